Source: an optimization exercise on an open RTL-to-GDS flow (aim: a short achievable clock period and few clock cycles). Production flows keep margins and buffers that such runs may drop.
Where RTL was checked, it was by simulation tests only, not by an equivalence proof against the original.
Runs are listed by start time; runs that overlapped did not see each other's results, and the first one shown may already differ from the original design.
The series may have gaps, and a smaller design here may also do less where the tests do not look.
For runs 2 to 4, 6, 7, 10 to 12 and 14, only the layout was checked, not whether the RTL still works.

## flow/config.mk

```make
export PLATFORM = sky130hd
export DESIGN_NAME = cpuTop
export DESIGN_NICKNAME = cpuTop
export VERILOG_FILES = /design/flow/design.v
export SDC_FILE = /design/flow/constraint.sdc
export NUM_CORES = 4
export LEC_CHECK = 0
export CAP_MARGIN = 20
export CORE_MARGIN = 2
export CORE_UTILIZATION = 40
export SLEW_MARGIN = 20
```

## flow/constraint.sdc

```tcl
create_clock -name core_clock -period 11.0 [get_ports {clk}]
set_input_delay 2.2000 -clock core_clock [delete_from_list [all_inputs] [get_ports {clk}]]
set_output_delay 2.2000 -clock core_clock [all_outputs]
set_load 0.01 [all_outputs]
```

## flow/design.v

```verilog
package isaPkg;
	typedef logic [17:0] instrT;
	typedef logic [15:0] dataT;
	typedef logic [3:0] regSelT;
	typedef logic [3:0] opcodeT;
	typedef struct packed {
		logic low;
		logic negative;
		logic zero;
	} flagsT;
	localparam int NUM_REGS = 16;
	localparam regSelT LINK_REG = 4'd12;
	localparam regSelT SP_REG = 4'd13;
	localparam logic [1:0] TYPE_N = 2'b00;
	localparam opcodeT N_REG_ALU = 4'd0;
	localparam opcodeT N_MEM_REG = 4'd1;
	localparam opcodeT MOVMR = 4'd0;
	localparam opcodeT MOVRM = 4'd1;
	localparam opcodeT ALU_INC = 4'd0;
	localparam opcodeT ALU_DEC = 4'd1;
	localparam opcodeT ADD = 4'd2;
	localparam opcodeT SUB = 4'd3;
	localparam opcodeT AND = 4'd4;
	localparam opcodeT OR = 4'd5;
	localparam opcodeT XOR = 4'd6;
	localparam opcodeT NOT = 4'd7;
	localparam opcodeT LSH = 4'd8;
	localparam opcodeT RSH = 4'd9;
	localparam opcodeT ARSH = 4'd10;
	localparam opcodeT CMP = 4'd11;
	localparam opcodeT MOVR = 4'd12;
	localparam opcodeT MUL = 4'd13;
	localparam opcodeT FMUL = 4'd14;
	localparam opcodeT CALL = 4'd4;
	localparam opcodeT MOVMRI = 4'd5;
	localparam opcodeT MOVRMI = 4'd6;
	localparam opcodeT RET = 4'd7;
	localparam opcodeT JL = 4'd8;
	localparam opcodeT JLE = 4'd9;
	localparam opcodeT JNE = 4'd10;
	localparam opcodeT JE = 4'd11;
	localparam opcodeT POP = 4'd12;
	localparam opcodeT PUSH = 4'd13;
	localparam opcodeT PUSHI = 4'd14;
	localparam opcodeT INCDEC = 4'd15;
	localparam logic [1:0] INCR = 2'd0;
	localparam logic [1:0] DECR = 2'd1;
endpackage
package corePkg;
	typedef enum logic [1:0] {
		ST_FETCH,
		ST_EXEC,
		ST_MEM,
		ST_WB
	} seqStateT;
	typedef enum logic {
		OPB_REG,
		OPB_IMM
	} operandSelT;
	typedef enum logic [1:0] {
		WB_ALU,
		WB_MEM,
		WB_PCLINK
	} wbDataSelT;
	typedef enum logic [1:0] {
		PC_INC,
		PC_JUMP,
		PC_LINK
	} pcSelT;
	typedef enum logic [1:0] {
		ADR_PC,
		ADR_IMM,
		ADR_SRCREG,
		ADR_SP
	} addrSelT;
endpackage
module controlUnit (
	input  logic          clk,
	input  logic          rst,
	input  isaPkg::instrT instruction,
	input  isaPkg::flagsT flags,
	input  logic          busDone,
	output isaPkg::opcodeT     ctrl_aluOp,
	output isaPkg::regSelT     ctrl_destSel,
	output isaPkg::regSelT     ctrl_destSel2,
	output isaPkg::regSelT     ctrl_srcSel,
	output isaPkg::dataT       ctrl_immediate,
	output isaPkg::dataT       ctrl_address,
	output corePkg::operandSelT ctrl_operandSel,
	output corePkg::wbDataSelT ctrl_wbDataSel,
	output corePkg::addrSelT   ctrl_addrSel,
	output corePkg::pcSelT     ctrl_pcSel,
	output logic          ctrl_writeEn1,
	output logic          ctrl_writeEn2,
	output logic          ctrl_flagWrite,
	output logic          ctrl_pcLoad,
	output logic          ctrl_memWrite,
	output logic          ctrl_busReq
);
	corePkg::seqStateT state;
	isaPkg::instrT instrReg;
	isaPkg::opcodeT special, op;
	isaPkg::regSelT dst;
	corePkg::addrSelT addrSelDec;
	logic wrDest, wrSp, flagWr, isMem, storeOp;
	logic takeJump, highDst, wbPhase;
	function automatic logic isHighReg(isaPkg::regSelT r);
		isHighReg = (r == isaPkg::LINK_REG) || (r == isaPkg::SP_REG);
	endfunction
	assign special = instrReg[17:14];
	always_comb begin
		case (special)
			isaPkg::JL: takeJump = flags.low | flags.negative;
			isaPkg::JLE: takeJump = flags.low | flags.negative | flags.zero;
			isaPkg::JNE: takeJump = !flags.zero;
			isaPkg::JE: takeJump = flags.zero;
			default: takeJump = 1'b0;
		endcase
	end
	always_comb begin
		op = instrReg[7:4];
		dst = instrReg[11:8];
		ctrl_srcSel = instrReg[3:0];
		ctrl_immediate = {8'd0, instrReg[7:0]};
		ctrl_address = {2'd0, instrReg[13:0]};
		ctrl_operandSel = corePkg::OPB_REG;
		ctrl_wbDataSel = corePkg::WB_ALU;
		ctrl_pcSel = corePkg::PC_INC;
		addrSelDec = corePkg::ADR_SRCREG;
		wrDest = 1'b0;
		wrSp = 1'b0;
		flagWr = 1'b0;
		isMem = 1'b0;
		storeOp = 1'b0;
		if (instrReg[17:16] == isaPkg::TYPE_N) begin
			if (instrReg[15:12] == isaPkg::N_MEM_REG) begin
				if (instrReg[7:4] == isaPkg::MOVMR) begin
					isMem = 1'b1;
					wrDest = 1'b1;
					ctrl_wbDataSel = corePkg::WB_MEM;
				end else if (instrReg[7:4] == isaPkg::MOVRM) begin
					isMem = 1'b1;
					storeOp = 1'b1;
				end
			end else begin
				if (instrReg[15:12] != isaPkg::N_REG_ALU) begin
					op = instrReg[15:12];
					ctrl_operandSel = corePkg::OPB_IMM;
					ctrl_srcSel = dst;
				end
				if (op >= isaPkg::ADD && op <= isaPkg::ARSH) begin
					flagWr = 1'b1;
					wrDest = 1'b1;
				end else if (op == isaPkg::CMP) begin
					flagWr = 1'b1;
				end else if (op == isaPkg::MOVR) begin
					wrDest = 1'b1;
				end
			end
		end else begin
			case (special)
				isaPkg::CALL: begin
					dst = isaPkg::LINK_REG;
					wrDest = 1'b1;
					ctrl_wbDataSel = corePkg::WB_PCLINK;
					ctrl_pcSel = corePkg::PC_JUMP;
				end
				isaPkg::MOVMRI: begin
					isMem = 1'b1;
					wrDest = 1'b1;
					ctrl_wbDataSel = corePkg::WB_MEM;
					addrSelDec = corePkg::ADR_IMM;
				end
				isaPkg::MOVRMI: begin
					isMem = 1'b1;
					storeOp = 1'b1;
					addrSelDec = corePkg::ADR_IMM;
				end
				isaPkg::RET: begin
					ctrl_srcSel = isaPkg::LINK_REG;
					ctrl_pcSel = corePkg::PC_LINK;
				end
				isaPkg::JL, isaPkg::JLE, isaPkg::JNE, isaPkg::JE: begin
					if (takeJump)
						ctrl_pcSel = corePkg::PC_JUMP;
				end
				isaPkg::POP: begin
					dst = instrReg[13:10];
					addrSelDec = corePkg::ADR_SP;
					if (!isHighReg(instrReg[13:10])) begin
						isMem = 1'b1;
						wrDest = 1'b1;
						wrSp = 1'b1;
						ctrl_wbDataSel = corePkg::WB_MEM;
					end
				end
				isaPkg::PUSH: begin
					dst = instrReg[13:10];
					addrSelDec = corePkg::ADR_SP;
					isMem = 1'b1;
					storeOp = 1'b1;
					wrSp = 1'b1;
				end
				isaPkg::INCDEC: begin
					if (instrReg[13:12] == isaPkg::INCR || instrReg[13:12] == isaPkg::DECR) begin
						op = (instrReg[13:12] == isaPkg::INCR) ? isaPkg::ALU_INC : isaPkg::ALU_DEC;
						wrDest = 1'b1;
					end
				end
				default: ;
			endcase
		end
		highDst = isHighReg(dst);
		ctrl_aluOp = op;
		ctrl_destSel = dst;
		ctrl_destSel2 = wrSp ? isaPkg::SP_REG : dst;
	end
	always_comb begin
		wbPhase = ((state == corePkg::ST_EXEC) && !isMem) || ((state == corePkg::ST_WB) && isMem);
		ctrl_writeEn1 = wbPhase && wrDest && !highDst;
		ctrl_writeEn2 = wbPhase && ((wrDest && highDst) || wrSp);
		ctrl_flagWrite = (state == corePkg::ST_EXEC) && flagWr;
		ctrl_pcLoad = (state == corePkg::ST_EXEC);
		ctrl_memWrite = storeOp && (state != corePkg::ST_FETCH);
		ctrl_addrSel = (state == corePkg::ST_FETCH) ? corePkg::ADR_PC : addrSelDec;
		ctrl_busReq = ((state == corePkg::ST_FETCH) || (state == corePkg::ST_MEM)) && !busDone;
	end
	always_ff @(posedge clk) begin
		if (rst) begin
			state <= corePkg::ST_FETCH;
		end else begin
			case (state)
				corePkg::ST_FETCH: if (busDone) state <= corePkg::ST_EXEC;
				corePkg::ST_EXEC: state <= isMem ? corePkg::ST_MEM : corePkg::ST_FETCH;
				corePkg::ST_MEM: if (busDone) state <= corePkg::ST_WB;
				default: state <= corePkg::ST_FETCH;
			endcase
		end
	end
	always_ff @(posedge clk) begin
		if (state == corePkg::ST_FETCH && busDone)
			instrReg <= instruction;
	end
endmodule
module aluUnit (
	input  logic          clk,
	input  logic          rst,
	input  isaPkg::opcodeT ctrl_aluOp,
	input  corePkg::operandSelT ctrl_operandSel,
	input  isaPkg::dataT ctrl_immediate,
	input  logic ctrl_flagWrite,
	input  isaPkg::dataT  operandA,
	input  isaPkg::dataT  operandB,
	output isaPkg::dataT  result,
	output isaPkg::flagsT flags
);
	isaPkg::dataT opB, res;
	logic [16:0] diff;
	assign opB = (ctrl_operandSel == corePkg::OPB_IMM) ? ctrl_immediate : operandB;
	assign diff = {1'b0, operandA} - {1'b0, opB};
	always_comb begin
		case (ctrl_aluOp)
			isaPkg::ADD: res = operandA + opB;
			isaPkg::SUB, isaPkg::CMP: res = diff[15:0];
			isaPkg::AND: res = operandA & opB;
			isaPkg::OR: res = operandA | opB;
			isaPkg::XOR: res = operandA ^ opB;
			isaPkg::NOT: res = ~opB;
			isaPkg::LSH: res = operandA << opB[3:0];
			isaPkg::RSH: res = operandA >> opB[3:0];
			isaPkg::ARSH: res = isaPkg::dataT'($signed(operandA) >>> opB[3:0]);
			isaPkg::MOVR: res = opB;
			isaPkg::ALU_INC: res = operandA + 16'd1;
			isaPkg::ALU_DEC: res = operandA - 16'd1;
			default: res = '0;
		endcase
	end
	assign result = res;
	always_ff @(posedge clk) begin
		if (rst) begin
			flags <= '0;
		end else if (ctrl_flagWrite) begin
			flags.low <= (ctrl_aluOp == isaPkg::SUB || ctrl_aluOp == isaPkg::CMP) ? diff[16] : 1'b0;
			flags.negative <= res[15];
			flags.zero <= (res == '0);
		end
	end
endmodule
module regFile #(
	parameter int regCount = isaPkg::NUM_REGS
) (
	input  logic         clk,
	input  logic         rst,
	input  isaPkg::regSelT ctrl_destSel,
	input  isaPkg::regSelT ctrl_srcSel,
	input  logic ctrl_memWrite,
	input  corePkg::addrSelT ctrl_addrSel,
	input  logic ctrl_writeEn1,
	input  logic ctrl_writeEn2,
	input  isaPkg::regSelT ctrl_destSel2,
	input  isaPkg::dataT writeData,
	output isaPkg::dataT destData,
	output isaPkg::dataT srcData,
	output isaPkg::dataT spData
);
	localparam int idxWidth = $clog2(regCount);
	localparam int spIdx = isaPkg::SP_REG % regCount;
	isaPkg::dataT regs [regCount];
	isaPkg::dataT spNext, port2Data;
	assign destData = regs[ctrl_destSel[idxWidth-1:0]];
	assign srcData = regs[ctrl_srcSel[idxWidth-1:0]];
	assign spData = ctrl_memWrite ? regs[spIdx] : regs[spIdx] - 16'd1;
	assign spNext = ctrl_memWrite ? regs[spIdx] + 16'd1 : regs[spIdx] - 16'd1;
	assign port2Data = (ctrl_addrSel == corePkg::ADR_SP) ? spNext : writeData;
	always_ff @(posedge clk) begin
		if (rst) begin
			for (int i = 0; i < regCount; i++)
				regs[i] <= '0;
		end else begin
			if (ctrl_writeEn1)
				regs[ctrl_destSel[idxWidth-1:0]] <= writeData;
			if (ctrl_writeEn2)
				regs[ctrl_destSel2[idxWidth-1:0]] <= port2Data;
		end
	end
endmodule
module pcUnit (
	input  logic         clk,
	input  logic         rst,
	input  logic ctrl_pcLoad,
	input  corePkg::pcSelT ctrl_pcSel,
	input  isaPkg::dataT ctrl_address,
	input  isaPkg::dataT linkData,
	output isaPkg::dataT pc,
	output isaPkg::dataT pcPlusOne
);
	assign pcPlusOne = pc + 16'd1;
	always_ff @(posedge clk) begin
		if (rst) begin
			pc <= '0;
		end else if (ctrl_pcLoad) begin
			case (ctrl_pcSel)
				corePkg::PC_JUMP: pc <= ctrl_address;
				corePkg::PC_LINK: pc <= linkData;
				default: pc <= pcPlusOne;
			endcase
		end
	end
endmodule
module wbMaster (
	input  logic          clk,
	input  logic          rst,
	input  corePkg::addrSelT ctrl_addrSel,
	input  isaPkg::dataT ctrl_address,
	input  logic ctrl_busReq,
	input  logic ctrl_memWrite,
	input  isaPkg::dataT  pc,
	input  isaPkg::dataT  srcData,
	input  isaPkg::dataT  spData,
	input  isaPkg::dataT  storeData,
	input  isaPkg::instrT wbDatIn,
	input  logic          wbAck,
	output isaPkg::dataT  wbAdr,
	output isaPkg::dataT  wbDatOut,
	output logic          wbWe,
	output logic          wbCyc,
	output logic          wbStb,
	output isaPkg::instrT readData,
	output logic          busDone
);
	isaPkg::dataT nextAdr;
	logic start;
	always_comb begin
		case (ctrl_addrSel)
			corePkg::ADR_PC: nextAdr = pc;
			corePkg::ADR_IMM: nextAdr = ctrl_address;
			corePkg::ADR_SRCREG: nextAdr = srcData;
			default: nextAdr = spData;
		endcase
	end
	assign start = ctrl_busReq && !wbCyc;
	assign wbStb = wbCyc;
	always_ff @(posedge clk) begin
		if (rst) begin
			wbCyc <= 1'b0;
			wbWe <= 1'b0;
			busDone <= 1'b0;
		end else begin
			busDone <= 1'b0;
			if (wbCyc && wbAck) begin
				wbCyc <= 1'b0;
				wbWe <= 1'b0;
				busDone <= 1'b1;
			end else if (start) begin
				wbCyc <= 1'b1;
				wbWe <= ctrl_memWrite;
			end
		end
	end
	always_ff @(posedge clk) begin
		if (start) begin
			wbAdr <= nextAdr;
			wbDatOut <= storeData;
		end
		if (wbCyc && wbAck)
			readData <= wbDatIn;
	end
endmodule
module cpuTop (
	input  logic          clk,
	input  logic          rst,
	input  isaPkg::instrT wbDatIn,
	input  logic          wbAck,
	output isaPkg::dataT  wbAdr,
	output isaPkg::dataT  wbDatOut,
	output logic          wbWe,
	output logic          wbCyc,
	output logic          wbStb
);
	isaPkg::dataT aluResult, writeData;
	isaPkg::dataT destData, srcData, spData;
	isaPkg::dataT pc, pcPlusOne;
	isaPkg::instrT readData;
	isaPkg::flagsT flags;
	logic busDone;
	isaPkg::opcodeT ctrl_aluOp;
	isaPkg::regSelT ctrl_destSel;
	isaPkg::regSelT ctrl_destSel2;
	isaPkg::regSelT ctrl_srcSel;
	isaPkg::dataT ctrl_immediate;
	isaPkg::dataT ctrl_address;
	corePkg::operandSelT ctrl_operandSel;
	corePkg::wbDataSelT ctrl_wbDataSel;
	corePkg::addrSelT ctrl_addrSel;
	corePkg::pcSelT ctrl_pcSel;
	logic ctrl_writeEn1;
	logic ctrl_writeEn2;
	logic ctrl_flagWrite;
	logic ctrl_pcLoad;
	logic ctrl_memWrite;
	logic ctrl_busReq;
	assign writeData = (ctrl_wbDataSel == corePkg::WB_MEM) ? readData[15:0] :
		(ctrl_wbDataSel == corePkg::WB_PCLINK) ? pcPlusOne : aluResult;
	controlUnit i_controlUnit (
		.clk         (clk),
		.rst         (rst),
		.instruction (readData),
		.flags       (flags),
		.busDone     (busDone),
		.ctrl_aluOp (ctrl_aluOp),
		.ctrl_destSel (ctrl_destSel),
		.ctrl_destSel2 (ctrl_destSel2),
		.ctrl_srcSel (ctrl_srcSel),
		.ctrl_immediate (ctrl_immediate),
		.ctrl_address (ctrl_address),
		.ctrl_operandSel (ctrl_operandSel),
		.ctrl_wbDataSel (ctrl_wbDataSel),
		.ctrl_addrSel (ctrl_addrSel),
		.ctrl_pcSel (ctrl_pcSel),
		.ctrl_writeEn1 (ctrl_writeEn1),
		.ctrl_writeEn2 (ctrl_writeEn2),
		.ctrl_flagWrite (ctrl_flagWrite),
		.ctrl_pcLoad (ctrl_pcLoad),
		.ctrl_memWrite (ctrl_memWrite),
		.ctrl_busReq (ctrl_busReq)
	);
	aluUnit i_aluUnit (
		.clk      (clk),
		.rst      (rst),
		.ctrl_aluOp (ctrl_aluOp),
		.ctrl_operandSel (ctrl_operandSel),
		.ctrl_immediate (ctrl_immediate),
		.ctrl_flagWrite (ctrl_flagWrite),
		.operandA (destData),
		.operandB (srcData),
		.result   (aluResult),
		.flags    (flags)
	);
	regFile i_regFile (
		.clk       (clk),
		.rst       (rst),
		.ctrl_destSel (ctrl_destSel),
		.ctrl_srcSel (ctrl_srcSel),
		.ctrl_memWrite (ctrl_memWrite),
		.ctrl_addrSel (ctrl_addrSel),
		.ctrl_writeEn1 (ctrl_writeEn1),
		.ctrl_writeEn2 (ctrl_writeEn2),
		.ctrl_destSel2 (ctrl_destSel2),
		.writeData (writeData),
		.destData  (destData),
		.srcData   (srcData),
		.spData    (spData)
	);
	pcUnit i_pcUnit (
		.clk       (clk),
		.rst       (rst),
		.ctrl_pcLoad (ctrl_pcLoad),
		.ctrl_pcSel (ctrl_pcSel),
		.ctrl_address (ctrl_address),
		.linkData  (srcData),
		.pc        (pc),
		.pcPlusOne (pcPlusOne)
	);
	wbMaster i_wbMaster (
		.clk       (clk),
		.rst       (rst),
		.ctrl_addrSel (ctrl_addrSel),
		.ctrl_address (ctrl_address),
		.ctrl_busReq (ctrl_busReq),
		.ctrl_memWrite (ctrl_memWrite),
		.pc        (pc),
		.srcData   (srcData),
		.spData    (spData),
		.storeData (destData),
		.wbDatIn   (wbDatIn),
		.wbAck     (wbAck),
		.wbAdr     (wbAdr),
		.wbDatOut  (wbDatOut),
		.wbWe      (wbWe),
		.wbCyc     (wbCyc),
		.wbStb     (wbStb),
		.readData  (readData),
		.busDone   (busDone)
	);
endmodule
```

## flow/run.sh

```bash
#!/bin/bash
# synth_recipe.tcl (not shown) runs the flow's synth.tcl, then flattens the netlist and writes it again
# the make line also repeats each setting of config.mk as NAME=value (left out here)
make -C /OpenROAD-flow-scripts/flow DESIGN_CONFIG=/design/flow/config.mk WORK_HOME=/design/flow/orfs CLKGATE_MAP_FILE= SYNTH_SCRIPT=/design/flow/synth_recipe.tcl finish
```

==> reports/results.ini, run 1 <==
[status]
status = no timing/DRC/antenna violations

[synth]
synthArstFlopShare_pct = 0
syn_area_mm2 = 0.0244
synth-seq-cells = 348
yosys-top-cells-count = 390 x nor2_1, 324 x edfxtp_1, 257 x nand2_1
synth_edf_count = 324
synth_nets = 2750
post_synth_num_cell_types = 100
synth_top_area_cell = edfxtp_1
ys_top_cells_by_area = edfxtp_1 40%, nor2_1 6.0%, mux2i_1 5.8%
synthCells = 2655
synth_top_area_share_pct = 39.9
synth_warnings = 5
yosysSeqAreaShare_pct = 41.9
synth_area_per_cell_um2 = 9.18
yosysMostFrequentCell = nor2_1
synthFlopType = edfxtp_1

[clock_network]
cts_root_buf = clkbuf_16
cts_buffer_depth = 3
hold_buffers = 0
insertion_delay_ns = 0.62
cts_tree = done
htreeDepth = 2
cts_made_buffers = 42
cts_resized = 0
cts_sinks = 348
path_clk_slew_ns = 0.06
postCtsSetupBuffers = 0

[layout]
stdcell_count = 3437
drive_above_1_share_pct = 8.70
syn_to_final_growth_pct = 11.1
post-route-util_pct = 45.0
nets = 2719

[grt]
grt_pass1_vias = 22100
grt_start_max_net_pins = 65
antenna_found_initial = 5
grt_pass1_wl_um = 153000
overflow = 0
track_usage_pct = 33.1

[timing]
tightest_slew_ns = 1.23
hold_slack_ns = 0.464
period_needed_ns = 9.70
drv_slew = 0
max-slew-margin-rel_pct = 17.4
hold_viol_final = 0
finClkSkew_ns = 0.0727
period_share_pct = 88.2
setup_viol = 0
setup_tns_ns = 0
rsz0062_at_grt = no
fmax_mhz = 103

[worst_setup_path]
r2r_start = i_controlUnit.instrReg[15]$_DFFE_PP_
crit_type = reg2reg
r2r_end = i_regFile.regs[12][9]$_DFFE_PP_
cp_max_fo = 49
end_kind = register
arrival_ns = 10.00
critPathLaunchType = register
slowest_stage = a21oi_2
path_common_cell = a211oi_1
cp_num_buf_inv = 1
crit_required_ns = 11.30
r2r_cells = 26
slowest_delay_ns = 0.86
path_delay_family = compound AO/OA/AOI/OAI gates
ff2ff_setup_slack_ns = 1.30
crit_start = i_controlUnit.instrReg[15]$_DFFE_PP_

[routing]
ant_nets = 0
vias = 23200
drt-total-wl_um = 107000
firstDrtPassIters = 6
drc = 0
vias_per_cell = 6.74
wl_per_cell_um = 31.1
first_iter_violations = 3073

[placement]
port_buffers = 55
hpwl_um = 75300
dp.cells = 3360
routabilityCongestion = 0.999

[floorplanning]
row_count = 90
die_w_um = 251
core_mm2 = 0.0602
start_util_pct = 40.4
die_area_mm2 = 0.0629
dieHeight_um = 251
io_pins = 56

[min_path]
hold_path_end = i_controlUnit.instrReg[12]$_DFFE_PP_
min_path_cells = 0
hold_start = i_wbMaster.readData[12]$_DFFE_PP_
hold_class = reg2reg

[job]
cap_violations = 0

## how the worst max path moves through the flow
stage | cells after the start | end | slack, ns
after global routing | 25 | i_regFile.regs[13][9]$_DFFE_PP_ | 0.99
after CTS | 25 | i_regFile.regs[12][10]$_DFFE_PP_ | 1.67
after global placement | 27 | i_regFile.regs[12][9]$_DFFE_PP_ | 1.31
after detailed placement | 26 | i_regFile.regs[12][10]$_DFFE_PP_ | 1.72
after floorplan | 32 | i_regFile.regs[10][15]$_DFFE_PP_ | 4.08
final | 26 | i_regFile.regs[12][9]$_DFFE_PP_ | 1.30
## layout make-up
| cell class | count | area [um^2] |
|---|---|---|
| antenna | 1 | 2.50 |
| clock buffer | 53 | 1120 |
| clock inverter | 21 | 290 |
| fill | 5798 | 33200 |
| inverter | 66 | 249 |
| multi-input combinational | 2033 | 13100 |
| sequential | 348 | 10200 |
| tap | 782 | 978 |
| timing repair buffer | 133 | 1140 |
## logic make-up (layout without fill, tap and decap cells)
| logic type | Yosys count | count (layout) | synth area share (%) |
|---|---|---|---|
| simple gates | 1000 | 1000 | 18.8 |
| compound gates | 721 | 721 | 20.9 |
| flops | 348 | 348 | 41.9 |
| buf+inv | 274 | 273 | 4.98 |
| mux | 161 | 161 | 6.74 |
| xor+xnor | 76 | 76 | 2.73 |
| fa+ha+maj | 75 | 75 | 3.90 |
| other cells | 0 | 1 | 0 |
## cells in the final DEF, fill, tap and decap left out, types with 24 or more instances in the layout
cell type / count
clkbuf_16: 42
clkdlybuf4s50_1: 54
nand2_1: 256
a31oi_1: 29
buf_4: 76
dfxtp_1: 24
ha_1: 72
edfxtp_1: 324
nor3_1: 49
o211ai_1: 26
nand3_1: 56
xnor2_1: 50
a211oi_1: 132
mux2i_1: 141
nor2_1: 386
a21oi_1: 138
xor2_1: 26
o21ai_0: 101
inv_1: 59
a32oi_1: 44
o22ai_1: 39
and3_1: 88
## worst reg2reg max path, stage by stage (launching register included)
cell and delay (ns):
edfxtp_1 0.69, or3_1 0.60, mux2_4 0.59, nand2_4 0.57, a211oi_1 0.45, a31oi_1 0.12, a211oi_1 0.31, a21o_1 0.69
inv_2 0.43, nor2_1 0.49, and4_1 0.28, nand3_1 0.09, xnor2_1 0.18, a21oi_1 0.12, ha_1 0.39, nand2_1 0.07
a211oi_1 0.32, nor2_1 0.11, xnor2_1 0.15, a221oi_1 0.38, o221ai_1 0.29, a311oi_1 0.38, o211ai_1 0.20, nor3_1 0.33
a211oi_1 0.11, a21oi_2 0.86, a211oi_1 0.19
## sequential cells by signal, indices dropped and copies added, names as in the netlist
register and cells:
i_aluUnit.flags 3, i_wbMaster.readData 18, i_regFile.regs 256, i_wbMaster.wbCyc 1, i_wbMaster.busDone 1, i_pcUnit.pc 16
i_controlUnit.state 2, i_wbMaster.wbAdr 16, i_wbMaster.wbWe 1, i_wbMaster.wbDatOut 16, i_controlUnit.instrReg 18
## layer usage
metal / wire, um / track usage (%) / vias up
met3: 11200 / 7.32 / 361
li1: - / - / 9920
met1: 40600 / 42.0 / 11300
met4: 7390 / 19.9 / 10
met5: 132 / 0 / -
met2: 47700 / 51.7 / 1544
## through the flow
stage / instance area [um^2] / setup slack, ns
after floorplan: 24400 / 4.08
final: 27100 / 1.30
after global routing: 27100 / 0.992
after detailed placement: 25600 / 1.72
after CTS: 27000 / 1.67
after global placement: 25600 / 1.31
Testbench counts, summed over its fixed seeds: cycles 131,066.
Power of run 1 is not shown: the default activity estimate is doubtful for this run.
==> run 2: changes to the inputs <==
==> flow/design.v (replaced) <==
package isaPkg;
	typedef logic [17:0] instrT;
	typedef logic [15:0] dataT;
	typedef logic [3:0] regSelT;
	typedef logic [3:0] opcodeT;
	typedef struct packed {
		logic low;
		logic negative;
		logic zero;
	} flagsT;
	localparam int NUM_REGS = 16;
	localparam regSelT LINK_REG = 4'd12;
	localparam regSelT SP_REG = 4'd13;
	localparam logic [1:0] TYPE_N = 2'b00;
	localparam opcodeT N_REG_ALU = 4'd0;
	localparam opcodeT N_MEM_REG = 4'd1;
	localparam opcodeT MOVMR = 4'd0;
	localparam opcodeT MOVRM = 4'd1;
	localparam opcodeT ALU_INC = 4'd0;
	localparam opcodeT ALU_DEC = 4'd1;
	localparam opcodeT ADD = 4'd2;
	localparam opcodeT SUB = 4'd3;
	localparam opcodeT AND = 4'd4;
	localparam opcodeT OR = 4'd5;
	localparam opcodeT XOR = 4'd6;
	localparam opcodeT NOT = 4'd7;
	localparam opcodeT LSH = 4'd8;
	localparam opcodeT RSH = 4'd9;
	localparam opcodeT ARSH = 4'd10;
	localparam opcodeT CMP = 4'd11;
	localparam opcodeT MOVR = 4'd12;
	localparam opcodeT MUL = 4'd13;
	localparam opcodeT FMUL = 4'd14;
	localparam opcodeT CALL = 4'd4;
	localparam opcodeT MOVMRI = 4'd5;
	localparam opcodeT MOVRMI = 4'd6;
	localparam opcodeT RET = 4'd7;
	localparam opcodeT JL = 4'd8;
	localparam opcodeT JLE = 4'd9;
	localparam opcodeT JNE = 4'd10;
	localparam opcodeT JE = 4'd11;
	localparam opcodeT POP = 4'd12;
	localparam opcodeT PUSH = 4'd13;
	localparam opcodeT PUSHI = 4'd14;
	localparam opcodeT INCDEC = 4'd15;
	localparam logic [1:0] INCR = 2'd0;
	localparam logic [1:0] DECR = 2'd1;
endpackage
package corePkg;
	typedef enum logic [1:0] {
		ST_FETCH,
		ST_EXEC,
		ST_MEM,
		ST_WB
	} seqStateT;
	typedef enum logic {
		OPB_REG,
		OPB_IMM
	} operandSelT;
	typedef enum logic [1:0] {
		WB_ALU,
		WB_MEM,
		WB_PCLINK
	} wbDataSelT;
	typedef enum logic [1:0] {
		PC_INC,
		PC_JUMP,
		PC_LINK
	} pcSelT;
	typedef enum logic [1:0] {
		ADR_PC,
		ADR_IMM,
		ADR_SRCREG,
		ADR_SP
	} addrSelT;
endpackage
module cpuTop (
	input  logic        clk,
	input  logic        rst,
	input  logic [17:0] wbDatIn,
	input  logic        wbAck,
	output logic [15:0] wbAdr,
	output logic [15:0] wbDatOut,
	output logic        wbWe,
	output logic        wbCyc,
	output logic        wbStb
);
	localparam int CW = 5;             
	localparam int CN = 1 << CW;
	localparam int TW = 16 - CW;
	logic [15:0] regs [16];
	logic fLow, fNeg, fZero;
	logic [15:0] fpc;                  
	logic        fMatch;               
	logic        irV;
	logic [17:0] ir;
	logic [15:0] irPc;
	logic        bFetch, bLoad;        
	logic [3:0]  ldDst;
	logic [CN-1:0] cV;
	logic [TW-1:0] cTag [CN];
	logic [17:0]   cDat [CN];
	assign wbStb = wbCyc;
	logic ack, busFree, ldPend;
	assign ack = wbCyc & wbAck;
	assign busFree = !wbCyc | wbAck;
	assign ldPend = wbCyc & bLoad;
	logic        isN, immForm, isAlu, aluWr, flagWr;
	logic [3:0]  nsub, sop, op, rd, rs, rp, ra;
	logic        isCall, isRet, isJcc, taken, isPush, isPop, isIncDec;
	logic        isLd, isSt, isMovmr, isMovrm, isMovmri, isMovrmi;
	logic [15:0] A, Bs, B, r12, r13, res, sum, aluRes;
	logic [16:0] diff;
	logic [15:0] absAdr, pcInc, npc, memAdr;
	logic        haz, xMem, xGo, mispredict;
	assign isN = ir[17:16] == 2'b00;
	assign nsub = ir[15:12];
	assign sop = ir[17:14];
	assign rd = ir[11:8];
	assign rs = ir[3:0];
	assign rp = ir[13:10];
	assign immForm = isN && nsub[3:1] != 3'b000;
	assign op = immForm ? nsub : ir[7:4];
	assign isAlu = isN && nsub != 4'd1;
	assign aluWr = isAlu && ((op >= 4'd2 && op <= 4'd10) || op == 4'd12);
	assign flagWr = isAlu && (op >= 4'd2 && op <= 4'd11);
	assign isMovmr = isN && nsub == 4'd1 && ir[7:4] == 4'd0;
	assign isMovrm = isN && nsub == 4'd1 && ir[7:4] == 4'd1;
	assign isCall = sop == 4'd4;
	assign isMovmri = sop == 4'd5;
	assign isMovrmi = sop == 4'd6;
	assign isRet = sop == 4'd7;
	assign isJcc = sop[3:2] == 2'b10;
	assign isPop = sop == 4'd12 && rp != 4'd12 && rp != 4'd13;
	assign isPush = sop == 4'd13;
	assign isIncDec = sop == 4'd15 && !ir[13];
	assign isLd = isMovmr || isMovmri || isPop;
	assign isSt = isMovrm || isMovrmi || isPush;
	assign xMem = isLd || isSt;
	assign ra = isPush ? rp : rd;
	assign A = regs[ra];
	assign Bs = regs[rs];
	assign r12 = regs[12];
	assign r13 = regs[13];
	assign B = immForm ? {8'h00, ir[7:0]} : Bs;
	assign sum = A + B;
	assign diff = {1'b0, A} - {1'b0, B};
	always_comb begin
		case (op)
			4'd2: aluRes = sum;
			4'd3, 4'd11: aluRes = diff[15:0];
			4'd4: aluRes = A & B;
			4'd5: aluRes = A | B;
			4'd6: aluRes = A ^ B;
			4'd7: aluRes = ~B;
			4'd8: aluRes = A << B[3:0];
			4'd9: aluRes = A >> B[3:0];
			4'd10: aluRes = 16'($signed(A) >>> B[3:0]);
			default: aluRes = B;
		endcase
	end
	always_comb begin
		case (sop[1:0])
			2'd0: taken = fLow | fNeg;
			2'd1: taken = fLow | fNeg | fZero;
			2'd2: taken = !fZero;
			default: taken = fZero;
		endcase
	end
	assign absAdr = {2'b00, ir[13:0]};
	assign pcInc = irPc + 16'd1;
	assign npc = (isCall || (isJcc && taken)) ? absAdr : isRet ? r12 : pcInc;
	assign memAdr = (isMovmri || isMovrmi) ? absAdr : isPush ? r13 : isPop ? r13 - 16'd1 : Bs;
	assign haz = ldPend && (rd == ldDst || rs == ldDst || rp == ldDst || (!isN && ldDst[3:2] == 2'b11));
	assign xGo = irV && !haz && (!xMem || busFree);
	assign mispredict = xGo && npc != fpc;
	logic [CW-1:0] fIdx;
	logic          hit, fromBus, fDeliver, irFree;
	logic [17:0]   fIns;
	logic [15:0]   pred, fpcInc;
	logic          fetchReq;
	logic [15:0]   fetchAdr;
	assign fIdx = fpc[CW-1:0];
	assign hit = cV[fIdx] && cTag[fIdx] == fpc[15:CW];
	assign fromBus = fMatch & wbAck;
	assign irFree = !irV || xGo;
	assign fDeliver = irFree && !mispredict && (hit || fromBus);
	assign fIns = fromBus ? wbDatIn : cDat[fIdx];
	assign fpcInc = fpc + 16'd1;
	always_comb begin
		if (fIns[17:14] == 4'd4 || fIns[17:16] == 2'b10)
			pred = {2'b00, fIns[13:0]};
		else if (fIns[17:14] == 4'd7)
			pred = r12;
		else
			pred = fpcInc;
	end
	always_comb begin
		fetchReq = 1'b0;
		fetchAdr = fpc;
		if (mispredict) begin
			fetchReq = 1'b1;
			fetchAdr = npc;
		end else if (fDeliver && fromBus) begin
			fetchReq = 1'b1;
			fetchAdr = pred;
		end else if (!fDeliver && !hit && !fMatch) begin
			fetchReq = 1'b1;
		end
	end
	logic stIssue, ldIssue, fIssue;
	assign stIssue = xGo && isSt;
	assign ldIssue = xGo && isLd;
	assign fIssue = busFree && !(xGo && xMem) && fetchReq;
	always_ff @(posedge clk) begin
		if (rst) begin
			wbCyc <= 1'b0;
			wbWe <= 1'b0;
			bFetch <= 1'b0;
			bLoad <= 1'b0;
			fMatch <= 1'b0;
			fpc <= '0;
			irV <= 1'b0;
			fLow <= 1'b0;
			fNeg <= 1'b0;
			fZero <= 1'b0;
			for (int i = 0; i < 16; i++)
				regs[i] <= '0;
			cV <= '0;
		end else begin
			if (ack) begin
				wbCyc <= 1'b0;
				wbWe <= 1'b0;
				bFetch <= 1'b0;
				bLoad <= 1'b0;
			end
			if (xGo && xMem) begin
				wbCyc <= 1'b1;
				wbWe <= isSt;
				bFetch <= 1'b0;
				bLoad <= isLd;
			end else if (fIssue) begin
				wbCyc <= 1'b1;
				wbWe <= 1'b0;
				bFetch <= 1'b1;
				bLoad <= 1'b0;
			end
			if (fIssue)
				fMatch <= 1'b1;
			else if (ack || fDeliver || mispredict)
				fMatch <= 1'b0;
			if (mispredict) begin
				fpc <= npc;
				irV <= 1'b0;
			end else if (fDeliver) begin
				fpc <= pred;
				irV <= 1'b1;
			end else if (xGo) begin
				irV <= 1'b0;
			end
			if (ack && bFetch) begin
				cV[wbAdr[CW-1:0]] <= 1'b1;
			end else if (ack && wbWe) begin
				if (cTag[wbAdr[CW-1:0]] == wbAdr[15:CW])
					cV[wbAdr[CW-1:0]] <= 1'b0;
			end
			if (ack && bLoad)
				regs[ldDst] <= wbDatIn[15:0];
			if (xGo) begin
				if (aluWr)
					regs[rd] <= aluRes;
				if (isIncDec)
					regs[rd] <= ir[12] ? A - 16'd1 : A + 16'd1;
				if (isCall)
					regs[12] <= pcInc;
				if (isPush)
					regs[13] <= r13 + 16'd1;
				if (isPop)
					regs[13] <= r13 - 16'd1;
				if (flagWr) begin
					fLow <= (op == 4'd3 || op == 4'd11) && diff[16];
					fNeg <= aluRes[15];
					fZero <= aluRes == 16'd0;
				end
			end
		end
	end
	always_ff @(posedge clk) begin
		if (xGo && xMem) begin
			wbAdr <= memAdr;
			wbDatOut <= A;
			ldDst <= isPop ? rp : rd;
		end else if (fIssue) begin
			wbAdr <= fetchAdr;
		end
		if (!mispredict && fDeliver) begin
			ir <= fIns;
			irPc <= fpc;
		end
		if (ack && bFetch) begin
			cTag[wbAdr[CW-1:0]] <= wbAdr[15:CW];
			cDat[wbAdr[CW-1:0]] <= wbDatIn;
		end
	end
endmodule
==> run 2 against run 1 <==
  * Still clean
  * Final area increased to 2.8 times the previous value
  * Worst setup slack improved by 1.5 ns
  * Utilization shrank 0.12 points
  * Count of clock-buffer cells in the layout up 124
  * Maximum frequency increased by 18%
  * Critical path depth down 6
  * Highest routed layer unchanged
==> reports/results.ini, run 2 <==
[placement]
routabilityCongestion = 1.03  ; +3.5%
pre_cts_ws_ns = 3.13  ; +1.40 ns
port_buffers = 55  ; unchanged
hpwl_um = 151000  ; +100%
dpl_cell_area_mm2 = 0.0721  ; +180%

[layout]
syn_to_final_growth_pct = 11.6
multi_input_area_mm2 = 0.0280  ; +110%
final_common_cell = edfxtp_1
largest_reg_flops = 576  ; +130%
fill_cells = 15100  ; +160%
nets = 5012  ; +84%
layout_common_cells = 1254 x edfxtp_1, 503 x mux4_2, 402 x nand2_1
drive_above_1_share_pct = 20.9  ; +12 points
register_area_mm2 = 0.0391  ; +280%
design_area_mm2 = 0.0767  ; +180%

[grt]
track_usage_pct = 27.3  ; -5.8 points
grt_start_max_net_pins = 97  ; +49%
grt_pass1_vias = 46100  ; +110%
grt_pass1_wl_um = 344000  ; +120%
overflow = 0  ; unchanged
antenna_found_initial = 5  ; unchanged

[worst_setup_path]
critPathLaunchType = register
end_kind = register
crit_type = reg2reg
r2r_end = regs[4][13]$_DFFE_PP_
path_common_cell = o21ai_0
r2r_cells = 20  ; -23%
slowest_delay_ns = 0.99  ; +0.13 ns
arrival_ns = 8.72  ; -1.28 ns
crit_required_ns = 11.51  ; +0.21 ns
slowest_stage = mux2i_2
ff2ff_setup_slack_ns = 2.80  ; +1.50 ns
path_delay_family = compound AO/OA/AOI/OAI gates
cp_max_fo = 18  ; -63%
r2r_start = ir[15]$_DFFE_PP_
crit_path_cell_trace = and4b_4 > buf_4 > mux2i_2 > o22ai_1 > a2111oi_0 > nor3_2 > inv_1 > ha_1 > o21ai_0 > a21boi_0 > o41ai_1 > o21ai_0 > o41ai_1 > o21ai_0 > xnor2_1 > a22oi_1 > a32o_1 > nor2_1 > a21oi_2 > o21ai_0
cp_num_buf_inv = 2  ; +1

[synth]
synth_top_area_share_pct = 54.8  ; +15 points
synth_warnings = 1  ; -4
synth_area_per_cell_um2 = 14.0  ; +52%
yosysSeqAreaShare_pct = 56.8  ; +15 points
synth_edf_count = 1254  ; +290%
post_synth_num_cell_types = 103  ; +3.0%
synth-seq-cells = 1325  ; +280%
yosysMostFrequentCell = edfxtp_1
synthArstFlopShare_pct = 0  ; unchanged
synthCells = 4929  ; +86%
synth_nets = 5024  ; +83%
syn_area_mm2 = 0.0688  ; +180%
synthFlopType = edfxtp_1
ys_top_cells_by_area = edfxtp_1 55%, mux4_2 16%, nand2_1 2.2%
synth_top_area_cell = edfxtp_1
yosys-top-cells-count = 1254 x edfxtp_1, 503 x mux4_2, 403 x nand2_1

[timing]
worst_slack_ns = 2.80  ; +1.50 ns
drv_slew = 0  ; unchanged
setup_tns_ns = 0  ; unchanged
fmax_mhz = 122  ; +18%
hold_viol_final = 0  ; unchanged
max-slew-margin-rel_pct = 16.2  ; -1.2 points
finClkSkew_ns = 0.0500  ; -0.0227 ns
period_share_pct = 74.6  ; -14 points
tightest_slew_ns = 1.23  ; +0.00584 ns
period_needed_ns = 8.20  ; -1.50 ns
setup_viol = 0  ; unchanged
rsz0062_at_grt = no

[clock_network]
cts_root_buf = clkbuf_16
cts_resized = 0  ; unchanged
cts_tree = done
path_clk_slew_ns = 0.07  ; about the same
cts_made_buffers = 141  ; +240%
insertion_delay_ns = 0.81  ; +0.19 ns
cts_sinks = 1325  ; +280%
hold_buffers = 0  ; unchanged
cts_buffer_depth = 3  ; unchanged
htreeDepth = 4  ; +2
postCtsSetupBuffers = 0  ; unchanged

[floorplanning]
row_count = 152  ; +69%
die_area_mm2 = 0.175  ; +180%
core_mm2 = 0.171  ; +180%
dieHeight_um = 419  ; +67%
start_util_pct = 40.2  ; -0.27 points
io_pins = 56  ; unchanged
die_w_um = 419  ; +67%

[routing]
vias_per_cell = 6.61  ; -1.9%
vias = 48000  ; +110%
drt-total-wl_um = 242000  ; +130%
first_iter_violations = 7203  ; +130%
drc = 0  ; unchanged
firstDrtPassIters = 10  ; +4
wl_per_cell_um = 33.3  ; +7.0%
ant_nets = 0  ; unchanged

[min_path]
min_path_cells = 2  ; +2
hold_class = reg2reg

[job]
cap_violations = 0  ; unchanged

[status]
status = no timing/DRC/antenna violations

## run 2: changes by cell type after synthesis, sizes merged, moves of 28 or more
| cell | delta |
|---|---|
| buf | +83 |
| or3 | +37 |
| a22o | +113 |
| nor3 | +45 |
| and3 | -70 |
| o21ai | +162 |
| a221oi | +28 |
| nand2 | +145 |
| a21oi | +76 |
| edfxtp | +930 |
| a211oi | -98 |
| dfxtp | +47 |
| clkbuf | +110 |
| mux4 | +503 |
## run 2: worst max path at each step
| stage | startpoint | to | slack [ns] | cells past startpoint |
|---|---|---|---|---|
| global route | ir[15]$_DFFE_PP_ | regs[12][13]$_DFFE_PP_ | 2.39 | 20 |
| global placement | ir[15]$_DFFE_PP_ | regs[12][13]$_DFFE_PP_ | 3.20 | 20 |
| detailed placement | ir[15]$_DFFE_PP_ | regs[10][14]$_DFFE_PP_ | 3.13 | 21 |
| floorplan | ir[15]$_DFFE_PP_ | regs[6][12]$_DFFE_PP_ | 5.38 | 23 |
| CTS | ir[15]$_DFFE_PP_ | regs[12][14]$_DFFE_PP_ | 3.09 | 21 |
| finish | ir[15]$_DFFE_PP_ | regs[4][13]$_DFFE_PP_ | 2.80 | 20 |
## run 2: area by class of cell
cell class	count	share of cell area (%)
antenna	1	0.00326
clock buffer	177	4.83
clock inverter	78	1.11
inverter	90	0.440
multi-input combinational	3113	36.5
sequential	1325	51.0
tap	2233	3.64
timing repair buffer	246	2.54
## run 2: kinds of logic (layout without fill, tap and decap cells)
logic type,count (synthesis),in the layout,synth area share (%)
buffers and inverters,491,591,3.03
muxes,669,669,19.0
other,0,1,0
and+or+nand+nor,1214,1214,8.12
DFF,1325,1325,56.8
AOI/OAI and AO/OA,1053,1053,10.4
adders and majority gates,74,74,1.38
xor gates and xnor gates,103,103,1.31
## run 2: through the flow
| step | std cells | hold slack (ns) | util (%) |
|---|---|---|---|
| floorplan | 4929 | 0.406 | - |
| global placement | 7003 | 0.459 | 42.1 |
| detailed placement | 7004 | 0.464 | 42.1 |
| CTS | 7259 | 0.472 | 44.8 |
| global route | 7262 | 0.511 | 44.8 |
| finish | 7263 | 0.474 | 44.8 |
## run 2: metal layers
layer  part of all wire [%]  up-vias  GRT usage, %
met3                     11      684          7.14
li1                       -    19700             -
met4                    5.7        2          13.2
met5                 0.0054        -             0
met2                     46     3052          42.2
met1                     38    24600          35.9
## run 2: worst reg2reg max path, stage by stage, from the launching register on
cell and delay (ns):
edfxtp_1 0.56, and4b_4 0.66, buf_4 0.43, mux2i_2 1.00, o22ai_1 0.20, a2111oi_0 0.58, nor3_2 0.20, inv_1 0.27
ha_1 0.36, o21ai_0 0.17, a21boi_0 0.14, o41ai_1 0.51, o21ai_0 0.28, o41ai_1 0.48, o21ai_0 0.33, xnor2_1 0.20
a22oi_1 0.24, a32o_1 0.31, nor2_1 0.07, a21oi_2 0.67, o21ai_0 0.26
Power of run 2 is not shown: the default activity estimate is doubtful for this run.
==> run 3: changes to the inputs <==
--- a/flow/config.mk
+++ b/flow/config.mk
@@ -7,2 +7,3 @@
 export LEC_CHECK = 0
+export ABC_CLOCK_PERIOD_IN_PS = 3000
 export CAP_MARGIN = 20
@@ -10,2 +11,3 @@
 export CORE_UTILIZATION = 40
+export SETUP_SLACK_MARGIN = 5
 export SLEW_MARGIN = 20
==> run 3 against run 2 <==
  * Global-route usage increased by 0.33 points
  * Hold slack worse by 0.00057 ns
  * Critical path depth shrank 10
  * First-iteration DRC count decreased by 2.2%
  * Clock skew grew 0.0020 ns
  * Utilization is 1.1 points higher
  * Final area rose by 2.4%
  * Routed wire length up 1.4%
  * Area after synthesis unchanged
  * Sequential cell count unchanged
  * Synthesized cell count did not move
==> reports/results.ini, run 3 <==
[timing]
tightest_slew_ns = 1.22  ; -0.00774 ns
fmax_mhz = 161  ; +32%
drv_slew = 0  ; unchanged
setup_tns_ns = 0  ; unchanged
period_needed_ns = 6.20  ; -2.01 ns
finClkSkew_ns = 0.0520  ; +0.00202 ns
period_share_pct = 56.3  ; -18 points
max-slew-margin-rel_pct = 18.3  ; +2.1 points
hold_slack_ns = 0.474  ; -0.000574 ns
rsz0062_at_grt = yes
setup_viol = 0  ; unchanged
hold_viol_final = 0  ; unchanged

[layout]
syn_to_final_growth_pct = 14.3
drive_above_1_share_pct = 24.2  ; +3.3 points
layout_common_cells = 1254 x edfxtp_1, 503 x mux4_2, 396 x nand2_1
final_common_cell = edfxtp_1
nets = 5095  ; +1.7%
largest_reg_flops = 576  ; unchanged

[synth]
synthFlopType = edfxtp_1
synth_top_area_share_pct = 54.8  ; unchanged
synth_area_per_cell_um2 = 14.0  ; unchanged
synth-seq-cells = 1325  ; unchanged
synthCells = 4929  ; unchanged
yosysSeqAreaShare_pct = 56.8  ; unchanged
ys_top_cells_by_area = edfxtp_1 55%, mux4_2 16%, nand2_1 2.2%
synth_nets = 5024  ; unchanged
synthArstFlopShare_pct = 0  ; unchanged
synth_top_area_cell = edfxtp_1
syn_area_mm2 = 0.0688  ; unchanged
yosys-top-cells-count = 1254 x edfxtp_1, 503 x mux4_2, 403 x nand2_1
synth_warnings = 1  ; unchanged
synth_edf_count = 1254  ; unchanged
yosysMostFrequentCell = edfxtp_1
post_synth_num_cell_types = 103  ; unchanged

[grt]
grt_start_max_net_pins = 97  ; unchanged
grt_pass1_vias = 46800  ; +1.4%
grt_pass1_wl_um = 348000  ; +1.2%
antenna_found_initial = 10  ; +5
overflow = 0  ; unchanged
track_usage_pct = 27.7  ; +0.33 points

[placement]
port_buffers = 55  ; unchanged
hpwl_um = 151000  ; unchanged
routabilityCongestion = 1.03  ; unchanged

[status]
status = no timing/DRC/antenna violations

[clock_network]
cts_sinks = 1325  ; unchanged
cts_buffer_depth = 3  ; unchanged
htreeDepth = 4  ; unchanged
cts_root_buf = clkbuf_16
cts_tree = done
cts_made_buffers = 141  ; unchanged
insertion_delay_ns = 0.81  ; about the same
path_clk_slew_ns = 0.06  ; about the same
hold_buffers = 0  ; unchanged

[floorplanning]
dieHeight_um = 419  ; unchanged
start_util_pct = 40.2  ; unchanged
row_count = 152  ; unchanged
io_pins = 56  ; unchanged
die_area_mm2 = 0.175  ; unchanged
core_mm2 = 0.171  ; unchanged
die_w_um = 419  ; unchanged

[min_path]
hold_class = reg2reg

[routing]
drc = 0  ; unchanged
first_iter_violations = 7048  ; -2.2%
vias = 48700  ; +1.4%
wl_per_cell_um = 33.4  ; +0.16%
vias_per_cell = 6.63  ; +0.24%
firstDrtPassIters = 6  ; -4
drt-total-wl_um = 245000  ; +1.4%
ant_nets = 0  ; unchanged

[job]
cap_violations = 0  ; unchanged

[worst_setup_path]
crit_required_ns = 11.43  ; -0.08 ns
end_kind = register
arrival_ns = 6.63  ; -2.09 ns
critPathLaunchType = input port
cp_max_fo = 16  ; -2
crit_type = in2reg

## run 3: final timing paths
| check | start | end | slack, ns | cells after the start |
|---|---|---|---|---|
| worst min-delay path | register | register | 0.47 | 2 |
| worst max register to register | ir[17]$_DFFE_PP_ | regs[11][5]$_DFFE_PP_ | 4.84 | 14 |
| worst max-delay path | wbAck | regs[11][5]$_DFFE_PP_ | 4.80 | 10 |
| worst min register to register | register | register | 0.47 | 2 |
## run 3: logic make-up (layout without fill, tap and decap cells)
family,after synthesis,count (layout),synth area share [%]
other,0,5,0
DFF,1325,1325,56.8
and+or+nand+nor,1214,1214,8.12
AOI/OAI and AO/OA,1053,1053,10.4
xor gates and xnor gates,103,103,1.31
muxes,669,670,19.0
buffers and inverters,491,673,3.03
adders and majority gates,74,74,1.38
## run 3: per-layer routing
metal	vias to the layer above	share of wire (%)	GRT usage, %	wire length [um]
met5	-	0.025	0	62
met4	10	5.9	13.6	14600
met3	735	11	7.45	26900
met2	3158	45	42.7	111000
met1	24900	38	36.1	92300
li1	19900	-	-	-
## run 3: final cells by class
cell class                      instances  area (um^2)
Antenna cell                            5         12.5
Clock buffer                          177         3710
Clock inverter                         78          852
Fill cell                           15000        92600
Inverter                               90          349
Multi-Input combinational cell       3114        28800
Sequential cell                      1325        39100
Tap cell                             2233         2790
Timing Repair Buffer                  328         2980
## run 3: critical path, cell delays in order
cell and delay [ns]:
clkdlybuf4s50_1 0.58, o21ai_1 0.11, nand2_1 0.12, nand2_1 0.37, or4_1 0.99, o41ai_4 0.25, nand3_1 0.45, nor2_1 0.63
buf_4 0.32, or3_2 0.57
## run 3: through the flow
step / utilization, % / instance area, um^2 / worst slack [ns] / cells
4_1_cts: 45.5 / 77900 / 4.94 / 7319
2_1_floorplan: - / 68800 / 5.38 / 4929
3_3_place_gp: 42.1 / 72100 / 3.20 / 7003
5_1_grt: 45.9 / 78600 / 4.65 / 7345
6_report: 45.9 / 78600 / 4.80 / 7350
3_5_place_dp: 42.1 / 72100 / 3.13 / 7004
## run 3: timing repair
item	CTS	global route
gates resized for setup	132	79
gates cloned	3	0
setup buffers	57	25
endpoints found under the setup margin	419	415
pin swaps	13	20
endpoints found under the hold margin	0	0
Power of run 3 is not shown: the default activity estimate is doubtful for this run.
==> run 4: changes to the inputs <==
==> flow/flow/run.sh (new file) <==
#!/bin/bash
set -euo pipefail
bash standard.sh SETUP_SLACK_MARGIN=8 finish > make_finish.log 2>&1
==> flow/standard.sh (new file) <==
#!/bin/bash
# synth_recipe.tcl (not shown) runs the flow's synth.tcl, then flattens the netlist and writes it again
# the make line also repeats each setting of config.mk as NAME=value (left out here)
make -C /OpenROAD-flow-scripts/flow DESIGN_CONFIG=/design/flow/config.mk WORK_HOME=/design/flow/orfs CLKGATE_MAP_FILE= SYNTH_SCRIPT=/design/flow/synth_recipe.tcl "${@:-finish}"
--- a/flow/config.mk
+++ b/flow/config.mk
@@ -7,3 +7,2 @@
 export LEC_CHECK = 0
-export ABC_CLOCK_PERIOD_IN_PS = 3000
 export CAP_MARGIN = 20
@@ -11,3 +10,2 @@
 export CORE_UTILIZATION = 40
-export SETUP_SLACK_MARGIN = 5
 export SLEW_MARGIN = 20
removed: flow/run.sh
==> run 4 against run 3 <==
  * Worst setup slack gained 0.44 ns
  * Sequential cell count is the same
  * Register-to-register slack gained 0.40 ns
  * Utilization grew 6.4 points
  * Routed wire length grew 15%
  * Area after synthesis is the same
  * First-iteration DRC count grew 21%
  * Count of clock-buffer cells in the layout shrank 12
  * Die area is the same
  * Clock skew shrank 0.020 ns
  * Synthesized cell count is the same
  * Via count grew 9.5%
  * Critical path type is now reg2reg
==> reports/results.ini, run 4 <==
[status]
status = no timing/DRC/antenna violations

[placement]
routabilityCongestion = 1.01  ; -1.8%
port_buffers = 55  ; unchanged
hpwl_um = 154000  ; +2.5%

[worst_setup_path]
arrival_ns = 6.29  ; -0.34 ns
r2r_end = regs[12][12]$_DFFE_PP_
critPathLaunchType = register
cp_max_fo = 22  ; +6
end_kind = register
crit_required_ns = 11.53  ; +0.10 ns
crit_type = reg2reg
r2r_start = ir[15]$_DFFE_PP_
r2r_cells = 21  ; +7
ff2ff_setup_slack_ns = 5.24  ; +0.40 ns

[synth]
synth_xor_area_share_pct = 1.31  ; unchanged
synth_nets = 5024  ; unchanged
yosysSeqAreaShare_pct = 56.8  ; unchanged
synthCells = 4929  ; unchanged
syn_area_mm2 = 0.0688  ; unchanged
yosysMostFrequentCell = edfxtp_1
synth-compound-area-share_pct = 10.4  ; unchanged
synthArstFlopShare_pct = 0  ; unchanged
synth-adder-area-share_pct = 1.38  ; unchanged
synth_top_area_share_pct = 54.8  ; unchanged
synth.mux.area_fraction_pct = 19.0  ; unchanged
synth_edf_count = 1254  ; unchanged
synth-seq-cells = 1325  ; unchanged
synth_area_per_cell_um2 = 14.0  ; unchanged
post_synth_num_cell_types = 103  ; unchanged
synthFlopType = edfxtp_1
yosys-top-cells-count = 1254 x edfxtp_1, 503 x mux4_2, 403 x nand2_1
yosys.area_share.simple_pct = 8.12  ; unchanged
synth_warnings = 1  ; unchanged
ys_top_cells_by_area = edfxtp_1 55%, mux4_2 16%, nand2_1 2.2%
synth_comb_area_leader = multiplexers
synth_top_area_cell = edfxtp_1

[layout]
drive_above_1_share_pct = 40.5  ; +16 points
fill_cells = 13900  ; -7.0%
syn_to_final_growth_pct = 30.2
nets = 5599  ; +9.9%
largest_reg_flops = 576  ; unchanged
final_common_cell = edfxtp_1
layout_common_cells = 1254 x edfxtp_1, 503 x mux4_2, 388 x buf_4
post-route-util_pct = 52.3  ; +6.4 points

[clock_network]
htreeDepth = 4  ; unchanged
cts_root_buf = clkbuf_16
path_clk_slew_ns = 0.06  ; about the same
cts_buffer_depth = 3  ; unchanged
hold_buffers = 0  ; unchanged
cts_tree = done
insertion_delay_ns = 0.80  ; about the same
cts_made_buffers = 139  ; -1.4%
cts_sinks = 1325  ; unchanged

[grt]
grt_pass1_wl_um = 383000  ; +10%
grt_pass1_vias = 50000  ; +6.9%
track_usage_pct = 30.9  ; +3.3 points
antenna_found_initial = 9  ; -1
overflow = 0  ; unchanged
grt_start_max_net_pins = 57  ; -41%

[timing]
max-slew-margin-rel_pct = 23.0  ; +4.6 points
period_share_pct = 52.4  ; -4.0 points
fmax_mhz = 174  ; +7.6%
hold_viol_final = 0  ; unchanged
hold_slack_ns = 0.457  ; -0.0165 ns
drv_slew = 0  ; unchanged
tightest_slew_ns = 1.15  ; -0.0720 ns
rsz0062_at_grt = yes
finClkSkew_ns = 0.0323  ; -0.0198 ns
setup_tns_ns = 0  ; unchanged
setup_viol = 0  ; unchanged
period_needed_ns = 5.76  ; -0.437 ns

[job]
cap_violations = 0  ; unchanged

[floorplanning]
row_count = 152  ; unchanged
core_mm2 = 0.171  ; unchanged
die_area_mm2 = 0.175  ; unchanged
start_util_pct = 40.2  ; unchanged
io_pins = 56  ; unchanged
die_w_um = 419  ; unchanged
dieHeight_um = 419  ; unchanged

[routing]
wl_met3_um = 34800  ; +29%
firstDrtPassIters = 9  ; +3
vias = 53300  ; +9.5%
wl_met1_um = 102000  ; +10%
wl_per_cell_um = 36.0  ; +7.8%
highest_layer = met5
first_iter_violations = 8561  ; +21%
wl_met2_um = 125000  ; +12%
vias_per_cell = 6.80  ; +2.6%
drt-total-wl_um = 282000  ; +15%
ant_nets = 0  ; unchanged
drc = 0  ; unchanged

[min_path]
hold_class = reg2reg
min_path_cells = 2  ; unchanged

-- run 4: cell counts after synthesis --
Identical to the previous run, type by type.
-- run 4: layout make-up --
cell class              instances  area (um^2)  share of cell area, %
diodes                          3         7.51                0.00838
clock buffers                 165         3630                   4.05
clock inverters                80          860                  0.960
inverters                      90          402                  0.449
multi-input cells            3130        32200                   35.9
flip-flops and latches       1325        39100                   43.7
well taps                    2233         2790                   3.12
repair buffers                818        10500                   11.8
-- run 4: timing repair --
| item | CTS | global route |
|---|---|---|
| gates resized for setup | 901 | 414 |
| setup endpoints to repair | 1666 | 786 |
| setup buffers | 364 | 161 |
| gates cloned | 81 | 17 |
| pin swaps | 168 | 217 |
-- run 4: stage by stage --
step	instance area, um^2	worst slack [ns]	std cells
floorplan	70600	6.02	4929
global placement	72900	3.31	6972
detailed placement	72900	3.25	6973
CTS	86000	5.39	7663
global route	89500	5.15	7841
finish	89500	5.24	7844
-- run 4: logic make-up after synthesis --
| family | count (synthesis) |
|---|---|
| adders and majority gates | 74 |
| xor gates and xnor gates | 103 |
| buffers and inverters | 491 |
| DFF | 1325 |
| AOI/OAI and AO/OA | 1053 |
| and+or+nand+nor | 1214 |
| muxes | 669 |
-- run 4: worst max-delay path by stage --
| stage | start | end | cells past startpoint |
|---|---|---|---|
| 3_3_place_gp | ir[15]$_DFFE_PP_ | regs[7][15]$_DFFE_PP_ | 22 |
| 5_1_grt | ir[15]$_DFFE_PP_ | regs[11][15]$_DFFE_PP_ | 26 |
| 3_5_place_dp | ir[15]$_DFFE_PP_ | regs[2][8]$_DFFE_PP_ | 21 |
| 2_1_floorplan | ir[15]$_DFFE_PP_ | regs[12][15]$_DFFE_PP_ | 24 |
| 4_1_cts | ir[15]$_DFFE_PP_ | regs[12][6]$_DFFE_PP_ | 22 |
| 6_report | ir[15]$_DFFE_PP_ | regs[12][12]$_DFFE_PP_ | 21 |
-- run 4: worst max-delay path, cell delays in order, from the launching register on --
cell and delay [ns]:
edfxtp_1 0.39, and4b_4 0.47, buf_12 0.18, mux2i_4 0.32
buf_4 0.24, buf_16 0.21, mux2i_1 0.12, a22oi_2 0.35
nand3_1 0.22, o21ai_2 0.21, buf_8 0.23, ha_1 0.42
a21oi_1 0.35, o32a_1 0.19, o211ai_1 0.12, nor4b_2 0.28
a32oi_2 0.18, a21oi_2 0.25, a21oi_4 0.10, buf_12 0.16
buf_12 0.15, a221o_1 0.31
-- run 4: per-layer routing --
layer  up-vias  global-route usage, %
li1      21000                      -
met1     27100                   40.1
met2      4138                   46.9
met3      1102                   8.35
met4         8                   17.7
met5         -                      0
Power of run 4 is not shown: the default activity estimate is doubtful for this run.
==> run 5: changes to the inputs <==
==> flow/design.v (replaced) <==
package isaPkg;
	typedef logic [17:0] instrT;
	typedef logic [15:0] dataT;
	typedef logic [3:0] regSelT;
	typedef logic [3:0] opcodeT;
	typedef struct packed {
		logic low;
		logic negative;
		logic zero;
	} flagsT;
	localparam int NUM_REGS = 16;
	localparam regSelT LINK_REG = 4'd12;
	localparam regSelT SP_REG = 4'd13;
	localparam logic [1:0] TYPE_N = 2'b00;
	localparam opcodeT N_REG_ALU = 4'd0;
	localparam opcodeT N_MEM_REG = 4'd1;
	localparam opcodeT MOVMR = 4'd0;
	localparam opcodeT MOVRM = 4'd1;
	localparam opcodeT ALU_INC = 4'd0;
	localparam opcodeT ALU_DEC = 4'd1;
	localparam opcodeT ADD = 4'd2;
	localparam opcodeT SUB = 4'd3;
	localparam opcodeT AND = 4'd4;
	localparam opcodeT OR = 4'd5;
	localparam opcodeT XOR = 4'd6;
	localparam opcodeT NOT = 4'd7;
	localparam opcodeT LSH = 4'd8;
	localparam opcodeT RSH = 4'd9;
	localparam opcodeT ARSH = 4'd10;
	localparam opcodeT CMP = 4'd11;
	localparam opcodeT MOVR = 4'd12;
	localparam opcodeT MUL = 4'd13;
	localparam opcodeT FMUL = 4'd14;
	localparam opcodeT CALL = 4'd4;
	localparam opcodeT MOVMRI = 4'd5;
	localparam opcodeT MOVRMI = 4'd6;
	localparam opcodeT RET = 4'd7;
	localparam opcodeT JL = 4'd8;
	localparam opcodeT JLE = 4'd9;
	localparam opcodeT JNE = 4'd10;
	localparam opcodeT JE = 4'd11;
	localparam opcodeT POP = 4'd12;
	localparam opcodeT PUSH = 4'd13;
	localparam opcodeT PUSHI = 4'd14;
	localparam opcodeT INCDEC = 4'd15;
	localparam logic [1:0] INCR = 2'd0;
	localparam logic [1:0] DECR = 2'd1;
endpackage
package corePkg;
	typedef enum logic [1:0] {
		ST_FETCH,
		ST_EXEC,
		ST_MEM,
		ST_WB
	} seqStateT;
	typedef enum logic {
		OPB_REG,
		OPB_IMM
	} operandSelT;
	typedef enum logic [1:0] {
		WB_ALU,
		WB_MEM,
		WB_PCLINK
	} wbDataSelT;
	typedef enum logic [1:0] {
		PC_INC,
		PC_JUMP,
		PC_LINK
	} pcSelT;
	typedef enum logic [1:0] {
		ADR_PC,
		ADR_IMM,
		ADR_SRCREG,
		ADR_SP
	} addrSelT;
endpackage
module cpuTop (
	input  logic        clk,
	input  logic        rst,
	input  logic [17:0] wbDatIn,
	input  logic        wbAck,
	output logic [15:0] wbAdr,
	output logic [15:0] wbDatOut,
	output logic        wbWe,
	output logic        wbCyc,
	output logic        wbStb
);
	localparam int CW = 5;             
	localparam int CN = 1 << CW;
	localparam int TW = 16 - CW;
	localparam logic [3:0] OP_ADD = 4'd2;
	localparam logic [3:0] OP_SUB = 4'd3;
	localparam logic [3:0] OP_AND = 4'd4;
	localparam logic [3:0] OP_OR = 4'd5;
	localparam logic [3:0] OP_XOR = 4'd6;
	localparam logic [3:0] OP_NOT = 4'd7;
	localparam logic [3:0] OP_LSH = 4'd8;
	localparam logic [3:0] OP_RSH = 4'd9;
	localparam logic [3:0] OP_ARSH = 4'd10;
	localparam logic [3:0] OP_PASSB = 4'd12;
	logic [15:0] regs [16];
	logic        fLow;
	logic [15:0] flagRes;              
	logic [15:0] fpc;                  
	logic        fMatch;               
	logic        fbV;                  
	logic [15:0] fbAdr;
	logic [17:0] fbDat;
	logic [CN-1:0] cV;
	logic [TW-1:0] cTag [CN];
	logic [17:0]   cDat [CN];
	logic        dV;
	logic [17:0] dIr;
	logic [15:0] dPc, dPred;
	logic        eV;
	logic [3:0]  eOp;
	logic        eSub, eWr, eFlagWr, eLowSub;
	logic [3:0]  eWIdx;
	logic [15:0] eA, eB, eS;
	logic        eFwdA, eFwdB, eFwdS;
	logic        eLd, eSt;
	logic [1:0]  eAdrSel;
	logic        eJcc, eCall, eRet;
	logic [1:0]  eCond;
	logic [15:0] eTarget, ePcInc, ePred;
	logic        eEqT, eEqI;
	logic [15:0] lastRes;
	logic        ldPend;               
	logic [3:0]  ldDst;
	logic        qV, qWe;              
	logic [15:0] qAdr, qDat;
	logic        bFetch, bLoad;        
	assign wbStb = wbCyc;
	logic ack, busFree;
	assign ack = wbCyc & wbAck;
	assign busFree = !wbCyc | wbAck;
	logic [15:0] A, B, S, bOp, res, memAdr, npc;
	logic [16:0] sum;
	logic        fNeg, fZero, taken, misp, eMem, eStall, eGo;
	assign A = eFwdA ? lastRes : eA;
	assign B = eFwdB ? lastRes : eB;
	assign S = eFwdS ? lastRes : eS;
	assign bOp = eSub ? ~B : B;
	assign sum = {1'b0, A} + {1'b0, bOp} + {16'd0, eSub};
	always_comb begin
		case (eOp)
			OP_ADD, OP_SUB: res = sum[15:0];
			OP_AND: res = A & B;
			OP_OR: res = A | B;
			OP_XOR: res = A ^ B;
			OP_NOT: res = ~B;
			OP_LSH: res = A << B[3:0];
			OP_RSH: res = A >> B[3:0];
			OP_ARSH: res = 16'($signed(A) >>> B[3:0]);
			default: res = B;
		endcase
	end
	assign fNeg = flagRes[15];
	assign fZero = flagRes == 16'd0;
	always_comb begin
		case (eCond)
			2'd0: taken = fLow | fNeg;
			2'd1: taken = fLow | fNeg | fZero;
			2'd2: taken = !fZero;
			default: taken = fZero;
		endcase
	end
	assign npc = eRet ? A : (eCall || (eJcc && taken)) ? eTarget : ePcInc;
	assign misp = eV && (eJcc ? (taken ? !eEqT : !eEqI) : eRet ? (A != ePred) : eCall ? !eEqT : 1'b0);
	assign memAdr = (eAdrSel == 2'd1) ? A : (eAdrSel == 2'd2) ? sum[15:0] : B;
	assign eMem = eLd || eSt;
	assign eStall = eV && eMem && qV;
	assign eGo = eV && !eStall;
	logic        isN, immForm, isAlu, aluWr, flagWr;
	logic [3:0]  nsub, sop, op, rd, rs, rp, idxA, idxS;
	logic        isCall, isRet, isJcc, isPush, isPop, isIncDec;
	logic        isLd, isSt, isMovmr, isMovrm, isMovmri, isMovrmi;
	logic [15:0] absAdr, dPcInc, rdA, rdB, rdS, valB;
	logic        useRegB, dWr;
	logic [3:0]  dWIdx, dOp;
	logic        haz, dGo;
	assign isN = dIr[17:16] == 2'b00;
	assign nsub = dIr[15:12];
	assign sop = dIr[17:14];
	assign rd = dIr[11:8];
	assign rs = dIr[3:0];
	assign rp = dIr[13:10];
	assign immForm = isN && nsub[3:1] != 3'b000;
	assign op = immForm ? nsub : dIr[7:4];
	assign isAlu = isN && nsub != 4'd1;
	assign aluWr = isAlu && ((op >= 4'd2 && op <= 4'd10) || op == 4'd12);
	assign flagWr = isAlu && (op >= 4'd2 && op <= 4'd11);
	assign isMovmr = isN && nsub == 4'd1 && dIr[7:4] == 4'd0;
	assign isMovrm = isN && nsub == 4'd1 && dIr[7:4] == 4'd1;
	assign isCall = sop == 4'd4;
	assign isMovmri = sop == 4'd5;
	assign isMovrmi = sop == 4'd6;
	assign isRet = sop == 4'd7;
	assign isJcc = sop[3:2] == 2'b10;
	assign isPop = sop == 4'd12 && rp != 4'd12 && rp != 4'd13;
	assign isPush = sop == 4'd13;
	assign isIncDec = sop == 4'd15 && !dIr[13];
	assign isLd = isMovmr || isMovmri || isPop;
	assign isSt = isMovrm || isMovrmi || isPush;
	assign absAdr = {2'b00, dIr[13:0]};
	assign dPcInc = dPc + 16'd1;
	assign idxA = (isPush || isPop) ? 4'd13 : isRet ? 4'd12 : rd;
	assign idxS = isPush ? rp : rd;
	assign rdA = regs[idxA];
	assign rdB = regs[rs];
	assign rdS = regs[idxS];
	assign useRegB = isN && (nsub == 4'd0 || nsub == 4'd1);
	always_comb begin
		if (useRegB)
			valB = rdB;
		else if (immForm)
			valB = {8'h00, dIr[7:0]};
		else if (isMovmri || isMovrmi)
			valB = absAdr;
		else if (isCall)
			valB = dPcInc;
		else
			valB = 16'd1;
	end
	always_comb begin
		if (isIncDec)
			dOp = dIr[12] ? OP_SUB : OP_ADD;
		else if (isPush)
			dOp = OP_ADD;
		else if (isPop)
			dOp = OP_SUB;
		else if (isCall)
			dOp = OP_PASSB;
		else if (op == 4'd11)
			dOp = OP_SUB;
		else
			dOp = op;
	end
	assign dWr = aluWr || isIncDec || isCall || isPush || isPop;
	assign dWIdx = isCall ? 4'd12 : (isPush || isPop) ? 4'd13 : rd;
	assign haz = ldPend && (isLd || rd == ldDst || rs == ldDst || rp == ldDst ||
		(!isN && ldDst[3:2] == 2'b11));
	assign dGo = dV && !haz && (!eV || eGo) && !misp;
	logic [CW-1:0] fIdx;
	logic          hitC, hitB, hit, fromBus, fDeliver, dFree;
	logic [17:0]   cIns, fIns;
	logic [15:0]   pred, fpcInc;
	logic          fetchReq, fIssue, eIssue;
	logic [15:0]   fetchAdr;
	assign fIdx = fpc[CW-1:0];
	assign hitC = cV[fIdx] && cTag[fIdx] == fpc[15:CW];
	assign hitB = fbV && fbAdr == fpc;
	assign hit = hitC || hitB;
	assign cIns = hitB ? fbDat : cDat[fIdx];
	assign fromBus = fMatch & wbAck;
	assign fIns = fromBus ? wbDatIn : cIns;
	assign dFree = !dV || dGo;
	assign fDeliver = dFree && !misp && (hit || fromBus);
	assign fpcInc = fpc + 16'd1;
	always_comb begin
		if (fIns[17:14] == 4'd4 || fIns[17:16] == 2'b10)
			pred = {2'b00, fIns[13:0]};
		else if (fIns[17:14] == 4'd7)
			pred = regs[12];
		else
			pred = fpcInc;
	end
	always_comb begin
		fetchReq = 1'b0;
		fetchAdr = fpc;
		if (misp) begin
			fetchReq = 1'b1;
			fetchAdr = npc;
		end else if (fDeliver && fromBus) begin
			fetchReq = 1'b1;
			fetchAdr = pred;
		end else if (!fDeliver && !hit && !fMatch) begin
			fetchReq = 1'b1;
		end
	end
	assign eIssue = eGo && eMem;
	assign fIssue = busFree && !qV && !eIssue && fetchReq;
	always_ff @(posedge clk) begin
		if (rst) begin
			wbCyc <= 1'b0;
			wbWe <= 1'b0;
			bFetch <= 1'b0;
			bLoad <= 1'b0;
			qV <= 1'b0;
			fMatch <= 1'b0;
			fbV <= 1'b0;
			fpc <= '0;
			dV <= 1'b0;
			eV <= 1'b0;
			ldPend <= 1'b0;
			fLow <= 1'b0;
			flagRes <= 16'd1;
			for (int i = 0; i < 16; i++)
				regs[i] <= '0;
			cV <= '0;
		end else begin
			if (ack) begin
				wbCyc <= 1'b0;
				wbWe <= 1'b0;
				bFetch <= 1'b0;
				bLoad <= 1'b0;
			end
			if (qV) begin
				if (busFree) begin
					wbCyc <= 1'b1;
					wbWe <= qWe;
					bFetch <= 1'b0;
					bLoad <= !qWe;
					qV <= 1'b0;
				end
			end else if (eIssue) begin
				if (busFree) begin
					wbCyc <= 1'b1;
					wbWe <= eSt;
					bFetch <= 1'b0;
					bLoad <= eLd;
				end else begin
					qV <= 1'b1;
				end
			end else if (fIssue) begin
				wbCyc <= 1'b1;
				wbWe <= 1'b0;
				bFetch <= 1'b1;
				bLoad <= 1'b0;
			end
			if (fIssue)
				fMatch <= 1'b1;
			else if (ack || fDeliver || misp)
				fMatch <= 1'b0;
			fbV <= ack && bFetch;
			if (fbV)
				cV[fbAdr[CW-1:0]] <= 1'b1;
			if (ack && wbWe && ((fbV && fbAdr == wbAdr) || cTag[wbAdr[CW-1:0]] == wbAdr[15:CW]))
				cV[wbAdr[CW-1:0]] <= 1'b0;
			if (misp) begin
				fpc <= npc;
				dV <= 1'b0;
			end else if (fDeliver) begin
				fpc <= pred;
				dV <= 1'b1;
			end else if (dGo) begin
				dV <= 1'b0;
			end
			if (dGo)
				eV <= 1'b1;
			else if (eGo)
				eV <= 1'b0;
			if (dGo && isLd)
				ldPend <= 1'b1;
			else if (ack && bLoad)
				ldPend <= 1'b0;
			if (ack && bLoad)
				regs[ldDst] <= wbDatIn[15:0];
			if (eGo) begin
				if (eWr)
					regs[eWIdx] <= res;
				if (eFlagWr) begin
					fLow <= eLowSub && !sum[16];
					flagRes <= res;
				end
			end
		end
	end
	always_ff @(posedge clk) begin
		if (qV) begin
			if (busFree) begin
				wbAdr <= qAdr;
				wbDatOut <= qDat;
			end
		end else if (eIssue) begin
			if (busFree) begin
				wbAdr <= memAdr;
				wbDatOut <= S;
			end else begin
				qAdr <= memAdr;
				qDat <= S;
				qWe <= eSt;
			end
		end else if (fIssue) begin
			wbAdr <= fetchAdr;
		end
		if (ack && bFetch) begin
			fbAdr <= wbAdr;
			fbDat <= wbDatIn;
		end
		if (fbV) begin
			cTag[fbAdr[CW-1:0]] <= fbAdr[15:CW];
			cDat[fbAdr[CW-1:0]] <= fbDat;
		end
		if (!misp && fDeliver) begin
			dIr <= fIns;
			dPc <= fpc;
			dPred <= pred;
		end
		if (dGo) begin
			eOp <= dOp;
			eSub <= dOp == OP_SUB;
			eWr <= dWr;
			eWIdx <= dWIdx;
			eFlagWr <= flagWr;
			eLowSub <= flagWr && (op == 4'd3 || op == 4'd11);
			eA <= rdA;
			eB <= valB;
			eS <= rdS;
			eFwdA <= eV && eWr && eWIdx == idxA;
			eFwdB <= useRegB && eV && eWr && eWIdx == rs;
			eFwdS <= eV && eWr && eWIdx == idxS;
			eLd <= isLd;
			eSt <= isSt;
			eAdrSel <= isPush ? 2'd1 : isPop ? 2'd2 : 2'd0;
			eJcc <= isJcc;
			eCall <= isCall;
			eRet <= isRet;
			eCond <= sop[1:0];
			eTarget <= absAdr;
			ePcInc <= dPcInc;
			ePred <= dPred;
			eEqT <= dPred == absAdr;
			eEqI <= dPred == dPcInc;
			if (isLd)
				ldDst <= isPop ? rp : rd;
		end
		if (eGo && eWr)
			lastRes <= res;
	end
endmodule
==> run 5 against run 4 <==
  * Non-clock buffer count is 17 lower
  * Die area is 11% higher
  * Area after synthesis is 12% higher
  * Hold slack better by 0.034 ns
  * Count of clock-buffer cells in the layout is 38 higher
  * Via count is 6.1% higher
  * Sequential cell count is 237 higher
  * Utilization is 0.25 points higher
  * Routed wire length is 7.7% higher
  * Highest routed layer unchanged
==> reports/results.ini, run 5 <==
[status]
status = no timing/DRC/antenna violations

[floorplanning]
row_count = 160  ; +5.3%
start_util_pct = 40.3  ; +0.13 points
core_mm2 = 0.190  ; +11%
die_w_um = 442  ; +5.6%
io_pins = 56  ; unchanged
dieHeight_um = 442  ; +5.6%
die_area_mm2 = 0.195  ; +11%

[worst_setup_path]
critPathLaunchType = register
arrival_ns = 4.82  ; -1.47 ns
end_kind = register
crit_required_ns = 11.76  ; +0.23 ns
crit_type = reg2reg
cp_max_fo = 51  ; +130%

[layout]
syn_to_final_growth_pct = 30.4
final_common_cell = edfxtp_1
drive_above_1_share_pct = 43.3  ; +2.8 points
fill_cells = 15000  ; +7.8%
nets = 5872  ; +4.9%
layout_common_cells = 1473 x edfxtp_1, 572 x mux4_2, 338 x buf_4
largest_reg_flops = 576  ; unchanged

[synth]
ys_top_cells_by_area = edfxtp_1 58%, mux4_2 17%, dfxtp_1 2.3%
syn_area_mm2 = 0.0768  ; +12%
synth_top_area_cell = edfxtp_1
synth_nets = 5284  ; +5.2%
synthFlopType = edfxtp_1
yosysSeqAreaShare_pct = 60.0  ; +3.1 points
yosysMostFrequentCell = edfxtp_1
synthArstFlopShare_pct = 0  ; unchanged
synth_top_area_share_pct = 57.6  ; +2.9 points
synth_area_per_cell_um2 = 14.7  ; +5.7%
synth_warnings = 1  ; unchanged
synth_edf_count = 1473  ; +17%
synthCells = 5205  ; +5.6%
synth-seq-cells = 1562  ; +18%
yosys-top-cells-count = 1473 x edfxtp_1, 572 x mux4_2, 343 x o21ai_0
post_synth_num_cell_types = 85  ; -17%

[clock_network]
cts_tree = done
insertion_delay_ns = 0.88  ; +0.08 ns
hold_buffers = 0  ; unchanged
cts_root_buf = clkbuf_16
cts_buffer_depth = 3  ; unchanged
cts_made_buffers = 166  ; +19%
cts_sinks = 1562  ; +18%
htreeDepth = 4  ; unchanged
path_clk_slew_ns = 0.06  ; about the same

[routing]
vias_per_cell = 6.71  ; -1.4%
firstDrtPassIters = 10  ; +1
drt-total-wl_um = 304000  ; +7.7%
ant_nets = 0  ; unchanged
first_iter_violations = 9165  ; +7.1%
drc = 0  ; unchanged
vias = 56600  ; +6.1%
wl_per_cell_um = 36.0  ; about the same

[timing]
finClkSkew_ns = 0.0734  ; +0.0412 ns
max-slew-margin-rel_pct = 18.7  ; -4.2 points
tightest_slew_ns = 1.21  ; +0.0616 ns
worst_slack_ns = 6.94  ; +1.70 ns
setup_tns_ns = 0  ; unchanged
fmax_mhz = 246  ; +42%
hold_viol_final = 0  ; unchanged
period_needed_ns = 4.06  ; -1.70 ns
rsz0062_at_grt = yes
period_share_pct = 36.9  ; -15 points
drv_slew = 0  ; unchanged
setup_viol = 0  ; unchanged

[min_path]
hold_class = reg2reg

[grt]
antenna_found_initial = 13  ; +4
grt_pass1_wl_um = 410000  ; +6.8%
track_usage_pct = 29.5  ; -1.4 points
grt_pass1_vias = 52600  ; +5.2%
grt_start_max_net_pins = 71  ; +25%
overflow = 0  ; unchanged

[placement]
port_buffers = 55  ; unchanged
pre_cts_ws_ns = 5.42  ; +2.18 ns
routabilityCongestion = 0.936  ; -7.8%
hpwl_um = 159000  ; +2.8%

[job]
cap_violations = 0  ; unchanged

run 5: changes by cell type after synthesis, moves of 62 or more:
cell / delta
buf_2: -62
a211oi_1: +71
edfxtp_1: +219
nand2_1: -79
o21ai_0: +115
a21oi_1: -73
nor2_1: -87
mux4_2: +69
nand3_1: +250
a22o_1: -114
run 5: path summary, 6_finish.rpt:
check	start	end	slack [ns]	depth (start not counted)
worst min register to register	flagRes[0]$_SDFFE_PP1P_	flagRes[0]$_SDFFE_PP1P_	0.49	1
worst min-delay path	flagRes[0]$_SDFFE_PP1P_	flagRes[0]$_SDFFE_PP1P_	0.49	1
worst max register to register	register	register	6.94	15
worst max-delay path	register	register	6.94	15
run 5: layout make-up:
| type | instances | area (um^2) | share of cell area (%) |
|---|---|---|---|
| Inverter | 100 | 418 | 0.418 |
| Timing Repair Buffer | 801 | 10600 | 10.5 |
| Tap cell | 2511 | 3140 | 3.14 |
| Clock inverter | 101 | 1060 | 1.06 |
| Clock buffer | 203 | 4390 | 4.38 |
| Antenna cell | 4 | 10.0 | 0.0100 |
| Timing Repair inverter | 8 | 126 | 0.126 |
| Multi-Input combinational cell | 3154 | 34300 | 34.3 |
| Sequential cell | 1562 | 46100 | 46.0 |
run 5: cell families after synthesis:
logic type | synth area share (%)
DFF | 60.0
muxes | 19.8
adders and majority gates | 0.955
AOI/OAI and AO/OA | 7.08
and+or+nand+nor | 7.27
buffers and inverters | 2.79
xor gates and xnor gates | 2.11
run 5: routing by layer:
layer / share of wire [%] / GRT usage, % / up-vias / routed length (um)
li1: - / - / 22100 / -
met5: 0.031 / 0 / - / 95
met4: 7.3 / 16.7 / 14 / 22300
met1: 35 / 38.0 / 28700 / 105000
met2: 45 / 45.4 / 4662 / 137000
met3: 13 / 7.73 / 1184 / 38900
run 5: what timing repair did:
action,CTS,global route
setup buffers,349,144
endpoints found under the setup margin,1258,1014
pin swaps,145,219
gates resized for setup,820,539
gates cloned,108,37
run 5: worst max-delay path, cell delays in order (launching register included):
cell     delay [ns]
dfxtp_4        0.44
buf_16         0.19
buf_16         0.31
mux4_2         0.37
mux2_2         0.28
nand3_1        0.08
nand4_1        0.10
xor2_1         0.19
or4_4          0.58
o41ai_4        0.32
buf_6          0.18
buf_4          0.12
o21a_4         0.15
a21oi_4        0.07
buf_12         0.17
mux2_4         0.29
run 5: per-stage QoR:
step	instances	utilization [%]	hold slack, ns	cell area (um^2)
after floorplan	5205	-	0.406	79100
after global placement	7485	42.8	0.459	81600
after detailed placement	7486	42.8	0.480	81600
after CTS	8247	50.2	0.493	95600
after global routing	8442	52.6	0.504	100000
final	8444	52.6	0.492	100000
Testbench counts for the RTL of run 5, summed over its fixed seeds: cycles 43,738.
Power of run 5 is not shown: the default activity estimate is doubtful for this run.
==> run 6: changes to the inputs <==
--- a/flow/design.v
+++ b/flow/design.v
@@ -90,2 +90,3 @@
 	localparam int TW = 16 - CW;
+	localparam int PW = 16;            
 	localparam logic [3:0] OP_ADD = 4'd2;
@@ -104,3 +105,3 @@
 	logic [15:0] fpc;                  
-	logic        fMatch;               
+	logic [15:0] pfp;                  
 	logic        fbV;                  
@@ -126,3 +127,5 @@
 	logic        eEqT, eEqI;
-	logic [15:0] lastRes;
+	logic [15:0] r1;                   
+	logic        r1Wr, r1Flag, r1Low;
+	logic [3:0]  r1Idx;
 	logic        ldPend;               
@@ -136,8 +139,8 @@
 	assign busFree = !wbCyc | wbAck;
-	logic [15:0] A, B, S, bOp, res, memAdr, npc;
+	logic [15:0] A, B, S, bOp, res, memAdr, npc, flagSrc;
 	logic [16:0] sum;
-	logic        fNeg, fZero, taken, misp, eMem, eStall, eGo;
-	assign A = eFwdA ? lastRes : eA;
-	assign B = eFwdB ? lastRes : eB;
-	assign S = eFwdS ? lastRes : eS;
+	logic        curLow, fNeg, fZero, taken, misp, eMem, eStall, eGo;
+	assign A = eFwdA ? r1 : eA;
+	assign B = eFwdB ? r1 : eB;
+	assign S = eFwdS ? r1 : eS;
 	assign bOp = eSub ? ~B : B;
@@ -157,8 +160,10 @@
 	end
-	assign fNeg = flagRes[15];
-	assign fZero = flagRes == 16'd0;
+	assign flagSrc = r1Flag ? r1 : flagRes;
+	assign curLow = r1Flag ? r1Low : fLow;
+	assign fNeg = flagSrc[15];
+	assign fZero = flagSrc == 16'd0;
 	always_comb begin
 		case (eCond)
-			2'd0: taken = fLow | fNeg;
-			2'd1: taken = fLow | fNeg | fZero;
+			2'd0: taken = curLow | fNeg;
+			2'd1: taken = curLow | fNeg | fZero;
 			2'd2: taken = !fZero;
@@ -169,3 +174,3 @@
 	assign misp = eV && (eJcc ? (taken ? !eEqT : !eEqI) : eRet ? (A != ePred) : eCall ? !eEqT : 1'b0);
-	assign memAdr = (eAdrSel == 2'd1) ? A : (eAdrSel == 2'd2) ? sum[15:0] : B;
+	assign memAdr = (eAdrSel == 2'd1) ? A : (eAdrSel == 2'd2) ? A - 16'd1 : B;
 	assign eMem = eLd || eSt;
@@ -208,5 +213,5 @@
 	assign idxS = isPush ? rp : rd;
-	assign rdA = regs[idxA];
-	assign rdB = regs[rs];
-	assign rdS = regs[idxS];
+	assign rdA = (r1Wr && r1Idx == idxA) ? r1 : regs[idxA];
+	assign rdB = (r1Wr && r1Idx == rs) ? r1 : regs[rs];
+	assign rdS = (r1Wr && r1Idx == idxS) ? r1 : regs[idxS];
 	assign useRegB = isN && (nsub == 4'd0 || nsub == 4'd1);
@@ -243,10 +248,13 @@
 	assign dGo = dV && !haz && (!eV || eGo) && !misp;
-	logic [CW-1:0] fIdx;
-	logic          hitC, hitB, hit, fromBus, fDeliver, dFree;
-	logic [17:0]   cIns, fIns;
-	logic [15:0]   pred, fpcInc;
-	logic          fetchReq, fIssue, eIssue;
-	logic [15:0]   fetchAdr;
+	logic [CW-1:0] fIdx, pIdx;
+	logic [CN-1:0] match;
+	logic          hitC, hitB, hit, fMatch, dFree;
+	logic [17:0]   cIns;
+	logic [15:0]   predC, predW, fpcInc, pfDist;
+	logic          eIssue, pfHit, pfOk, lastF;
 	assign fIdx = fpc[CW-1:0];
-	assign hitC = cV[fIdx] && cTag[fIdx] == fpc[15:CW];
+	always_comb
+		for (int i = 0; i < CN; i++)
+			match[i] = cV[i] && cTag[i] == fpc[15:CW];
+	assign hitC = match[fIdx];
 	assign hitB = fbV && fbAdr == fpc;
@@ -254,30 +262,45 @@
 	assign cIns = hitB ? fbDat : cDat[fIdx];
-	assign fromBus = fMatch & wbAck;
-	assign fIns = fromBus ? wbDatIn : cIns;
+	assign fMatch = wbCyc && bFetch && wbAdr == fpc;
 	assign dFree = !dV || dGo;
-	assign fDeliver = dFree && !misp && (hit || fromBus);
 	assign fpcInc = fpc + 16'd1;
-	always_comb begin
-		if (fIns[17:14] == 4'd4 || fIns[17:16] == 2'b10)
-			pred = {2'b00, fIns[13:0]};
-		else if (fIns[17:14] == 4'd7)
-			pred = regs[12];
+	function automatic logic [15:0] predict(logic [17:0] ins, logic [15:0] link, logic [15:0] seq);
+		if (ins[17:14] == 4'd4 || ins[17:16] == 2'b10)
+			predict = {2'b00, ins[13:0]};
+		else if (ins[17:14] == 4'd7)
+			predict = link;
 		else
-			pred = fpcInc;
-	end
-	always_comb begin
-		fetchReq = 1'b0;
-		fetchAdr = fpc;
-		if (misp) begin
-			fetchReq = 1'b1;
-			fetchAdr = npc;
-		end else if (fDeliver && fromBus) begin
-			fetchReq = 1'b1;
-			fetchAdr = pred;
-		end else if (!fDeliver && !hit && !fMatch) begin
-			fetchReq = 1'b1;
-		end
-	end
+			predict = seq;
+	endfunction
+	assign predC = predict(cIns, regs[12], fpcInc);
+	assign predW = predict(wbDatIn, regs[12], fpcInc);
+	assign pIdx = pfp[CW-1:0];
+	assign pfHit = cV[pIdx] && cTag[pIdx] == pfp[15:CW];
+	assign pfDist = pfp - fpc;
+	assign pfOk = pfDist != 16'd0 && pfDist <= 16'(PW);
 	assign eIssue = eGo && eMem;
-	assign fIssue = busFree && !qV && !eIssue && fetchReq;
+	logic        sel;
+	logic [1:0]  nCyc, nWe, nBF, nBL, nQV, nIssF, nIssP, nToQ, nDV, nDLoad, nLd;
+	logic [15:0] nAdr [2];
+	logic [15:0] nDat [2];
+	logic [15:0] nFpc [2];
+	logic [15:0] nPred [2];
+	logic [17:0] nIr [2];
+	for (genvar k = 0; k < 2; k++) begin : g_next
+		busNext #(.ACK(k)) i_next (
+			.wbCyc(wbCyc), .wbWe(wbWe), .bFetch(bFetch), .bLoad(bLoad),
+			.wbAdr(wbAdr), .wbDatOut(wbDatOut),
+			.qV(qV), .qWe(qWe), .qAdr(qAdr), .qDat(qDat),
+			.fMatch(fMatch), .hit(hit), .cIns(cIns), .predC(predC),
+			.wbDatIn(wbDatIn), .predW(predW),
+			.misp(misp), .npc(npc), .fpc(fpc), .dFree(dFree), .dV(dV), .dGo(dGo),
+			.eIssue(eIssue), .eSt(eSt), .eLd(eLd), .memAdr(memAdr), .stData(S),
+			.pfp(pfp), .pfOk(pfOk), .pfHit(pfHit), .ldPend(ldPend), .dGoLd(dGo && isLd),
+			.nWbCyc(nCyc[k]), .nWbWe(nWe[k]), .nBFetch(nBF[k]), .nBLoad(nBL[k]),
+			.nQV(nQV[k]), .issF(nIssF[k]), .issP(nIssP[k]), .toQ(nToQ[k]),
+			.nWbAdr(nAdr[k]), .nWbDatOut(nDat[k]),
+			.nFpc(nFpc[k]), .nDV(nDV[k]), .dLoad(nDLoad[k]), .nDIr(nIr[k]), .nDPred(nPred[k]),
+			.nLdPend(nLd[k])
+		);
+	end
+	assign sel = wbCyc & wbAck;
 	always_ff @(posedge clk) begin
@@ -289,3 +312,4 @@
 			qV <= 1'b0;
-			fMatch <= 1'b0;
+			lastF <= 1'b0;
+			pfp <= 16'd1;
 			fbV <= 1'b0;
@@ -294,2 +318,4 @@
 			eV <= 1'b0;
+			r1Wr <= 1'b0;
+			r1Flag <= 1'b0;
 			ldPend <= 1'b0;
@@ -301,35 +327,17 @@
 		end else begin
-			if (ack) begin
-				wbCyc <= 1'b0;
-				wbWe <= 1'b0;
-				bFetch <= 1'b0;
-				bLoad <= 1'b0;
-			end
-			if (qV) begin
-				if (busFree) begin
-					wbCyc <= 1'b1;
-					wbWe <= qWe;
-					bFetch <= 1'b0;
-					bLoad <= !qWe;
-					qV <= 1'b0;
-				end
-			end else if (eIssue) begin
-				if (busFree) begin
-					wbCyc <= 1'b1;
-					wbWe <= eSt;
-					bFetch <= 1'b0;
-					bLoad <= eLd;
-				end else begin
-					qV <= 1'b1;
-				end
-			end else if (fIssue) begin
-				wbCyc <= 1'b1;
-				wbWe <= 1'b0;
-				bFetch <= 1'b1;
-				bLoad <= 1'b0;
-			end
-			if (fIssue)
-				fMatch <= 1'b1;
-			else if (ack || fDeliver || misp)
-				fMatch <= 1'b0;
+			wbCyc <= sel ? nCyc[1] : nCyc[0];
+			wbWe <= sel ? nWe[1] : nWe[0];
+			bFetch <= sel ? nBF[1] : nBF[0];
+			bLoad <= sel ? nBL[1] : nBL[0];
+			qV <= sel ? nQV[1] : nQV[0];
+			fpc <= sel ? nFpc[1] : nFpc[0];
+			dV <= sel ? nDV[1] : nDV[0];
+			ldPend <= sel ? nLd[1] : nLd[0];
+			lastF <= sel ? nIssF[1] : nIssF[0];
+			if (lastF)
+				pfp <= wbAdr + 16'd1;
+			else if (pfOk && (pfHit || (sel ? nIssP[1] : nIssP[0])))
+				pfp <= pfp + 16'd1;
+			else if (!pfOk)
+				pfp <= fpcInc;
 			fbV <= ack && bFetch;
@@ -339,11 +347,2 @@
 				cV[wbAdr[CW-1:0]] <= 1'b0;
-			if (misp) begin
-				fpc <= npc;
-				dV <= 1'b0;
-			end else if (fDeliver) begin
-				fpc <= pred;
-				dV <= 1'b1;
-			end else if (dGo) begin
-				dV <= 1'b0;
-			end
 			if (dGo)
@@ -352,15 +351,11 @@
 				eV <= 1'b0;
-			if (dGo && isLd)
-				ldPend <= 1'b1;
-			else if (ack && bLoad)
-				ldPend <= 1'b0;
+			r1Wr <= eGo && eWr;
+			r1Flag <= eGo && eFlagWr;
 			if (ack && bLoad)
 				regs[ldDst] <= wbDatIn[15:0];
-			if (eGo) begin
-				if (eWr)
-					regs[eWIdx] <= res;
-				if (eFlagWr) begin
-					fLow <= eLowSub && !sum[16];
-					flagRes <= res;
-				end
+			if (r1Wr)
+				regs[r1Idx] <= r1;
+			if (r1Flag) begin
+				fLow <= r1Low;
+				flagRes <= r1;
 			end
@@ -369,18 +364,8 @@
 	always_ff @(posedge clk) begin
-		if (qV) begin
-			if (busFree) begin
-				wbAdr <= qAdr;
-				wbDatOut <= qDat;
-			end
-		end else if (eIssue) begin
-			if (busFree) begin
-				wbAdr <= memAdr;
-				wbDatOut <= S;
-			end else begin
-				qAdr <= memAdr;
-				qDat <= S;
-				qWe <= eSt;
-			end
-		end else if (fIssue) begin
-			wbAdr <= fetchAdr;
+		wbAdr <= sel ? nAdr[1] : nAdr[0];
+		wbDatOut <= sel ? nDat[1] : nDat[0];
+		if (nToQ[0] && !sel) begin
+			qAdr <= memAdr;
+			qDat <= S;
+			qWe <= eSt;
 		end
@@ -394,7 +379,10 @@
 		end
-		if (!misp && fDeliver) begin
-			dIr <= fIns;
+		if (sel ? nDLoad[1] : nDLoad[0]) begin
+			dIr <= sel ? nIr[1] : nIr[0];
 			dPc <= fpc;
-			dPred <= pred;
+			dPred <= sel ? nPred[1] : nPred[0];
 		end
+		r1 <= res;
+		r1Idx <= eWIdx;
+		r1Low <= eLowSub && !sum[16];
 		if (dGo) begin
@@ -426,6 +414,106 @@
 				ldDst <= isPop ? rp : rd;
+		end else if (eV) begin
+			eA <= A;
+			eB <= B;
+			eS <= S;
+			eFwdA <= 1'b0;
+			eFwdB <= 1'b0;
+			eFwdS <= 1'b0;
+		end
+	end
+endmodule
+module busNext #(
+	parameter bit ACK = 1'b0
+) (
+	input  logic        wbCyc, wbWe, bFetch, bLoad,
+	input  logic [15:0] wbAdr, wbDatOut,
+	input  logic        qV, qWe,
+	input  logic [15:0] qAdr, qDat,
+	input  logic        fMatch, hit,
+	input  logic [17:0] cIns,
+	input  logic [15:0] predC,
+	input  logic [17:0] wbDatIn,
+	input  logic [15:0] predW,
+	input  logic        misp,
+	input  logic [15:0] npc, fpc,
+	input  logic        dFree, dV, dGo,
+	input  logic        eIssue, eSt, eLd,
+	input  logic [15:0] memAdr, stData,
+	input  logic [15:0] pfp,
+	input  logic        pfOk, pfHit, ldPend, dGoLd,
+	output logic        nWbCyc, nWbWe, nBFetch, nBLoad, nQV, issF, issP, toQ,
+	output logic [15:0] nWbAdr, nWbDatOut,
+	output logic [15:0] nFpc,
+	output logic        nDV, dLoad,
+	output logic [17:0] nDIr,
+	output logic [15:0] nDPred,
+	output logic        nLdPend
+);
+	logic busFree, fromBus, fDel, fReq, issQ, issE, done;
+	logic [15:0] pred, fAdr;
+	assign done = ACK;
+	assign busFree = ACK ? 1'b1 : !wbCyc;
+	assign fromBus = ACK ? fMatch : 1'b0;
+	assign pred = fromBus ? predW : predC;
+	assign fDel = dFree && !misp && (hit || fromBus);
+	always_comb begin
+		fReq = 1'b0;
+		fAdr = fpc;
+		if (misp) begin
+			fReq = 1'b1;
+			fAdr = npc;
+		end else if (fDel && fromBus) begin
+			fReq = 1'b1;
+			fAdr = predW;
+		end else if (!fDel && !hit && !fMatch) begin
+			fReq = 1'b1;
+		end
+	end
+	assign issQ = qV && busFree;
+	assign issE = !qV && eIssue && busFree;
+	assign toQ = !qV && eIssue && !busFree;
+	assign issF = !qV && !eIssue && busFree && fReq;
+	assign issP = !qV && !eIssue && busFree && !fReq && pfOk && !pfHit;
+	always_comb begin
+		nWbCyc = wbCyc;
+		nWbWe = wbWe;
+		nBFetch = bFetch;
+		nBLoad = bLoad;
+		nWbAdr = wbAdr;
+		nWbDatOut = wbDatOut;
+		if (done) begin
+			nWbCyc = 1'b0;
+			nWbWe = 1'b0;
+			nBFetch = 1'b0;
+			nBLoad = 1'b0;
+		end
+		if (issQ) begin
+			nWbCyc = 1'b1;
+			nWbWe = qWe;
+			nBFetch = 1'b0;
+			nBLoad = !qWe;
+			nWbAdr = qAdr;
+			nWbDatOut = qDat;
+		end else if (issE) begin
+			nWbCyc = 1'b1;
+			nWbWe = eSt;
+			nBFetch = 1'b0;
+			nBLoad = eLd;
+			nWbAdr = memAdr;
+			nWbDatOut = stData;
+		end else if (issF || issP) begin
+			nWbCyc = 1'b1;
+			nWbWe = 1'b0;
+			nBFetch = 1'b1;
+			nBLoad = 1'b0;
+			nWbAdr = issF ? fAdr : pfp;
 		end
-		if (eGo && eWr)
-			lastRes <= res;
 	end
+	assign nQV = issQ ? 1'b0 : toQ ? 1'b1 : qV;
+	assign nFpc = misp ? npc : fDel ? pred : fpc;
+	assign nDV = misp ? 1'b0 : fDel ? 1'b1 : dGo ? 1'b0 : dV;
+	assign dLoad = fDel;
+	assign nDIr = fromBus ? wbDatIn : cIns;
+	assign nDPred = pred;
+	assign nLdPend = dGoLd ? 1'b1 : (done && bLoad) ? 1'b0 : ldPend;
 endmodule
==> flow/flow/run.sh (replaced) <==
#!/bin/bash
set -euo pipefail
bash standard.sh SETUP_SLACK_MARGIN=8 "BUFFER_PORTS_ARGS=-buffer_cell sky130_fd_sc_hd__buf_4" finish > make_finish.log 2>&1
==> run 6 against run 5 <==
  * Via count rose by 21%
  * Register-to-register slack got worse by 0.23 ns
  * Hold slack improved by 0.0084 ns
  * Synthesized cell count increased by 21%
  * Count of clock-buffer cells in the layout up 9
  * Maximum frequency decreased by 5.4%
  * Global-route usage rose by 3.4 points
  * Final area grew 13%
  * Still clean
  * Clock skew shrank 0.0028 ns
==> reports/results.ini, run 6 <==
[min_path]
hold_class = reg2reg
min_path_cells = 2  ; +1

[worst_setup_path]
r2r_cells = 11  ; -4
cp.depth = 11  ; -4
slowest_stage = a311oi_1
path_delay_family = compound AO/OA/AOI/OAI gates
arrival_ns = 5.05  ; +0.23 ns
crit_path_cell_trace = buf_6 > nor4_2 > nand4_1 > buf_4 > mux2i_1 > or4_1 > nand4b_1 > a211oi_2 > nor2_1 > a311oi_1 > o21a_1
crit_type = reg2reg
slowest_delay_ns = 1.02  ; +0.44 ns
critPathLaunchType = register
end_kind = register
cp_max_fo = 24  ; -53%
crit_required_ns = 11.76  ; about the same
cp_num_buf_inv = 2  ; -3

[grt]
grt_pass1_vias = 63700  ; +21%
grt_pass1_wl_um = 506000  ; +24%
antenna_found_initial = 27  ; +14
overflow = 0  ; unchanged
grt_start_max_net_pins = 65  ; -8.5%
track_usage_pct = 32.9  ; +3.4 points

[placement]
pre_cts_ws_ns = 5.16  ; -0.269 ns
dpl_cell_area_mm2 = 0.0912  ; +12%
dp.cells = 8861  ; +18%
routabilityCongestion = 0.995  ; +6.4%
port_buffers = 55  ; unchanged
hpwl_um = 214000  ; +35%

[timing]
drv_slew = 0  ; unchanged
max-slew-margin-rel_pct = 8.00  ; -11 points
hold_viol_final = 0  ; unchanged
tightest_slew_ns = 1.38  ; +0.166 ns
period_share_pct = 39.0  ; +2.1 points
setup_tns_ns = 0  ; unchanged
finClkSkew_ns = 0.0707  ; -0.00277 ns
fmax_mhz = 233  ; -5.4%
period_needed_ns = 4.29  ; +0.232 ns
rsz0062_at_grt = yes
setup_viol = 0  ; unchanged
worst_slack_ns = 6.71  ; -0.232 ns

[layout]
layout_common_cells = 1457 x edfxtp_1, 574 x mux4_2, 530 x buf_4
register_area_mm2 = 0.0465  ; +0.98%
design_area_mm2 = 0.113  ; +13%
stdcell_count = 10000  ; +19%
nets = 7149  ; +22%
largest_reg_flops = 576  ; unchanged
multi_input_area_mm2 = 0.0430  ; +25%
fill_cells = 17100  ; +14%
syn_to_final_growth_pct = 31.6
final_common_cell = edfxtp_1
drive_above_1_share_pct = 38.6  ; -4.7 points

[synth]
synth_warnings = 8  ; +7
synth_area_per_cell_um2 = 13.7  ; -7.2%
synthFlopType = edfxtp_1
post_synth_num_cell_types = 100  ; +18%
synth_nets = 6395  ; +21%
synth_top_area_cell = edfxtp_1
synth-seq-cells = 1590  ; +1.8%
synthCells = 6298  ; +21%
synth_top_area_share_pct = 50.8  ; -6.9 points
syn_area_mm2 = 0.0862  ; +12%
synth_edf_count = 1457  ; -1.1%
yosysSeqAreaShare_pct = 53.8  ; -6.1 points
yosysMostFrequentCell = edfxtp_1
yosys-top-cells-count = 1457 x edfxtp_1, 574 x mux4_2, 345 x xnor2_1
ys_top_cells_by_area = edfxtp_1 51%, mux4_2 15%, xnor2_1 3.5%
synthArstFlopShare_pct = 0  ; unchanged

[status]
status = no timing/DRC/antenna violations

[floorplanning]
start_util_pct = 40.2  ; -0.11 points
dieHeight_um = 468  ; +5.9%
die_area_mm2 = 0.219  ; +12%
die_w_um = 468  ; +5.9%
row_count = 170  ; +6.3%
core_mm2 = 0.214  ; +13%
io_pins = 56  ; unchanged

[routing]
vias = 68600  ; +21%
firstDrtPassIters = 9  ; -1
ant_nets = 0  ; unchanged
vias_per_cell = 6.83  ; +1.9%
first_iter_violations = 10700  ; +17%
wl_met2_um = 164000  ; +20%
drt-total-wl_um = 379000  ; +25%
highest_layer = met5
wl_met3_um = 51200  ; +31%
wl_per_cell_um = 37.7  ; +4.7%
drc = 0  ; unchanged
wl_met1_um = 130000  ; +24%

[clock_network]
cts_tree = done
cts_made_buffers = 173  ; +4.2%
insertion_delay_ns = 0.87  ; about the same
cts_buffer_depth = 3  ; unchanged
cts_sinks = 1590  ; +1.8%
path_clk_slew_ns = 0.06  ; about the same
cts_root_buf = clkbuf_16
htreeDepth = 4  ; unchanged

[job]
cap_violations = 0  ; unchanged

run 6: changes by cell type in the layout (fill, tap and decap cells not counted), moves of 56 or more:
cell     delta
nand4_1    +56
xor2_1    +194
o21ai_2   -161
buf_4     +192
a21oi_1    +91
nor2_1     +57
nand3_1   -118
xnor2_1   +207
nand3_2   -100
o21ai_1    -57
a22o_1    +271
run 6: logic make-up (layout without fill, tap and decap cells):
logic type      Yosys count  in the layout  synth area share (%)
flops                  1590           1590                  53.8
simple gates           1334           1348                  7.49
other cells               0             14                     0
compound gates         1164           1168                  9.58
mux                     893            893                  18.8
xor+xnor                609            609                  6.19
fa+ha+maj                76             76                  1.11
buf+inv                 632           1511                  2.97
run 6: routing by layer:
layer | vias up | GRT usage, %
met4 | 18 | 20.8
met5 | - | 0
met1 | 34400 | 41.4
li1 | 26500 | -
met2 | 5952 | 49.5
met3 | 1714 | 9.95
run 6: what timing repair did:
item                                    in CTS  in global routing
setup buffers                              501                198
endpoints found under the setup margin    1253                904
pin swaps                                  214                234
gates resized for setup                    948                520
hold buffers                                 0                  0
cloned                                     101                 39
run 6: path summary, 6_finish.rpt:
kind                                         endpoint  slack (ns)                   from
worst max register to register               register        6.71          r1[1]$_DFF_P_
worst max-delay path                         register        6.71          r1[1]$_DFF_P_
worst min-delay path            flagRes[4]$_SDFF_PP0_        0.50  flagRes[4]$_SDFF_PP0_
worst min register to register  flagRes[4]$_SDFF_PP0_        0.50  flagRes[4]$_SDFF_PP0_
run 6: tightest hold or removal path, delay by kind of cell (launching register included):
family | cells | cell delay, ns
flip-flops | 1 | 0.33
multiplexers | 1 | 0.07
AND/OR/NAND/NOR | 1 | 0.07
run 6: through the flow:
stage	hold slack, ns	utilization (%)
finish	0.500	52.9
floorplan	0.403	-
global route	0.515	52.9
detailed placement	0.421	42.6
CTS	0.495	50.5
global placement	0.415	42.5
run 6: area by class of cell:
type | instances | share of cell area [%]
antenna | 14 | 0.0309
clock buffer | 212 | 3.99
clock inverter | 106 | 1.04
inverter | 104 | 0.476
multi-input combinational | 4094 | 37.9
sequential | 1590 | 41.0
tap | 2838 | 3.13
timing repair buffer | 1078 | 12.3
timing repair inverter | 11 | 0.133
Power of run 6 is not shown: the default activity estimate is doubtful for this run.
==> run 7: changes to the inputs <==
--- a/flow/design.v
+++ b/flow/design.v
@@ -87,2 +87,4 @@
 );
+	logic [15:0] bAdr, bDatOut;
+	logic        bWe, bCyc;
 	localparam int CW = 5;             
@@ -106,5 +108,2 @@
 	logic [15:0] pfp;                  
-	logic        fbV;                  
-	logic [15:0] fbAdr;
-	logic [17:0] fbDat;
 	logic [CN-1:0] cV;
@@ -112,2 +111,3 @@
 	logic [17:0]   cDat [CN];
+	logic [CN-1:0] cJ, cR;             
 	logic        dV;
@@ -135,6 +135,7 @@
 	logic        bFetch, bLoad;        
-	assign wbStb = wbCyc;
+	assign wbCyc = bCyc;
+	assign wbStb = bCyc;
 	logic ack, busFree;
-	assign ack = wbCyc & wbAck;
-	assign busFree = !wbCyc | wbAck;
+	assign ack = bCyc & wbAck;
+	assign busFree = !bCyc | wbAck;
 	logic [15:0] A, B, S, bOp, res, memAdr, npc, flagSrc;
@@ -146,3 +147,19 @@
 	assign bOp = eSub ? ~B : B;
-	assign sum = {1'b0, A} + {1'b0, bOp} + {16'd0, eSub};
+	always_comb begin
+		logic [15:0] g, p, gg, pp, c;
+		g = A & bOp;
+		p = A ^ bOp;
+		gg = g;
+		pp = p;
+		for (int d = 1; d < 16; d = d * 2)
+			for (int i = 15; i >= d; i--) begin
+				gg[i] = gg[i] | (pp[i] & gg[i-d]);
+				pp[i] = pp[i] & pp[i-d];
+			end
+		c[0] = eSub;
+		for (int i = 1; i < 16; i++)
+			c[i] = gg[i-1] | (pp[i-1] & eSub);
+		sum[15:0] = p ^ c;
+		sum[16] = gg[15] | (pp[15] & eSub);
+	end
 	always_comb begin
@@ -250,3 +267,3 @@
 	logic [CN-1:0] match;
-	logic          hitC, hitB, hit, fMatch, dFree;
+	logic          hit, fMatch, dFree, cInsJ, cInsR;
 	logic [17:0]   cIns;
@@ -258,13 +275,20 @@
 			match[i] = cV[i] && cTag[i] == fpc[15:CW];
-	assign hitC = match[fIdx];
-	assign hitB = fbV && fbAdr == fpc;
-	assign hit = hitC || hitB;
-	assign cIns = hitB ? fbDat : cDat[fIdx];
-	assign fMatch = wbCyc && bFetch && wbAdr == fpc;
+	assign hit = match[fIdx];
+	assign cIns = cDat[fIdx];
+	assign cInsJ = cJ[fIdx];
+	assign cInsR = cR[fIdx];
+	assign fMatch = bCyc && bFetch && bAdr == fpc;
 	assign dFree = !dV || dGo;
 	assign fpcInc = fpc + 16'd1;
-	function automatic logic [15:0] predict(logic [17:0] ins, logic [15:0] link, logic [15:0] seq);
-		if (ins[17:14] == 4'd4 || ins[17:16] == 2'b10)
-			predict = {2'b00, ins[13:0]};
-		else if (ins[17:14] == 4'd7)
+	function automatic logic isJump(logic [17:0] ins);
+		isJump = ins[17:14] == 4'd4 || ins[17:16] == 2'b10;
+	endfunction
+	function automatic logic isRetIns(logic [17:0] ins);
+		isRetIns = ins[17:14] == 4'd7;
+	endfunction
+	function automatic logic [15:0] predict(logic j, logic r, logic [13:0] target, logic [15:0] link,
+			logic [15:0] seq);
+		if (j)
+			predict = {2'b00, target};
+		else if (r)
 			predict = link;
@@ -273,4 +297,6 @@
 	endfunction
-	assign predC = predict(cIns, regs[12], fpcInc);
-	assign predW = predict(wbDatIn, regs[12], fpcInc);
+	assign predC = predict(cInsJ, cInsR, cIns[13:0], regs[12], fpcInc);
+	logic [15:0] predWNoJ;
+	assign predWNoJ = isRetIns(wbDatIn) ? regs[12] : fpcInc;
+	assign predW = isJump(wbDatIn) ? {2'b00, wbDatIn[13:0]} : predWNoJ;
 	assign pIdx = pfp[CW-1:0];
@@ -283,2 +309,5 @@
 	logic [15:0] nAdr [2];
+	logic [15:0] pA [2];
+	logic [15:0] pD [2];
+	logic [1:0]  pW;
 	logic [15:0] nDat [2];
@@ -289,4 +318,4 @@
 		busNext #(.ACK(k)) i_next (
-			.wbCyc(wbCyc), .wbWe(wbWe), .bFetch(bFetch), .bLoad(bLoad),
-			.wbAdr(wbAdr), .wbDatOut(wbDatOut),
+			.wbCyc(bCyc), .wbWe(bWe), .bFetch(bFetch), .bLoad(bLoad),
+			.wbAdr(bAdr), .wbDatOut(bDatOut),
 			.qV(qV), .qWe(qWe), .qAdr(qAdr), .qDat(qDat),
@@ -300,2 +329,3 @@
 			.nWbAdr(nAdr[k]), .nWbDatOut(nDat[k]),
+			.pAdr(pA[k]), .pDatOut(pD[k]), .pWe(pW[k]),
 			.nFpc(nFpc[k]), .nDV(nDV[k]), .dLoad(nDLoad[k]), .nDIr(nIr[k]), .nDPred(nPred[k]),
@@ -304,7 +334,7 @@
 	end
-	assign sel = wbCyc & wbAck;
+	assign sel = bCyc & wbAck;
 	always_ff @(posedge clk) begin
 		if (rst) begin
-			wbCyc <= 1'b0;
-			wbWe <= 1'b0;
+			bCyc <= 1'b0;
+			bWe <= 1'b0;
 			bFetch <= 1'b0;
@@ -314,3 +344,2 @@
 			pfp <= 16'd1;
-			fbV <= 1'b0;
 			fpc <= '0;
@@ -327,4 +356,4 @@
 		end else begin
-			wbCyc <= sel ? nCyc[1] : nCyc[0];
-			wbWe <= sel ? nWe[1] : nWe[0];
+			bCyc <= sel ? nCyc[1] : nCyc[0];
+			bWe <= sel ? nWe[1] : nWe[0];
 			bFetch <= sel ? nBF[1] : nBF[0];
@@ -337,3 +366,3 @@
 			if (lastF)
-				pfp <= wbAdr + 16'd1;
+				pfp <= bAdr + 16'd1;
 			else if (pfOk && (pfHit || (sel ? nIssP[1] : nIssP[0])))
@@ -342,7 +371,6 @@
 				pfp <= fpcInc;
-			fbV <= ack && bFetch;
-			if (fbV)
-				cV[fbAdr[CW-1:0]] <= 1'b1;
-			if (ack && wbWe && ((fbV && fbAdr == wbAdr) || cTag[wbAdr[CW-1:0]] == wbAdr[15:CW]))
-				cV[wbAdr[CW-1:0]] <= 1'b0;
+			if (ack && bFetch)
+				cV[bAdr[CW-1:0]] <= 1'b1;
+			if (ack && bWe && cTag[bAdr[CW-1:0]] == bAdr[15:CW])
+				cV[bAdr[CW-1:0]] <= 1'b0;
 			if (dGo)
@@ -364,4 +392,4 @@
 	always_ff @(posedge clk) begin
-		wbAdr <= sel ? nAdr[1] : nAdr[0];
-		wbDatOut <= sel ? nDat[1] : nDat[0];
+		bAdr <= sel ? nAdr[1] : nAdr[0];
+		bDatOut <= sel ? nDat[1] : nDat[0];
 		if (nToQ[0] && !sel) begin
@@ -372,8 +400,6 @@
 		if (ack && bFetch) begin
-			fbAdr <= wbAdr;
-			fbDat <= wbDatIn;
-		end
-		if (fbV) begin
-			cTag[fbAdr[CW-1:0]] <= fbAdr[15:CW];
-			cDat[fbAdr[CW-1:0]] <= fbDat;
+			cTag[bAdr[CW-1:0]] <= bAdr[15:CW];
+			cDat[bAdr[CW-1:0]] <= wbDatIn;
+			cJ[bAdr[CW-1:0]] <= isJump(wbDatIn);
+			cR[bAdr[CW-1:0]] <= isRetIns(wbDatIn);
 		end
@@ -423,2 +449,7 @@
 	end
+	always_ff @(posedge clk) begin
+		wbAdr <= sel ? pA[1] : pA[0];
+		wbDatOut <= sel ? pD[1] : pD[0];
+		wbWe <= sel ? pW[1] : pW[0];
+	end
 endmodule
@@ -445,2 +476,4 @@
 	output logic [15:0] nWbAdr, nWbDatOut,
+	output logic [15:0] pAdr, pDatOut,
+	output logic        pWe,
 	output logic [15:0] nFpc,
@@ -451,4 +484,5 @@
 );
-	logic busFree, fromBus, fDel, fReq, issQ, issE, done;
-	logic [15:0] pred, fAdr;
+	logic busFree, fromBus, fDel, useW, demand, fReq, memReq, issue, done;
+	logic candWe, candFetch, candLoad;
+	logic [15:0] candAdr, candDat, memOrNpc;
 	assign done = ACK;
@@ -456,59 +490,28 @@
 	assign fromBus = ACK ? fMatch : 1'b0;
-	assign pred = fromBus ? predW : predC;
 	assign fDel = dFree && !misp && (hit || fromBus);
-	always_comb begin
-		fReq = 1'b0;
-		fAdr = fpc;
-		if (misp) begin
-			fReq = 1'b1;
-			fAdr = npc;
-		end else if (fDel && fromBus) begin
-			fReq = 1'b1;
-			fAdr = predW;
-		end else if (!fDel && !hit && !fMatch) begin
-			fReq = 1'b1;
-		end
-	end
-	assign issQ = qV && busFree;
-	assign issE = !qV && eIssue && busFree;
+	assign useW = !misp && fDel && fromBus;
+	assign demand = !hit && !fMatch;
+	assign memReq = qV || eIssue;
+	assign fReq = misp || useW || demand;
+	assign issue = busFree && (memReq || fReq || (pfOk && !pfHit));
+	assign issF = issue && !memReq && fReq;
+	assign issP = issue && !memReq && !fReq;
 	assign toQ = !qV && eIssue && !busFree;
-	assign issF = !qV && !eIssue && busFree && fReq;
-	assign issP = !qV && !eIssue && busFree && !fReq && pfOk && !pfHit;
-	always_comb begin
-		nWbCyc = wbCyc;
-		nWbWe = wbWe;
-		nBFetch = bFetch;
-		nBLoad = bLoad;
-		nWbAdr = wbAdr;
-		nWbDatOut = wbDatOut;
-		if (done) begin
-			nWbCyc = 1'b0;
-			nWbWe = 1'b0;
-			nBFetch = 1'b0;
-			nBLoad = 1'b0;
-		end
-		if (issQ) begin
-			nWbCyc = 1'b1;
-			nWbWe = qWe;
-			nBFetch = 1'b0;
-			nBLoad = !qWe;
-			nWbAdr = qAdr;
-			nWbDatOut = qDat;
-		end else if (issE) begin
-			nWbCyc = 1'b1;
-			nWbWe = eSt;
-			nBFetch = 1'b0;
-			nBLoad = eLd;
-			nWbAdr = memAdr;
-			nWbDatOut = stData;
-		end else if (issF || issP) begin
-			nWbCyc = 1'b1;
-			nWbWe = 1'b0;
-			nBFetch = 1'b1;
-			nBLoad = 1'b0;
-			nWbAdr = issF ? fAdr : pfp;
-		end
-	end
-	assign nQV = issQ ? 1'b0 : toQ ? 1'b1 : qV;
-	assign nFpc = misp ? npc : fDel ? pred : fpc;
+	assign memOrNpc = qV ? qAdr : eIssue ? memAdr : npc;
+	assign candAdr = (useW && !memReq) ? predW : (memReq || misp) ? memOrNpc : demand ? fpc : pfp;
+	assign candDat = qV ? qDat : stData;
+	assign candWe = qV ? qWe : eIssue ? eSt : 1'b0;
+	assign candFetch = !memReq;
+	assign candLoad = qV ? !qWe : eIssue ? eLd : 1'b0;
+	assign nWbCyc = issue ? 1'b1 : done ? 1'b0 : wbCyc;
+	assign nWbWe = issue ? candWe : done ? 1'b0 : wbWe;
+	assign nBFetch = issue ? candFetch : done ? 1'b0 : bFetch;
+	assign nBLoad = issue ? candLoad : done ? 1'b0 : bLoad;
+	assign nWbAdr = issue ? candAdr : wbAdr;
+	assign nWbDatOut = issue ? candDat : wbDatOut;
+	assign pAdr = busFree ? candAdr : wbAdr;
+	assign pDatOut = busFree ? candDat : wbDatOut;
+	assign pWe = busFree ? candWe : wbWe;
+	assign nQV = (qV && busFree) ? 1'b0 : toQ ? 1'b1 : qV;
+	assign nFpc = useW ? predW : misp ? npc : fDel ? predC : fpc;
 	assign nDV = misp ? 1'b0 : fDel ? 1'b1 : dGo ? 1'b0 : dV;
@@ -516,3 +519,3 @@
 	assign nDIr = fromBus ? wbDatIn : cIns;
-	assign nDPred = pred;
+	assign nDPred = useW ? predW : predC;
 	assign nLdPend = dGoLd ? 1'b1 : (done && bLoad) ? 1'b0 : ldPend;
==> run 7 against run 6 <==
  * Global-route usage shrank 1.5 points
  * First-iteration DRC count rose by 5.6%
  * Still clean
  * Hold slack got worse by 0.032 ns
  * Area after synthesis up 2.1%
  * Critical path depth is 2 higher
  * Non-clock buffer count decreased by 63
  * Synthesized cell count rose by 1.7%
  * Clock skew rose by 0.0025 ns
  * Register-to-register slack gained 0.08 ns
  * Sequential cell count grew 62
  * Routed wire length down 3.2%
  * Maximum frequency is 2.0% higher
==> reports/results.ini, run 7 <==
[status]
status = no timing/DRC/antenna violations

[timing]
max-slew-margin-rel_pct = 14.9  ; +6.9 points
drv_slew = 0  ; unchanged
rsz0062_at_grt = yes
fmax_mhz = 238  ; +2.0%
finClkSkew_ns = 0.0731  ; +0.00246 ns
setup_viol = 0  ; unchanged
period_needed_ns = 4.21  ; -0.0844 ns
setup_tns_ns = 0  ; unchanged
hold_viol_final = 0  ; unchanged
worst_slack_ns = 6.79  ; +0.0844 ns
period_share_pct = 38.2  ; -0.77 points
tightest_slew_ns = 1.27  ; -0.113 ns

[placement]
pre_cts_ws_ns = 5.26  ; +0.106 ns
port_buffers = 55  ; unchanged
dpl_cell_area_mm2 = 0.0931  ; +2.1%
routabilityCongestion = 0.972  ; -2.3%
hpwl_um = 213000  ; -0.52%

[routing]
first_iter_violations = 11300  ; +5.6%
vias_per_cell = 6.75  ; -1.2%
vias = 68500  ; -0.18%
drt-total-wl_um = 367000  ; -3.2%
firstDrtPassIters = 6  ; -3
wl_per_cell_um = 36.1  ; -4.2%
ant_nets = 0  ; unchanged
drc = 0  ; unchanged

[clock_network]
insertion_delay_ns = 0.89  ; +0.02 ns
cts_buffer_depth = 3  ; unchanged
htreeDepth = 4  ; unchanged
cts_sinks = 1652  ; +3.9%
cts_tree = done
cts_root_buf = clkbuf_16
cts_made_buffers = 172  ; -0.58%
path_clk_slew_ns = 0.06  ; about the same

[floorplanning]
row_count = 172  ; +1.2%
core_mm2 = 0.219  ; +2.3%
dieHeight_um = 473  ; +1.1%
die_area_mm2 = 0.224  ; +2.1%
io_pins = 56  ; unchanged
die_w_um = 473  ; +1.1%
start_util_pct = 40.2  ; -0.054 points

[layout]
drive_above_1_share_pct = 41.0  ; +2.4 points
register_area_mm2 = 0.0481  ; +3.4%
layout_common_cells = 1487 x edfxtp_1, 624 x mux4_2, 495 x buf_4
fill_cells = 17300  ; +1.3%
design_area_mm2 = 0.115  ; +1.4%
largest_reg_flops = 576  ; unchanged
final_common_cell = edfxtp_1
nets = 7221  ; +1.0%
syn_to_final_growth_pct = 30.7
multi_input_area_mm2 = 0.0437  ; +1.7%

[synth]
synth_warnings = 8  ; unchanged
synth_nets = 6501  ; +1.7%
synth_top_area_cell = edfxtp_1
synthArstFlopShare_pct = 0  ; unchanged
synth_area_per_cell_um2 = 13.7  ; +0.41%
ys_top_cells_by_area = edfxtp_1 51%, mux4_2 16%, dfxtp_1 3.8%
synth_edf_count = 1487  ; +2.1%
yosysSeqAreaShare_pct = 54.5  ; +0.62 points
syn_area_mm2 = 0.0880  ; +2.1%
synth_top_area_share_pct = 50.7  ; about the same
yosysMostFrequentCell = edfxtp_1
yosys-top-cells-count = 1487 x edfxtp_1, 624 x mux4_2, 458 x nand2_1
post_synth_num_cell_types = 101  ; +1.0%
synthFlopType = edfxtp_1
synthCells = 6407  ; +1.7%
synth-seq-cells = 1652  ; +3.9%

[worst_setup_path]
crit_required_ns = 11.75  ; about the same
crit_type = reg2reg
cp_max_fo = 28  ; +17%
critPathLaunchType = register
arrival_ns = 4.96  ; -0.09 ns
slowest_stage = mux2i_1
ff2ff_setup_slack_ns = 6.79  ; +0.08 ns
slowest_delay_ns = 0.52  ; -0.50 ns
end_kind = register
r2r_cells = 13  ; +2
crit_path_cell_trace = buf_8 > clkinv_2 > buf_4 > mux2i_1 > o22ai_1 > nor2_1 > xnor2_1 > nor4_4 > nand4_4 > a211o_1 > o21ai_4 > bufinv_16 > mux2_4

[job]
cap_violations = 0  ; unchanged

[grt]
grt_pass1_wl_um = 499000  ; -1.4%
grt_start_max_net_pins = 65  ; unchanged
overflow = 0  ; unchanged
grt_pass1_vias = 64200  ; +0.78%
antenna_found_initial = 17  ; -37%
track_usage_pct = 31.4  ; -1.5 points

[min_path]
hold_class = reg2reg
min_path_cells = 1  ; -1

-- run 7: cell types whose count changed after synthesis, moves of 50 or more --
cell | before | now
nor2_1 | 331 | 385
nor3_1 | 149 | 96
nand2_1 | 334 | 458
o21ai_0 | 176 | 244
mux2i_1 | 254 | 160
mux4_2 | 574 | 624
-- run 7: what timing repair did --
item	CTS	global route
gates resized for setup	990	550
setup buffers	500	207
setup endpoints to repair	2043	1022
hold buffers	0	0
pin swaps	220	201
endpoints found under the hold margin	0	0
cloned	101	27
-- run 7: how the worst min path moves through the flow --
stage	startpoint	endpoint	slack [ns]
after global routing	bDatOut[14]$_DFFE_PP_	wbDatOut[14]$_DFF_P_	0.49
final	bDatOut[14]$_DFFE_PP_	wbDatOut[14]$_DFF_P_	0.47
after CTS	bDatOut[14]$_DFFE_PP_	wbDatOut[14]$_DFF_P_	0.47
after global placement	bDatOut[8]$_DFFE_PP_	wbDatOut[8]$_DFF_P_	0.46
after floorplan	fpc[10]$_SDFFE_PP0P_	dPc[10]$_DFFE_PP_	0.40
after detailed placement	bDatOut[6]$_DFFE_PP_	wbDatOut[6]$_DFF_P_	0.47
-- run 7: cell type report --
type                       count  area share, %
sequential                  1652           41.8
multi-input combinational   4176           38.0
timing repair buffer        1015           11.2
clock buffer                 215           3.99
tap                         2871           3.12
clock inverter               105           1.11
inverter                      88          0.455
timing repair inverter        22          0.278
antenna                        5         0.0109
-- run 7: worst max-delay path: cells and delay by family, from the launching register on --
family	cells	cell delay, ns
AND/OR/NAND/NOR	3	0.70
XOR/XNOR	1	0.14
AO/OA/AOI/OAI	3	0.82
buffers and inverters	4	1.21
flip-flops	1	0.35
multiplexers	2	0.82
-- run 7: per-stage QoR --
stage | hold slack [ns] | utilization [%] | std cells
after global routing | 0.489 | 52.5 | 10100
after detailed placement | 0.467 | 42.5 | 8988
after global placement | 0.459 | 42.4 | 8979
after CTS | 0.471 | 50.2 | 9909
after floorplan | 0.403 | - | 6407
final | 0.468 | 52.5 | 10100
-- run 7: per-layer routing --
metal | routed length [um] | part of all wire [%] | GRT usage [%]
met1 | 128000 | 35 | 40.7
met4 | 29200 | 8.0 | 18.8
met5 | 104 | 0.028 | 0
met2 | 159000 | 43 | 46.5
met3 | 49700 | 14 | 9.19
-- run 7: cells by family (layout without fill, tap and decap cells) --
| kind of cell | after synthesis | count (layout) | share of synthesized area, % |
|---|---|---|---|
| buffers and inverters | 611 | 1445 | 2.84 |
| XOR/XNOR | 565 | 565 | 5.62 |
| adder cells (fa/ha/maj) | 73 | 73 | 1.04 |
| AO/OA/AOI/OAI | 1169 | 1175 | 9.01 |
| flip-flops | 1652 | 1652 | 54.5 |
| multiplexers | 894 | 896 | 19.3 |
| other | 0 | 5 | 0 |
| AND/OR/NAND/NOR | 1443 | 1467 | 7.72 |
Power of run 7 is not shown: the default activity estimate is doubtful for this run.
==> run 8: changes to the inputs <==
--- a/flow/design.v
+++ b/flow/design.v
@@ -104,6 +104,7 @@
 	logic [15:0] regs [16];
-	logic        fLow;
-	logic [15:0] flagRes;              
+	logic        fLow, fNeg, fZero;
 	logic [15:0] fpc;                  
 	logic [15:0] pfp;                  
+	logic        pcV;                  
+	logic [15:0] pcAdr;
 	logic [CN-1:0] cV;
@@ -140,5 +141,6 @@
 	assign busFree = !bCyc | wbAck;
-	logic [15:0] A, B, S, bOp, res, memAdr, npc, flagSrc;
+	logic [15:0] A, B, S, bOp, res, memAdr, npc, npcZ, npcNZ;
 	logic [16:0] sum;
-	logic        curLow, fNeg, fZero, taken, misp, eMem, eStall, eGo;
+	logic        curLow, curNeg, curZero, takenZ, takenNZ, mispZ, mispNZ, mispO;
+	logic        misp, eMem, eStall, eGo;
 	assign A = eFwdA ? r1 : eA;
@@ -177,16 +179,20 @@
 	end
-	assign flagSrc = r1Flag ? r1 : flagRes;
 	assign curLow = r1Flag ? r1Low : fLow;
-	assign fNeg = flagSrc[15];
-	assign fZero = flagSrc == 16'd0;
+	assign curNeg = r1Flag ? r1[15] : fNeg;
+	assign curZero = r1Flag ? (r1 == 16'd0) : fZero;
 	always_comb begin
 		case (eCond)
-			2'd0: taken = curLow | fNeg;
-			2'd1: taken = curLow | fNeg | fZero;
-			2'd2: taken = !fZero;
-			default: taken = fZero;
+			2'd0: begin takenZ = curLow | curNeg; takenNZ = curLow | curNeg; end
+			2'd1: begin takenZ = 1'b1; takenNZ = curLow | curNeg; end
+			2'd2: begin takenZ = 1'b0; takenNZ = 1'b1; end
+			default: begin takenZ = 1'b1; takenNZ = 1'b0; end
 		endcase
 	end
-	assign npc = eRet ? A : (eCall || (eJcc && taken)) ? eTarget : ePcInc;
-	assign misp = eV && (eJcc ? (taken ? !eEqT : !eEqI) : eRet ? (A != ePred) : eCall ? !eEqT : 1'b0);
+	assign npcZ = (eCall || (eJcc && takenZ)) ? eTarget : ePcInc;
+	assign npcNZ = (eCall || (eJcc && takenNZ)) ? eTarget : ePcInc;
+	assign npc = eRet ? A : curZero ? npcZ : npcNZ;
+	assign mispZ = eJcc && (takenZ ? !eEqT : !eEqI);
+	assign mispNZ = eJcc && (takenNZ ? !eEqT : !eEqI);
+	assign mispO = eRet ? (A != ePred) : (eCall && !eEqT);
+	assign misp = eV && (mispO || (curZero ? mispZ : mispNZ));
 	assign memAdr = (eAdrSel == 2'd1) ? A : (eAdrSel == 2'd2) ? A - 16'd1 : B;
@@ -325,3 +331,3 @@
 			.eIssue(eIssue), .eSt(eSt), .eLd(eLd), .memAdr(memAdr), .stData(S),
-			.pfp(pfp), .pfOk(pfOk), .pfHit(pfHit), .ldPend(ldPend), .dGoLd(dGo && isLd),
+			.pfp(pcAdr), .pfOk(pcV), .pfHit(1'b0), .ldPend(ldPend), .dGoLd(dGo && isLd),
 			.nWbCyc(nCyc[k]), .nWbWe(nWe[k]), .nBFetch(nBF[k]), .nBLoad(nBL[k]),
@@ -344,2 +350,3 @@
 			pfp <= 16'd1;
+			pcV <= 1'b0;
 			fpc <= '0;
@@ -351,3 +358,4 @@
 			fLow <= 1'b0;
-			flagRes <= 16'd1;
+			fNeg <= 1'b0;
+			fZero <= 1'b0;
 			for (int i = 0; i < 16; i++)
@@ -366,7 +374,13 @@
 			if (lastF)
-				pfp <= bAdr + 16'd1;
-			else if (pfOk && (pfHit || (sel ? nIssP[1] : nIssP[0])))
-				pfp <= pfp + 16'd1;
+				pfp <= bAdr + 16'd2;
 			else if (!pfOk)
 				pfp <= fpcInc;
+			else if (pfHit || !pcV)
+				pfp <= pfp + 16'd1;
+			if (lastF)
+				pcV <= 1'b1;
+			else if (!pcV)
+				pcV <= pfOk && !pfHit;
+			else if (sel ? nIssP[1] : nIssP[0])
+				pcV <= 1'b0;
 			if (ack && bFetch)
@@ -387,3 +401,4 @@
 				fLow <= r1Low;
-				flagRes <= r1;
+				fNeg <= r1[15];
+				fZero <= r1 == 16'd0;
 			end
@@ -410,2 +425,6 @@
 		end
+		if (lastF)
+			pcAdr <= bAdr + 16'd1;
+		else if (!pcV)
+			pcAdr <= pfp;
 		r1 <= res;
--- a/flow/config.mk
+++ b/flow/config.mk
@@ -10,2 +10,4 @@
 export CORE_UTILIZATION = 40
+export CTS_CLUSTER_DIAMETER = 60
+export CTS_CLUSTER_SIZE = 24
 export SLEW_MARGIN = 20
==> run 8 against run 7 <==
  * Still clean
  * Synthesized cell count increased by 0.16%
  * Global-route usage grew 2.4 points
  * First-iteration DRC count up 10%
  * Area after synthesis up 0.61%
  * Cell count rose by 1.5%
  * Clock skew down 0.015 ns
  * Non-clock buffer count increased by 154
  * Highest routed layer unchanged
==> reports/results.ini, run 8 <==
[status]
status = no timing/DRC/antenna violations

[synth]
synth-compound-area-share_pct = 8.68  ; -0.33 points
synthArstFlopShare_pct = 0  ; unchanged
synth_nets = 6513  ; +0.18%
synth_top_area_share_pct = 51.0  ; +0.24 points
synth-adder-area-share_pct = 1.06  ; +0.022 points
post_synth_num_cell_types = 96  ; -5.0%
synth.mux.area_fraction_pct = 19.6  ; +0.28 points
synth_comb_area_leader = multiplexers
yosysSeqAreaShare_pct = 54.4  ; -0.079 points
yosysMostFrequentCell = edfxtp_1
synthFlopType = edfxtp_1
synthCells = 6417  ; +0.16%
synth-seq-cells = 1655  ; +0.18%
synth_area_per_cell_um2 = 13.8  ; +0.45%
yosys-top-cells-count = 1503 x edfxtp_1, 627 x mux4_2, 445 x nand2_1
synth_warnings = 8  ; unchanged
synth_top_area_cell = edfxtp_1
synth_xor_area_share_pct = 5.85  ; +0.23 points
syn_area_mm2 = 0.0886  ; +0.61%
ys_top_cells_by_area = edfxtp_1 51%, mux4_2 16%, dfxtp_1 3.4%
yosys.area_share.simple_pct = 7.53  ; -0.19 points
synth_edf_count = 1503  ; +1.1%

[grt]
track_usage_pct = 33.8  ; +2.4 points
overflow = 0  ; unchanged
grt_pass1_vias = 64800  ; +0.93%
grt_pass1_wl_um = 529000  ; +5.9%
grt_start_max_net_pins = 66  ; +1.5%
antenna_found_initial = 18  ; +1

[min_path]
hold_start = bDatOut[3]$_DFFE_PP_
hold_class = reg2reg

[floorplanning]
core_mm2 = 0.220  ; +0.29%
dieHeight_um = 475  ; +0.30%
die_area_mm2 = 0.225  ; +0.60%
die_w_um = 475  ; +0.30%
io_pins = 56  ; unchanged
start_util_pct = 40.3  ; +0.12 points
row_count = 172  ; unchanged

[routing]
vias = 70200  ; +2.4%
drc = 0  ; unchanged
drt-total-wl_um = 400000  ; +9.2%
vias_per_cell = 6.81  ; +0.93%
ant_nets = 0  ; unchanged
wl_per_cell_um = 38.9  ; +7.6%
firstDrtPassIters = 9  ; +3
first_iter_violations = 12500  ; +10%

[placement]
port_buffers = 55  ; unchanged
hpwl_um = 213000  ; about the same
routabilityCongestion = 0.975  ; +0.33%

[layout]
drive_above_1_share_pct = 42.5  ; +1.5 points
nets = 7318  ; +1.3%
largest_reg_flops = 576  ; unchanged
syn_to_final_growth_pct = 34.6
final_common_cell = edfxtp_1
fill_cells = 17200  ; -0.77%
layout_common_cells = 1503 x edfxtp_1, 627 x mux4_2, 425 x buf_4

[worst_setup_path]
r2r_start = fpc[6]$_SDFFE_PP0P_
crit_start = fpc[6]$_SDFFE_PP0P_
crit_type = reg2reg
arrival_ns = 4.41  ; -0.55 ns
crit_required_ns = 11.59  ; -0.16 ns
cp_max_fo = 6  ; -79%
critPathLaunchType = register
end_kind = register

[timing]
period_needed_ns = 3.82  ; -0.382 ns
setup_tns_ns = 0  ; unchanged
setup_viol = 0  ; unchanged
max-slew-margin-rel_pct = 18.7  ; +3.8 points
period_share_pct = 34.8  ; -3.5 points
hold_viol_final = 0  ; unchanged
drv_slew = 0  ; unchanged
rsz0062_at_grt = yes
finClkSkew_ns = 0.0579  ; -0.0152 ns
fmax_mhz = 261  ; +10%
tightest_slew_ns = 1.21  ; -0.0566 ns

[clock_network]
insertion_delay_ns = 0.88  ; about the same
cts_root_buf = clkbuf_16
htreeDepth = 4  ; unchanged
cts_buffer_depth = 3  ; unchanged
cts_sinks = 1655  ; +0.18%
cts_tree = done
cts_made_buffers = 137  ; -20%
path_clk_slew_ns = 0.08  ; +0.02 ns

[job]
cap_violations = 0  ; unchanged

run 8: cell types whose count changed after synthesis, sizes merged, moves of 14 or more:
cell,before,now
a211oi,85,57
a22o,264,280
a22oi,45,15
and2,34,16
and3,24,52
buf,175,210
clkbuf,348,316
edfxtp,1487,1503
mux2i,176,213
nand3,128,114
nor2,386,406
nor3,98,113
o21ai,253,234
xnor2,311,326
run 8: what timing repair did:
item	CTS	global route
setup buffers	540	213
gates cloned	179	31
endpoints found under the setup margin	2097	2018
pin swaps	232	192
hold buffers	0	0
gates resized for setup	1385	529
run 8: worst max-delay path, cell delays in order (launching register included):
cell      delay (ns)
dfxtp_4         0.43
buf_12          0.16
buf_12          0.15
buf_12          0.16
xor2_4          0.19
nor4_4          0.33
nand3_2         0.16
a211oi_4        0.30
a31oi_4         0.07
a211oi_4        0.26
buf_6           0.17
nor3_4          0.06
buf_6           0.18
buf_12          0.13
mux2i_4         0.18
o31ai_1         0.27
o211ai_1        0.35
run 8: stage by stage:
stage | instances | instance area (um^2) | setup WS [ns] | hold WS [ns] | util, %
detailed placement | 9078 | 93500 | 5.00 | 0.464 | 42.5
floorplan | 6417 | 90900 | 6.79 | 0.403 | -
CTS | 10000 | 114000 | 7.30 | 0.483 | 51.9
finish | 10300 | 119000 | 7.18 | 0.478 | 54.2
global placement | 9076 | 93500 | 5.16 | 0.461 | 42.5
global route | 10300 | 119000 | 7.12 | 0.503 | 54.2
run 8: cell type report:
type | instances | area (um^2) | share of cell area, %
repair inverters | 15 | 241 | 0.202
clock inverters | 96 | 1120 | 0.936
flip-flops and latches | 1655 | 48300 | 40.5
clock buffers | 152 | 3640 | 3.05
multi-input cells | 4159 | 44400 | 37.2
well taps | 2958 | 3700 | 3.10
inverters | 85 | 494 | 0.414
diodes | 12 | 30.0 | 0.0252
repair buffers | 1169 | 17300 | 14.5
run 8: final timing paths:
kind | slack (ns) | to | cells after the start
worst min-delay path | 0.48 | wbDatOut[3]$_DFF_P_ | 1
worst max-delay path | 7.18 | wbAdr[15]$_DFF_P_ | 16
worst max register to register | 7.18 | wbAdr[15]$_DFF_P_ | 16
worst min register to register | 0.48 | wbDatOut[3]$_DFF_P_ | 1
run 8: routing by layer:
layer  vias up  wire (um)  part of all wire [%]  GRT usage, %
li1      27000          -                     -             -
met3      1500      57400                    14          11.0
met2      6272     172000                    43          49.6
met4        12      33300                   8.3          20.1
met1     35400     138000                    34          43.6
met5         -        184                 0.046             0
run 8: cell families (layout without fill, tap and decap cells):
group / after synthesis / after routing
buf+inv: 611 / 1517
simple gates: 1429 / 1435
fa+ha+maj: 75 / 75
flops: 1655 / 1655
other cells: 0 / 12
xor+xnor: 590 / 590
mux: 934 / 934
compound gates: 1123 / 1125
Testbench counts for the RTL of run 8, summed over its fixed seeds: cycles 42,196.
Power of run 8 is not shown: the default activity estimate is doubtful for this run.
==> run 9: changes to the inputs <==
--- a/flow/config.mk
+++ b/flow/config.mk
@@ -10,4 +10,2 @@
 export CORE_UTILIZATION = 40
-export CTS_CLUSTER_DIAMETER = 60
-export CTS_CLUSTER_SIZE = 24
 export SLEW_MARGIN = 20
==> run 9 against run 8 <==
  * Still clean
  * Critical path depth is 3 lower
  * Maximum frequency is 0.61% lower
  * Count of clock-buffer cells in the layout is 67 higher
  * Hold slack better by 0.0016 ns
  * Register-to-register slack worse by 0.02 ns
  * Routed wire length is 0.43% higher
  * Sequential share of layout area is 0.23 points lower
  * Sequential cell count stayed put
  * Clock skew is 0.00070 ns higher
  * Area after synthesis stayed put
  * Largest cell class unchanged
==> reports/results.ini, run 9 <==
[timing]
setup_viol = 0  ; unchanged
drv_slew = 0  ; unchanged
hold_viol_final = 0  ; unchanged
fmax_mhz = 260  ; -0.61%
hold_slack_ns = 0.480  ; +0.00164 ns
period_share_pct = 35.0  ; +0.21 points
setup_tns_ns = 0  ; unchanged
worst_slack_ns = 7.15  ; -0.0235 ns
period_needed_ns = 3.85  ; +0.0235 ns
rsz0062_at_grt = yes
finClkSkew_ns = 0.0586  ; +0.000702 ns
max-slew-margin-rel_pct = 27.5  ; +8.8 points
tightest_slew_ns = 1.08  ; -0.130 ns

[floorplanning]
row_count = 172  ; unchanged
dieHeight_um = 475  ; unchanged
die_w_um = 475  ; unchanged
core_mm2 = 0.220  ; unchanged
die_area_mm2 = 0.225  ; unchanged
io_pins = 56  ; unchanged
start_util_pct = 40.3  ; unchanged

[routing]
drt-total-wl_um = 402000  ; +0.43%
ant_nets = 0  ; unchanged
vias = 70800  ; +0.89%
vias_per_cell = 6.81  ; about the same
first_iter_violations = 12300  ; -1.5%
drc = 0  ; unchanged
firstDrtPassIters = 9  ; unchanged
wl_per_cell_um = 38.7  ; -0.45%

[grt]
overflow = 0  ; unchanged
grt_start_max_net_pins = 66  ; unchanged
use_met2_pct = 48.8  ; -0.87 points
grtUsageMet3_pct = 12.0  ; +1.0 points
grt_use_met1_pct = 43.1  ; -0.51 points
grt_pass1_wl_um = 526000  ; -0.45%
top_usage_layer = met2
track_usage_pct = 33.6  ; -0.24 points
antenna_found_initial = 24  ; +6
grt_pass1_vias = 65300  ; +0.72%

[worst_setup_path]
path_common_cell = buf_6
cp_max_fo = 16  ; +10
cp.depth = 13  ; -3
ff2ff_setup_slack_ns = 7.15  ; -0.02 ns
critPathLaunchType = register
r2r_end = wbAdr[15]$_DFF_P_
arrival_ns = 4.45  ; +0.04 ns
crit_path_cell_trace = buf_16 > xnor2_2 > nand4_1 > nor4_1 > o41ai_2 > a211oi_4 > buf_6 > nor3_4 > buf_6 > mux2i_2 > buf_4 > o31ai_1 > o211ai_1
crit_type = reg2reg
end_kind = register
slowest_stage = nor4_1
path_delay_family = simple AND/OR/NAND/NOR gates
slowest_delay_ns = 0.48  ; +0.05 ns
crit_required_ns = 11.60  ; about the same
cp_num_buf_inv = 4  ; -2
r2r_cells = 13  ; -3
r2r_start = fpc[12]$_SDFFE_PP0P_

[layout]
stdcell_count = 10400  ; +0.89%
largest_reg_flops = 576  ; unchanged
nets = 7358  ; +0.55%
syn_to_final_growth_pct = 35.4
layout_common_cells = 1503 x edfxtp_1, 627 x mux4_2, 436 x buf_4
drive_above_1_share_pct = 41.8  ; -0.67 points
final_common_cell = edfxtp_1

[job]
cap_violations = 0  ; unchanged

[synth]
synthArstFlopShare_pct = 0  ; unchanged
post_synth_num_cell_types = 96  ; unchanged
yosysSeqAreaShare_pct = 54.4  ; unchanged
synth_edf_count = 1503  ; unchanged
synth_top_area_share_pct = 51.0  ; unchanged
synth_area_per_cell_um2 = 13.8  ; unchanged
syn_area_mm2 = 0.0886  ; unchanged
synth_nets = 6513  ; unchanged
ys_top_cells_by_area = edfxtp_1 51%, mux4_2 16%, dfxtp_1 3.4%
yosys-top-cells-count = 1503 x edfxtp_1, 627 x mux4_2, 445 x nand2_1
synth-seq-cells = 1655  ; unchanged
synthCells = 6417  ; unchanged
synthFlopType = edfxtp_1
synth_top_area_cell = edfxtp_1
yosysMostFrequentCell = edfxtp_1
synth_warnings = 8  ; unchanged

[clock_network]
cts_sinks = 1655  ; unchanged
htreeDepth = 4  ; unchanged
cts_root_buf = clkbuf_16
insertion_delay_ns = 0.89  ; about the same
cts_buffer_depth = 3  ; unchanged
path_clk_slew_ns = 0.06  ; -0.02 ns
cts_made_buffers = 180  ; +31%
hold_buffers = 0  ; unchanged
cts_tree = done

[min_path]
hold_path_end = wbDatOut[1]$_DFF_P_
min_path_cells = 1  ; unchanged
hold_start = bDatOut[1]$_DFFE_PP_
hold_class = reg2reg

[placement]
port_buffers = 55  ; unchanged
dp.cells = 9078  ; unchanged
pre_cts_ws_ns = 5.00  ; unchanged
routabilityCongestion = 0.975  ; unchanged
hpwl_um = 213000  ; unchanged

[status]
status = no timing/DRC/antenna violations

[run 9: cell count changes in the layout (fill, tap and decap cells not counted), sizes merged]
cell / before / now
buf: 1120 / 1101
bufbuf: 22 / 23
bufinv: 7 / 22
clkbuf: 179 / 259
clkinv: 62 / 100
clkinvlp: 32 / 25
diode: 12 / 16
inv: 95 / 74
nand2: 451 / 452
nor3: 114 / 115
o21a: 20 / 19
[run 9: cells by family (layout without fill, tap and decap cells)]
family / count (synthesis) / count (layout) / share of synthesized area (%)
other: 0 / 16 / 0
xor gates and xnor gates: 590 / 590 / 5.85
buffers and inverters: 611 / 1604 / 2.91
and+or+nand+nor: 1429 / 1437 / 7.53
muxes: 934 / 934 / 19.6
DFF: 1655 / 1655 / 54.4
adders and majority gates: 75 / 75 / 1.06
AOI/OAI and AO/OA: 1123 / 1124 / 8.68
[run 9: how the worst max path moves through the flow]
stage | start | to | slack [ns]
final | fpc[12]$_SDFFE_PP0P_ | wbAdr[15]$_DFF_P_ | 7.15
after global routing | register | pfp[9]$_SDFFE_PP0N_ | 7.12
after CTS | bCyc$_SDFFE_PP0P_ | wbStb | 7.31
after detailed placement | eFwdA$_SDFFCE_PP0P_ | eB[7]$_DFFE_PP_ | 5.00
after global placement | eFwdA$_SDFFCE_PP0P_ | eB[7]$_DFFE_PP_ | 5.16
after floorplan | wbAck | dIr[0]$_DFFE_PP_ | 6.79
[run 9: worst reg2reg max path, stage by stage (launching register included)]
cell      delay (ns)
dfxtp_4         0.39
buf_16          0.18
xnor2_2         0.48
nand4_1         0.39
nor4_1          0.48
o41ai_2         0.14
a211oi_4        0.23
buf_6           0.16
nor3_4          0.05
buf_6           0.18
mux2i_2         0.17
buf_4           0.15
o31ai_1         0.22
o211ai_1        0.32
[run 9: routing by layer]
layer	routed length, um	vias up
li1	-	27100
met1	138000	35700
met2	170000	6507
met3	60400	1575
met4	33300	14
met5	108	-
[run 9: cell type report]
class	count	area (um^2)
Timing Repair inverter	16	234
Clock inverter	120	1370
Timing Repair Buffer	1164	17000
Multi-Input combinational cell	4160	44100
Fill cell	17000	100000
Sequential cell	1655	48300
Inverter	85	489
Antenna cell	16	40.0
Tap cell	2958	3700
Clock buffer	219	4750
[run 9: repair_timing]
action	CTS	global route
endpoints found under the setup margin	2096	1949
cloned	155	55
resized for setup	1255	541
setup buffers	546	204
pin swaps	214	176
[run 9: metrics by stage]
stage               cell area [um^2]  utilization (%)
detailed placement             93500             42.5
floorplan                      90900                -
global route                  120000             54.5
CTS                           115000             52.1
global placement               93500             42.5
finish                        120000             54.5
Power of run 9 is not shown: the default activity estimate is doubtful for this run.
==> run 10: changes to the inputs <==
--- a/flow/design.v
+++ b/flow/design.v
@@ -88,3 +88,3 @@
 	logic [15:0] bAdr, bDatOut;
-	logic        bWe, bCyc;
+	logic        bWe, bIdle, bCyc;    
 	localparam int CW = 5;             
@@ -136,4 +136,4 @@
 	logic        bFetch, bLoad;        
-	assign wbCyc = bCyc;
-	assign wbStb = bCyc;
+	assign bCyc = !bIdle;
+	assign wbStb = wbCyc;
 	logic ack, busFree;
@@ -276,3 +276,5 @@
 	logic [15:0]   predC, predW, fpcInc, pfDist;
-	logic          eIssue, pfHit, pfOk, lastF;
+	logic          eIssue, pfHit, pfOk, pfOkR, lastF;
+	logic          s2V, s2Miss, s2Free;
+	logic [15:0]   s2Adr;
 	assign fIdx = fpc[CW-1:0];
@@ -311,2 +313,5 @@
 	assign pfOk = pfDist != 16'd0 && pfDist <= 16'(PW);
+	always_ff @(posedge clk)
+		pfOkR <= pfOk;
+	assign s2Free = !s2V || !s2Miss || !pcV;
 	assign eIssue = eGo && eMem;
@@ -322,19 +327,48 @@
 	logic [17:0] nIr [2];
+	logic [3:0]  hCyc, hWe, hBF, hBL, hQV, hIssF, hIssP, hToQ, hDV, hDLoad, hLd, hPW;
+	logic [15:0] hAdr [4];
+	logic [15:0] hPA [4];
+	logic [15:0] hPD [4];
+	logic [15:0] hDat [4];
+	logic [15:0] hFpc [4];
+	logic [15:0] hPred [4];
+	logic [17:0] hIr [4];
 	for (genvar k = 0; k < 2; k++) begin : g_next
-		busNext #(.ACK(k)) i_next (
-			.wbCyc(bCyc), .wbWe(bWe), .bFetch(bFetch), .bLoad(bLoad),
-			.wbAdr(bAdr), .wbDatOut(bDatOut),
-			.qV(qV), .qWe(qWe), .qAdr(qAdr), .qDat(qDat),
-			.fMatch(fMatch), .hit(hit), .cIns(cIns), .predC(predC),
-			.wbDatIn(wbDatIn), .predW(predW),
-			.misp(misp), .npc(npc), .fpc(fpc), .dFree(dFree), .dV(dV), .dGo(dGo),
-			.eIssue(eIssue), .eSt(eSt), .eLd(eLd), .memAdr(memAdr), .stData(S),
-			.pfp(pcAdr), .pfOk(pcV), .pfHit(1'b0), .ldPend(ldPend), .dGoLd(dGo && isLd),
-			.nWbCyc(nCyc[k]), .nWbWe(nWe[k]), .nBFetch(nBF[k]), .nBLoad(nBL[k]),
-			.nQV(nQV[k]), .issF(nIssF[k]), .issP(nIssP[k]), .toQ(nToQ[k]),
-			.nWbAdr(nAdr[k]), .nWbDatOut(nDat[k]),
-			.pAdr(pA[k]), .pDatOut(pD[k]), .pWe(pW[k]),
-			.nFpc(nFpc[k]), .nDV(nDV[k]), .dLoad(nDLoad[k]), .nDIr(nIr[k]), .nDPred(nPred[k]),
-			.nLdPend(nLd[k])
-		);
+		for (genvar h = 0; h < 2; h++) begin : g_hit
+			busNext #(.ACK(k)) i_next (
+				.wbCyc(bCyc), .wbWe(bWe), .bFetch(bFetch), .bLoad(bLoad),
+				.wbAdr(bAdr), .wbDatOut(bDatOut),
+				.qV(qV), .qWe(qWe), .qAdr(qAdr), .qDat(qDat),
+				.fMatch(fMatch), .hit(h != 0), .cIns(cIns), .predC(predC),
+				.wbDatIn(wbDatIn), .predW(predW),
+				.misp(misp), .npc(npc), .fpc(fpc), .dFree(dFree), .dV(dV), .dGo(dGo),
+				.eIssue(eIssue), .eSt(eSt), .eLd(eLd), .memAdr(memAdr), .stData(S),
+				.pfp(pcAdr), .pfOk(pcV), .pfHit(1'b0), .ldPend(ldPend), .dGoLd(dGo && isLd),
+				.nWbCyc(hCyc[k*2+h]), .nWbWe(hWe[k*2+h]), .nBFetch(hBF[k*2+h]), .nBLoad(hBL[k*2+h]),
+				.nQV(hQV[k*2+h]), .issF(hIssF[k*2+h]), .issP(hIssP[k*2+h]), .toQ(hToQ[k*2+h]),
+				.nWbAdr(hAdr[k*2+h]), .nWbDatOut(hDat[k*2+h]),
+				.pAdr(hPA[k*2+h]), .pDatOut(hPD[k*2+h]), .pWe(hPW[k*2+h]),
+				.nFpc(hFpc[k*2+h]), .nDV(hDV[k*2+h]), .dLoad(hDLoad[k*2+h]), .nDIr(hIr[k*2+h]),
+				.nDPred(hPred[k*2+h]), .nLdPend(hLd[k*2+h])
+			);
+		end
+		assign nCyc[k] = hit ? hCyc[k*2+1] : hCyc[k*2];
+		assign nWe[k] = hit ? hWe[k*2+1] : hWe[k*2];
+		assign nBF[k] = hit ? hBF[k*2+1] : hBF[k*2];
+		assign nBL[k] = hit ? hBL[k*2+1] : hBL[k*2];
+		assign nQV[k] = hit ? hQV[k*2+1] : hQV[k*2];
+		assign nIssF[k] = hit ? hIssF[k*2+1] : hIssF[k*2];
+		assign nIssP[k] = hit ? hIssP[k*2+1] : hIssP[k*2];
+		assign nToQ[k] = hit ? hToQ[k*2+1] : hToQ[k*2];
+		assign nDV[k] = hit ? hDV[k*2+1] : hDV[k*2];
+		assign nDLoad[k] = hit ? hDLoad[k*2+1] : hDLoad[k*2];
+		assign nLd[k] = hit ? hLd[k*2+1] : hLd[k*2];
+		assign pW[k] = hit ? hPW[k*2+1] : hPW[k*2];
+		assign nAdr[k] = hit ? hAdr[k*2+1] : hAdr[k*2];
+		assign pA[k] = hit ? hPA[k*2+1] : hPA[k*2];
+		assign pD[k] = hit ? hPD[k*2+1] : hPD[k*2];
+		assign nDat[k] = hit ? hDat[k*2+1] : hDat[k*2];
+		assign nFpc[k] = hit ? hFpc[k*2+1] : hFpc[k*2];
+		assign nPred[k] = hit ? hPred[k*2+1] : hPred[k*2];
+		assign nIr[k] = hit ? hIr[k*2+1] : hIr[k*2];
 	end
@@ -343,3 +377,4 @@
 		if (rst) begin
-			bCyc <= 1'b0;
+			bIdle <= 1'b1;
+			wbCyc <= 1'b0;
 			bWe <= 1'b0;
@@ -351,2 +386,3 @@
 			pcV <= 1'b0;
+			s2V <= 1'b0;
 			fpc <= '0;
@@ -364,3 +400,4 @@
 		end else begin
-			bCyc <= sel ? nCyc[1] : nCyc[0];
+			bIdle <= !(sel ? nCyc[1] : nCyc[0]);
+			wbCyc <= sel ? nCyc[1] : nCyc[0];
 			bWe <= sel ? nWe[1] : nWe[0];
@@ -373,8 +410,12 @@
 			lastF <= sel ? nIssF[1] : nIssF[0];
-			if (lastF)
+			if (lastF) begin
 				pfp <= bAdr + 16'd2;
-			else if (!pfOk)
+				s2V <= 1'b0;
+			end else if (!pfOkR) begin
 				pfp <= fpcInc;
-			else if (pfHit || !pcV)
+				s2V <= 1'b0;
+			end else if (s2Free) begin
 				pfp <= pfp + 16'd1;
+				s2V <= 1'b1;
+			end
 			if (lastF)
@@ -382,3 +423,3 @@
 			else if (!pcV)
-				pcV <= pfOk && !pfHit;
+				pcV <= s2V && s2Miss;
 			else if (sel ? nIssP[1] : nIssP[0])
@@ -428,3 +469,7 @@
 		else if (!pcV)
-			pcAdr <= pfp;
+			pcAdr <= s2Adr;
+		if (s2Free) begin
+			s2Adr <= pfp;
+			s2Miss <= !pfHit;
+		end
 		r1 <= res;
==> run 10 against run 9 <==
  * Non-clock buffer count fell by 121
  * Maximum frequency rose by 0.63%
  * Worst setup slack improved by 0.024 ns
  * Final area fell by 2.6%
  * Area after synthesis rose by 0.13%
  * Clock skew rose by 0.036 ns
  * Utilization fell by 1.5 points
  * Register-to-register slack improved by 0.02 ns
  * Critical path depth fell by 2
  * Cell count fell by 2.3%
==> reports/results.ini, run 10 <==
[synth]
yosysSeqAreaShare_pct = 55.0  ; +0.57 points
synthArstFlopShare_pct = 0  ; unchanged
yosysMostFrequentCell = edfxtp_1
ys_top_cells_by_area = edfxtp_1 51%, mux4_2 16%, dfxtp_1 3.5%
synth_top_area_cell = edfxtp_1
yosys-top-cells-count = 1520 x edfxtp_1, 645 x mux4_2, 373 x nand2_1
synth_nets = 6402  ; -1.7%
syn_area_mm2 = 0.0887  ; +0.13%
synth_area_per_cell_um2 = 14.1  ; +1.9%
synth-seq-cells = 1675  ; +1.2%
synth_top_area_share_pct = 51.5  ; +0.51 points
synthFlopType = edfxtp_1
synth_edf_count = 1520  ; +1.1%
synthCells = 6306  ; -1.7%
post_synth_num_cell_types = 89  ; -7.3%
synth_warnings = 22  ; +14

[min_path]
hold_class = reg2reg
hold_start = bDatOut[14]$_DFFE_PP_

[floorplanning]
die_w_um = 475  ; about the same
core_mm2 = 0.220  ; about the same
io_pins = 56  ; unchanged
die_area_mm2 = 0.226  ; +0.13%
row_count = 172  ; unchanged
dieHeight_um = 475  ; about the same
start_util_pct = 40.3  ; about the same

[clock_network]
insertion_delay_ns = 0.88  ; about the same
cts_tree = done
path_clk_slew_ns = 0.06  ; about the same
cts_made_buffers = 181  ; +0.56%
cts_root_buf = clkbuf_16
cts_buffer_depth = 3  ; unchanged
hold_buffers = 0  ; unchanged
htreeDepth = 4  ; unchanged
cts_sinks = 1675  ; +1.2%

[grt]
track_usage_pct = 32.1  ; -1.4 points
overflow = 0  ; unchanged
grt_pass1_vias = 63800  ; -2.3%
grt_start_max_net_pins = 75  ; +14%
antenna_found_initial = 30  ; +25%
grt_pass1_wl_um = 508000  ; -3.4%

[worst_setup_path]
end_kind = register
crit_path_cell_trace = mux2i_4 > buf_6 > xnor2_2 > nor4_2 > nand4_1 > o211a_4 > or3_4 > or3_4 > a21o_4 > buf_12 > a221oi_4
path_common_cell = or3_4
slowest_stage = edfxtp_1
crit_type = reg2reg
crit_required_ns = 11.70  ; +0.10 ns
critPathLaunchType = register
crit_start = eA[2]$_DFFE_PP_
r2r_start = eA[2]$_DFFE_PP_
cp_max_fo = 5  ; -11
slowest_delay_ns = 0.82  ; +0.34 ns
arrival_ns = 4.52  ; +0.07 ns

[placement]
routabilityCongestion = 0.955  ; -2.1%
port_buffers = 55  ; unchanged
hpwl_um = 210000  ; -1.3%

[routing]
ant_nets = 0  ; unchanged
drt-total-wl_um = 385000  ; -4.3%
wl_per_cell_um = 37.9  ; -2.0%
vias = 69200  ; -2.3%
vias_per_cell = 6.81  ; about the same
first_iter_violations = 11700  ; -4.8%
drc = 0  ; unchanged
firstDrtPassIters = 8  ; -1

[layout]
drive_above_1_share_pct = 40.2  ; -1.6 points
final_common_cell = edfxtp_1
fill_cells = 17400  ; +2.0%
largest_reg_flops = 576  ; unchanged
layout_common_cells = 1520 x edfxtp_1, 645 x mux4_2, 423 x buf_4
register_area_mm2 = 0.0489  ; +1.3%
multi_input_area_mm2 = 0.0426  ; -3.2%
post-route-util_pct = 53.0  ; -1.5 points
nets = 7125  ; -3.2%
syn_to_final_growth_pct = 31.6

[timing]
setup_viol = 0  ; unchanged
drv_slew = 0  ; unchanged
tightest_slew_ns = 1.14  ; +0.0643 ns
setup_tns_ns = 0  ; unchanged
rsz0062_at_grt = yes
hold_slack_ns = 0.459  ; -0.0207 ns
period_needed_ns = 3.82  ; -0.0242 ns
period_share_pct = 34.8  ; -0.22 points
hold_viol_final = 0  ; unchanged
max-slew-margin-rel_pct = 23.7  ; -3.8 points
fmax_mhz = 261  ; +0.63%
finClkSkew_ns = 0.0950  ; +0.0364 ns

[job]
cap_violations = 0  ; unchanged

[status]
status = no timing/DRC/antenna violations

==> run 10: layer usage <==
| metal | global-route usage (%) | share of wire, % |
|---|---|---|
| met1 | 42.5 | 35 |
| met3 | 11.1 | 15 |
| met2 | 46.2 | 42 |
| met5 | 0 | 0.11 |
| met4 | 17.8 | 7.8 |
==> run 10: final cells by class <==
class | instances | area share [%]
flip-flops and latches | 1675 | 41.9
multi-input cells | 4021 | 36.5
repair buffers | 1043 | 12.6
clock buffers | 245 | 4.32
well taps | 2958 | 3.17
clock inverters | 97 | 0.905
inverters | 93 | 0.403
repair inverters | 14 | 0.196
diodes | 12 | 0.0257
==> run 10: cells by family (layout without fill, tap and decap cells) <==
group	after synthesis	after routing	synth area share [%]
xor+xnor	582	582	5.75
mux	916	916	19.7
other cells	0	12	0
fa+ha+maj	75	75	1.06
flops	1675	1675	55.0
compound gates	1157	1157	9.08
buf+inv	621	1492	2.74
simple gates	1280	1291	6.74
==> run 10: timing repair <==
| item | CTS | global route |
|---|---|---|
| setup buffers | 515 | 154 |
| gates resized for setup | 1055 | 507 |
| setup endpoints to repair | 2067 | 1584 |
| cloned | 109 | 53 |
| pin swaps | 195 | 171 |
==> run 10: metrics by stage <==
stage / setup slack, ns / instance area, um^2 / std cells
after floorplan: 6.97 / 90700 / 6306
after global placement: 5.14 / 93500 / 8967
after detailed placement: 5.17 / 93600 / 8972
after CTS: 7.40 / 112000 / 9938
after global routing: 7.17 / 117000 / 10100
final: 7.18 / 117000 / 10200
==> run 10: worst max-delay path: cells and delay by family (launching register included) <==
| kind | cells | cell delay (ns) |
|---|---|---|
| xor+xnor | 1 | 0.13 |
| buf+inv | 2 | 0.33 |
| flops | 1 | 0.82 |
| simple gates | 4 | 1.30 |
| mux | 1 | 0.21 |
| compound gates | 3 | 0.87 |
==> run 10: worst paths after layout <==
kind	to	slack, ns	depth (start not counted)
max	wbAdr[0]$_DFF_P_	7.18	11
min	wbDatOut[14]$_DFF_P_	0.46	1
max reg2reg	wbAdr[0]$_DFF_P_	7.18	11
min reg2reg	wbDatOut[14]$_DFF_P_	0.46	1
Power of run 10 is not shown: the default activity estimate is doubtful for this run.
==> run 11: changes to the inputs <==
--- a/flow/design.v
+++ b/flow/design.v
@@ -113,2 +113,4 @@
 	logic [CN-1:0] cJ, cR;             
+	logic          invV;               
+	logic [15:0]   invAdr;
 	logic        dV;
@@ -116,2 +118,3 @@
 	logic [15:0] dPc, dPred;
+	logic [3:0]  dIdxA, dIdxS;
 	logic        eV;
@@ -234,4 +237,18 @@
 	assign dPcInc = dPc + 16'd1;
-	assign idxA = (isPush || isPop) ? 4'd13 : isRet ? 4'd12 : rd;
-	assign idxS = isPush ? rp : rd;
+	function automatic logic [3:0] idxAOf(logic [17:0] ins);
+		logic [3:0] s, p;
+		s = ins[17:14];
+		p = ins[13:10];
+		if (s == 4'd13 || (s == 4'd12 && p != 4'd12 && p != 4'd13))
+			idxAOf = 4'd13;
+		else if (s == 4'd7)
+			idxAOf = 4'd12;
+		else
+			idxAOf = ins[11:8];
+	endfunction
+	function automatic logic [3:0] idxSOf(logic [17:0] ins);
+		idxSOf = ins[17:14] == 4'd13 ? ins[13:10] : ins[11:8];
+	endfunction
+	assign idxA = dIdxA;
+	assign idxS = dIdxS;
 	assign rdA = (r1Wr && r1Idx == idxA) ? r1 : regs[idxA];
@@ -399,2 +416,3 @@
 			cV <= '0;
+			invV <= 1'b0;
 		end else begin
@@ -426,6 +444,7 @@
 				pcV <= 1'b0;
+			invV <= ack && bWe;
+			if (invV && cTag[invAdr[CW-1:0]] == invAdr[15:CW])
+				cV[invAdr[CW-1:0]] <= 1'b0;
 			if (ack && bFetch)
 				cV[bAdr[CW-1:0]] <= 1'b1;
-			if (ack && bWe && cTag[bAdr[CW-1:0]] == bAdr[15:CW])
-				cV[bAdr[CW-1:0]] <= 1'b0;
 			if (dGo)
@@ -455,2 +474,3 @@
 		end
+		invAdr <= bAdr;
 		if (ack && bFetch) begin
@@ -463,2 +483,4 @@
 			dIr <= sel ? nIr[1] : nIr[0];
+			dIdxA <= idxAOf(sel ? nIr[1] : nIr[0]);
+			dIdxS <= idxSOf(sel ? nIr[1] : nIr[0]);
 			dPc <= fpc;
==> run 11 against run 10 <==
  * Worst setup slack better by 0.017 ns
  * Via count up 3.6%
  * Cell count up 2.5%
  * Utilization up 0.90 points
  * Clock skew down 0.021 ns
  * Final area up 3.6%
  * Non-clock buffer count up 141
  * Routed wire length up 5.2%
  * Die area up 1.5%
  * First-iteration DRC count up 4.2%
  * Area after synthesis up 1.5%
  * Critical path type unchanged
  * Highest routed layer unchanged
  * Largest cell class unchanged
  * Still clean on timing, DRC and antenna
==> reports/results.ini, run 11 <==
[grt]
antenna_found_initial = 30  ; unchanged
track_usage_pct = 33.6  ; +1.4 points
grt_pass1_vias = 66600  ; +4.4%
overflow = 0  ; unchanged
grt_start_max_net_pins = 67  ; -11%
grt_pass1_wl_um = 540000  ; +6.3%

[layout]
nets = 7345  ; +3.1%
multi_input_area_mm2 = 0.0434  ; +1.8%
syn_to_final_growth_pct = 34.3
drive_above_1_share_pct = 41.3  ; +1.1 points
fill_cells = 17300  ; -0.069%
layout_common_cells = 1528 x edfxtp_1, 672 x mux4_2, 420 x buf_4
largest_reg_flops = 576  ; unchanged
register_area_mm2 = 0.0495  ; +1.1%
final_common_cell = edfxtp_1

[synth]
post_synth_num_cell_types = 93  ; +4.5%
synth_top_area_share_pct = 50.9  ; -0.52 points
synthArstFlopShare_pct = 0  ; unchanged
synthFlopType = edfxtp_1
synth_edf_count = 1528  ; +0.53%
synthCells = 6347  ; +0.65%
ys_top_cells_by_area = edfxtp_1 51%, mux4_2 17%, xnor2_1 3.8%
syn_area_mm2 = 0.0901  ; +1.5%
yosys-top-cells-count = 1528 x edfxtp_1, 672 x mux4_2, 392 x xnor2_1
synth_area_per_cell_um2 = 14.2  ; +0.89%
yosysSeqAreaShare_pct = 54.7  ; -0.21 points
synth_top_area_cell = edfxtp_1
yosysMostFrequentCell = edfxtp_1
synth_warnings = 22  ; unchanged
synth_nets = 6446  ; +0.69%
synth-seq-cells = 1699  ; +1.4%

[clock_network]
cts_tree = done
htreeDepth = 4  ; unchanged
cts_made_buffers = 185  ; +2.2%
cts_buffer_depth = 3  ; unchanged
insertion_delay_ns = 0.90  ; +0.02 ns
cts_root_buf = clkbuf_16
hold_buffers = 0  ; unchanged
cts_sinks = 1699  ; +1.4%
path_clk_slew_ns = 0.06  ; about the same

[timing]
setup_viol = 0  ; unchanged
finClkSkew_ns = 0.0736  ; -0.0214 ns
rsz0062_at_grt = yes
drv_slew = 0  ; unchanged
setup_tns_ns = 0  ; unchanged
period_share_pct = 34.6  ; -0.16 points
hold_viol_final = 0  ; unchanged
tightest_slew_ns = 1.21  ; +0.0644 ns
max-slew-margin-rel_pct = 19.2  ; -4.5 points
fmax_mhz = 263  ; +0.45%
period_needed_ns = 3.81  ; -0.0172 ns

[floorplanning]
io_pins = 56  ; unchanged
die_w_um = 479  ; +0.76%
core_mm2 = 0.224  ; +1.9%
start_util_pct = 40.2  ; -0.12 points
row_count = 174  ; +1.2%
dieHeight_um = 479  ; +0.76%
die_area_mm2 = 0.229  ; +1.5%

[min_path]
hold_class = reg2reg

[routing]
drc = 0  ; unchanged
drt-total-wl_um = 405000  ; +5.2%
first_iter_violations = 12200  ; +4.2%
vias = 71700  ; +3.6%
vias_per_cell = 6.88  ; +1.0%
ant_nets = 0  ; unchanged
wl_per_cell_um = 38.9  ; +2.6%
firstDrtPassIters = 10  ; +2

[job]
cap_violations = 0  ; unchanged

[worst_setup_path]
crit_path_cell_trace = xnor2_4 > nand4_1 > o41ai_2 > o22ai_2 > a311oi_4 > buf_12 > nor4_4 > buf_6 > nand2_4 > nor4b_4 > buf_4 > nor2_4 > buf_12 > buf_12 > buf_16
end_kind = register
arrival_ns = 4.42  ; -0.10 ns
crit_required_ns = 11.62  ; -0.08 ns
crit_type = reg2reg
path_delay_family = compound AO/OA/AOI/OAI gates
slowest_stage = o41ai_2
path_common_cell = buf_12
slowest_delay_ns = 0.56  ; -0.26 ns
cp_num_buf_inv = 6  ; +4
critPathLaunchType = register
cp_max_fo = 5  ; unchanged

[placement]
hpwl_um = 227000  ; +7.9%
port_buffers = 55  ; unchanged
routabilityCongestion = 1.01  ; +5.9%

[status]
status = no timing/DRC/antenna violations

run 11: final timing paths:
| path | from | endpoint | slack [ns] | cells after the start |
|---|---|---|---|---|
| worst min register to register | bDatOut[14]$_DFFE_PP_ | wbDatOut[14]$_DFF_P_ | 0.47 | 1 |
| worst min-delay path | bDatOut[14]$_DFFE_PP_ | wbDatOut[14]$_DFF_P_ | 0.47 | 1 |
| worst max-delay path | cTag[29][2]$_DFFE_PP_ | bDatOut[14]$_DFFE_PP_ | 7.19 | 15 |
| worst max register to register | cTag[29][2]$_DFFE_PP_ | bDatOut[14]$_DFFE_PP_ | 7.19 | 15 |
run 11: logic make-up (layout without fill, tap and decap cells):
kind of cell	after synthesis	count (layout)	share of synthesized area [%]
compound gates	1127	1128	8.68
xor+xnor	578	578	5.62
fa+ha+maj	78	78	1.08
buf+inv	604	1638	2.86
flops	1699	1699	54.7
mux	941	941	20.0
other cells	0	23	0
simple gates	1320	1339	6.98
run 11: repair_timing:
action,CTS,global route
gates cloned,165,42
pin swaps,249,175
setup buffers,627,137
gates resized for setup,1118,428
setup endpoints to repair,2101,1917
run 11: per-stage QoR:
step | cell area [um^2] | std cells | setup WS (ns) | hold slack [ns] | utilization, %
floorplan | 92300 | 6347 | 6.57 | 0.346 | -
global placement | 95100 | 9066 | 5.46 | 0.462 | 42.4
detailed placement | 95300 | 9079 | 5.37 | 0.460 | 42.5
CTS | 117000 | 10200 | 7.38 | 0.474 | 52.1
global route | 121000 | 10400 | 7.21 | 0.482 | 53.9
finish | 121000 | 10400 | 7.19 | 0.469 | 53.9
run 11: cell type report:
class / instances / area share [%]
Timing Repair Buffer: 1184 / 14.3
Clock buffer: 247 / 4.29
Sequential cell: 1699 / 40.9
Antenna cell: 23 / 0.0476
Multi-Input combinational cell: 4064 / 35.9
Timing Repair inverter: 17 / 0.239
Tap cell: 2992 / 3.10
Clock inverter: 95 / 0.796
Inverter: 95 / 0.414
run 11: routing by layer:
metal  GRT usage (%)  routed length, um
met3            13.4              64100
met5            1.39                832
met2            47.5             167000
met4            18.9              32600
met1            43.6             140000
Power of run 11 is not shown: the default activity estimate is doubtful for this run.
==> run 12: changes to the inputs <==
--- a/flow/design.v
+++ b/flow/design.v
@@ -114,2 +114,5 @@
 	logic          invV;               
+	logic          fbV, fbHold;        
+	logic [15:0]   fbAdr;
+	logic [17:0]   fbDat;
 	logic [15:0]   invAdr;
@@ -130,3 +133,3 @@
 	logic [15:0] eTarget, ePcInc, ePred;
-	logic        eEqT, eEqI;
+	logic        eEqT, eEqI, eRetEq;
 	logic [15:0] r1;                   
@@ -136,2 +139,5 @@
 	logic [3:0]  ldDst;
+	logic        lbV;                  
+	logic [3:0]  lbDst;
+	logic [15:0] lbDat;
 	logic        qV, qWe;              
@@ -198,3 +204,3 @@
 	assign mispNZ = eJcc && (takenNZ ? !eEqT : !eEqI);
-	assign mispO = eRet ? (A != ePred) : (eCall && !eEqT);
+	assign mispO = eRet ? (eFwdA ? r1 != ePred : !eRetEq) : (eCall && !eEqT);
 	assign misp = eV && (mispO || (curZero ? mispZ : mispNZ));
@@ -211,3 +217,3 @@
 	logic [3:0]  dWIdx, dOp;
-	logic        haz, dGo;
+	logic        haz, dGo, dAdv;
 	assign isN = dIr[17:16] == 2'b00;
@@ -253,5 +259,12 @@
 	assign idxS = dIdxS;
-	assign rdA = (r1Wr && r1Idx == idxA) ? r1 : regs[idxA];
-	assign rdB = (r1Wr && r1Idx == rs) ? r1 : regs[rs];
-	assign rdS = (r1Wr && r1Idx == idxS) ? r1 : regs[idxS];
+	function automatic logic [15:0] readReg(logic [3:0] idx, logic [15:0] file, logic r1Hit,
+			logic [15:0] r1v, logic lbHit, logic [15:0] lbv);
+		if (r1Hit || lbHit)
+			readReg = r1Hit ? r1v : lbv;
+		else
+			readReg = file;
+	endfunction
+	assign rdA = readReg(idxA, regs[idxA], r1Wr && r1Idx == idxA, r1, lbV && lbDst == idxA, lbDat);
+	assign rdB = readReg(rs, regs[rs], r1Wr && r1Idx == rs, r1, lbV && lbDst == rs, lbDat);
+	assign rdS = readReg(idxS, regs[idxS], r1Wr && r1Idx == idxS, r1, lbV && lbDst == idxS, lbDat);
 	assign useRegB = isN && (nsub == 4'd0 || nsub == 4'd1);
@@ -287,6 +300,7 @@
 		(!isN && ldDst[3:2] == 2'b11));
-	assign dGo = dV && !haz && (!eV || eGo) && !misp;
+	assign dAdv = dV && !haz && (!eV || eGo);
+	assign dGo = dAdv && !misp;
 	logic [CW-1:0] fIdx, pIdx;
 	logic [CN-1:0] match;
-	logic          hit, fMatch, dFree, cInsJ, cInsR;
+	logic          hit, fMatch, fMatchBus, dFree, cInsJ, cInsR;
 	logic [17:0]   cIns;
@@ -304,3 +318,4 @@
 	assign cInsR = cR[fIdx];
-	assign fMatch = bCyc && bFetch && bAdr == fpc;
+	assign fMatchBus = bCyc && bFetch && bAdr == fpc;
+	assign fMatch = fMatchBus || fbHold;
 	assign dFree = !dV || dGo;
@@ -358,3 +373,3 @@
 				.qV(qV), .qWe(qWe), .qAdr(qAdr), .qDat(qDat),
-				.fMatch(fMatch), .hit(h != 0), .cIns(cIns), .predC(predC),
+				.fMatch(fMatch), .fMatchBus(fMatchBus), .hit(h != 0), .cIns(cIns), .predC(predC),
 				.wbDatIn(wbDatIn), .predW(predW),
@@ -417,2 +432,5 @@
 			invV <= 1'b0;
+			lbV <= 1'b0;
+			fbV <= 1'b0;
+			fbHold <= 1'b0;
 		end else begin
@@ -447,5 +465,7 @@
 				cV[invAdr[CW-1:0]] <= 1'b0;
-			if (ack && bFetch)
-				cV[bAdr[CW-1:0]] <= 1'b1;
-			if (dGo)
+			fbV <= ack && bFetch;
+			fbHold <= sel && bFetch && fMatchBus && !dFree && !misp;
+			if (fbV)
+				cV[fbAdr[CW-1:0]] <= 1'b1;
+			if (dAdv && !misp)
 				eV <= 1'b1;
@@ -455,4 +475,5 @@
 			r1Flag <= eGo && eFlagWr;
-			if (ack && bLoad)
-				regs[ldDst] <= wbDatIn[15:0];
+			lbV <= ack && bLoad;
+			if (lbV)
+				regs[lbDst] <= lbDat;
 			if (r1Wr)
@@ -475,7 +496,11 @@
 		invAdr <= bAdr;
-		if (ack && bFetch) begin
-			cTag[bAdr[CW-1:0]] <= bAdr[15:CW];
-			cDat[bAdr[CW-1:0]] <= wbDatIn;
-			cJ[bAdr[CW-1:0]] <= isJump(wbDatIn);
-			cR[bAdr[CW-1:0]] <= isRetIns(wbDatIn);
+		lbDst <= ldDst;
+		lbDat <= wbDatIn[15:0];
+		fbAdr <= bAdr;
+		fbDat <= wbDatIn;
+		if (fbV) begin
+			cTag[fbAdr[CW-1:0]] <= fbAdr[15:CW];
+			cDat[fbAdr[CW-1:0]] <= fbDat;
+			cJ[fbAdr[CW-1:0]] <= isJump(fbDat);
+			cR[fbAdr[CW-1:0]] <= isRetIns(fbDat);
 		end
@@ -499,3 +524,3 @@
 		r1Low <= eLowSub && !sum[16];
-		if (dGo) begin
+		if (dAdv) begin
 			eOp <= dOp;
@@ -524,2 +549,3 @@
 			eEqI <= dPred == dPcInc;
+			eRetEq <= rdA == dPred;
 			if (isLd)
@@ -530,2 +556,3 @@
 			eS <= S;
+			eRetEq <= A == ePred;
 			eFwdA <= 1'b0;
@@ -536,5 +563,11 @@
 	always_ff @(posedge clk) begin
-		wbAdr <= sel ? pA[1] : pA[0];
-		wbDatOut <= sel ? pD[1] : pD[0];
-		wbWe <= sel ? pW[1] : pW[0];
+		if (rst) begin
+			wbAdr <= '0;
+			wbDatOut <= '0;
+			wbWe <= 1'b0;
+		end else begin
+			wbAdr <= sel ? pA[1] : pA[0];
+			wbDatOut <= sel ? pD[1] : pD[0];
+			wbWe <= sel ? pW[1] : pW[0];
+		end
 	end
@@ -548,3 +581,3 @@
 	input  logic [15:0] qAdr, qDat,
-	input  logic        fMatch, hit,
+	input  logic        fMatch, fMatchBus, hit,
 	input  logic [17:0] cIns,
@@ -575,3 +608,3 @@
 	assign busFree = ACK ? 1'b1 : !wbCyc;
-	assign fromBus = ACK ? fMatch : 1'b0;
+	assign fromBus = ACK ? fMatchBus : 1'b0;
 	assign fDel = dFree && !misp && (hit || fromBus);
@@ -595,4 +628,4 @@
 	assign nBLoad = issue ? candLoad : done ? 1'b0 : bLoad;
-	assign nWbAdr = issue ? candAdr : wbAdr;
-	assign nWbDatOut = issue ? candDat : wbDatOut;
+	assign nWbAdr = busFree ? candAdr : wbAdr;
+	assign nWbDatOut = busFree ? candDat : wbDatOut;
 	assign pAdr = busFree ? candAdr : wbAdr;
==> run 12 against run 11 <==
  * Still clean
  * Routed wire length fell by 13%
  * Final area fell by 7.0%
  * Sequential cell count rose by 26
  * Die area rose by 0.69%
  * Register-to-register slack improved by 0.13 ns
  * Non-clock buffer count fell by 397
  * Maximum frequency rose by 3.6%
  * Area after synthesis rose by 0.70%
  * Worst setup slack improved by 0.13 ns
  * First-iteration DRC count fell by 18%
  * Clock skew fell by 0.015 ns
  * Synthesized cell count rose by 2.6%
  * Highest routed layer unchanged
==> reports/results.ini, run 12 <==
[synth]
syn_area_mm2 = 0.0907  ; +0.70%
post_synth_num_cell_types = 99  ; +6.5%
synth_top_area_cell = edfxtp_1
synth_top_area_share_pct = 49.6  ; -1.4 points
synthFlopType = edfxtp_1
yosys-top-cells-count = 1497 x edfxtp_1, 649 x mux4_2, 368 x nand2_1
ys_top_cells_by_area = edfxtp_1 50%, mux4_2 16%, dfxtp_1 5.0%
yosysSeqAreaShare_pct = 54.6  ; -0.15 points
synth_edf_count = 1497  ; -2.0%
yosysMostFrequentCell = edfxtp_1
synth_nets = 6610  ; +2.5%
synthArstFlopShare_pct = 0  ; unchanged
synth_warnings = 22  ; unchanged
synth-seq-cells = 1725  ; +1.5%
synth_area_per_cell_um2 = 13.9  ; -1.9%
synthCells = 6515  ; +2.6%

[grt]
use_met2_pct = 44.0  ; -3.5 points
grt_pass1_vias = 62800  ; -5.7%
grt_pass1_wl_um = 488000  ; -9.6%
grt_start_max_net_pins = 71  ; +6.0%
grtUsageMet3_pct = 7.31  ; -6.1 points
overflow = 0  ; unchanged
grt_use_met1_pct = 40.3  ; -3.3 points
top_usage_layer = met2
antenna_found_initial = 16  ; -47%
track_usage_pct = 29.7  ; -3.9 points

[clock_network]
htreeDepth = 4  ; unchanged
cts_root_buf = clkbuf_16
cts_made_buffers = 188  ; +1.6%
cts_tree = done
insertion_delay_ns = 0.91  ; about the same
cts_sinks = 1725  ; +1.5%
path_clk_slew_ns = 0.06  ; about the same
cts_buffer_depth = 3  ; unchanged

[layout]
design_area_mm2 = 0.113  ; -7.0%
syn_to_final_growth_pct = 24.1
drive_above_1_share_pct = 34.8  ; -6.4 points
largest_reg_flops = 576  ; unchanged
nets = 7050  ; -4.0%
multi_input_area_mm2 = 0.0426  ; -1.8%
layout_common_cells = 1497 x edfxtp_1, 649 x mux4_2, 442 x buf_4
register_area_mm2 = 0.0497  ; +0.51%
final_common_cell = edfxtp_1
fill_cells = 18800  ; +8.4%

[min_path]
hold_class = reg2reg

[timing]
period_share_pct = 33.4  ; -1.2 points
setup_tns_ns = 0  ; unchanged
tightest_slew_ns = 1.21  ; +0.00121 ns
fmax_mhz = 272  ; +3.6%
hold_slack_ns = 0.465  ; -0.00401 ns
max-slew-margin-rel_pct = 19.2  ; about the same
hold_viol_final = 0  ; unchanged
rsz0062_at_grt = yes
period_needed_ns = 3.67  ; -0.133 ns
finClkSkew_ns = 0.0584  ; -0.0152 ns
setup_viol = 0  ; unchanged
drv_slew = 0  ; unchanged

[routing]
ant_nets = 0  ; unchanged
vias_per_cell = 6.61  ; -3.9%
wl_per_cell_um = 34.9  ; -10%
drc = 0  ; unchanged
firstDrtPassIters = 8  ; -2
first_iter_violations = 10000  ; -18%
vias = 66900  ; -6.7%
drt-total-wl_um = 353000  ; -13%

[floorplanning]
row_count = 174  ; unchanged
dieHeight_um = 480  ; +0.34%
io_pins = 56  ; unchanged
start_util_pct = 40.3  ; +0.12 points
core_mm2 = 0.225  ; +0.39%
die_area_mm2 = 0.231  ; +0.69%
die_w_um = 480  ; +0.34%

[placement]
routabilityCongestion = 0.987  ; -2.3%
hpwl_um = 211000  ; -7.0%
port_buffers = 55  ; unchanged
dpl_cell_area_mm2 = 0.0952  ; -0.13%

[worst_setup_path]
critPathLaunchType = register
crit_required_ns = 11.68  ; +0.06 ns
end_kind = register
crit_type = reg2reg
arrival_ns = 4.36  ; -0.06 ns
cp_max_fo = 7  ; +2

[status]
status = no timing/DRC/antenna violations

[job]
cap_violations = 0  ; unchanged

## run 12: timing repair
action / 4_1_cts / 5_1_grt
hold buffers: 0 / 0
setup endpoints to repair: 1258 / 756
pin swaps: 176 / 137
cloned: 67 / 18
gates resized for setup: 754 / 327
setup buffers: 340 / 131
## run 12: through the flow
step                      setup WS [ns]  util (%)  instances
after floorplan                    7.01         -       6515
after global placement             5.87      42.3       9201
after detailed placement           5.79      42.3       9201
after CTS                          7.36      48.7       9961
after global routing               7.31      50.0      10100
final                              7.33      50.0      10100
## run 12: layer usage
metal | vias up | routed length [um]
met5 | - | 21
met4 | 4 | 22900
met3 | 1025 | 43200
met2 | 5068 | 155000
met1 | 34100 | 132000
li1 | 26700 | -
## run 12: cells by family after synthesis
family	share of synthesized area (%)
buf+inv	3.09
mux	18.9
flops	54.6
xor+xnor	6.02
compound gates	9.35
fa+ha+maj	1.02
simple gates	7.05
## run 12: path summary, 6_finish.rpt
check                           cells past startpoint                   end  slack [ns]                 from
worst min-delay path                                2    bDatOut[0]$_DFF_P_        0.47   bDatOut[0]$_DFF_P_
worst min register to register                      2    bDatOut[0]$_DFF_P_        0.47   bDatOut[0]$_DFF_P_
worst max register to register                     15  wbAdr[15]$_SDFF_PP0_        7.33  fpc[7]$_SDFFE_PP0P_
worst max-delay path                               15  wbAdr[15]$_SDFF_PP0_        7.33  fpc[7]$_SDFFE_PP0P_
## run 12: area by class of cell
class	count	area share [%]
clock buffer	251	4.54
tap	2992	3.33
clock inverter	102	0.945
timing repair inverter	5	0.0334
timing repair buffer	787	8.68
multi-input combinational	4151	37.9
antenna	5	0.0111
sequential	1725	44.2
inverter	97	0.419
## run 12: critical path, cell delays in order (launching register included)
cell     delay, ns
dfxtp_4       0.39
buf_12        0.17
buf_12        0.16
buf_6         0.13
xnor2_2       0.11
nand4_1       0.10
nor4_1        0.06
a221o_1       0.35
a32oi_2       0.31
nor3b_4       0.09
buf_12        0.15
buf_6         0.12
or4b_4        0.55
a31oi_4       0.24
nor3_4        0.07
o41ai_4       0.47
Power of run 12 is not shown: the default activity estimate is doubtful for this run.
==> run 13: changes to the inputs <==
--- a/flow/design.v
+++ b/flow/design.v
@@ -133,3 +133,3 @@
 	logic [15:0] eTarget, ePcInc, ePred;
-	logic        eEqT, eEqI, eRetEq;
+	logic        eEqT, eEqI;
 	logic [15:0] r1;                   
@@ -204,3 +204,3 @@
 	assign mispNZ = eJcc && (takenNZ ? !eEqT : !eEqI);
-	assign mispO = eRet ? (eFwdA ? r1 != ePred : !eRetEq) : (eCall && !eEqT);
+	assign mispO = eRet ? (A != ePred) : (eCall && !eEqT);
 	assign misp = eV && (mispO || (curZero ? mispZ : mispNZ));
@@ -217,3 +217,3 @@
 	logic [3:0]  dWIdx, dOp;
-	logic        haz, dGo, dAdv;
+	logic        haz, dGo;
 	assign isN = dIr[17:16] == 2'b00;
@@ -300,4 +300,3 @@
 		(!isN && ldDst[3:2] == 2'b11));
-	assign dAdv = dV && !haz && (!eV || eGo);
-	assign dGo = dAdv && !misp;
+	assign dGo = dV && !haz && (!eV || eGo) && !misp;
 	logic [CW-1:0] fIdx, pIdx;
@@ -469,3 +468,3 @@
 				cV[fbAdr[CW-1:0]] <= 1'b1;
-			if (dAdv && !misp)
+			if (dGo)
 				eV <= 1'b1;
@@ -524,3 +523,3 @@
 		r1Low <= eLowSub && !sum[16];
-		if (dAdv) begin
+		if (dGo) begin
 			eOp <= dOp;
@@ -549,3 +548,2 @@
 			eEqI <= dPred == dPcInc;
-			eRetEq <= rdA == dPred;
 			if (isLd)
@@ -556,3 +554,2 @@
 			eS <= S;
-			eRetEq <= A == ePred;
 			eFwdA <= 1'b0;
@@ -563,11 +560,5 @@
 	always_ff @(posedge clk) begin
-		if (rst) begin
-			wbAdr <= '0;
-			wbDatOut <= '0;
-			wbWe <= 1'b0;
-		end else begin
-			wbAdr <= sel ? pA[1] : pA[0];
-			wbDatOut <= sel ? pD[1] : pD[0];
-			wbWe <= sel ? pW[1] : pW[0];
-		end
+		wbAdr <= sel ? pA[1] : pA[0];
+		wbDatOut <= sel ? pD[1] : pD[0];
+		wbWe <= sel ? pW[1] : pW[0];
 	end
@@ -628,4 +619,4 @@
 	assign nBLoad = issue ? candLoad : done ? 1'b0 : bLoad;
-	assign nWbAdr = busFree ? candAdr : wbAdr;
-	assign nWbDatOut = busFree ? candDat : wbDatOut;
+	assign nWbAdr = issue ? candAdr : wbAdr;
+	assign nWbDatOut = issue ? candDat : wbDatOut;
 	assign pAdr = busFree ? candAdr : wbAdr;
==> run 13 against run 12 <==
  * Clock skew up 0.041 ns
  * Cell count up 0.98%
  * Sequential cell count down 1
  * Highest routed layer unchanged
==> reports/results.ini, run 13 <==
[routing]
first_iter_violations = 11000  ; +9.5%
firstDrtPassIters = 12  ; +4
drc = 0  ; unchanged
wl_per_cell_um = 36.0  ; +3.3%
drt-total-wl_um = 368000  ; +4.3%
vias = 68500  ; +2.4%
ant_nets = 0  ; unchanged
vias_per_cell = 6.71  ; +1.5%

[synth]
synthArstFlopShare_pct = 0  ; unchanged
synth-seq-cells = 1724  ; -0.058%
synth_warnings = 22  ; unchanged
ys_top_cells_by_area = edfxtp_1 51%, mux4_2 16%, dfxtp_1 4.3%
synth_nets = 6528  ; -1.2%
yosys-top-cells-count = 1528 x edfxtp_1, 650 x mux4_2, 372 x clkbuf_1
synth_area_per_cell_um2 = 14.1  ; +1.3%
yosysSeqAreaShare_pct = 54.9  ; +0.29 points
synthFlopType = edfxtp_1
yosysMostFrequentCell = edfxtp_1
post_synth_num_cell_types = 93  ; -6.1%
synth_top_area_share_pct = 50.6  ; +1.0 points
synth_top_area_cell = edfxtp_1
syn_area_mm2 = 0.0907  ; about the same
synth_edf_count = 1528  ; +2.1%
synthCells = 6433  ; -1.3%

[timing]
tightest_slew_ns = 1.19  ; -0.0188 ns
fmax_mhz = 279  ; +2.4%
rsz0062_at_grt = yes
hold_slack_ns = 0.471  ; +0.00566 ns
hold_viol_final = 0  ; unchanged
setup_tns_ns = 0  ; unchanged
drv_slew = 0  ; unchanged
max-slew-margin-rel_pct = 20.6  ; +1.4 points
finClkSkew_ns = 0.0994  ; +0.0409 ns
period_share_pct = 32.6  ; -0.78 points
setup_viol = 0  ; unchanged
period_needed_ns = 3.59  ; -0.0857 ns

[floorplanning]
start_util_pct = 40.3  ; about the same
core_mm2 = 0.225  ; unchanged
dieHeight_um = 480  ; about the same
die_area_mm2 = 0.231  ; about the same
die_w_um = 480  ; about the same
row_count = 174  ; unchanged
io_pins = 56  ; unchanged

[grt]
overflow = 0  ; unchanged
grt_pass1_vias = 64500  ; +2.7%
track_usage_pct = 30.9  ; +1.2 points
antenna_found_initial = 22  ; +6
grt_pass1_wl_um = 506000  ; +3.5%
grt_start_max_net_pins = 97  ; +37%

[status]
status = no timing/DRC/antenna violations

[placement]
hpwl_um = 215000  ; +2.1%
port_buffers = 55  ; unchanged
routabilityCongestion = 0.966  ; -2.2%
dpl_cell_area_mm2 = 0.0956  ; +0.36%

[worst_setup_path]
path_common_cell = buf_12
crit_path_cell_trace = buf_6 > buf_12 > mux2i_2 > buf_6 > xnor2_1 > nor4_2 > nand2_1 > o31ai_4 > buf_12 > buf_12 > nand2_8 > or3_4 > and3_4 > nor2_4 > buf_12 > clkbuf_16
slowest_delay_ns = 0.44  ; -0.11 ns
ff2ff_setup_slack_ns = 7.41  ; +0.09 ns
slowest_stage = edfxtp_1
crit_required_ns = 11.58  ; -0.10 ns
end_kind = register
cp_max_fo = 5  ; -2
arrival_ns = 4.17  ; -0.19 ns
critPathLaunchType = register
crit_type = reg2reg

[layout]
design_area_mm2 = 0.116  ; +3.3%
layout_common_cells = 1528 x edfxtp_1, 650 x mux4_2, 511 x buf_4
drive_above_1_share_pct = 39.1  ; +4.3 points
largest_reg_flops = 576  ; unchanged
nets = 7144  ; +1.3%
post-route-util_pct = 51.6  ; +1.6 points
final_common_cell = edfxtp_1
syn_to_final_growth_pct = 28.0

[clock_network]
htreeDepth = 4  ; unchanged
cts_sinks = 1724  ; -0.058%
path_clk_slew_ns = 0.06  ; about the same
cts_buffer_depth = 3  ; unchanged
insertion_delay_ns = 0.90  ; about the same
cts_made_buffers = 187  ; -0.53%
hold_buffers = 0  ; unchanged
cts_root_buf = clkbuf_16
cts_tree = done

[min_path]
hold_class = reg2reg

[job]
cap_violations = 0  ; unchanged

## run 13: cell count changes after synthesis, sizes merged, moves of 17 or more
cell and change:
o21ai -31, dfxtp -32, a21oi -39, nor3 -25, edfxtp +31, xnor2 +30, mux2i -20, nand2 -20
a22oi +25, and2 -17, clkbuf +24, xor2 -60, mux2 +47, buf -35
## run 13: cell families (layout without fill, tap and decap cells)
| group | after synthesis | after routing | share of synthesized area (%) |
|---|---|---|---|
| AND/OR/NAND/NOR | 1263 | 1270 | 6.73 |
| flip-flops | 1724 | 1724 | 54.9 |
| multiplexers | 915 | 916 | 19.3 |
| adder cells (fa/ha/maj) | 74 | 74 | 1.02 |
| AO/OA/AOI/OAI | 1232 | 1238 | 9.48 |
| XOR/XNOR | 593 | 593 | 5.72 |
| other | 0 | 11 | 0 |
| buffers and inverters | 632 | 1396 | 2.86 |
## run 13: stage by stage
| step | setup WS, ns | instances |
|---|---|---|
| after global placement | 5.63 | 9140 |
| final | 7.41 | 10200 |
| after CTS | 7.40 | 10000 |
| after floorplan | 6.71 | 6433 |
| after global routing | 7.36 | 10200 |
| after detailed placement | 5.58 | 9143 |
## run 13: worst paths after layout
path                        start                  end  cells after the start
max           eFwdA$_SDFFCE_PP0P_   bAdr[12]$_DFFE_PP_                     16
min          bDatOut[1]$_DFFE_PP_  wbDatOut[1]$_DFF_P_                      1
max reg2reg   eFwdA$_SDFFCE_PP0P_   bAdr[12]$_DFFE_PP_                     16
min reg2reg  bDatOut[1]$_DFFE_PP_  wbDatOut[1]$_DFF_P_                      1
## run 13: layout make-up
class | instances | area, um^2
Antenna cell | 11 | 27.5
Inverter | 88 | 444
Clock inverter | 101 | 1060
Sequential cell | 1724 | 50000
Multi-Input combinational cell | 4091 | 43700
Clock buffer | 250 | 5170
Tap cell | 2992 | 3740
Timing Repair Buffer | 956 | 12000
Timing Repair inverter | 1 | 8.76
Fill cell | 18200 | 109000
## run 13: repair_timing
item                       4_1_cts  5_1_grt
hold endpoints to repair         0        0
setup endpoints to repair     2018      920
setup buffers                  443      163
gates cloned                    95        8
resized for setup             1005      387
pin swaps                      210      140
## run 13: layer usage
metal | up-vias | global-route usage (%) | routed length [um]
met4 | 14 | 19.1 | 28900
met1 | 34800 | 40.1 | 131000
met3 | 1364 | 8.03 | 45800
li1 | 27000 | - | -
met5 | - | 0 | 237
met2 | 5426 | 46.3 | 162000
## run 13: worst max-delay path: cells and delay by family (launching register included)
| family | cells | cell delay [ns] |
|---|---|---|
| multiplexers | 1 | 0.24 |
| XOR/XNOR | 1 | 0.10 |
| AO/OA/AOI/OAI | 1 | 0.23 |
| AND/OR/NAND/NOR | 6 | 1.19 |
| flip-flops | 1 | 0.44 |
| buffers and inverters | 7 | 1.05 |
Testbench counts for the RTL of run 13, summed over its fixed seeds: cycles 42,657.
Power of run 13 is not shown: the default activity estimate is doubtful for this run.
==> run 14: changes to the inputs <==
--- a/flow/design.v
+++ b/flow/design.v
@@ -126,3 +126,3 @@
 	logic [3:0]  eWIdx;
-	logic [15:0] eA, eB, eS;
+	logic [15:0] eA, eB, eS, eBX;
 	logic        eFwdA, eFwdB, eFwdS;
@@ -133,3 +133,3 @@
 	logic [15:0] eTarget, ePcInc, ePred;
-	logic        eEqT, eEqI;
+	logic        eEqT, eEqI, eRetEq;
 	logic [15:0] r1;                   
@@ -157,3 +157,3 @@
 	assign S = eFwdS ? r1 : eS;
-	assign bOp = eSub ? ~B : B;
+	assign bOp = eFwdB ? (eSub ? ~r1 : r1) : eBX;
 	always_comb begin
@@ -204,3 +204,3 @@
 	assign mispNZ = eJcc && (takenNZ ? !eEqT : !eEqI);
-	assign mispO = eRet ? (A != ePred) : (eCall && !eEqT);
+	assign mispO = eRet ? (eFwdA ? r1 != ePred : !eRetEq) : (eCall && !eEqT);
 	assign misp = eV && (mispO || (curZero ? mispZ : mispNZ));
@@ -217,3 +217,3 @@
 	logic [3:0]  dWIdx, dOp;
-	logic        haz, dGo;
+	logic        haz, dGo, dAdv;
 	assign isN = dIr[17:16] == 2'b00;
@@ -300,3 +300,4 @@
 		(!isN && ldDst[3:2] == 2'b11));
-	assign dGo = dV && !haz && (!eV || eGo) && !misp;
+	assign dAdv = dV && !haz && (!eV || eGo);
+	assign dGo = dAdv && !misp;
 	logic [CW-1:0] fIdx, pIdx;
@@ -468,3 +469,3 @@
 				cV[fbAdr[CW-1:0]] <= 1'b1;
-			if (dGo)
+			if (dAdv && !misp)
 				eV <= 1'b1;
@@ -523,3 +524,3 @@
 		r1Low <= eLowSub && !sum[16];
-		if (dGo) begin
+		if (dAdv) begin
 			eOp <= dOp;
@@ -532,2 +533,3 @@
 			eB <= valB;
+			eBX <= (dOp == OP_SUB) ? ~valB : valB;
 			eS <= rdS;
@@ -548,2 +550,3 @@
 			eEqI <= dPred == dPcInc;
+			eRetEq <= rdA == dPred;
 			if (isLd)
@@ -553,3 +556,5 @@
 			eB <= B;
+			eBX <= eSub ? ~B : B;
 			eS <= S;
+			eRetEq <= A == ePred;
 			eFwdA <= 1'b0;
@@ -560,5 +565,11 @@
 	always_ff @(posedge clk) begin
-		wbAdr <= sel ? pA[1] : pA[0];
-		wbDatOut <= sel ? pD[1] : pD[0];
-		wbWe <= sel ? pW[1] : pW[0];
+		if (rst) begin
+			wbAdr <= '0;
+			wbDatOut <= '0;
+			wbWe <= 1'b0;
+		end else begin
+			wbAdr <= sel ? pA[1] : pA[0];
+			wbDatOut <= sel ? pD[1] : pD[0];
+			wbWe <= sel ? pW[1] : pW[0];
+		end
 	end
@@ -619,4 +630,4 @@
 	assign nBLoad = issue ? candLoad : done ? 1'b0 : bLoad;
-	assign nWbAdr = issue ? candAdr : wbAdr;
-	assign nWbDatOut = issue ? candDat : wbDatOut;
+	assign nWbAdr = busFree ? candAdr : wbAdr;
+	assign nWbDatOut = busFree ? candDat : wbDatOut;
 	assign pAdr = busFree ? candAdr : wbAdr;
==> run 14 against run 13 <==
  * Sequential cell count increased by 17
  * Final area is 0.13% lower
  * Global-route usage grew 0.70 points
  * Die area is 1.8% higher
  * Cell count increased by 2.1%
  * Hold slack gained 0.018 ns
  * Count of clock-buffer cells in the layout shrank 5
  * Area after synthesis grew 1.9%
  * Critical endpoint is now fpc[9]$_SDFFE_PP0P_
  * Largest cell class unchanged
==> reports/results.ini, run 14 <==
[timing]
max-slew-margin-rel_pct = 22.4  ; +1.8 points
setup_viol = 0  ; unchanged
rsz0062_at_grt = yes
finClkSkew_ns = 0.0496  ; -0.0497 ns
worst_slack_ns = 7.34  ; -0.0689 ns
tightest_slew_ns = 1.16  ; -0.0283 ns
hold_slack_ns = 0.490  ; +0.0185 ns
fmax_mhz = 273  ; -1.9%
period_needed_ns = 3.66  ; +0.0689 ns
period_share_pct = 33.2  ; +0.63 points
drv_slew = 0  ; unchanged
setup_tns_ns = 0  ; unchanged
hold_viol_final = 0  ; unchanged

[routing]
ant_nets = 0  ; unchanged
vias = 70100  ; +2.3%
vias_per_cell = 6.72  ; +0.16%
drc = 0  ; unchanged
drt-total-wl_um = 384000  ; +4.5%
wl_per_cell_um = 36.9  ; +2.4%
first_iter_violations = 10900  ; -0.75%
firstDrtPassIters = 8  ; -4

[synth]
post_synth_num_cell_types = 103  ; +11%
synthArstFlopShare_pct = 0  ; unchanged
syn_area_mm2 = 0.0924  ; +1.9%
yosysMostFrequentCell = edfxtp_1
synthFlopType = edfxtp_1
synth-seq-cells = 1741  ; +0.99%
synth_warnings = 22  ; unchanged
synth_top_area_cell = edfxtp_1
synth_area_per_cell_um2 = 13.8  ; -2.1%
yosysSeqAreaShare_pct = 54.1  ; -0.80 points
ys_top_cells_by_area = edfxtp_1 49%, mux4_2 16%, dfxtp_1 4.9%
synth_edf_count = 1513  ; -0.98%
synth_nets = 6788  ; +4.0%
yosys-top-cells-count = 1513 x edfxtp_1, 645 x mux4_2, 393 x nor2_1
synth_top_area_share_pct = 49.2  ; -1.4 points
synthCells = 6692  ; +4.0%

[worst_setup_path]
crit_required_ns = 11.74  ; +0.16 ns
cp_max_fo = 6  ; +1
arrival_ns = 4.40  ; +0.23 ns
crit_type = in2reg
critPathLaunchType = input port
end_kind = register
ff2ff_setup_slack_ns = 7.37  ; -0.04 ns

[floorplanning]
start_util_pct = 40.2  ; -0.11 points
die_area_mm2 = 0.235  ; +1.8%
dieHeight_um = 485  ; +0.92%
row_count = 176  ; +1.1%
io_pins = 56  ; unchanged
die_w_um = 485  ; +0.92%
core_mm2 = 0.230  ; +2.1%

[job]
cap_violations = 0  ; unchanged

[layout]
largest_reg_flops = 576  ; unchanged
drive_above_1_share_pct = 36.1  ; -3.0 points
syn_to_final_growth_pct = 25.5
stdcell_count = 10400  ; +2.1%
nets = 7321  ; +2.5%
register_area_mm2 = 0.0502  ; +0.43%
final_common_cell = edfxtp_1
multi_input_area_mm2 = 0.0441  ; +1.0%
layout_common_cells = 1513 x edfxtp_1, 645 x mux4_2, 510 x buf_4
fill_cells = 19000  ; +4.6%

[placement]
hpwl_um = 227000  ; +5.3%
port_buffers = 55  ; unchanged
routabilityCongestion = 0.986  ; +2.1%
dp.cells = 9413  ; +3.0%
pre_cts_ws_ns = 5.39  ; -0.187 ns

[clock_network]
cts_root_buf = clkbuf_16
insertion_delay_ns = 0.88  ; -0.02 ns
cts_made_buffers = 188  ; +0.53%
cts_sinks = 1741  ; +0.99%
htreeDepth = 4  ; unchanged
path_clk_slew_ns = 0.07  ; about the same
cts_tree = done
cts_buffer_depth = 3  ; unchanged
hold_buffers = 0  ; unchanged

[status]
status = no timing/DRC/antenna violations

[grt]
antenna_found_initial = 26  ; +18%
overflow = 0  ; unchanged
track_usage_pct = 31.6  ; +0.70 points
grt_pass1_vias = 66100  ; +2.5%
grt_start_max_net_pins = 99  ; +2.1%
grt_pass1_wl_um = 525000  ; +3.8%

[min_path]
hold_class = reg2reg

## run 14: changes by cell type in the layout (fill, tap and decap cells not counted), sizes merged, moves of 21 or more
cell | before | now
nor2 | 343 | 394
nor4 | 87 | 114
a21oi | 237 | 285
mux2 | 94 | 57
nor3 | 72 | 100
xor2 | 262 | 327
mux2i | 172 | 212
nand2 | 351 | 320
buf | 935 | 880
o21ai | 264 | 215
dfxtp | 196 | 228
nand4 | 117 | 138
a22o | 271 | 303
## run 14: area by class of cell
cell class                 count  share of cell area (%)
multi-input combinational   4294                    38.0
timing repair buffer         904                    9.57
tap                         3026                    3.26
sequential                  1741                    43.3
antenna                       16                  0.0345
timing repair inverter         3                  0.0291
clock buffer                 245                    4.38
clock inverter               106                   0.968
inverter                      93                   0.440
## run 14: kinds of logic (layout without fill, tap and decap cells)
family | Yosys count | in the layout | share of synthesized area (%)
and+or+nand+nor | 1397 | 1406 | 7.48
DFF | 1741 | 1741 | 54.1
AOI/OAI and AO/OA | 1237 | 1241 | 9.41
muxes | 914 | 914 | 18.7
xor gates and xnor gates | 658 | 658 | 6.23
other | 0 | 16 | 0
adders and majority gates | 75 | 75 | 1.02
buffers and inverters | 670 | 1351 | 3.02
## run 14: what timing repair did
action	CTS	global route
setup buffers	433	128
setup endpoints to repair	2013	715
gates resized for setup	921	329
cloned	77	10
pin swaps	186	153
## run 14: metal layers
metal	track usage [%]	up-vias	share of wire [%]	routed length (um)
li1	-	27700	-	-
met1	41.1	35400	36	138000
met2	45.9	5600	43	163000
met3	10.4	1355	14	53300
met4	19.1	22	7.7	29500
met5	0	-	0.061	234
## run 14: worst max-delay path, cell delays in order
cell	delay (ns)
buf_8	0.11
or4b_4	0.55
buf_4	0.16
buf_6	0.10
buf_6	0.10
buf_6	0.12
o21ai_4	0.14
o31a_1	0.46
o22ai_2	0.16
a22oi_2	0.18
o21ai_1	0.11
## run 14: final timing paths
kind	start	end	depth (start not counted)
worst max-delay path	wbDatIn[17]	fpc[9]$_SDFFE_PP0P_	11
worst min-delay path	bDatOut[15]$_DFF_P_	bDatOut[15]$_DFF_P_	2
worst max register to register	fpc[5]$_SDFFE_PP0P_	wbAdr[6]$_SDFF_PP0_	11
worst min register to register	bDatOut[15]$_DFF_P_	bDatOut[15]$_DFF_P_	2
## run 14: stage by stage
step | utilization (%) | area [um^2]
3_5_place_dp | 42.3 | 97300
6_report | 50.5 | 116000
5_1_grt | 50.5 | 116000
2_1_floorplan | - | 94000
3_3_place_gp | 42.3 | 97300
4_1_cts | 49.3 | 113000
Power of run 14 is not shown: the default activity estimate is doubtful for this run.
==> run 15: changes to the inputs <==
--- a/flow/design.v
+++ b/flow/design.v
@@ -107,2 +107,3 @@
 	logic [15:0] pfp;                  
+	logic [15:0] fLink;                
 	logic        pcV;                  
@@ -323,3 +324,3 @@
 	function automatic logic isJump(logic [17:0] ins);
-		isJump = ins[17:14] == 4'd4 || ins[17:16] == 2'b10;
+		isJump = ins[17:14] == 4'd4 || (ins[17:16] == 2'b10 && ins[15:14] != 2'b11);
 	endfunction
@@ -337,5 +338,5 @@
 	endfunction
-	assign predC = predict(cInsJ, cInsR, cIns[13:0], regs[12], fpcInc);
+	assign predC = predict(cInsJ, cInsR, cIns[13:0], fLink, fpcInc);
 	logic [15:0] predWNoJ;
-	assign predWNoJ = isRetIns(wbDatIn) ? regs[12] : fpcInc;
+	assign predWNoJ = isRetIns(wbDatIn) ? fLink : fpcInc;
 	assign predW = isJump(wbDatIn) ? {2'b00, wbDatIn[13:0]} : predWNoJ;
@@ -407,2 +408,6 @@
 	assign sel = bCyc & wbAck;
+	logic useWNow;
+	logic [17:0] dIns;
+	assign dIns = (sel && fMatchBus) ? wbDatIn : cIns;
+	assign useWNow = sel && fMatchBus && dFree && !misp;
 	always_ff @(posedge clk) begin
@@ -417,2 +422,3 @@
 			pfp <= 16'd1;
+			fLink <= '0;
 			pcV <= 1'b0;
@@ -442,3 +448,3 @@
 			qV <= sel ? nQV[1] : nQV[0];
-			fpc <= sel ? nFpc[1] : nFpc[0];
+			fpc <= useWNow ? predW : sel ? nFpc[1] : nFpc[0];
 			dV <= sel ? nDV[1] : nDV[0];
@@ -446,2 +452,4 @@
 			lastF <= sel ? nIssF[1] : nIssF[0];
+			if ((sel ? nDLoad[1] : nDLoad[0]) && dIns[17:14] == 4'd4)
+				fLink <= fpcInc;
 			if (lastF) begin
@@ -488,3 +496,3 @@
 	always_ff @(posedge clk) begin
-		bAdr <= sel ? nAdr[1] : nAdr[0];
+		bAdr <= (useWNow && !qV && !eIssue) ? predW : sel ? nAdr[1] : nAdr[0];
 		bDatOut <= sel ? nDat[1] : nDat[0];
@@ -507,7 +515,7 @@
 		if (sel ? nDLoad[1] : nDLoad[0]) begin
-			dIr <= sel ? nIr[1] : nIr[0];
-			dIdxA <= idxAOf(sel ? nIr[1] : nIr[0]);
-			dIdxS <= idxSOf(sel ? nIr[1] : nIr[0]);
+			dIr <= dIns;
+			dIdxA <= idxAOf(dIns);
+			dIdxS <= idxSOf(dIns);
 			dPc <= fpc;
-			dPred <= sel ? nPred[1] : nPred[0];
+			dPred <= useWNow ? predW : sel ? nPred[1] : nPred[0];
 		end
@@ -570,3 +578,3 @@
 		end else begin
-			wbAdr <= sel ? pA[1] : pA[0];
+			wbAdr <= (useWNow && !qV && !eIssue) ? predW : sel ? pA[1] : pA[0];
 			wbDatOut <= sel ? pD[1] : pD[0];
==> run 15 against run 14 <==
  * Still clean on timing, DRC and antenna
  * Worst setup slack improved by 0.053 ns
  * Clock skew rose by 0.026 ns
  * Non-clock buffer count rose by 28
  * Routed wire length fell by 1.2%
  * Count of clock-buffer cells in the layout fell by 19
  * Area after synthesis rose by 0.77%
  * Synthesized cell count rose by 3.3%
  * Highest routed layer unchanged
==> reports/results.ini, run 15 <==
[synth]
yosys-top-cells-count = 1513 x edfxtp_1, 624 x mux4_2, 428 x nor2_1
post_synth_num_cell_types = 91  ; -12%
synthArstFlopShare_pct = 0  ; unchanged
synth-seq-cells = 1757  ; +0.92%
synthCells = 6914  ; +3.3%
yosysSeqAreaShare_pct = 54.0  ; -0.067 points
ys_top_cells_by_area = edfxtp_1 49%, mux4_2 15%, dfxtp_1 5.2%
synth_edf_count = 1513  ; unchanged
synth_area_per_cell_um2 = 13.5  ; -2.5%
syn_area_mm2 = 0.0931  ; +0.77%
synthFlopType = edfxtp_1
synth_warnings = 22  ; unchanged
synth_top_area_share_pct = 48.8  ; -0.37 points
synth_nets = 7011  ; +3.3%
yosysMostFrequentCell = edfxtp_1
synth_top_area_cell = edfxtp_1

[grt]
track_usage_pct = 31.0  ; -0.60 points
overflow = 0  ; unchanged
antenna_found_initial = 21  ; -19%
grt_start_max_net_pins = 73  ; -26%
grt_pass1_wl_um = 521000  ; -0.72%
grt_pass1_vias = 66600  ; +0.74%

[status]
status = no timing/DRC/antenna violations

[job]
cap_violations = 0  ; unchanged

[clock_network]
hold_buffers = 0  ; unchanged
cts_buffer_depth = 3  ; unchanged
path_clk_slew_ns = 0.06  ; about the same
cts_sinks = 1757  ; +0.92%
cts_root_buf = clkbuf_16
insertion_delay_ns = 0.91  ; +0.03 ns
htreeDepth = 4  ; unchanged
cts_tree = done
cts_made_buffers = 189  ; +0.53%

[timing]
tightest_slew_ns = 1.09  ; -0.0750 ns
drv_slew = 0  ; unchanged
finClkSkew_ns = 0.0754  ; +0.0258 ns
max-slew-margin-rel_pct = 27.5  ; +5.1 points
setup_viol = 0  ; unchanged
rsz0062_at_grt = yes
setup_tns_ns = 0  ; unchanged
fmax_mhz = 277  ; +1.5%
period_needed_ns = 3.60  ; -0.0534 ns
period_share_pct = 32.8  ; -0.49 points
hold_viol_final = 0  ; unchanged

[layout]
nets = 7562  ; +3.3%
layout_common_cells = 1513 x edfxtp_1, 627 x mux4_2, 490 x buf_4
syn_to_final_growth_pct = 26.8
final_common_cell = edfxtp_1
fill_cells = 19100  ; +0.54%
largest_reg_flops = 576  ; unchanged
drive_above_1_share_pct = 36.2  ; +0.077 points

[floorplanning]
die_area_mm2 = 0.237  ; +0.76%
io_pins = 56  ; unchanged
die_w_um = 487  ; +0.38%
start_util_pct = 40.1  ; -0.075 points
dieHeight_um = 487  ; +0.38%
row_count = 177  ; +0.57%
core_mm2 = 0.232  ; +0.95%

[worst_setup_path]
crit_required_ns = 8.80  ; -2.94 ns
slowest_stage = dfxtp_4
critPathLaunchType = register
slowest_delay_ns = 0.40  ; -0.15 ns
crit_type = reg2out
r2r_end = wbAdr[7]$_SDFF_PP0_
cp_max_fo = 1  ; -5
ff2ff_setup_slack_ns = 7.42  ; +0.05 ns
crit_path_cell_trace = buf_6
end_kind = output port
r2r_cells = 19  ; +8
arrival_ns = 1.40  ; -3.00 ns
cp_num_buf_inv = 1  ; -4
r2r_start = fpc[5]$_SDFFE_PP0P_
path_delay_family = flip-flops

[routing]
ant_nets = 0  ; unchanged
drc = 0  ; unchanged
firstDrtPassIters = 9  ; +1
vias_per_cell = 6.64  ; -1.2%
first_iter_violations = 10800  ; -0.82%
wl_per_cell_um = 35.6  ; -3.6%
vias = 70900  ; +1.2%
drt-total-wl_um = 380000  ; -1.2%

[placement]
hpwl_um = 225000  ; -1.0%
port_buffers = 55  ; unchanged
routabilityCongestion = 0.986  ; about the same

[min_path]
hold_class = reg2reg
hold_start = fLink[14]$_SDFFE_PP0P_
min_path_cells = 2  ; unchanged
hold_path_end = fLink[14]$_SDFFE_PP0P_

## run 15: cell types whose count changed in the layout (fill, tap and decap cells not counted), moves of 20 or more
cell	before	now
a21oi_1	208	279
a22o_1	301	260
buf_4	510	490
buf_6	146	166
mux2i_1	156	128
mux2i_4	26	46
nand2_1	299	377
nand4_1	133	83
nor2_1	308	343
o21ai_0	114	185
xnor2_1	319	242
xor2_1	303	350
## run 15: final cells by class
cell class	count	area (um^2)	area share, %
repair buffers	932	11700	9.92
well taps	3043	3810	3.22
clock inverters	127	1360	1.15
repair inverters	6	48.8	0.0413
flip-flops and latches	1757	50500	42.8
clock buffers	226	4970	4.21
multi-input cells	4487	45200	38.3
diodes	10	25.0	0.0212
inverters	92	438	0.371
## run 15: logic make-up (layout without fill, tap and decap cells)
family | after synthesis | count (layout) | synth area share [%]
XOR/XNOR | 659 | 659 | 6.20
AO/OA/AOI/OAI | 1344 | 1347 | 9.59
flip-flops | 1757 | 1757 | 54.0
multiplexers | 885 | 885 | 18.3
adder cells (fa/ha/maj) | 76 | 76 | 1.03
AND/OR/NAND/NOR | 1509 | 1520 | 7.74
buffers and inverters | 684 | 1383 | 3.14
other | 0 | 10 | 0
## run 15: metrics by stage
stage               hold WS [ns]  std cells  utilization [%]  instance area [um^2]  setup WS, ns
floorplan                  0.326       6914                -                 94800          6.88
global placement           0.428       9611             42.1                 97700          5.55
detailed placement         0.431       9611             42.1                 97700          5.37
CTS                        0.479      10500             49.4                115000          7.36
global route               0.487      10700             50.9                118000          7.35
finish                     0.482      10700             50.9                118000          7.40
## run 15: routing by layer
layer	GRT usage [%]	share of wire, %
met3	9.59	13
met1	40.5	36
met2	46.1	44
met4	16.7	6.8
met5	0	0.040
## run 15: worst max path at each step
stage / start / to / slack [ns] / depth (start not counted)
6_report: wbAdr[5]$_SDFF_PP0_ / wbAdr[5] / 7.40 / 1
5_1_grt: fpc[7]$_SDFFE_PP0P_ / wbAdr[7]$_SDFF_PP0_ / 7.35 / 17
4_1_cts: wbAdr[5]$_SDFF_PP0_ / wbAdr[5] / 7.36 / 1
3_5_place_dp: rst / regs[3][14]$_DFFE_PP_ / 5.37 / 6
3_3_place_gp: rst / regs[3][13]$_DFFE_PP_ / 5.55 / 6
2_1_floorplan: wbAck / dIdxA[0]$_SDFFCE_PP1N_ / 6.88 / 7
## run 15: worst min-delay path, stage by stage (launching register included)
cell	delay [ns]
dfxtp_1	0.32
nand2_1	0.06
mux2i_1	0.06
## run 15: timing repair
action | in CTS | in global routing
resized for setup | 990 | 378
pin swaps | 233 | 201
endpoints found under the setup margin | 2044 | 762
setup buffers | 451 | 153
gates cloned | 91 | 11
Testbench counts for the RTL of run 15, summed over its fixed seeds: cycles 42,349.
Power of run 15 is not shown: the default activity estimate is doubtful for this run.
==> run 16: changes to the inputs <==
--- a/flow/config.mk
+++ b/flow/config.mk
@@ -10,2 +10,4 @@
 export CORE_UTILIZATION = 40
+export CTS_CLUSTER_DIAMETER = 80
+export CTS_CLUSTER_SIZE = 32
 export SLEW_MARGIN = 20
==> run 16 against run 15 <==
  * Maximum frequency barely moved
  * Non-clock buffer count is 48 higher
  * First-iteration DRC count rose by 0.50%
  * Register-to-register slack lost 0.02 ns
  * Cell count decreased by 1.1%
  * Sequential share of layout area increased by 0.73 points
  * Synthesized cell count is the same
  * Worst setup slack is essentially flat
  * Critical path depth rose by 13
  * Final area down 1.7%
  * Critical endpoint is now dIr[11]$_DFFE_PN_
  * Highest routed layer unchanged
==> reports/results.ini, run 16 <==
[floorplanning]
die_area_mm2 = 0.237  ; unchanged
die_w_um = 487  ; unchanged
row_count = 177  ; unchanged
core_mm2 = 0.232  ; unchanged
dieHeight_um = 487  ; unchanged
start_util_pct = 40.1  ; unchanged
io_pins = 56  ; unchanged

[synth]
synth-seq-cells = 1757  ; unchanged
synth_warnings = 22  ; unchanged
yosysSeqAreaShare_pct = 54.0  ; unchanged
synth_top_area_cell = edfxtp_1
yosysMostFrequentCell = edfxtp_1
synth_nets = 7011  ; unchanged
post_synth_num_cell_types = 91  ; unchanged
synth_area_per_cell_um2 = 13.5  ; unchanged
syn_area_mm2 = 0.0931  ; unchanged
yosys-top-cells-count = 1513 x edfxtp_1, 624 x mux4_2, 428 x nor2_1
ys_top_cells_by_area = edfxtp_1 49%, mux4_2 15%, dfxtp_1 5.2%
synthArstFlopShare_pct = 0  ; unchanged
synthCells = 6914  ; unchanged
synthFlopType = edfxtp_1
synth_top_area_share_pct = 48.8  ; unchanged
synth_edf_count = 1513  ; unchanged

[clock_network]
cts_tree = done
cts_root_buf = clkbuf_16
insertion_delay_ns = 0.84  ; -0.07 ns
htreeDepth = 3  ; -1
path_clk_slew_ns = 0.10  ; +0.04 ns
cts_sinks = 1757  ; unchanged
cts_made_buffers = 101  ; -47%
cts_buffer_depth = 3  ; unchanged

[routing]
firstDrtPassIters = 8  ; -1
vias = 70800  ; -0.15%
drc = 0  ; unchanged
drt-total-wl_um = 378000  ; -0.53%
ant_nets = 0  ; unchanged
wl_per_cell_um = 35.8  ; +0.55%
vias_per_cell = 6.70  ; +0.93%
first_iter_violations = 10900  ; +0.50%

[worst_setup_path]
critPathLaunchType = register
r2r_cells = 14  ; -5
cp_max_fo = 7  ; +6
arrival_ns = 4.13  ; +2.73 ns
ff2ff_setup_slack_ns = 7.40  ; -0.02 ns
crit_required_ns = 11.53  ; +2.73 ns
r2r_start = fpc[7]$_SDFFE_PP0P_
end_kind = register
r2r_end = dIr[11]$_DFFE_PN_
crit_type = reg2reg

[layout]
register_area_mm2 = 0.0505  ; about the same
final_common_cell = edfxtp_1
multi_input_area_mm2 = 0.0453  ; +0.19%
nets = 7521  ; -0.54%
drive_above_1_share_pct = 36.0  ; -0.23 points
largest_reg_flops = 576  ; unchanged
layout_common_cells = 1513 x edfxtp_1, 628 x mux4_2, 489 x buf_4
syn_to_final_growth_pct = 24.7
fill_cells = 19200  ; +0.79%

[min_path]
min_path_cells = 2  ; unchanged
hold_path_end = fLink[14]$_SDFFE_PP0P_
hold_start = fLink[14]$_SDFFE_PP0P_
hold_class = reg2reg

[grt]
grtUsageMet3_pct = 8.54  ; -1.0 points
grt_use_met1_pct = 40.5  ; about the same
grt_pass1_wl_um = 516000  ; -1.0%
antenna_found_initial = 20  ; -4.8%
overflow = 0  ; unchanged
grt_start_max_net_pins = 73  ; unchanged
track_usage_pct = 30.6  ; -0.37 points
grt_pass1_vias = 65900  ; -1.1%
use_met2_pct = 45.8  ; -0.34 points
top_usage_layer = met2

[placement]
hpwl_um = 225000  ; unchanged
routabilityCongestion = 0.986  ; unchanged
port_buffers = 55  ; unchanged

[timing]
rsz0062_at_grt = yes
fmax_mhz = 277  ; about the same
drv_slew = 0  ; unchanged
setup_viol = 0  ; unchanged
tightest_slew_ns = 1.15  ; +0.0616 ns
max-slew-margin-rel_pct = 23.4  ; -4.1 points
finClkSkew_ns = 0.0738  ; -0.00161 ns
setup_tns_ns = 0  ; unchanged
hold_viol_final = 0  ; unchanged
period_share_pct = 32.8  ; about the same
period_needed_ns = 3.60  ; +0.000270 ns

[job]
cap_violations = 0  ; unchanged

[status]
status = no timing/DRC/antenna violations

==> run 16: cell counts after synthesis <==
Identical to the previous run, type by type.
==> run 16: critical path: stages, from the launching register on <==
cell and delay [ns]:
dfxtp_4 0.44, buf_12 0.19, buf_12 0.18, xnor2_4 0.15, nand4_1 0.12, nor3_2 0.21, a31oi_1 0.07, mux4_2 0.66
mux2_4 0.35, o221ai_4 0.27, o21ai_4 0.10, clkinvlp_4 0.15, buf_12 0.14, buf_8 0.12, buf_16 0.12
==> run 16: timing repair <==
| item | 4_1_cts | 5_1_grt |
|---|---|---|
| setup endpoints to repair | 2045 | 948 |
| pin swaps | 277 | 202 |
| resized for setup | 1033 | 402 |
| hold buffers | 0 | 0 |
| setup buffers | 478 | 177 |
| gates cloned | 83 | 15 |
| hold endpoints to repair | 0 | 0 |
==> run 16: metrics by stage <==
step | hold WS [ns] | cell area [um^2] | setup WS (ns) | util (%) | cells
5_1_grt | 0.509 | 116000 | 7.41 | 50.0 | 10600
6_report | 0.484 | 116000 | 7.40 | 50.0 | 10600
3_3_place_gp | 0.428 | 97700 | 5.55 | 42.1 | 9611
2_1_floorplan | 0.326 | 94800 | 6.88 | - | 6914
4_1_cts | 0.482 | 113000 | 7.43 | 48.5 | 10400
3_5_place_dp | 0.431 | 97700 | 5.37 | 42.1 | 9611
==> run 16: kinds of logic (layout without fill, tap and decap cells) <==
group	after synthesis	count (layout)	share of synthesized area (%)
DFF	1757	1757	54.0
and+or+nand+nor	1509	1519	7.74
AOI/OAI and AO/OA	1344	1347	9.59
muxes	885	885	18.3
buffers and inverters	684	1266	3.14
xor gates and xnor gates	659	659	6.20
adders and majority gates	76	76	1.03
other	0	13	0
==> run 16: how the worst max path moves through the flow <==
| stage | slack [ns] | cells past startpoint | start | endpoint |
|---|---|---|---|---|
| 6_report | 7.40 | 14 | fpc[7]$_SDFFE_PP0P_ | dIr[11]$_DFFE_PN_ |
| 5_1_grt | 7.41 | 14 | fpc[7]$_SDFFE_PP0P_ | dIr[11]$_DFFE_PN_ |
| 3_3_place_gp | 5.55 | 6 | rst | regs[3][13]$_DFFE_PP_ |
| 2_1_floorplan | 6.88 | 7 | wbAck | dIdxA[0]$_SDFFCE_PP1N_ |
| 4_1_cts | 7.43 | 1 | wbAdr[5]$_SDFF_PP0_ | wbAdr[5] |
| 3_5_place_dp | 5.37 | 6 | rst | regs[3][14]$_DFFE_PP_ |
==> run 16: cell type report <==
cell class,count,area share [%]
clock inverters,77,0.914
well taps,3043,3.28
repair inverters,6,0.0420
flip-flops and latches,1757,43.5
multi-input cells,4486,39.0
inverters,92,0.381
clock buffers,111,2.29
repair buffers,980,10.6
diodes,13,0.0280
==> run 16: layer usage <==
| layer | wire [um] | part of all wire, % |
|---|---|---|
| met3 | 48400 | 13 |
| met5 | 78 | 0.021 |
| met1 | 138000 | 37 |
| met2 | 165000 | 44 |
| met4 | 25600 | 6.8 |
Power of run 16 is not shown: the default activity estimate is doubtful for this run.
==> run 17: changes to the inputs <==
--- a/flow/config.mk
+++ b/flow/config.mk
@@ -10,4 +10,4 @@
 export CORE_UTILIZATION = 40
-export CTS_CLUSTER_DIAMETER = 80
-export CTS_CLUSTER_SIZE = 32
+export CTS_CLUSTER_DIAMETER = 60
+export CTS_CLUSTER_SIZE = 24
 export SLEW_MARGIN = 20
==> run 17 against run 16 <==
  * Still clean on timing, DRC and antenna
  * Worst setup slack worse by 0.017 ns
  * Non-clock buffer count is 23 lower
  * Area after synthesis stayed put
  * Count of clock-buffer cells in the layout is 43 higher
  * Sequential share of layout area is 0.52 points lower
  * Register-to-register slack better by 0.04 ns
  * Die area stayed put
  * Critical path depth is 13 lower
  * Routed wire length is 0.12% higher
  * Critical path type is now reg2out
==> reports/results.ini, run 17 <==
[layout]
drive_above_1_share_pct = 36.8  ; +0.77 points
stdcell_count = 10600  ; +0.46%
design_area_mm2 = 0.118  ; +1.2%
nets = 7541  ; +0.27%
multi_input_area_mm2 = 0.0456  ; +0.66%
final_common_cell = edfxtp_1
layout_common_cells = 1513 x edfxtp_1, 627 x mux4_2, 512 x buf_4
largest_reg_flops = 576  ; unchanged
fill_cells = 19100  ; -0.90%
syn_to_final_growth_pct = 26.2
register_area_mm2 = 0.0505  ; about the same

[routing]
ant_nets = 0  ; unchanged
vias = 70600  ; -0.27%
first_iter_violations = 11100  ; +2.2%
wl_per_cell_um = 35.6  ; -0.34%
firstDrtPassIters = 11  ; +3
vias_per_cell = 6.65  ; -0.73%
drt-total-wl_um = 378000  ; +0.12%
drc = 0  ; unchanged

[worst_setup_path]
cp_num_buf_inv = 1  ; -5
crit_type = reg2out
slowest_delay_ns = 0.41  ; -0.25 ns
slowest_stage = dfxtp_4
crit_path_cell_trace = buf_6
cp_max_fo = 1  ; -6
path_delay_family = flip-flops
critPathLaunchType = register
crit_required_ns = 8.80  ; -2.73 ns
arrival_ns = 1.42  ; -2.71 ns
end_kind = output port

[synth]
synth_top_area_share_pct = 48.8  ; unchanged
synth_edf_count = 1513  ; unchanged
ys_top_cells_by_area = edfxtp_1 49%, mux4_2 15%, dfxtp_1 5.2%
synthCells = 6914  ; unchanged
post_synth_num_cell_types = 91  ; unchanged
synth_area_per_cell_um2 = 13.5  ; unchanged
synthArstFlopShare_pct = 0  ; unchanged
synth_nets = 7011  ; unchanged
yosysMostFrequentCell = edfxtp_1
synthFlopType = edfxtp_1
synth_warnings = 22  ; unchanged
yosys-top-cells-count = 1513 x edfxtp_1, 624 x mux4_2, 428 x nor2_1
yosysSeqAreaShare_pct = 54.0  ; unchanged
synth_top_area_cell = edfxtp_1
synth-seq-cells = 1757  ; unchanged
syn_area_mm2 = 0.0931  ; unchanged

[clock_network]
cts_tree = done
htreeDepth = 4  ; +1
cts_root_buf = clkbuf_16
hold_buffers = 0  ; unchanged
insertion_delay_ns = 0.89  ; +0.05 ns
cts_buffer_depth = 3  ; unchanged
path_clk_slew_ns = 0.08  ; -0.02 ns
cts_made_buffers = 143  ; +42%
cts_sinks = 1757  ; unchanged

[timing]
hold_viol_final = 0  ; unchanged
tightest_slew_ns = 1.14  ; -0.00932 ns
finClkSkew_ns = 0.0497  ; -0.0240 ns
period_needed_ns = 3.62  ; +0.0170 ns
worst_slack_ns = 7.38  ; -0.0170 ns
fmax_mhz = 276  ; -0.47%
setup_viol = 0  ; unchanged
period_share_pct = 32.9  ; +0.15 points
setup_tns_ns = 0  ; unchanged
drv_slew = 0  ; unchanged
rsz0062_at_grt = yes
max-slew-margin-rel_pct = 24.0  ; +0.62 points

[grt]
grt_pass1_vias = 66000  ; +0.20%
antenna_found_initial = 22  ; +10%
track_usage_pct = 30.8  ; +0.16 points
grt_pass1_wl_um = 518000  ; +0.35%
overflow = 0  ; unchanged
grt_start_max_net_pins = 73  ; unchanged

[floorplanning]
core_mm2 = 0.232  ; unchanged
die_area_mm2 = 0.237  ; unchanged
dieHeight_um = 487  ; unchanged
start_util_pct = 40.1  ; unchanged
row_count = 177  ; unchanged
die_w_um = 487  ; unchanged
io_pins = 56  ; unchanged

[job]
cap_violations = 0  ; unchanged

[placement]
dpl_cell_area_mm2 = 0.0977  ; unchanged
routabilityCongestion = 0.986  ; unchanged
hpwl_um = 225000  ; unchanged
pre_cts_ws_ns = 5.37  ; unchanged
port_buffers = 55  ; unchanged
dp.cells = 9611  ; unchanged

[status]
status = no timing/DRC/antenna violations

[min_path]
hold_class = reg2reg

-- run 17: cell count changes in the layout (fill, tap and decap cells not counted), moves of 12 or more --
cell	delta
a21oi_2	-14
buf_4	+23
xor2_1	-12
a21oi_1	+15
clkbuf_16	+40
buf_6	-45
-- run 17: worst paths after layout --
kind	start	end	slack (ns)	depth (start not counted)
setup / recovery	wbAdr[5]$_SDFF_PP0_	wbAdr[5]	7.38	1
hold / removal	fLink[14]$_SDFFE_PP0P_	fLink[14]$_SDFFE_PP0P_	0.48	2
setup reg to reg	fpc[7]$_SDFFE_PP0P_	dPred[9]$_DFFE_PN_	7.44	13
hold reg to reg	fLink[14]$_SDFFE_PP0P_	fLink[14]$_SDFFE_PP0P_	0.48	2
-- run 17: layout make-up --
| class | count | area share [%] |
|---|---|---|
| flip-flops and latches | 1757 | 43.0 |
| multi-input cells | 4487 | 38.8 |
| repair buffers | 957 | 10.2 |
| well taps | 3043 | 3.24 |
| clock buffers | 154 | 3.11 |
| clock inverters | 109 | 1.25 |
| inverters | 92 | 0.378 |
| repair inverters | 6 | 0.0415 |
| diodes | 9 | 0.0192 |
-- run 17: layer usage --
metal,vias to the layer above,track usage (%),share of wire [%]
li1,28300,-,-
met2,5461,46.0,44
met3,1183,9.21,13
met4,20,16.5,6.7
met5,-,0,0.034
met1,35700,40.3,36
-- run 17: repair_timing --
item / in CTS / in global routing
setup buffers: 441 / 191
gates resized for setup: 987 / 428
endpoints found under the setup margin: 2044 / 958
pin swaps: 229 / 201
cloned: 83 / 16
-- run 17: logic make-up (layout without fill, tap and decap cells) --
kind of cell	after synthesis	after routing	synth area share, %
AOI/OAI and AO/OA	1344	1346	9.59
xor gates and xnor gates	659	659	6.20
adders and majority gates	76	76	1.03
buffers and inverters	684	1318	3.14
DFF	1757	1757	54.0
muxes	885	885	18.3
other	0	9	0
and+or+nand+nor	1509	1521	7.74
-- run 17: through the flow --
| step | hold WS [ns] | util (%) |
|---|---|---|
| final | 0.482 | 50.6 |
| after global routing | 0.507 | 50.6 |
| after CTS | 0.480 | 48.9 |
| after detailed placement | 0.431 | 42.1 |
| after global placement | 0.428 | 42.1 |
| after floorplan | 0.326 | - |
Power of run 17 is not shown: the default activity estimate is doubtful for this run.
==> run 18: changes to the inputs <==
==> flow/flow/run.sh (replaced) <==
#!/bin/bash
set -euo pipefail
bash standard.sh SETUP_SLACK_MARGIN=7.6 "BUFFER_PORTS_ARGS=-buffer_cell sky130_fd_sc_hd__buf_4" finish > make_finish.log 2>&1
==> run 18 against run 17 <==
  * Still clean
  * Global-route usage is 1.3 points lower
  * Hold slack stayed put
  * Worst setup slack worse by 0.046 ns
  * Non-clock buffer count is 299 lower
  * Maximum frequency is 1.3% lower
  * Area after synthesis stayed put
==> reports/results.ini, run 18 <==
[synth]
ys_top_cells_by_area = edfxtp_1 49%, mux4_2 15%, dfxtp_1 5.2%
yosys.area_share.simple_pct = 7.73  ; unchanged
synth_top_area_cell = edfxtp_1
post_synth_num_cell_types = 91  ; unchanged
synthCells = 6914  ; unchanged
synth_area_per_cell_um2 = 13.5  ; unchanged
synth_edf_count = 1513  ; unchanged
yosysMostFrequentCell = edfxtp_1
synth-seq-cells = 1757  ; unchanged
synthFlopType = edfxtp_1
synth_comb_area_leader = multiplexers
synth-adder-area-share_pct = 1.03  ; unchanged
yosysSeqAreaShare_pct = 54.0  ; unchanged
syn_area_mm2 = 0.0931  ; unchanged
synth-compound-area-share_pct = 9.59  ; unchanged
synthArstFlopShare_pct = 0  ; unchanged
synth_top_area_share_pct = 48.8  ; unchanged
synth.mux.area_fraction_pct = 18.3  ; unchanged
synth_warnings = 22  ; unchanged
yosys-top-cells-count = 1513 x edfxtp_1, 624 x mux4_2, 428 x nor2_1
synth_xor_area_share_pct = 6.20  ; unchanged
synth_nets = 7011  ; unchanged

[timing]
setup_tns_ns = 0  ; unchanged
drv_slew = 0  ; unchanged
rsz0062_at_grt = yes
hold_viol_final = 0  ; unchanged
finClkSkew_ns = 0.0823  ; +0.0326 ns
period_needed_ns = 3.67  ; +0.0462 ns
tightest_slew_ns = 1.10  ; -0.0409 ns
period_share_pct = 33.3  ; +0.42 points
max-slew-margin-rel_pct = 26.7  ; +2.7 points
fmax_mhz = 273  ; -1.3%
hold_slack_ns = 0.482  ; unchanged
setup_viol = 0  ; unchanged

[placement]
routabilityCongestion = 0.978  ; -0.86%
hpwl_um = 225000  ; about the same
port_buffers = 55  ; unchanged

[grt]
antenna_found_initial = 28  ; +27%
track_usage_pct = 29.5  ; -1.3 points
grt_start_max_net_pins = 97  ; +33%
grt_pass1_vias = 64100  ; -2.9%
overflow = 0  ; unchanged
grt_pass1_wl_um = 498000  ; -3.8%

[layout]
nets = 7237  ; -4.0%
largest_reg_flops = 576  ; unchanged
post-route-util_pct = 47.7  ; -2.9 points
syn_to_final_growth_pct = 19.0
final_common_cell = edfxtp_1
layout_common_cells = 1513 x edfxtp_1, 628 x mux4_2, 411 x buf_4
drive_above_1_share_pct = 29.3  ; -7.4 points

[routing]
drc = 0  ; unchanged
vias = 68400  ; -3.1%
ant_nets = 0  ; unchanged
wl_met3_um = 45100  ; -9.6%
wl_per_cell_um = 35.2  ; -1.3%
wl_met2_um = 161000  ; -2.6%
first_iter_violations = 11100  ; +0.15%
vias_per_cell = 6.64  ; -0.24%
drt-total-wl_um = 363000  ; -4.1%
highest_layer = met5
firstDrtPassIters = 8  ; -3
wl_met1_um = 135000  ; -1.8%

[clock_network]
cts_made_buffers = 144  ; +0.70%
cts_buffer_depth = 3  ; unchanged
insertion_delay_ns = 0.90  ; about the same
path_clk_slew_ns = 0.10  ; +0.02 ns
htreeDepth = 4  ; unchanged
cts_root_buf = clkbuf_16
cts_tree = done
cts_sinks = 1757  ; unchanged

[worst_setup_path]
path_delay_family = buffers and inverters
end_kind = register
cp_max_fo = 8  ; +7
cp_num_buf_inv = 6  ; +5
slowest_delay_ns = 0.54  ; +0.13 ns
arrival_ns = 4.24  ; +2.82 ns
slowest_stage = mux4_2
crit_path_cell_trace = buf_12 > xnor2_1 > nand4_1 > nor3_2 > a31oi_4 > mux4_2 > mux2_4 > o221ai_4 > buf_12 > o21ai_4 > clkinvlp_4 > buf_12 > buf_12 > buf_16
critPathLaunchType = register
crit_required_ns = 11.57  ; +2.77 ns
ff2ff_setup_slack_ns = 7.33  ; -0.11 ns
crit_type = reg2reg
path_common_cell = buf_12

[floorplanning]
dieHeight_um = 487  ; unchanged
start_util_pct = 40.1  ; unchanged
die_w_um = 487  ; unchanged
row_count = 177  ; unchanged
die_area_mm2 = 0.237  ; unchanged
core_mm2 = 0.232  ; unchanged
io_pins = 56  ; unchanged

[min_path]
hold_class = reg2reg

[status]
status = no timing/DRC/antenna violations

[job]
cap_violations = 0  ; unchanged

## run 18: final timing paths
kind / start / end / cells after the start
max: fpc[7]$_SDFFE_PP0P_ / dIr[4]$_DFFE_PN_ / 14
min: fLink[1]$_SDFFE_PP0P_ / fLink[1]$_SDFFE_PP0P_ / 2
max reg2reg: fpc[7]$_SDFFE_PP0P_ / dIr[4]$_DFFE_PN_ / 14
min reg2reg: fLink[1]$_SDFFE_PP0P_ / fLink[1]$_SDFFE_PP0P_ / 2
## run 18: area by class of cell
class | count | area [um^2]
Clock buffer | 156 | 3720
Timing Repair inverter | 4 | 30.0
Tap cell | 3043 | 3810
Timing Repair Buffer | 658 | 7790
Multi-Input combinational cell | 4483 | 43000
Antenna cell | 10 | 25.0
Fill cell | 19900 | 121000
Clock inverter | 110 | 1480
Inverter | 92 | 434
Sequential cell | 1757 | 50500
## run 18: metrics by stage
stage	instance area, um^2	std cells	setup slack (ns)
after floorplan	94400	6914	6.88
after detailed placement	97600	9623	5.62
after global placement	97600	9623	5.49
final	111000	10300	7.33
after CTS	108000	10200	7.41
after global routing	111000	10300	7.36
## run 18: cells by family after synthesis
| group | count (synthesis) |
|---|---|
| flip-flops | 1757 |
| AND/OR/NAND/NOR | 1509 |
| AO/OA/AOI/OAI | 1344 |
| multiplexers | 885 |
| buffers and inverters | 684 |
| XOR/XNOR | 659 |
| adder cells (fa/ha/maj) | 76 |
## run 18: worst min-delay path: stages, from the launching register on
cell,delay (ns)
dfxtp_1,0.33
nand2_1,0.06
mux2i_1,0.06
## run 18: repair_timing
item | CTS | global route
setup buffers | 232 | 124
gates cloned | 37 | 21
pin swaps | 118 | 68
setup endpoints to repair | 973 | 318
resized for setup | 503 | 239
hold buffers | 0 | 0
## run 18: per-layer routing
| layer | up-vias | track usage, % |
|---|---|---|
| li1 | 27600 | - |
| met1 | 34900 | 39.4 |
| met2 | 4883 | 44.7 |
| met3 | 1025 | 8.00 |
| met4 | 12 | 13.9 |
| met5 | - | 0 |
Power of run 18 is not shown: the default activity estimate is doubtful for this run.

port drivers added, routing unchanged:
No port has a modelled driver above. Below, the same layouts with a new extraction and two added sets of constraints. Step 1 sets driving cells, clkbuf_16 on the clock port and buf_2 on the other inputs (assumed; they add their load-dependent delay and slew). Step 2 times the ports against the registers' clock, not the clock port: input delays grow and output delays shrink by t, the midpoint of the rising clock arrivals with the driver on. Slacks: ideal / step 1 / step 2; pairs: ideal / step 1.
| run | shift t [ns] | setup WS [ns] | worst setup path after step 2 | worst data-port slew with drivers (ns) | pins driven straight from the clock port |
|---|---|---|---|---|---|
| run 1 | 0.647 | 1.296 / 1.296 / 1.296 | register to register | 0.06 | 1 |
| run 2 | 0.859 | 2.796 / 2.796 / 2.796 | register to register | 0.07 | 1 |
| run 3 | 0.861 | 4.803 / 4.803 / 3.942 | input to register | 0.07 | 1 |
| run 4 | 0.861 | 5.240 / 5.240 / 5.240 | register to register | 0.18 | 1 |
| run 5 | 0.928 | 6.941 / 6.941 / 6.209 | input to register | 0.06 | 1 |
| run 6 | 0.949 | 6.709 / 6.709 / 5.944 | input to register | 0.26 | 1 |
| run 7 | 0.941 | 6.793 / 6.793 / 6.437 | input to register | 0.42 | 1 |
| run 8 | 0.957 | 7.175 / 7.175 / 6.477 | input to register | 0.21 | 1 |
| run 9 | 0.962 | 7.152 / 7.152 / 6.445 | input to register | 0.21 | 1 |
| run 10 | 0.922 | 7.176 / 7.176 / 6.518 | input to register | 0.29 | 1 |
| run 11 | 0.946 | 7.193 / 7.193 / 6.412 | input to register | 0.31 | 1 |
| run 12 | 0.968 | 7.326 / 7.296 / 6.523 | input to register | 0.34 | 1 |
| run 13 | 0.943 | 7.412 / 7.347 / 6.548 | input to register | 0.35 | 1 |
| run 14 | 0.950 | 7.343 / 7.247 / 6.298 | input to register | 0.41 | 1 |
| run 15 | 0.966 | 7.396 / 7.298 / 6.613 | input to register | 0.31 | 1 |
| run 16 | 0.895 | 7.396 / 7.362 / 6.549 | input to register | 0.31 | 1 |
| run 17 | 0.950 | 7.379 / 7.301 / 6.592 | input to register | 0.29 | 1 |
| run 18 | 0.945 | 7.333 / 7.309 / 6.571 | input to register | 0.19 | 1 |
After both steps every run listed still meets setup and hold. For run 14, which loses most, drivers alone change the setup slack by -0.096 ns; drivers and shift together by -1.045 ns.
